This design comes from an exercise in tuning for small area on the open sky130 flow, not from production work.
Where RTL was checked, it was by simulation tests only, not by an equivalence proof against the original.
Order is by start time. A run may have started before the one above it ended, and the first run may already hold edits.
The series may have gaps, and a smaller design here may also do less where the tests do not look.
Only the layout flow was run in runs 4 to 6; the RTL was not checked for function there.
Power figures rest on the tool's default switching activity, not on a simulated workload.

==> flow/run.sh <==
#!/bin/bash
# synth_recipe.tcl (not shown) runs the flow's synth.tcl, then flattens the netlist and writes it again
# the make line also repeats each setting of config.mk as NAME=value (left out here)
make -C /OpenROAD-flow-scripts/flow DESIGN_CONFIG=/design/flow/config.mk WORK_HOME=/design/flow/orfs CLKGATE_MAP_FILE= SYNTH_SCRIPT=/design/flow/synth_recipe.tcl finish
==> flow/config.mk <==
export PLATFORM = sky130hd
export DESIGN_NAME = matrix_column_loader
export DESIGN_NICKNAME = matrix_column_loader
export VERILOG_FILES = /design/flow/design.v
export SDC_FILE = /design/flow/constraint.sdc
export NUM_CORES = 4
export LEC_CHECK = 0
export CAP_MARGIN = 20
export CORE_MARGIN = 2
export CORE_UTILIZATION = 30
export SLEW_MARGIN = 20
==> flow/constraint.sdc <==
create_clock -name core_clock -period 10.0 [get_ports {clk_i}]
set_input_delay 2.0000 -clock core_clock [delete_from_list [all_inputs] [get_ports {clk_i}]]
set_output_delay 2.0000 -clock core_clock [all_outputs]
set_load 0.01 [all_outputs]
==> flow/design.v <==
module matrix_column_loader #(
   parameter int          COLS       = 32,
   parameter int          MSG_LEN    = 64,
   parameter int unsigned SCROLL_DIV = 200,
   parameter int          SETUP_CYC  = 2,
   parameter int          HOLD_CYC   = 2
) (
   input  logic                  clk_i,
   input  logic                  rst_i,
   input  logic                  msg_we,
   input  logic [5:0]            msg_addr,
   input  logic [15:0]           msg_data,
   input  logic                  enable,
   output logic [4:0]            column_id,
   output logic [15:0]           in_column,
   output logic                  load,
   output logic                  busy,
   output logic                  frame_done,
   output logic [5:0]            offset
);
   localparam int AW = 6;
   localparam int CW = 5;
   localparam int DW = 16;
   localparam int NW = 8;
   localparam int TW = (SCROLL_DIV > 1) ? $clog2(SCROLL_DIV) : 1;
   localparam logic [TW-1:0] TICK_LAST  = TW'(SCROLL_DIV - 1);
   localparam logic [AW:0]   MSG_LEN_W  = (AW+1)'(MSG_LEN);
   localparam logic [AW-1:0] OFF_LAST   = AW'(MSG_LEN - 1);
   localparam logic [CW-1:0] COL_LAST   = CW'(COLS - 1);
   localparam logic [NW-1:0] SETUP_LAST = NW'(SETUP_CYC - 1);
   localparam logic [NW-1:0] HOLD_LAST  = NW'(HOLD_CYC - 1);
   typedef enum logic [2:0] {
      ST_IDLE,
      ST_SETUP,
      ST_STROBE,
      ST_GAP,
      ST_DONE
   } state_e;
   state_e          state_q, state_d;
   logic [TW-1:0]   tick_cnt_q, tick_cnt_d;
   logic            tick;
   logic            pending_q, pending_d;
   logic [NW-1:0]   cyc_q, cyc_d;
   logic [CW-1:0]   col_q, col_d;
   logic [AW-1:0]   base_q, base_d;
   logic [AW-1:0]   offset_q, offset_d;
   logic [CW-1:0]   column_id_q, column_id_d;
   logic [DW-1:0]   in_column_q, in_column_d;
   logic            load_q, load_d;
   logic            busy_q, busy_d;
   logic            frame_done_q, frame_done_d;
   logic            frame_start;
   logic            enter_setup;
   logic [AW:0]     rd_sum;
   logic [AW-1:0]   rd_addr;
   logic [DW-1:0]      buf_q [MSG_LEN];
   logic [MSG_LEN-1:0] wr_sel;
   logic               wr_en;
   assign wr_en = msg_we && (32'(msg_addr) < MSG_LEN);
   generate
      for (genvar gi = 0; gi < MSG_LEN; gi++) begin : g_wr_sel
         assign wr_sel[gi] = wr_en && (msg_addr == AW'(gi));
      end
   endgenerate
   always_ff @(posedge clk_i or posedge rst_i) begin
      if (rst_i) begin
         for (int i = 0; i < MSG_LEN; i++) begin
            buf_q[i] <= '0;
         end
      end else begin
         for (int i = 0; i < MSG_LEN; i++) begin
            if (wr_sel[i]) begin
               buf_q[i] <= msg_data;
            end
         end
      end
   end
   always_ff @(posedge clk_i or posedge rst_i) begin
      if (rst_i) begin
         state_q      <= ST_IDLE;
         tick_cnt_q   <= '0;
         pending_q    <= 1'b0;
         cyc_q        <= '0;
         col_q        <= '0;
         base_q       <= '0;
         offset_q     <= '0;
         column_id_q  <= '0;
         in_column_q  <= '0;
         load_q       <= 1'b0;
         busy_q       <= 1'b0;
         frame_done_q <= 1'b0;
      end else begin
         state_q      <= state_d;
         tick_cnt_q   <= tick_cnt_d;
         pending_q    <= pending_d;
         cyc_q        <= cyc_d;
         col_q        <= col_d;
         base_q       <= base_d;
         offset_q     <= offset_d;
         column_id_q  <= column_id_d;
         in_column_q  <= in_column_d;
         load_q       <= load_d;
         busy_q       <= busy_d;
         frame_done_q <= frame_done_d;
      end
   end
   always_comb begin
      tick       = (tick_cnt_q == TICK_LAST);
      tick_cnt_d = tick ? '0 : tick_cnt_q + 1'b1;
   end
   always_comb begin
      state_d     = state_q;
      cyc_d       = cyc_q;
      col_d       = col_q;
      base_d      = base_q;
      offset_d    = offset_q;
      column_id_d = column_id_q;
      in_column_d = in_column_q;
      frame_start = 1'b0;
      enter_setup = 1'b0;
      rd_sum      = '0;
      rd_addr     = '0;
      unique case (state_q)
         ST_IDLE: begin
            if (pending_q) begin
               frame_start = 1'b1;
               enter_setup = 1'b1;
               base_d      = offset_q;
               col_d       = '0;
               cyc_d       = '0;
               state_d     = ST_SETUP;
            end
         end
         ST_SETUP: begin
            if (cyc_q == SETUP_LAST) begin
               cyc_d   = '0;
               state_d = ST_STROBE;
            end else begin
               cyc_d = cyc_q + 1'b1;
            end
         end
         ST_STROBE: begin
            if (cyc_q == HOLD_LAST) begin
               cyc_d   = '0;
               state_d = ST_GAP;
            end else begin
               cyc_d = cyc_q + 1'b1;
            end
         end
         ST_GAP: begin
            if (col_q == COL_LAST) begin
               state_d = ST_DONE;
            end else begin
               enter_setup = 1'b1;
               col_d       = col_q + 1'b1;
               cyc_d       = '0;
               state_d     = ST_SETUP;
            end
         end
         ST_DONE: begin
            offset_d = (offset_q == OFF_LAST) ? '0 : offset_q + 1'b1;
            state_d  = ST_IDLE;
         end
         default: begin
            state_d = ST_IDLE;
         end
      endcase
      rd_sum  = {1'b0, base_d} + (AW+1)'(col_d);
      rd_addr = (rd_sum >= MSG_LEN_W) ? AW'(rd_sum - MSG_LEN_W) : AW'(rd_sum);
      if (enter_setup) begin
         column_id_d = col_d;
         in_column_d = buf_q[rd_addr];
      end
   end
   always_comb begin
      load_d       = (state_d == ST_STROBE);
      busy_d       = (state_d != ST_IDLE);
      frame_done_d = (state_d == ST_DONE);
   end
   always_comb begin
      if (!enable) begin
         pending_d = 1'b0;
      end else if (tick) begin
         pending_d = 1'b1;
      end else if (frame_start) begin
         pending_d = 1'b0;
      end else begin
         pending_d = pending_q;
      end
   end
   assign column_id  = column_id_q;
   assign in_column  = in_column_q;
   assign load       = load_q;
   assign busy       = busy_q;
   assign frame_done = frame_done_q;
   assign offset     = offset_q;
endmodule
==> notes.md, run 1 <==
* Placeable Area: 165,000 µm²
- DR pass1 iterations: 7
* Share of total power consumed by net switching: 0.247
* Portion of the post-synthesis area used by sequential elements: 0.544
- After clock tree synthesis, the setup repair step added 0 buffers.
* Critical path launch point: col_q[0]
- Worst hold path stage count: 1
* DR DRC count: 0
- Met3 GRT Util: 0.0789
- Register-to-Register Path Depth: 18
- Total clock buffers created by CTS: 114
- Maxcap violations: 0
- Minimum setup slack after placement: just under 3 ns
* Vertical extent of the die: around 400 µm
* Cell area after placement: ~53,000 µm²
- The worst setup path is launched from a flop.
* Total internal power: between 7000 and 8000 µW
* Warning count from the yosys run: 2
- In this run the static leakage power is ~0.025 µW.
* Share of async-settable or async-resettable flops after synthesis: 1.00
* RSZ-0062 raised after global routing: false
- Clock network fraction of total power: 0.413
- When the netlist entered floorplanning its net count stood at approximately 4.0k.
- Antenna violation net count after detailed routing: 0
- From left edge to right edge, the die measures about 410 µm.
* Maximum clock skew at final layout: 0.0244 ns
- The critical path in this run is classified as reg2reg.
- Combined buffer and inverter count along the critical path: 3
- Area fraction of the dominant cell type after synthesis: 0.544
- Antenna violations before repair: 17
- On the critical path the largest part of the delay comes from compound AO/OA/AOI/OAI gates.
- Maximum clock insertion buffer count: 3
- Fraction of met2 tracks used by global routing: 0.357
- Most used flip-flop cell after synthesis: sky130_fd_sc_hd__dfrtp_1
- The portion of synthesized area spent on multiplexers is 0.250.
* Global routing met1 resource utilization: 0.312
- Final estimated routing congestion in global placement: about 1
- For this run, the slowest stage of the critical path takes roughly 0.86 ns.
- Quantity of I/O buffers inserted on ports: 55
- Share of synthesized cell area in and, or, nand and nor gates: 0.0657
* Reg area: approximately 27,000 µm²
* Cell variety after synth: 90
* Worst Hold Class: reg2reg
* Multi-input gate area: 21,700 µm²
* Power per cell area: 184 nW/µm²
* Parity-gate share of the synthesized area counting xor and xnor cells: 0.00256
- In the final layout, the share of cells above drive strength 1 is 0.371.
* Overall via count from detail_route: ~38k
- The clock tree synthesis step divided the H-tree into 3 levels.
* Remaining Overflow, GRT: 0
- In the layout the commonest cells are sky130_fd_sc_hd__dfrtp_1 (1,085), sky130_fd_sc_hd__mux2_2 (1,046), sky130_fd_sc_hd__nand2_1 (213), sky130_fd_sc_hd__a22oi_1 (147), sky130_fd_sc_hd__buf_4 (143).
* Setup slack, reg-to-reg: between 2 and 3 ns
* Vias/cell: between 6 and 7
* Boundary Pins: between 50 and 60
- Setup slack closes at around 2.5 ns.
- Post-synthesis cell type with the largest combined area: sky130_fd_sc_hd__dfrtp_1
- Headroom to the max-slew limit came out at 0.140.
- The final hold violation count was 0.
- Data arrival, critical path: between 8 and 9 ns
- Maximum number of pins on one net before global-route repair: 172
- Post_cts resized: 0
- For this block, the routed nets add up to roughly 210,000 µm of wire.
- The slowest stage of the critical path belongs to the cell sky130_fd_sc_hd__o21ba_2.
- The via count of the first global-routing pass came to around 37k.
- The later pin in the worst-skew pair is clocked with a latency of 0.72 ns.
* Critical path required time: roughly 11 ns
* Maximum clock frequency: between 100 and 150 MHz
- Wire length of the first global-routing pass: approximately 300,000 µm
- Across every metal layer, demand over resource in global routing totals 0.244.
- Area fraction in compound gates after synthesis: 0.105
- Detailed placer's ending HPWL: 132,000 µm
- The run finished with no timing, DRC or antenna violations.
- Hold repair after CTS inserted 0 buffers.
* Start of the worst register-to-register path: col_q[0]
- Compared with the post-synthesis result, the final layout area differs by 14.8%.
* Main area contributors after synthesis: sky130_fd_sc_hd__dfrtp_1 (54%), sky130_fd_sc_hd__mux2_2 (24%), sky130_fd_sc_hd__a22oi_1 (2.2%)
- Max Transition Viols Final: 0
* Clk pin slew, worst setup/hold paths: approximately 0.060 ns
- Startpoint of the worst hold path: tick_cnt_q[0]
- TritonCTS built the clock tree.
- The critical path crosses 18 cells after its start point.
- Avg Cell Area, Syn: ~12 µm²
- VDD sags by at most about 0.13 mV.
* Mapped Area: 49,900 µm²
- CTS Root Cell: sky130_fd_sc_hd__clkbuf_16
- For this design the total switching power over the nets is 2600 µW.
- Of the total power, registers draw 0.500.
- By area, the combinational part of the netlist is dominated by multiplexers.
- For the pin with the worst max-slew slack, the measured transition is 1.28 ns.
- Most common library cell in the layout ignoring fill and taps: sky130_fd_sc_hd__dfrtp_1
* Overall die area: about 170,000 µm²
- With fillers left out, the area of the finished cells amounts to between 50,000 and 60,000 µm².
- Element type at the critical path end: flop
- Setup Viol. Count Final: 0
- The most critical setup path has its endpoint at in_column_q[12].
* Gate power share: 0.087
* Setup Total Neg Slack: 0 ns
- The endpoint identified for the worst register-to-register timing path is in_column_q[12].
* Average routed wire per standard cell: between 30 and 40 µm
- Of the total synthesized cell area, the portion taken by full adders, half adders and majority gates is 0.00291.
- After the last flow step, the layout net total stands at 4,001.
- Placement Rows: 149
- Cell-by-cell trace of the critical path: ha_1, nand4_1, and2_1, nor2_4, a22oi_1, inv_1, ha_1, a211oi_1, o21ba_2, nor2_4, buf_12, xnor3_1, a32oi_1, o2111ai_1, nor3_2, buf_4, nor4b_1, o31ai_1
- Post-synth EDFFs: 0
- Starting density of the core: 0.302
- In this run the worst path has a maximum fanout of between 90 and 100.
- Fill cells in the final layout number 16.2k.
- Part of the cycle the worst path needs: 0.749
* Minimum period implied by the final worst setup slack: around 7.5 ns
- Busiest grt layer: met2
* Iteration-0 DRC count of the detailed router: roughly 6.0k
* Clock sink total: 1,085
* FF+latch count, synth: 1,085
- Synthesized netlist cell count: 4,004
## cells by family (layout without fill, tap and decap cells)
logic type,after synthesis,count (layout)
XOR/XNOR,13,13
multiplexers,1112,1112
AO/OA/AOI/OAI,733,733
flip-flops,1085,1085
AND/OR/NAND/NOR,672,672
other,0,3
adder cells (fa/ha/maj),11,11
buffers and inverters,378,428
## worst min-delay path by stage
stage | end | slack (ns)
after floorplan | tick_cnt_q[0] | 0.43
after global placement | tick_cnt_q[0] | 0.44
after detailed placement | tick_cnt_q[0] | 0.46
after CTS | tick_cnt_q[0] | 0.46
after global routing | tick_cnt_q[0] | 0.47
final | tick_cnt_q[0] | 0.46
## synthesized netlist by cell type, types with 11 or more instances
cell type and instances:
sky130_fd_sc_hd__a22oi_1 147, sky130_fd_sc_hd__buf_2 32, sky130_fd_sc_hd__o22ai_1 15, sky130_fd_sc_hd__nor2_1 115
sky130_fd_sc_hd__o31ai_1 21, sky130_fd_sc_hd__buf_1 50, sky130_fd_sc_hd__a32o_1 12, sky130_fd_sc_hd__o2bb2ai_1 13
sky130_fd_sc_hd__a211oi_1 12, sky130_fd_sc_hd__nor4_1 17, sky130_fd_sc_hd__a221o_1 15, sky130_fd_sc_hd__nand4_1 38
sky130_fd_sc_hd__and3_1 48, sky130_fd_sc_hd__mux2_2 1046, sky130_fd_sc_hd__clkbuf_1 280, sky130_fd_sc_hd__nand2b_1 13
sky130_fd_sc_hd__a221oi_1 31, sky130_fd_sc_hd__a2111oi_0 20, sky130_fd_sc_hd__nand3_1 99, sky130_fd_sc_hd__o211ai_1 24
sky130_fd_sc_hd__a21oi_1 121, sky130_fd_sc_hd__mux2i_1 62, sky130_fd_sc_hd__a32oi_1 11, sky130_fd_sc_hd__a222oi_1 38
sky130_fd_sc_hd__nor3_1 52, sky130_fd_sc_hd__nand2_1 232, sky130_fd_sc_hd__dfrtp_1 1085, sky130_fd_sc_hd__a22o_1 22
sky130_fd_sc_hd__o21ai_0 115, sky130_fd_sc_hd__a31oi_1 39
## flip-flops by register name (all words and copies together), names as in the netlist, 3 cells and up
signal,flops
base_q,6
column_id_q,5
state_q,3
buf_q,1024
offset_q,6
cyc_q,8
col_q,5
tick_cnt_q,8
in_column_q,16
## through the flow
stage | power (µW) | util | hold WS, ns | instances
finish | 10500 | 0.347 | 0.455 | 6246
global route | 10800 | 0.347 | 0.468 | 6243
CTS | 10500 | 0.347 | 0.463 | 6240
detailed placement | 6230 | 0.324 | 0.461 | 6034
global placement | 6180 | 0.323 | 0.442 | 6032
floorplan | 5910 | - | 0.425 | 4004
## area by class of cell
type | instances | area share
well taps | 2189 | 0.0478
diodes | 3 | 0.000131
clock inverters | 33 | 0.00551
multi-input cells | 2541 | 0.380
flip-flops and latches | 1085 | 0.474
repair buffers | 212 | 0.0315
clock buffers | 173 | 0.0604
inverters | 10 | 0.000721
## worst register-to-register path, delay by kind of cell (launching register included)
| family | cells | cell delay, ns |
|---|---|---|
| AO/OA/AOI/OAI | 6 | 2.62 |
| AND/OR/NAND/NOR | 6 | 2.35 |
| XOR/XNOR | 1 | 0.75 |
| buffers and inverters | 3 | 0.69 |
| adder cells (fa/ha/maj) | 2 | 0.54 |
| flip-flops | 1 | 0.39 |
## layer usage
metal  part of all wire  wire length [µm]
met5            0.00024                51
met4              0.074             15700
met3               0.12             26300
met2               0.42             88900
met1               0.38             80000
## power groups by stage
stage,Combinational [µW],Sequential (µW),Clock (µW)
finish,917,5260,4340
global route,983,5310,4550
detailed placement,907,5320,0
global placement,875,5310,0
CTS,909,5240,4350
floorplan,684,5230,0
==> run 2: changes to the inputs <==
==> flow/design.v (replaced) <==
module matrix_column_loader #(
   parameter int          COLS       = 32,
   parameter int          MSG_LEN    = 64,
   parameter int unsigned SCROLL_DIV = 200,
   parameter int          SETUP_CYC  = 2,
   parameter int          HOLD_CYC   = 2
) (
   input  logic                  clk_i,
   input  logic                  rst_i,
   input  logic                  msg_we,
   input  logic [5:0]            msg_addr,
   input  logic [15:0]           msg_data,
   input  logic                  enable,
   output logic [4:0]            column_id,
   output logic [15:0]           in_column,
   output logic                  load,
   output logic                  busy,
   output logic                  frame_done,
   output logic [5:0]            offset
);
   localparam int DW = 16;
   localparam int NR = 64;
   logic [5:0]    q;
   logic [2:0]    r;
   logic          act;         
   logic          had;         
   logic [5:0]    offset_q;
   logic [DW-1:0] in_col_q;
   logic [DW-1:0] pf;          
   logic [5:0]    ph;          
   logic          run;         
   logic          ldc;
   logic [5:0]    ent;         
   logic [5:0]    ent_row;     
   logic [5:0]    wr_row;      
   logic          snoop;
   logic [DW-1:0] tap;
   logic [DW-1:0] ring [NR];
   logic [NR-1:0] sel, nsel;
   assign ldc     = act && (r == 3'd4) && (q == 6'd63 || q < 6'd31);
   assign ent     = offset_q + q + 6'd1;
   assign ent_row = ent + ph;
   assign wr_row  = msg_addr + ph + 6'd1;
   assign snoop   = msg_we && (msg_addr == ent);
   assign tap     = ring[{ent_row[5:2], 2'b00}];
   always_ff @(posedge clk_i or posedge rst_i) begin
      if (rst_i) begin
         q        <= 6'd63;
         r        <= 3'd4;
         act      <= 1'b0;
         had      <= 1'b0;
         offset_q <= '0;
         in_col_q <= '0;
         ph       <= '0;
         run      <= 1'b0;
      end else begin
         ph  <= ph + 6'd1;
         run <= 1'b1;
         if (r == 3'd4) begin
            r <= 3'd0;
            q <= (q == 6'd38) ? 6'd63 : q + 6'd1;
         end else begin
            r <= r + 3'd1;
         end
         if (q == 6'd63 && r == 3'd3) act <= enable;
         if (ldc) begin
            in_col_q <= pf;
            had      <= 1'b1;
         end
         if (act && q == 6'd32 && r == 3'd0) offset_q <= offset_q + 6'd1;
      end
   end
   always_ff @(posedge clk_i) begin
      if (snoop)                  pf <= msg_data;
      else if (ent_row[1:0] == 0) pf <= tap;
   end
   generate
      for (genvar j = 0; j < NR; j++) begin : g_row
         logic ws;
         assign ws = msg_we && (wr_row == 6'(j));
         if (j % 2 == 0) begin : g_even
            assign sel[j]  = ws | ~run;
            assign nsel[j] = ~ws;
            always_ff @(posedge clk_i)
               ring[j] <= ~((~msg_data | {DW{nsel[j]}}) & (ring[(j+NR-1)%NR] | {DW{sel[j]}}));
         end else begin : g_odd
            assign sel[j]  = ws;
            assign nsel[j] = ~ws & run;
            always_ff @(posedge clk_i)
               ring[j] <= ~((msg_data & {DW{sel[j]}}) | (ring[j-1] & {DW{nsel[j]}}));
         end
      end
   endgenerate
   assign busy       = act && (q < 6'd32 || (q == 6'd32 && r == 3'd0));
   assign load       = act && q < 6'd32 && (r == 3'd2 || r == 3'd3);
   assign frame_done = act && q == 6'd32 && r == 3'd0;
   assign column_id  = (act && q < 6'd32) ? q[4:0] : {5{had}};
   assign in_column  = in_col_q;
   assign offset     = offset_q;
endmodule
==> run 2 against run 1 <==
Still clean. Sequential power shrank 17%. Global-route usage shrank 7.2 points. Non-clock buffer count shrank 90. Clock skew grew 0.017 ns. Die area shrank 9.6%. Hold slack gained 0.029 ns. Synthesized area shrank 9.7%. Final area shrank 11%. Final cell count shrank 2.5%. Maximum frequency grew 29%. Utilization shrank 0.47 points. Largest cell class unchanged. Highest routed layer unchanged.
==> notes.md, run 2 <==
- The number of synthesis warnings was 2 (unchanged).
- Critical path required time: 10.41 ns (was 10.56 ns)
* Portion of the post-synthesis area used by sequential elements: 0.488 (was 0.544)
- The number of nets in the layout was 4,032 (was 4,001).
- Area fraction of the dominant cell type after synthesis: 0.455 (was 0.544)
- The leakage power came to 0.0209 µW (was 0.0254 µW).
- Iteration-0 DRC count of the detailed router: 2,318 (was 5,953)
- Wire length of the first global-routing pass: 196,000 µm (was 295,000 µm)
- Overall via count from detail_route: 28.9k (was 38.1k)
* Critical path class: reg2reg (unchanged)
- Worst slew margin: 0.205 (was 0.140)
* Vias in the first global route: 28.1k (was 37.1k)
- The longest individual stage delay on the worst path is 0.87 ns (was 0.86 ns).
- The setup TNS is 0 ns (unchanged).
* Commonest cells after routing, fill and taps aside: sky130_fd_sc_hd__dfxtp_1 (1,024), sky130_fd_sc_hd__mux2i_1 (528), sky130_fd_sc_hd__and2_1 (527), sky130_fd_sc_hd__nor2b_1 (521), sky130_fd_sc_hd__mux2_2 (520) (was sky130_fd_sc_hd__dfrtp_1 (1,085), sky130_fd_sc_hd__mux2_2 (1,046), sky130_fd_sc_hd__nand2_1 (213), sky130_fd_sc_hd__a22oi_1 (147), sky130_fd_sc_hd__buf_4 (143))
- The final cell count without fillers was 6,092 (was 6,246).
- Top Registers: ring: 1024 flops, in_col_q: 16 flops, pf: 16 flops (was buf_q: 1024 flops, in_column_q: 16 flops)
- Element type at the critical path end: flop (unchanged)
- The leftover overflow at the end of global routing was 0 (unchanged).
- Quantity of I/O buffers inserted on ports: 55 (unchanged)
* Flip-flop count of the largest register, all copies and words added: 1,024 (unchanged)
- DR DRC count: 0 (unchanged)
- The number of primary I/O pins came to 56 (unchanged).
- Placeable Area: 149,000 µm² (was 165,000 µm²)
- Fraction of final layout cells sized beyond drive strength 1: 0.213 (was 0.371)
* FF+latch count, synth: 1,080 (was 1,085)
- Register ranked first by flip-flop count: ring (was buf_q)
- Starting density of the core: 0.301 (was 0.302)
- The final count of negative-setup-slack endpoints is 0 (unchanged).
- Number of cells in the design after placement: 5,881 (was 6,034)
* Avg Cell Area, Syn: 11.0 µm² (was 12.5 µm²)
- The post-layout utilization of the core is 0.342 (was 0.347).
- The aggregate routed wire length came to 134,000 µm (was 211,000 µm).
* Clock tree from TritonCTS: done (unchanged)
- The number of fillers in the final layout is 14.9k (was 16.2k).
- Data arrival, critical path: 6.20 ns (was 8.05 ns)
- CP max stage cell: sky130_fd_sc_hd__nor4_2 (was sky130_fd_sc_hd__o21ba_2)
* Share of async-settable or async-resettable flops after synthesis: 0.0370 (was 1.00)
* Most common library cells after synthesis: sky130_fd_sc_hd__dfxtp_1 (1,024), sky130_fd_sc_hd__mux2i_1 (528), sky130_fd_sc_hd__and2_1 (527) (was sky130_fd_sc_hd__dfrtp_1 (1,085), sky130_fd_sc_hd__mux2_2 (1,046), sky130_fd_sc_hd__clkbuf_1 (280))
- The horizontal die dimension was 391 µm (was 412 µm).
- The distinct cell type count of the synthesized netlist came to 79 (was 90).
- Synthesized netlist cell count: 4,080 (was 4,004)
- GR Util All Layers: 0.172 (was 0.244)
- Number of buffers added for setup after CTS: 0 (unchanged)
* Highest ir drop seen on vdd: 0.131 mV (was 0.127 mV)
- The die outline height came to 391 µm (was 412 µm).
* Reg area: 22,000 µm² (was 27,200 µm²)
- The final hold violation count was 0 (unchanged).
* Outcome: timing/DRC/antenna clean (unchanged)
- The origin of the critical flop-to-flop path is q[2] (was col_q[0]).
- Max Fanout on Critical Path: 17 (was 96)
- Post-synth EDFFs: 16 (was 0)
* Main area contributors after synthesis: sky130_fd_sc_hd__dfxtp_1 (46%), sky130_fd_sc_hd__mux2_2 (13%), sky130_fd_sc_hd__mux2i_1 (12%) (was sky130_fd_sc_hd__dfrtp_1 (54%), sky130_fd_sc_hd__mux2_2 (24%), sky130_fd_sc_hd__a22oi_1 (2.2%))
- Post-synthesis cell type with the largest combined area: sky130_fd_sc_hd__dfxtp_1 (was sky130_fd_sc_hd__dfrtp_1)
- Most used flip-flop cell after synthesis: sky130_fd_sc_hd__dfxtp_1 (was sky130_fd_sc_hd__dfrtp_1)
- The post-synthesis net count is 4,133 (was 4,041).
- The clock insertion delay at the later pin of the skew report came to 0.73 ns (was 0.72 ns).
- Combined buffer and inverter count along the critical path: 1 (was 3)
- Maximum clock skew at final layout: 0.0414 ns (was 0.0244 ns)
- Power per cell area: 176 nW/µm² (was 184 nW/µm²)
- Average routed wire per standard cell: 22.0 µm (was 33.8 µm)
- The max-slew violation total from the final report is 0 (unchanged).
- Mapped Area: 45,000 µm² (was 49,900 µm²)
- The most common cell after layout, fill and taps aside is sky130_fd_sc_hd__dfxtp_1 (was sky130_fd_sc_hd__dfrtp_1).
* Maximum clock insertion buffer count: 3 (unchanged)
* Final estimated routing congestion in global placement: 0.976 (was 0.993)
* Overall die area: 153,000 µm² (was 170,000 µm²)
- The area added between synthesis and finish was 13.6% (was 14.8%).
* Multi-input gate area: 21,600 µm² (was 21,700 µm²)
* FF-to-FF End: pf[13] (was in_column_q[12])
* DR pass1 iterations: 7 (unchanged)
* Minimum period implied by the final worst setup slack: 5.80 ns (was 7.49 ns)
- Maximum level of the CTS H-tree: 3 (unchanged)
* Setup slack, reg-to-reg: 4.20 ns (was 2.51 ns)
- Maximum clock frequency: 173 MHz (was 134 MHz)
* Critical path launch point: q[2] (was col_q[0])
- Cell-by-cell trace of the critical path: ha_1, a21o_1, a31oi_1, xnor2_1, ha_1, a21o_1, nor3b_1, nor4_2, buf_4, a22o_1, a221oi_1, mux2i_1, nor4_2, a31oi_1 (was ha_1, nand4_1, and2_1, nor2_4, a22oi_1, inv_1, ha_1, a211oi_1, o21ba_2, nor2_4, buf_12, xnor3_1, a32oi_1, o2111ai_1, nor3_2, buf_4, nor4b_1, o31ai_1).
- The number of cells traversed by the worst hold path came to 1 (unchanged).
- The row count came to 142 (was 149).
- Maxcap violations: 0 (unchanged)
- The path class of the lowest-slack min-delay path is reg2reg (unchanged).
- RSZ-0062 raised after global routing: false (unchanged)
- CTS Hold Bufs: 0 (unchanged)
- Transition time of the tightest slew-check pin: 1.19 ns (was 1.28 ns)
* Vias/cell: 4.74 (was 6.10)
- Post_cts resized: 0 (unchanged)
- The element type at the critical path start is a flop (unchanged).
* Total number of cells along the worst setup path: 14 (was 18)
- Register-to-Register Path Depth: 14 (was 18)
- CP delay by family, top: compound AO/OA/AOI/OAI gates (unchanged)
* CTS Root Cell: sky130_fd_sc_hd__clkbuf_16 (unchanged)
* Antenna violations before repair: 6 (was 17)
* Detailed placer's ending HPWL: 85,900 µm (was 132,000 µm)
- Antenna violation net count after detailed routing: 0 (unchanged)
* Part of the cycle the worst path needs: 0.580 (was 0.749)
- The clock-pin slew on the worst setup and hold paths came to 0.06 ns (about the same).
- The number of clock buffers inserted by TritonCTS was 109 (was 114).
* Destination of the critical timing path: pf[13] (was in_column_q[12])
- The largest net degree at the start of global routing came to 338 (was 172).
- Clock sink total: 1,080 (was 1,085)
- The dominant cell by count in the synthesized netlist was sky130_fd_sc_hd__dfxtp_1 (was sky130_fd_sc_hd__dfrtp_1).
## run 2: changes by cell type in the layout (fill, tap and decap cells not counted), moves of 84 or more
cell,before,now
sky130_fd_sc_hd__mux2i_1,62,528
sky130_fd_sc_hd__o21ai_0,112,6
sky130_fd_sc_hd__nor2b_1,5,521
sky130_fd_sc_hd__mux2_2,1046,520
sky130_fd_sc_hd__dfxtp_1,0,1024
sky130_fd_sc_hd__a21oi_1,114,30
sky130_fd_sc_hd__and2_1,4,527
sky130_fd_sc_hd__dfrtp_1,1085,32
sky130_fd_sc_hd__a22oi_1,147,42
sky130_fd_sc_hd__nand2_1,213,100
sky130_fd_sc_hd__nand3_1,99,15
## run 2: layout make-up
type	count	area share
clock inverters	37	0.00817
clock buffers	169	0.0665
flip-flops and latches	1080	0.430
inverters	27	0.00198
repair buffers	122	0.0214
multi-input cells	2639	0.423
diodes	2	0.0000978
well taps	2016	0.0493
## run 2: routing by layer
| metal | wire length, µm | vias to the layer above | track usage |
|---|---|---|---|
| met5 | 35 | - | 0 |
| met4 | 4560 | 6 | 0.0652 |
| met3 | 7050 | 205 | 0.0254 |
| met2 | 60900 | 730 | 0.273 |
| met1 | 61500 | 14400 | 0.235 |
| li1 | - | 13500 | - |
## run 2: where the power goes
group / internal, µW / switching, µW / leakage, µW
registers: 4360 / 26.3 / 0.00898
logic: 103 / 210 / 0.0101
clock network: 2540 / 1770 / 0.00190
total: 7000 / 2010 / 0.0209
## run 2: kinds of logic (layout without fill, tap and decap cells)
family                   after synthesis  count (layout)  share of synthesized area
other                                  1               3                  0.0000833
flip-flops                          1080            1080                      0.488
buffers and inverters                361             355                     0.0334
XOR/XNOR                              41              41                     0.0106
AND/OR/NAND/NOR                     1302            1302                      0.173
multiplexers                        1064            1064                      0.252
adder cells (fa/ha/maj)               27              27                    0.00800
AO/OA/AOI/OAI                        204             204                     0.0348
## run 2: worst min-delay path by stage
stage	start	end	slack, ns
global placement	r[0]	r[0]	0.46
CTS	r[0]	r[0]	0.48
detailed placement	had	had	0.47
global route	r[0]	r[0]	0.48
finish	r[0]	r[0]	0.48
floorplan	had	had	0.43
## run 2: through the flow
stage | worst slack [ns] | hold slack (ns) | instance area, µm² | power, µW
after floorplan | 5.47 | 0.426 | 45000 | 4680
after global routing | 3.86 | 0.483 | 51100 | 9260
final | 4.20 | 0.484 | 51100 | 9010
after global placement | 3.74 | 0.455 | 47200 | 4790
after detailed placement | 3.77 | 0.466 | 47300 | 4790
after CTS | 4.31 | 0.480 | 51100 | 9080
==> run 3: changes to the inputs <==
--- a/flow/design.v
+++ b/flow/design.v
@@ -39,2 +39,4 @@
    logic [NR-1:0] sel, nsel;
+   logic [DW-1:0] wdata_n;
+   assign wdata_n = ~msg_data;
    assign ldc     = act && (r == 3'd4) && (q == 6'd63 || q < 6'd31);
@@ -83,4 +85,6 @@
             assign nsel[j] = ~ws;
-            always_ff @(posedge clk_i)
-               ring[j] <= ~((~msg_data | {DW{nsel[j]}}) & (ring[(j+NR-1)%NR] | {DW{sel[j]}}));
+            mcl_row #(.INV(1'b0)) u_row (
+               .clk_i(clk_i), .sel(sel[j]), .nsel(nsel[j]), .w(wdata_n),
+               .prev(ring[(j+NR-1)%NR]), .q(ring[j])
+            );
          end else begin : g_odd
@@ -88,4 +92,6 @@
             assign nsel[j] = ~ws & run;
-            always_ff @(posedge clk_i)
-               ring[j] <= ~((msg_data & {DW{sel[j]}}) | (ring[j-1] & {DW{nsel[j]}}));
+            mcl_row #(.INV(1'b1)) u_row (
+               .clk_i(clk_i), .sel(sel[j]), .nsel(nsel[j]), .w(msg_data),
+               .prev(ring[j-1]), .q(ring[j])
+            );
          end
@@ -100 +106,33 @@
 endmodule
+module mcl_row #(
+   parameter bit INV = 1'b0
+) (
+   input  logic        clk_i,
+   input  logic        sel,
+   input  logic        nsel,
+   input  logic [15:0] w,
+   input  logic [15:0] prev,
+   output logic [15:0] q
+);
+   for (genvar b = 0; b < 16; b++) begin : g_bit
+      mcl_bit #(.INV(INV)) u_bit (
+         .clk_i(clk_i), .sel(sel), .nsel(nsel), .w(w[b]), .prev(prev[b]), .q(q[b])
+      );
+   end
+endmodule
+module mcl_bit #(
+   parameter bit INV = 1'b0
+) (
+   input  logic clk_i,
+   input  logic sel,
+   input  logic nsel,
+   input  logic w,
+   input  logic prev,
+   output logic q
+);
+   if (!INV) begin : g_oai
+      always_ff @(posedge clk_i) q <= ~((w | nsel) & (prev | sel));
+   end else begin : g_aoi
+      always_ff @(posedge clk_i) q <= ~((w & sel) | (prev & nsel));
+   end
+endmodule
--- a/flow/config.mk
+++ b/flow/config.mk
@@ -11 +11,2 @@
 export SLEW_MARGIN = 20
+export SYNTH_HIERARCHICAL = 1
==> run 3 against run 2 <==
Flip-flop and latch count unchanged. Clock skew down 0.0054 ns. Maximum frequency down 4.9%. Hold slack worse by 0.096 ns. Setup slack worse by 0.30 ns. Synthesized area down 18%. Die area down 18%. Power down 1.9%. Non-clock buffer count up 25. Sequential share of layout area up 7.6 points. Synthesized cell count down 28%. Largest cell class unchanged. Largest power group unchanged.
==> notes.md, run 3 <==
- Element type at the critical path end: flop (unchanged)
- Max Fanout on Critical Path: 52 (was 17)
* FF-to-FF End: pf[12] (was pf[13])
* Number of buffers added for setup after CTS: 0 (unchanged)
* Power per cell area: 203 nW/µm² (was 176 nW/µm²)
* Die span in x: 355 µm (was 391 µm)
* Max Transition Viols Final: 0 (unchanged)
- DR pass1 iterations: 9 (was 7)
- Synthesized netlist cell count: 2,943 (was 4,080)
* Post_cts resized: 0 (unchanged)
* Most prevalent standard cell on the critical path: sky130_fd_sc_hd__buf_4
- RSZ-0062 raised after global routing: false (unchanged).
- The final worst slack was 3.91 ns (was 4.20 ns).
- Vias in the first global route: 26.8k (was 28.1k)
* Avg Cell Area, Syn: 12.6 µm² (was 11.0 µm²)
- Warning count from the yosys run: 10 (was 2)
- The via count normalized by instance count was 5.76 (was 4.74).
- Static leakage: 0.0143 µW (was 0.0209 µW)
- The first-iteration detailed-routing DRC count was 3,054 (was 2,318).
- The dominant cell by count in the synthesized netlist was sky130_fd_sc_hd__dfxtp_1 (unchanged).
- The total die area came to 126,000 µm² (was 153,000 µm²).
- Highest ir drop seen on vdd: 0.140 mV (was 0.131 mV)
- The initial antenna violation count was 4 (was 6).
- Clock tree from TritonCTS: done (unchanged)
- The hold path startpoint was g_row[57].g_odd.u_row.g_bit[10].u_bit.q (was r[0]).
* DR DRC count: 0 (unchanged)
* Maximum level of the CTS H-tree: 3 (unchanged)
- The setup TNS is 0 ns (unchanged).
- Vertical extent of the die: 355 µm (was 391 µm)
- Final hold vios: 0 (unchanged)
- The most common cell after layout, fill and taps aside is sky130_fd_sc_hd__dfxtp_1 (unchanged).
- Portion of the post-synthesis area used by sequential elements: 0.595 (was 0.488)
- Worst Hold Class: reg2reg (unchanged)
- Maximum clock skew at final layout: 0.0360 ns (was 0.0414 ns)
- The mapped cell area was 37,000 µm² (was 45,000 µm²).
* Synthesized netlist net count: 2,995 (was 4,133)
- Average routed wire per standard cell: 29.0 µm (was 22.0 µm)
- Part of the cycle the worst path needs: 0.609 (was 0.580)
- The leading register cell type out of synthesis is sky130_fd_sc_hd__dfxtp_1 (unchanged).
- Maximum number of pins on one net before global-route repair: 65 (was 338)
* Fraction of final layout cells sized beyond drive strength 1: 0.276 (was 0.213)
- Final estimated routing congestion in global placement: 1.01 (was 0.976)
* Final #Nets: 3,174 (was 4,032)
- The number of port buffers was 55 (unchanged).
- The cell at the root of the clock tree is sky130_fd_sc_hd__clkbuf_16 (unchanged).
- Crit-path max cell delay: 0.80 ns (was 0.87 ns)
- The starting density of the core was 0.303 (was 0.301).
- The wire length of the first global-routing pass came to 199,000 µm (was 196,000 µm).
* Top Registers: g_row.g_even.u_row.g_bit.u_bit.q: 512 flops, g_row.g_odd.u_row.g_bit.u_bit.q: 512 flops (was ring: 1024 flops, in_col_q: 16 flops, pf: 16 flops)
* Main area contributors after synthesis: sky130_fd_sc_hd__dfxtp_1 (55%), sky130_fd_sc_hd__a22oi_2 (17%), sky130_fd_sc_hd__o22ai_1 (9.1%) (was sky130_fd_sc_hd__dfxtp_1 (46%), sky130_fd_sc_hd__mux2_2 (13%), sky130_fd_sc_hd__mux2i_1 (12%))
* Register-to-Register Path Depth: 17 (was 14)
- Clock sink total: 1,080 (unchanged)
* Detailed placer's ending HPWL: 91,500 µm (was 85,900 µm)
- Setup Viol. Count Final: 0 (unchanged)
- Share of async-settable or async-resettable flops after synthesis: 0.0370 (unchanged)
* Critical path class: reg2reg (unchanged)
- Most common library cells after synthesis: sky130_fd_sc_hd__dfxtp_1 (1,024), sky130_fd_sc_hd__o22ai_1 (539), sky130_fd_sc_hd__a22oi_2 (512) (was sky130_fd_sc_hd__dfxtp_1 (1,024), sky130_fd_sc_hd__mux2i_1 (528), sky130_fd_sc_hd__and2_1 (527))
- Cell-by-cell trace of the critical path: inv_1, ha_1, inv_1, fa_1, xor2_1, ha_1, buf_4, a21o_1, a21oi_1, xor2_4, buf_4, nor2_1, buf_4, a222oi_1, o22ai_1, nor4_1, a21oi_1 (was ha_1, a21o_1, a31oi_1, xnor2_1, ha_1, a21o_1, nor3b_1, nor4_2, buf_4, a22o_1, a221oi_1, mux2i_1, nor4_2, a31oi_1).
* Post-synthesis cell type with the largest combined area: sky130_fd_sc_hd__dfxtp_1 (unchanged)
- Total clock buffers created by CTS: 103 (was 109)
- The slack of the worst reg-to-reg path is 3.91 ns (was 4.20 ns).
- The count of hold-fix buffers inserted at cts came to 0 (unchanged).
* GR Util All Layers: 0.215 (was 0.172)
- CP max stage cell: sky130_fd_sc_hd__a222oi_1 (was sky130_fd_sc_hd__nor4_2)
- The area added between synthesis and finish came to 17.5% (was 13.6%).
- The number of synthesized flops with an enable pin came to 16 (unchanged).
- Source-to-sink clock delay at the later pin of the worst-skew pair: 0.70 ns (was 0.73 ns)
* Category of the worst setup path launch point: flop (unchanged)
- The transition time of the tightest slew-check pin came to 1.35 ns (was 1.19 ns).
- The worst setup slack before clock tree synthesis came to 3.83 ns (was 3.77 ns).
- Overall via count from detail_route: 27.9k (was 28.9k)
* Placement Rows: 128 (was 142)
- Worst slew margin: 0.0941 (was 0.205)
- Minimum period implied by the final worst setup slack: 6.09 ns (was 5.80 ns)
- Total number of cells along the worst setup path: 17 (was 14)
- Boundary Pins: 56 (unchanged)
- The leftover overflow at the end of global routing is 0 (unchanged).
- Outcome: timing/DRC/antenna clean (unchanged)
- CP delay by family, top: compound AO/OA/AOI/OAI gates (unchanged)
- The distinct cell type count of the synthesized netlist is 57 (was 79).
* Area fraction of the dominant cell type after synthesis: 0.555 (was 0.455)
- The origin of the critical flop-to-flop path was offset_q[0] (was q[2]).
- Fill cell instance count of the final layout: 12.0k (was 14.9k)
* Placeable Area: 122,000 µm² (was 149,000 µm²)
- The number of cells traversed by the worst hold path came to 1 (unchanged).
- Combined buffer and inverter count along the critical path: 5 (was 1)
- Data arrival, critical path: 6.49 ns (was 6.20 ns)
- The fmax is 164 MHz (was 173 MHz).
- Maxcap violations: 0 (unchanged)
* Commonest cells after routing, fill and taps aside: sky130_fd_sc_hd__dfxtp_1 (1,024), sky130_fd_sc_hd__o22ai_1 (539), sky130_fd_sc_hd__a22oi_2 (512), sky130_fd_sc_hd__clkbuf_16 (104), sky130_fd_sc_hd__buf_4 (90) (was sky130_fd_sc_hd__dfxtp_1 (1,024), sky130_fd_sc_hd__mux2i_1 (528), sky130_fd_sc_hd__and2_1 (527), sky130_fd_sc_hd__nor2b_1 (521), sky130_fd_sc_hd__mux2_2 (520))
- Critical path required time: 10.39 ns (was 10.41 ns)
- The buffer levels on the longest clock path is 3 (unchanged).
* FF+latch count, synth: 1,080 (unchanged)
- The clock-pin slew on the worst setup and hold paths came to 0.06 ns (about the same).
- The worst-case hold path end point is g_row[58].g_even.u_row.g_bit[10].u_bit.q (was r[0]).
* Antenna violation net count after detailed routing: 0 (unchanged)
- Total Routed Length: 140,000 µm (was 134,000 µm)
run 3: cell type report:
| cell class | instances | area (µm²) | area share |
|---|---|---|---|
| sequential | 1080 | 22000 | 0.506 |
| multi-input combinational | 1748 | 14600 | 0.336 |
| clock buffer | 151 | 2970 | 0.0683 |
| tap | 1625 | 2030 | 0.0468 |
| timing repair buffer | 147 | 1170 | 0.0269 |
| clock inverter | 42 | 529 | 0.0122 |
| inverter | 42 | 161 | 0.00371 |
| antenna | 2 | 5.00 | 0.000115 |
run 3: how the worst max path moves through the flow:
stage                            from                                       to  slack, ns
final                     offset_q[0]                                   pf[12]       3.91
after global routing      offset_q[0]                                   pf[12]       3.84
after CTS                 offset_q[0]                                   pf[12]       4.13
after detailed placement  msg_addr[1]  g_row[42].g_even.u_row.g_bit[3].u_bit.q       3.83
after global placement    msg_addr[1]  g_row[46].g_even.u_row.g_bit[5].u_bit.q       3.89
after floorplan           msg_addr[1]   g_row[0].g_even.u_row.g_bit[0].u_bit.q       5.10
run 3: stage by stage:
step                 util  area [µm²]  hold slack (ns)  cells  total power [µW]
finish              0.356       43400            0.388   4837              8840
global route        0.356       43400            0.408   4835              9060
CTS                 0.355       43400            0.384   4834              8870
detailed placement  0.327       39900            0.394   4641              4900
global placement    0.327       39900            0.389   4640              4900
floorplan               -       37000            0.388   2943              4660
run 3: kinds of logic after synthesis:
kind of cell               count (synthesis)  share of synthesized area
AOI/OAI and AO/OA                       1349                      0.321
xor gates and xnor gates                  47                     0.0118
adders and majority gates                 26                    0.00941
buffers and inverters                    115                     0.0131
DFF                                     1080                      0.595
muxes                                     47                     0.0139
other                                      1                   0.000101
and+or+nand+nor                          278                     0.0357
run 3: per-layer routing:
| metal | vias to the layer above | GRT usage | share of wire |
|---|---|---|---|
| met5 | - | 0 | 0 |
| met4 | 0 | 0.0808 | 0.042 |
| met3 | 299 | 0.0546 | 0.097 |
| met2 | 1417 | 0.311 | 0.42 |
| met1 | 14100 | 0.307 | 0.44 |
| li1 | 12100 | - | - |
run 3: power by group:
part           internal [µW]  switching (µW)
Sequential              4360            30.3
Clock                   2300            1710
Combinational           82.2             351
Total                   6750            2090
==> run 4: changes to the inputs <==
--- a/flow/design.v
+++ b/flow/design.v
@@ -39,4 +39,5 @@
    logic [NR-1:0] sel, nsel;
-   logic [DW-1:0] wdata_n;
-   assign wdata_n = ~msg_data;
+   logic [DW-1:0] wdata_e, wdata_o;
+   logic          wr_odd, zclr, clr2;
+   logic [4:0]    w1_half;
    assign ldc     = act && (r == 3'd4) && (q == 6'd63 || q < 6'd31);
@@ -78,2 +79,11 @@
    end
+   assign wr_odd  = msg_we && wr_row[0];
+   assign zclr    = ~run && ~wr_odd;
+   assign wdata_o = msg_data & {DW{~zclr}};
+   assign wdata_e = ~msg_data;
+   always_ff @(posedge clk_i) w1_half <= wr_row[5:1];
+   always_ff @(posedge clk_i or posedge rst_i) begin
+      if (rst_i) clr2 <= 1'b0;
+      else       clr2 <= ~run && wr_odd;
+   end
    generate
@@ -83,6 +93,8 @@
          if (j % 2 == 0) begin : g_even
-            assign sel[j]  = ws | ~run;
+            logic keep2;
+            assign keep2   = clr2 && (w1_half == 5'((j / 2) + 31));
+            assign sel[j]  = ws | ~run | (clr2 & ~keep2);
             assign nsel[j] = ~ws;
-            mcl_row #(.INV(1'b0)) u_row (
-               .clk_i(clk_i), .sel(sel[j]), .nsel(nsel[j]), .w(wdata_n),
+            mcl_row u_row (
+               .clk_i(clk_i), .sel(sel[j]), .nsel(nsel[j]), .w(wdata_e),
                .prev(ring[(j+NR-1)%NR]), .q(ring[j])
@@ -90,6 +102,6 @@
          end else begin : g_odd
-            assign sel[j]  = ws;
-            assign nsel[j] = ~ws & run;
-            mcl_row #(.INV(1'b1)) u_row (
-               .clk_i(clk_i), .sel(sel[j]), .nsel(nsel[j]), .w(msg_data),
+            assign sel[j]  = ws | zclr;
+            assign nsel[j] = ~sel[j];
+            mcl_row u_row (
+               .clk_i(clk_i), .sel(sel[j]), .nsel(nsel[j]), .w(wdata_o),
                .prev(ring[j-1]), .q(ring[j])
@@ -106,5 +118,3 @@
 endmodule
-module mcl_row #(
-   parameter bit INV = 1'b0
-) (
+module mcl_row (
    input  logic        clk_i,
@@ -117,3 +127,3 @@
    for (genvar b = 0; b < 16; b++) begin : g_bit
-      mcl_bit #(.INV(INV)) u_bit (
+      mcl_bit u_bit (
          .clk_i(clk_i), .sel(sel), .nsel(nsel), .w(w[b]), .prev(prev[b]), .q(q[b])
@@ -122,5 +132,3 @@
 endmodule
-module mcl_bit #(
-   parameter bit INV = 1'b0
-) (
+module mcl_bit (
    input  logic clk_i,
@@ -132,7 +140,3 @@
 );
-   if (!INV) begin : g_oai
-      always_ff @(posedge clk_i) q <= ~((w | nsel) & (prev | sel));
-   end else begin : g_aoi
-      always_ff @(posedge clk_i) q <= ~((w & sel) | (prev & nsel));
-   end
+   always_ff @(posedge clk_i) q <= ~((w | nsel) & (prev | sel));
 endmodule
--- a/flow/config.mk
+++ b/flow/config.mk
@@ -10,2 +10,3 @@
 export CORE_UTILIZATION = 30
+export CTS_BUF_LIST = sky130_fd_sc_hd__clkbuf_4 sky130_fd_sc_hd__clkbuf_8
 export SLEW_MARGIN = 20
==> run 4 against run 3 <==
Sequential power grew 13%. Clock skew rose by 0.013 ns. Routed wire length rose by 5.8%. Highest routed layer is now met5. Hold slack lost 0.023 ns. Sequential share of layout area rose by 3.0 points. Clock power up 1%. Register-to-register slack better by 0.30 ns.
==> notes.md, run 4 <==
* Maximum level of the CTS H-tree: 4 (was 3)
- Critical path class: reg2reg (unchanged)
- Antenna violation net count after detailed routing: 0 (unchanged)
- The post-cts gate resize count was 0 (unchanged).
- The first-iteration detailed-routing DRC count was 3,705 (was 3,054).
- Outcome: timing/DRC/antenna clean (unchanged).
- The first-pass iteration count of the detailed router came to 6 (was 9).
- Top Registers: g_row.g_even.u_row.g_bit.u_bit.q: 512 flops, g_row.g_odd.u_row.g_bit.u_bit.q: 512 flops (unchanged)
- Library cell with the highest instance count after synthesis: sky130_fd_sc_hd__o22ai_1 (was sky130_fd_sc_hd__dfxtp_1)
- The number of primary I/O pins was 56 (unchanged).
* Element type at the critical path end: flop (unchanged)
- The capturing point of the worst reg2reg path is pf[10] (was pf[12]).
- The number of synthesized flops with an enable pin is 16 (unchanged).
- Main area contributors after synthesis: sky130_fd_sc_hd__dfxtp_1 (60%), sky130_fd_sc_hd__o22ai_1 (19%), sky130_fd_sc_hd__dfrtp_1 (2.5%) (was sky130_fd_sc_hd__dfxtp_1 (55%), sky130_fd_sc_hd__a22oi_2 (17%), sky130_fd_sc_hd__o22ai_1 (9.1%))
- The data required time at the worst endpoint was 10.50 ns (was 10.39 ns).
* Worst Hold Class: reg2reg (unchanged)
- The final cell count without fillers was 4,896 (was 4,837).
- The xor/xnor share of the synthesized area came to 0.0116 (was 0.0118).
- Avg Cell Area, Syn: 11.5 µm² (was 12.6 µm²)
- Startpoint of the worst hold path: g_row[61].g_odd.u_row.g_bit[0].u_bit.q (was g_row[57].g_odd.u_row.g_bit[10].u_bit.q)
* Number of buffers added for setup after CTS: 0 (unchanged)
* Final hold vios: 0 (unchanged)
* Worst slew margin: 0.199 (was 0.0941)
- The total placed cells including tap cells came to 4,587 (was 4,641).
- The clock insertion delay at the later pin of the skew report is 0.86 ns (was 0.70 ns).
- The element type at the critical path start was a flop (unchanged).
* Share of async-settable or async-resettable flops after synthesis: 0.0378 (was 0.0370)
- The count of unresolved DRC violations after routing is 0 (unchanged).
* Area fraction of the dominant cell type after synthesis: 0.602 (was 0.555)
- Static leakage: 0.0153 µW (was 0.0143 µW)
- Share of synthesized cell area in and, or, nand and nor gates: 0.0400 (was 0.0357)
- RSZ-0062 raised after global routing: false (unchanged).
- Clock sink total: 1,086 (was 1,080)
- The initial antenna violation count was 9 (was 4).
* Total Routed Length: 148,000 µm (was 140,000 µm)
* Synthesized netlist cell count: 2,979 (was 2,943)
- The mux cell area share after synthesis came to 0.0164 (was 0.0139).
* Most common library cell in the layout ignoring fill and taps: sky130_fd_sc_hd__o22ai_1 (was sky130_fd_sc_hd__dfxtp_1)
- Most common library cells after synthesis: sky130_fd_sc_hd__o22ai_1 (1,041), sky130_fd_sc_hd__dfxtp_1 (1,029), sky130_fd_sc_hd__nand2_1 (105) (was sky130_fd_sc_hd__dfxtp_1 (1,024), sky130_fd_sc_hd__o22ai_1 (539), sky130_fd_sc_hd__a22oi_2 (512))
* GR Util All Layers: 0.246 (was 0.215)
* Synthesized netlist net count: 3,032 (was 2,995)
* Highest ir drop seen on vdd: 0.111 mV (was 0.140 mV)
- Maximum clock skew at final layout: 0.0488 ns (was 0.0360 ns)
- Endpoint, Worst Hold: g_row[62].g_even.u_row.g_bit[0].u_bit.q (was g_row[58].g_even.u_row.g_bit[10].u_bit.q)
* Register-to-Register Path Depth: 13 (was 17)
- Quantity of I/O buffers inserted on ports: 55 (unchanged)
* Power per cell area: 239 nW/µm² (was 203 nW/µm²)
- The HPWL after detailed placement came to 99,000 µm (was 91,500 µm).
* Final #Nets: 3,315 (was 3,174)
* Portion of the post-synthesis area used by sequential elements: 0.647 (was 0.595)
- Overall via count from detail_route: 29.6k (was 27.9k)
* Setup Total Neg Slack: 0 ns (unchanged)
- Vias/cell: 6.04 (was 5.76)
- The core region area came to 113,000 µm² (was 122,000 µm²).
- The per-cell routed wire length is 30.3 µm (was 29.0 µm).
- Warning count from the yosys run: 9 (was 10)
- The largest net degree at the start of global routing came to 42 (was 65).
- The library cell occupying the most area in the post-synthesis netlist was sky130_fd_sc_hd__dfxtp_1 (unchanged).
* Maximum clock insertion buffer count: 3 (unchanged)
* Vias in the first global route: 28.1k (was 26.8k)
* CTS Root Cell: sky130_fd_sc_hd__clkbuf_8 (was sky130_fd_sc_hd__clkbuf_16)
- CTS Hold Bufs: 0 (unchanged)
* Starting density of the core: 0.303 (about the same)
- The final clock period utilization by the worst path is 0.580 (was 0.609).
- Data arrival, critical path: 6.30 ns (was 6.49 ns)
- The main combinational cell family by area after synthesis is compound AO/OA/AOI/OAI gates (unchanged).
- Commonest cells after routing, fill and taps aside: sky130_fd_sc_hd__o22ai_1 (1,041), sky130_fd_sc_hd__dfxtp_1 (1,029), sky130_fd_sc_hd__clkbuf_8 (208), sky130_fd_sc_hd__buf_4 (118), sky130_fd_sc_hd__nand2_1 (105) (was sky130_fd_sc_hd__dfxtp_1 (1,024), sky130_fd_sc_hd__o22ai_1 (539), sky130_fd_sc_hd__a22oi_2 (512), sky130_fd_sc_hd__clkbuf_16 (104), sky130_fd_sc_hd__buf_4 (90)).
* Max Fanout on Critical Path: 17 (was 52)
- The mapped cell area is 34,200 µm² (was 37,000 µm²).
* Max Transition Viols Final: 0 (unchanged)
- Maximum clock frequency: 173 MHz (was 164 MHz)
- The distinct cell type count of the synthesized netlist came to 83 (was 57).
* Worst hold path stage count: 1 (unchanged)
* Total clock buffers created by CTS: 169 (was 103)
- Clock tree from TritonCTS: done (unchanged)
- Minimum period implied by the final worst setup slack: 5.80 ns (was 6.09 ns)
* FF+latch count, synth: 1,086 (was 1,080)
* Die span in x: 342 µm (was 355 µm)
* Final estimated routing congestion in global placement: 1.05 (was 1.01)
- Placement Rows: 123 (was 128)
- The wire length of the first global-routing pass is 208,000 µm (was 199,000 µm).
- Setup Viol. Count Final: 0 (unchanged)
* Transition time of the tightest slew-check pin: 1.20 ns (was 1.35 ns)
- The leading register cell type out of synthesis was sky130_fd_sc_hd__dfxtp_1 (unchanged).
* Start of the worst register-to-register path: q[0] (was offset_q[0])
- Synthesized-area fraction occupied by adder cells: 0.0105 (was 0.00941)
- The share of layout cells above drive strength 1 was 0.165 (was 0.276).
* Clk pin slew, worst setup/hold paths: 0.06 ns (about the same)
- Area delta synth->final: 20.7% (was 17.5%)
* Maxcap violations: 0 (unchanged)
- The die outline height is 342 µm (was 355 µm).
- The slack of the worst reg-to-reg path is 4.20 ns (was 3.91 ns).
- Remaining Overflow, GRT: 0 (unchanged)
- The area fraction in compound gates after synthesis was 0.261 (was 0.321).
* Overall die area: 117,000 µm² (was 126,000 µm²)
[run 4: area by class of cell]
| cell class | count | area, µm² |
|---|---|---|
| diodes | 4 | 10.0 |
| inverters | 39 | 146 |
| clock inverters | 39 | 455 |
| clock buffers | 262 | 3270 |
| repair buffers | 178 | 1510 |
| fillers | 11100 | 71500 |
| well taps | 1500 | 1880 |
| flip-flops and latches | 1086 | 22100 |
| multi-input cells | 1788 | 11900 |
[run 4: critical path: stages, from the launching register on]
cell,delay (ns)
sky130_fd_sc_hd__dfstp_2,0.58
sky130_fd_sc_hd__inv_1,0.09
sky130_fd_sc_hd__ha_1,0.22
sky130_fd_sc_hd__inv_1,0.08
sky130_fd_sc_hd__fa_1,0.48
sky130_fd_sc_hd__fa_1,0.61
sky130_fd_sc_hd__a211o_1,0.39
sky130_fd_sc_hd__and3_4,0.23
sky130_fd_sc_hd__nor2_2,0.53
sky130_fd_sc_hd__nor2_1,0.18
sky130_fd_sc_hd__mux2_4,0.46
sky130_fd_sc_hd__a21bo_2,0.40
sky130_fd_sc_hd__a2111oi_0,0.93
sky130_fd_sc_hd__a31oi_1,0.29
[run 4: how the worst max path moves through the flow]
stage,from,end,cells past startpoint
after floorplan,msg_addr[1],g_row[11].g_odd.u_row.g_bit[0].u_bit.q,11
after global placement,msg_addr[1],g_row[29].g_odd.u_row.g_bit[1].u_bit.q,11
after detailed placement,msg_addr[1],g_row[15].g_odd.u_row.g_bit[14].u_bit.q,11
after CTS,offset_q[0],pf[15],15
after global routing,offset_q[0],pf[8],14
final,q[0],pf[10],13
[run 4: kinds of logic (layout without fill, tap and decap cells)]
group                    after synthesis  in the layout
adder cells (fa/ha/maj)               27             27
AO/OA/AOI/OAI                       1381           1381
buffers and inverters                105            518
XOR/XNOR                              39             39
flip-flops                          1086           1086
AND/OR/NAND/NOR                      287            287
multiplexers                          53             53
other                                  1              5
[run 4: through the flow]
step | area (µm²) | utilization | total power [µW] | worst slack, ns | hold WS [ns]
finish | 41300 | 0.366 | 9850 | 4.20 | 0.365
detailed placement | 37400 | 0.332 | 5820 | 3.66 | 0.394
global placement | 37300 | 0.331 | 5810 | 3.64 | 0.390
floorplan | 34200 | - | 5370 | 5.12 | 0.388
global route | 41300 | 0.366 | 10100 | 4.10 | 0.380
CTS | 41200 | 0.365 | 9810 | 4.31 | 0.367
[run 4: power breakdown]
part / total, µW / internal (µW) / switching (µW)
logic: 804 / 251 / 553
registers: 4980 / 4760 / 223
clock network: 4060 / 2240 / 1830
[run 4: layer usage]
metal	part of all wire	track usage	vias up
li1	-	-	12600
met1	0.40	0.327	14500
met2	0.41	0.352	2005
met3	0.12	0.0755	525
met4	0.068	0.146	6
met5	0.00029	0	-
[run 4: modules after synthesis, one instance, submodules excluded, a selection]
| module | times used | flops+latches | area, µm² | cells inside |
|---|---|---|---|---|
| matrix_column_loader | 1 | 62 | 7290 | 931 |
| mcl_bit | 1024 | 1 | 26.3 | 2 |
==> run 5: changes to the inputs <==
--- a/flow/config.mk
+++ b/flow/config.mk
@@ -10,3 +10,5 @@
 export CORE_UTILIZATION = 30
-export CTS_BUF_LIST = sky130_fd_sc_hd__clkbuf_4 sky130_fd_sc_hd__clkbuf_8
+export CTS_BUF_LIST = sky130_fd_sc_hd__clkbuf_8
+export CTS_CLUSTER_DIAMETER = 40
+export CTS_CLUSTER_SIZE = 16
 export SLEW_MARGIN = 20
==> run 5 against run 4 <==
Maximum frequency increased by 1.5%. Combinational power about the same. Synthesized area unchanged. Non-clock buffer count decreased by 1. Power decreased by 6.1%. Clock power decreased by 15%. Count of clock-buffer cells in the layout decreased by 133. Via count decreased by 2.0%. First-iteration DRC count increased by 6.3%. Critical endpoint is now g_row[25].g_odd.u_row.g_bit[4].u_bit.q. Largest cell class unchanged. Highest routed layer unchanged.
==> notes.md, run 5 <==
- The worst endpoint data arrival time was 6.33 ns (was 6.30 ns).
- Vertical extent of the die: 342 µm (unchanged)
- The cell type group with the largest total delay on the critical path is compound AO/OA/AOI/OAI gates (unchanged).
- Crit-path max cell delay: 1.13 ns (was 0.93 ns)
* Part of the cycle the worst path needs: 0.571 (was 0.580)
* Start of the worst register-to-register path: q[0] (unchanged)
- Main area contributors after synthesis: sky130_fd_sc_hd__dfxtp_1 (60%), sky130_fd_sc_hd__o22ai_1 (19%), sky130_fd_sc_hd__dfrtp_1 (2.5%) (unchanged)
- Worst Hold Class: reg2reg (unchanged)
- Placeable Area: 113,000 µm² (unchanged)
- The via count normalized by instance count came to 6.02 (was 6.04).
- Maximum level of the CTS H-tree: 3 (was 4)
- The switching power share of the total came to 0.281 (was 0.264).
- Outcome: timing/DRC/antenna clean (unchanged).
- Final hold vios: 0 (unchanged)
- The switching component of the power came to 2600 µW (about the same).
* Critical path required time: 10.63 ns (was 10.50 ns)
- Cell-by-cell trace of the critical path: clkdlybuf4s50_1, ha_1, nor2b_1, o21ai_0, nand2b_1, a21o_1, a21o_1, xnor2_1, nand2_1, o21ai_1, o22ai_1 (was inv_1, ha_1, inv_1, fa_1, fa_1, a211o_1, and3_4, nor2_2, nor2_1, mux2_4, a21bo_2, a2111oi_0, a31oi_1).
- The power density over cell area came to 228 nW/µm² (was 239 nW/µm²).
* Commonest cells after routing, fill and taps aside: sky130_fd_sc_hd__o22ai_1 (1,041), sky130_fd_sc_hd__dfxtp_1 (1,029), sky130_fd_sc_hd__clkbuf_8 (129), sky130_fd_sc_hd__buf_4 (118), sky130_fd_sc_hd__nand2_1 (105) (was sky130_fd_sc_hd__o22ai_1 (1,041), sky130_fd_sc_hd__dfxtp_1 (1,029), sky130_fd_sc_hd__clkbuf_8 (208), sky130_fd_sc_hd__buf_4 (118), sky130_fd_sc_hd__nand2_1 (105))
- The clock-pin slew on the worst setup and hold paths came to 0.09 ns (was 0.06 ns).
- RSZ-0062 raised after global routing: false (unchanged)
- Post-synth EDFFs: 16 (unchanged)
- DR pass1 iterations: 8 (was 6)
- Avg Cell Area, Syn: 11.5 µm² (unchanged)
- The proportion of synthesized chip area in sequential cells came to 0.647 (unchanged).
* Share of async-settable or async-resettable flops after synthesis: 0.0378 (unchanged)
- Minimum period implied by the final worst setup slack: 5.71 ns (was 5.80 ns)
* CP max stage cell: sky130_fd_sc_hd__o21ai_1 (was sky130_fd_sc_hd__a2111oi_0)
- Average routed wire per standard cell: 30.4 µm (was 30.3 µm)
* Critical path class: in2reg (was reg2reg)
- The library cell occupying the most area in the post-synthesis netlist was sky130_fd_sc_hd__dfxtp_1 (unchanged).
- Setup Total Neg Slack: 0 ns (unchanged)
- Highest ir drop seen on vdd: 0.113 mV (was 0.111 mV)
* Clock network fraction of total power: 0.376 (was 0.413)
- The part of the total power dissipated in combinational logic came to 0.087 (was 0.082).
- Critical path launch point: msg_addr[1] (was q[0])
* Maximum number of pins on one net before global-route repair: 42 (unchanged)
* Total internal power: 6650 µW (was 7240 µW)
- Post_cts resized: 0 (unchanged)
* Antenna violation net count after detailed routing: 0 (unchanged)
* Category of the worst setup path launch point: primary input (was flop)
* Maxcap violations: 0 (unchanged)
- Total clock buffers created by CTS: 118 (was 169)
* Most prevalent standard cell on the critical path: sky130_fd_sc_hd__a21o_1
* FF+latch count, synth: 1,086 (unchanged)
- The leading register cell type out of synthesis is sky130_fd_sc_hd__dfxtp_1 (unchanged).
- The clock insertion delay at the later pin of the skew report is 0.82 ns (was 0.86 ns).
* Setup slack, reg-to-reg: 4.31 ns (was 4.20 ns)
- Top Registers: g_row.g_even.u_row.g_bit.u_bit.q: 512 flops, g_row.g_odd.u_row.g_bit.u_bit.q: 512 flops (unchanged).
* Combined buffer and inverter count along the critical path: 1 (was 2)
* Die span in x: 342 µm (unchanged)
- Final estimated routing congestion in global placement: 1.05 (unchanged)
- The number of cell instances on the worst register-to-register path came to 13 (unchanged).
- The total number of cells along the worst setup path came to 11 (was 13).
* Transition time of the tightest slew-check pin: 1.14 ns (was 1.20 ns)
- Iteration-0 DRC count of the detailed router: 3,938 (was 3,705)
- The worst slew margin relative to its limit was 0.224 (was 0.199).
- Final #Nets: 3,263 (was 3,315)
- The post-synthesis net count was 3,032 (unchanged).
- The capturing point of the worst reg2reg path is pf[10] (unchanged).
- The distinct cell type count of the synthesized netlist came to 83 (unchanged).
- Destination of the critical timing path: g_row[25].g_odd.u_row.g_bit[4].u_bit.q (was pf[10])
* Overall via count from detail_route: 29.0k (was 29.6k)
* Area fraction of the dominant cell type after synthesis: 0.602 (unchanged)
- The number of primary I/O pins is 56 (unchanged).
- The overall routing resource usage came to 0.243 (was 0.246).
* Sequential group share of total power: 0.538 (was 0.506)
- Total Routed Length: 146,000 µm (was 148,000 µm)
- Clock tree from TritonCTS: done (unchanged)
* Placement Rows: 123 (unchanged)
- DR DRC count: 0 (unchanged)
* Clock sink total: 1,086 (unchanged)
* Library cell with the highest instance count after synthesis: sky130_fd_sc_hd__o22ai_1 (unchanged)
- Area delta synth->final: 18.3% (was 20.7%)
- Static leakage: 0.0148 µW (was 0.0153 µW)
- The cell at the root of the clock tree was sky130_fd_sc_hd__clkbuf_8 (unchanged).
- Vias in the first global route: 27.5k (was 28.1k)
- CTS Hold Bufs: 0 (unchanged)
- Setup Viol. Count Final: 0 (unchanged)
- Warning count from the yosys run: 9 (unchanged)
- The worst slack on hold paths is 0.370 ns (was 0.365 ns).
- The number of port buffers is 55 (unchanged).
- Remaining Overflow, GRT: 0 (unchanged)
* Number of buffers added for setup after CTS: 0 (unchanged)
- Wire length of the first global-routing pass: 205,000 µm (was 208,000 µm)
* Antenna violations before repair: 16 (was 9)
- The total die area is 117,000 µm² (unchanged).
- Max Transition Viols Final: 0 (unchanged)
- The number of instances in the synthesized netlist is 2,979 (unchanged).
- The most common cell after layout, fill and taps aside is sky130_fd_sc_hd__o22ai_1 (unchanged).
- Max Fanout on Critical Path: 16 (was 17)
- Maximum clock frequency: 175 MHz (was 173 MHz)
* Detailed placer's ending HPWL: 99,000 µm (unchanged)
- Mapped Area: 34,200 µm² (unchanged)
- Most common library cells after synthesis: sky130_fd_sc_hd__o22ai_1 (1,041), sky130_fd_sc_hd__dfxtp_1 (1,029), sky130_fd_sc_hd__nand2_1 (105) (unchanged).
- Element type at the critical path end: flop (unchanged)
* Maximum clock insertion buffer count: 3 (unchanged)
* Starting density of the core: 0.303 (unchanged)
* Maximum clock skew at final layout: 0.0649 ns (was 0.0488 ns)
- Fraction of final layout cells sized beyond drive strength 1: 0.144 (was 0.165)
-- run 5: cell types whose count changed in the layout (fill, tap and decap cells not counted), moves of 2 or more --
cell	previous run	this run
sky130_fd_sc_hd__clkinvlp_4	4	14
sky130_fd_sc_hd__clkbuf_4	57	2
sky130_fd_sc_hd__inv_8	1	13
sky130_fd_sc_hd__clkinv_2	13	11
sky130_fd_sc_hd__clkbuf_8	208	129
sky130_fd_sc_hd__clkinv_8	3	8
sky130_fd_sc_hd__clkinv_4	1	13
sky130_fd_sc_hd__inv_6	1	11
sky130_fd_sc_hd__clkinv_1	4	0
sky130_fd_sc_hd__bufinv_16	5	13
sky130_fd_sc_hd__inv_1	22	28
-- run 5: routing by layer --
metal / vias up / global-route usage / routed length (µm)
met2: 1784 / 0.350 / 60400
met3: 502 / 0.0816 / 16900
met5: - / 0 / 92
li1: 12400 / - / -
met1: 14300 / 0.320 / 59700
met4: 14 / 0.127 / 9190
-- run 5: final cells by class --
type,instances,area [µm²]
multi-input cells,1788,11900
fillers,11100,72300
repair buffers,177,1500
well taps,1500,1880
clock buffers,129,1780
inverters,39,146
clock inverters,95,1150
diodes,5,12.5
flip-flops and latches,1086,22100
-- run 5: worst min-delay path by stage --
stage | to | start | depth (start not counted)
after global routing | g_row[34].g_even.u_row.g_bit[3].u_bit.q | g_row[33].g_odd.u_row.g_bit[3].u_bit.q | 1
after detailed placement | g_row[12].g_even.u_row.g_bit[2].u_bit.q | g_row[11].g_odd.u_row.g_bit[2].u_bit.q | 1
after global placement | g_row[11].g_odd.u_row.g_bit[2].u_bit.q | g_row[10].g_even.u_row.g_bit[2].u_bit.q | 1
after CTS | g_row[16].g_even.u_row.g_bit[8].u_bit.q | g_row[15].g_odd.u_row.g_bit[8].u_bit.q | 1
after floorplan | g_row[0].g_even.u_row.g_bit[0].u_bit.q | g_row[63].g_odd.u_row.g_bit[0].u_bit.q | 1
final | g_row[34].g_even.u_row.g_bit[3].u_bit.q | g_row[33].g_odd.u_row.g_bit[3].u_bit.q | 1
-- run 5: per-module statistics from Yosys, one instance, submodules excluded, excerpt --
module | cells inside | copies in the design
matrix_column_loader | 931 | 1
mcl_bit | 2 | 1024
-- run 5: power groups by stage --
stage               clock, µW  combinational [µW]  sequential, µW
CTS                      3490                 768            4960
global placement            0                 751            5060
floorplan                   0                 431            4940
global route             3680                 830            4990
detailed placement          0                 765            5060
finish                   3470                 801            4970
-- run 5: cells by family (layout without fill, tap and decap cells) --
| logic type | after synthesis | in the layout | synth area share |
|---|---|---|---|
| other | 1 | 6 | 0.000110 |
| flip-flops | 1086 | 1086 | 0.647 |
| buffers and inverters | 105 | 440 | 0.0133 |
| AND/OR/NAND/NOR | 287 | 287 | 0.0400 |
| adder cells (fa/ha/maj) | 27 | 27 | 0.0105 |
| AO/OA/AOI/OAI | 1381 | 1381 | 0.261 |
| XOR/XNOR | 39 | 39 | 0.0116 |
| multiplexers | 53 | 53 | 0.0164 |
-- run 5: per-stage QoR --
stage | instances | util | power (µW) | worst slack (ns) | cell area (µm²)
final | 4819 | 0.359 | 9250 | 4.29 | 40500
after global routing | 4816 | 0.359 | 9500 | 4.13 | 40500
after CTS | 4811 | 0.358 | 9220 | 4.33 | 40400
after detailed placement | 4587 | 0.332 | 5820 | 3.66 | 37400
after global placement | 4582 | 0.331 | 5810 | 3.64 | 37300
after floorplan | 2979 | - | 5370 | 5.12 | 34200
==> run 6: changes to the inputs <==
==> flow/flow/run.sh (new file) <==
#!/bin/bash
# Standard ORFS layout, with clock tree synthesis told not to add dummy balancing loads and to
# build the tree from mid-size clock buffers. Every step's full output stays in orfs/logs; the
# make output goes to flow_make.log.
set -euo pipefail
export CTS_ARGS="-sink_clustering_enable -repair_clock_nets -dont_use_dummy_load -buf_list {sky130_fd_sc_hd__clkbuf_4 sky130_fd_sc_hd__clkbuf_8}"
bash standard.sh > flow_make.log 2>&1
==> flow/standard.sh (new file) <==
#!/bin/bash
# synth_recipe.tcl (not shown) runs the flow's synth.tcl, then flattens the netlist and writes it again
# the make line also repeats each setting of config.mk as NAME=value (left out here)
make -C /OpenROAD-flow-scripts/flow DESIGN_CONFIG=/design/flow/config.mk WORK_HOME=/design/flow/orfs CLKGATE_MAP_FILE= SYNTH_SCRIPT=/design/flow/synth_recipe.tcl "${@:-finish}"
--- a/flow/config.mk
+++ b/flow/config.mk
@@ -10,5 +10,2 @@
 export CORE_UTILIZATION = 30
-export CTS_BUF_LIST = sky130_fd_sc_hd__clkbuf_8
-export CTS_CLUSTER_DIAMETER = 40
-export CTS_CLUSTER_SIZE = 16
 export SLEW_MARGIN = 20
removed: flow/run.sh
==> run 6 against run 5 <==
Still clean. Flip-flop and latch count unchanged. Die area unchanged. Clock skew increased by 0.045 ns. Sequential share of layout area increased by 0.81 points. Final area decreased by 1.5%. Via count increased by 0.80%. Largest power group unchanged.
==> notes.md, run 6 <==
* Element type at the critical path end: flop (unchanged)
- Number of cells in the design after placement: 4,587 (unchanged)
* Vias in the first global route: 27.9k (was 27.5k)
- The leading register cell type out of synthesis was sky130_fd_sc_hd__dfxtp_1 (unchanged).
- CP max stage cell: sky130_fd_sc_hd__o21ai_1 (unchanged)
- CTS Root Cell: sky130_fd_sc_hd__clkbuf_8 (unchanged)
- Avg Cell Area, Syn: 11.5 µm² (unchanged)
- The element type at the critical path start is a primary input (unchanged).
* Worst slew margin: 0.201 (was 0.224)
- Uppermost layer routed: met5 (unchanged)
- The count of unresolved DRC violations after routing came to 0 (unchanged).
* Final #Nets: 3,315 (was 3,263)
- Commonest cells after routing, fill and taps aside: sky130_fd_sc_hd__o22ai_1 (1,041), sky130_fd_sc_hd__dfxtp_1 (1,029), sky130_fd_sc_hd__clkbuf_8 (169), sky130_fd_sc_hd__buf_4 (119), sky130_fd_sc_hd__nand2_1 (105) (was sky130_fd_sc_hd__o22ai_1 (1,041), sky130_fd_sc_hd__dfxtp_1 (1,029), sky130_fd_sc_hd__clkbuf_8 (129), sky130_fd_sc_hd__buf_4 (118), sky130_fd_sc_hd__nand2_1 (105)).
- The sequential standard cell area is 22,100 µm² (unchanged).
* DR pass1 iterations: 6 (was 8)
* Most common library cell in the layout ignoring fill and taps: sky130_fd_sc_hd__o22ai_1 (unchanged)
* Mapped Area: 34,200 µm² (unchanged)
* Met3 WL: 17,100 µm (was 16,900 µm)
- Metal2 WL: 60,400 µm (about the same)
- The cell type with the highest occurrence count on the critical path was sky130_fd_sc_hd__a21o_1 (unchanged).
* Top Registers: g_row.g_even.u_row.g_bit.u_bit.q: 512 flops, g_row.g_odd.u_row.g_bit.u_bit.q: 512 flops (unchanged)
* Number of buffers added for setup after CTS: 0 (unchanged)
* Remaining Overflow, GRT: 0 (unchanged)
- Power per cell area: 221 nW/µm² (was 228 nW/µm²)
- Worst Hold Class: reg2reg (unchanged)
- Setup Total Neg Slack: 0 ns (unchanged)
- The horizontal die dimension is 342 µm (unchanged).
* Maximum clock frequency: 176 MHz (was 175 MHz)
* Vertical extent of the die: 342 µm (unchanged)
- Outcome: timing/DRC/antenna clean (unchanged)
- The worst endpoint data arrival time is 6.31 ns (was 6.33 ns).
* Max Fanout on Critical Path: 16 (unchanged)
* Setup Viol. Count Final: 0 (unchanged)
- CTS Hold Bufs: 0 (unchanged)
* Source-to-sink clock delay at the later pin of the worst-skew pair: 0.87 ns (was 0.82 ns)
* Overall die area: 117,000 µm² (unchanged)
- The number of instances in the synthesized netlist is 2,979 (unchanged).
- The met1 routed wirelength after detailed routing came to 59,900 µm (was 59,700 µm).
* Total Routed Length: 147,000 µm (was 146,000 µm)
- The wire length of the first global-routing pass is 206,000 µm (was 205,000 µm).
- Max Transition Viols Final: 0 (unchanged)
* Maximum clock skew at final layout: 0.110 ns (was 0.0649 ns)
- Placeable Area: 113,000 µm² (unchanged)
- Clock tree from TritonCTS: done (unchanged)
- The dominant cell by count in the synthesized netlist was sky130_fd_sc_hd__o22ai_1 (unchanged).
- The count of nets left with antenna violations after detail routing was 0 (unchanged).
- Critical path required time: 10.62 ns (was 10.63 ns)
* Clk pin slew, worst setup/hold paths: 0.06 ns (was 0.09 ns)
* Placement Rows: 123 (unchanged)
- Cell-by-cell trace of the critical path: clkdlybuf4s50_1, ha_1, nor2b_1, o21ai_0, nand2b_1, a21o_1, a21o_1, xnor2_1, nand2_1, o21ai_1, o22ai_1 (unchanged)
- Most common library cells after synthesis: sky130_fd_sc_hd__o22ai_1 (1,041), sky130_fd_sc_hd__dfxtp_1 (1,029), sky130_fd_sc_hd__nand2_1 (105) (unchanged)
- The number of max-capacitance violations reported came to 0 (unchanged).
- FF+latch count, synth: 1,086 (unchanged)
* Setup slack, reg-to-reg: 4.32 ns (was 4.31 ns)
- The via count normalized by instance count is 6.14 (was 6.02).
- Quantity of I/O buffers inserted on ports: 55 (unchanged)
- Static leakage: 0.0146 µW (was 0.0148 µW)
- The number of synthesized flops with an enable pin is 16 (unchanged).
- Portion of the post-synthesis area used by sequential elements: 0.647 (unchanged)
- Maximum number of pins on one net before global-route repair: 42 (unchanged)
* Critical path class: in2reg (unchanged)
* Post-layout utilization of the core: 0.353 (was 0.359)
- Iteration-0 DRC count of the detailed router: 3,885 (was 3,938)
- The top-area cell type share of the netlist area is 0.602 (unchanged).
- The count of H-tree levels built during CTS is 4 (was 3).
- Antenna violations before repair: 12 (was 16)
* Post-synthesis cell type with the largest combined area: sky130_fd_sc_hd__dfxtp_1 (unchanged)
- The distinct cell type count of the synthesized netlist is 83 (unchanged).
- Average routed wire per standard cell: 30.9 µm (was 30.4 µm)
- Post_cts resized: 0 (unchanged)
- Main area contributors after synthesis: sky130_fd_sc_hd__dfxtp_1 (60%), sky130_fd_sc_hd__o22ai_1 (19%), sky130_fd_sc_hd__dfrtp_1 (2.5%) (unchanged).
- Fill cell instance count of the final layout: 11.2k (was 11.1k)
* RSZ-0062 raised after global routing: false (unchanged)
- The area added between synthesis and finish is 16.6% (was 18.3%).
- Boundary Pins: 56 (unchanged)
- Total clock buffers created by CTS: 169 (was 118)
- GR Util All Layers: 0.246 (was 0.243)
- The placer congestion estimate came to 1.05 (unchanged).
* Overall via count from detail_route: 29.2k (was 29.0k)
* Multi-input gate area: 11,900 µm² (about the same)
- The transition time of the tightest slew-check pin was 1.20 ns (was 1.14 ns).
- Design area: 39,900 µm² (was 40,500 µm²)
* Clock sink total: 1,086 (unchanged)
- The buffer levels on the longest clock path came to 3 (unchanged).
- Final hold vios: 0 (unchanged)
- The post-synthesis net count came to 3,032 (unchanged).
- Fraction of final layout cells sized beyond drive strength 1: 0.132 (was 0.144)
* Part of the cycle the worst path needs: 0.569 (was 0.571)
- The HPWL after detailed placement came to 99,000 µm (unchanged).
- Post-layout instance count excluding filler cells: 4,763 (was 4,819)
- The number of synthesis warnings is 9 (unchanged).
- The time the worst path needs with I/O delays and setup came to 5.69 ns (was 5.71 ns).
- Share of async-settable or async-resettable flops after synthesis: 0.0378 (unchanged)
- Post-layout total power: 8820 µW (was 9250 µW)
- The starting density of the core was 0.303 (unchanged).
- The cell area after placement was 37,400 µm² (unchanged).
* Highest ir drop seen on vdd: 0.0970 mV (was 0.113 mV)
- Crit-path max cell delay: 1.10 ns (was 1.13 ns)
run 6: layout make-up:
type                       instances  area share
multi-input combinational       1788       0.298
antenna                            3    0.000188
sequential                      1086       0.555
tap                             1500      0.0471
inverter                          39     0.00367
clock buffer                     169      0.0583
timing repair buffer             178      0.0378
run 6: cells by family (layout without fill, tap and decap cells):
group | Yosys count | after routing | share of synthesized area
muxes | 53 | 53 | 0.0164
AOI/OAI and AO/OA | 1381 | 1381 | 0.261
adders and majority gates | 27 | 27 | 0.0105
xor gates and xnor gates | 39 | 39 | 0.0116
DFF | 1086 | 1086 | 0.647
buffers and inverters | 105 | 386 | 0.0133
and+or+nand+nor | 287 | 287 | 0.0400
other | 1 | 4 | 0.000110
run 6: critical path, delay by kind of cell:
kind / cells / cell delay (ns)
compound gates: 5 / 1.83
fa+ha+maj: 1 / 0.32
buf+inv: 1 / 0.48
simple gates: 3 / 1.02
xor+xnor: 1 / 0.65
run 6: worst paths after layout:
check | startpoint | endpoint | cells past startpoint
worst max register to register | q[0] | pf[5] | 13
max in group asynchronous | rst_i | offset_q[0] | 2
min in group asynchronous | rst_i | in_col_q[11] | 2
worst max-delay path | msg_addr[1] | g_row[13].g_odd.u_row.g_bit[11].u_bit.q | 11
worst min-delay path | g_row[11].g_odd.u_row.g_bit[3].u_bit.q | g_row[12].g_even.u_row.g_bit[3].u_bit.q | 1
worst min register to register | g_row[11].g_odd.u_row.g_bit[3].u_bit.q | g_row[12].g_even.u_row.g_bit[3].u_bit.q | 1
run 6: power breakdown:
part / internal [µW] / total (µW) / switching [µW]
clock network: 1480 / 3030 / 1550
registers: 4760 / 4980 / 222
logic: 251 / 802 / 551
run 6: metal layers:
metal / vias to the layer above / GRT usage
met2: 1947 / 0.352
met4: 14 / 0.140
met5: - / 0
li1: 12400 / -
met3: 520 / 0.0796
met1: 14300 / 0.324
run 6: per-module statistics from Yosys, one instance, submodules excluded, a selection:
| module | area (µm²) | flops+latches | cells inside | times used |
|---|---|---|---|---|
| matrix_column_loader | 7290 | 62 | 931 | 1 |
| mcl_bit | 26.3 | 1 | 2 | 1024 |
run 6: through the flow:
step                setup slack, ns  hold slack, ns
floorplan                      5.12           0.388
global placement               3.64           0.390
detailed placement             3.66           0.394
CTS                            4.32           0.320
global route                   4.11           0.331
finish                         4.31           0.336
==> run 7: changes to the inputs <==
--- a/flow/design.v
+++ b/flow/design.v
@@ -36,3 +36,5 @@
    logic          snoop;
-   logic [DW-1:0] tap;
+   logic          refresh;
+   logic [17:0]   pf_sel;
+   logic [DW-1:0] pf_d;
    logic [DW-1:0] ring [NR];
@@ -47,3 +49,2 @@
    assign snoop   = msg_we && (msg_addr == ent);
-   assign tap     = ring[{ent_row[5:2], 2'b00}];
    always_ff @(posedge clk_i or posedge rst_i) begin
@@ -75,6 +76,25 @@
    end
-   always_ff @(posedge clk_i) begin
-      if (snoop)                  pf <= msg_data;
-      else if (ent_row[1:0] == 0) pf <= tap;
+   assign refresh = (ent_row[1:0] == 2'd0);
+   assign pf_sel[17] = snoop;
+   assign pf_sel[16] = ~snoop & ~refresh;
+   for (genvar k = 0; k < 16; k++) begin : g_tap_sel
+      assign pf_sel[k] = ~snoop & refresh & (ent_row[5:2] == 4'(k));
    end
+   for (genvar b = 0; b < DW; b++) begin : g_pf
+      logic [17:0] term;
+      logic [5:0]  grp_n;
+      for (genvar k = 0; k < 16; k++) begin : g_term
+         assign term[k] = ring[4*k][b];
+      end
+      assign term[16] = pf[b];
+      assign term[17] = msg_data[b];
+      for (genvar g = 0; g < 6; g++) begin : g_grp
+         mcl_aoi222 u_aoi (
+            .a0(term[3*g]), .s0(pf_sel[3*g]), .a1(term[3*g+1]), .s1(pf_sel[3*g+1]),
+            .a2(term[3*g+2]), .s2(pf_sel[3*g+2]), .y(grp_n[g])
+         );
+      end
+      mcl_nand6 u_or (.a(grp_n), .y(pf_d[b]));
+   end
+   always_ff @(posedge clk_i) pf <= pf_d;
    assign wr_odd  = msg_we && wr_row[0];
@@ -142 +162,13 @@
 endmodule
+module mcl_aoi222 (
+   input  logic a0, s0, a1, s1, a2, s2,
+   output logic y
+);
+   assign y = ~((a0 & s0) | (a1 & s1) | (a2 & s2));
+endmodule
+module mcl_nand6 (
+   input  logic [5:0] a,
+   output logic       y
+);
+   assign y = ~(&a);
+endmodule
==> flow/run.sh (new file) <==
#!/bin/bash
# synth_recipe.tcl (not shown) runs the flow's synth.tcl, then flattens the netlist and writes it again
# the make line also repeats each setting of config.mk as NAME=value (left out here)
make -C /OpenROAD-flow-scripts/flow DESIGN_CONFIG=/design/flow/config.mk WORK_HOME=/design/flow/orfs CLKGATE_MAP_FILE= SYNTH_SCRIPT=/design/flow/synth_recipe.tcl finish
--- a/flow/config.mk
+++ b/flow/config.mk
@@ -10,2 +10,5 @@
 export CORE_UTILIZATION = 30
+export CTS_BUF_LIST = sky130_fd_sc_hd__clkbuf_8
+export CTS_CLUSTER_DIAMETER = 40
+export CTS_CLUSTER_SIZE = 16
 export SLEW_MARGIN = 20
removed: flow/flow/run.sh
removed: flow/standard.sh
==> run 7 against run 6 <==
Still clean. Setup slack lost 0.26 ns. Die area shrank 3.8%. Register-to-register slack lost 0.27 ns. Global-route usage shrank 2.5 points. Clock power grew 7%. Combinational power grew 2%. Hold slack gained 0.053 ns. Maximum frequency shrank 4.4%. Critical endpoint is now pf[5].
==> notes.md, run 7 <==
- The met2 global-route usage came to 0.313 (was 0.352).
- Multi-input gate area: 10,900 µm² (was 11,900 µm²)
- Transition time of the tightest slew-check pin: 1.34 ns (was 1.20 ns)
* Most common library cells after synthesis: sky130_fd_sc_hd__dfxtp_1 (1,045), sky130_fd_sc_hd__o22ai_1 (1,024), sky130_fd_sc_hd__a222oi_1 (96) (was sky130_fd_sc_hd__o22ai_1 (1,041), sky130_fd_sc_hd__dfxtp_1 (1,029), sky130_fd_sc_hd__nand2_1 (105))
- Maximum level of the CTS H-tree: 3 (was 4)
- The count of hold-fix buffers inserted at cts came to 0 (unchanged).
- Detailed placer's ending HPWL: 82,500 µm (was 99,000 µm)
- Crit-path max cell delay: 1.14 ns (was 1.10 ns)
- Starting density of the core: 0.302 (was 0.303)
* Global routing met1 resource utilization: 0.303 (was 0.324)
- RSZ-0062 raised after global routing: false (unchanged)
* Setup Total Neg Slack: 0 ns (unchanged)
- Worst Hold Class: reg2reg (unchanged)
* Clock network fraction of total power: 0.356 (was 0.344)
* Most used flip-flop cell after synthesis: sky130_fd_sc_hd__dfxtp_1 (unchanged)
- Commonest cells after routing, fill and taps aside: sky130_fd_sc_hd__dfxtp_1 (1,045), sky130_fd_sc_hd__o22ai_1 (1,024), sky130_fd_sc_hd__clkbuf_8 (128), sky130_fd_sc_hd__buf_4 (111), sky130_fd_sc_hd__a222oi_1 (96) (was sky130_fd_sc_hd__o22ai_1 (1,041), sky130_fd_sc_hd__dfxtp_1 (1,029), sky130_fd_sc_hd__clkbuf_8 (169), sky130_fd_sc_hd__buf_4 (119), sky130_fd_sc_hd__nand2_1 (105))
- The number of port buffers is 55 (unchanged).
- The register bit total from synthesis is 1,086 (unchanged).
* Average routed wire per standard cell: 28.4 µm (was 30.9 µm)
- Post-synthesis cell type with the largest combined area: sky130_fd_sc_hd__dfxtp_1 (unchanged)
- The element type at the critical path start was a flop (was primary input).
- The dominant cell by count in the synthesized netlist was sky130_fd_sc_hd__dfxtp_1 (was sky130_fd_sc_hd__o22ai_1).
- The cell-internal power came to 6590 µW (was 6490 µW).
* Source-to-sink clock delay at the later pin of the worst-skew pair: 0.77 ns (was 0.87 ns)
- The count of nets left with antenna violations after detail routing was 0 (unchanged).
- The placer congestion estimate came to 1.03 (was 1.05).
- Most common library cell in the layout ignoring fill and taps: sky130_fd_sc_hd__dfxtp_1 (was sky130_fd_sc_hd__o22ai_1)
* Data arrival, critical path: 6.52 ns (was 6.31 ns)
- The total die area was 112,000 µm² (was 117,000 µm²).
- The post-cts gate resize count was 0 (unchanged).
- Gate power share: 0.090 (was 0.091)
- Synthesized netlist cell count: 2,762 (was 2,979)
- The total via count in the routed design was 27.0k (was 29.2k).
- The switching power share of the total was 0.273 (was 0.263).
- Outcome: timing/DRC/antenna clean (unchanged).
- The final count of negative-setup-slack endpoints came to 0 (unchanged).
* Worst slew margin: 0.109 (was 0.201)
* Sequential group share of total power: 0.554 (was 0.565)
* Final hold vios: 0 (unchanged)
- The number of synthesis warnings is 9 (unchanged).
- Busiest grt layer: met2 (unchanged)
- The sink count of the clock tree was 1,086 (unchanged).
- The number of max-capacitance violations reported is 0 (unchanged).
- Post-synth EDFFs: 0 (was 16)
- The distinct cell type count of the synthesized netlist came to 54 (was 83).
* Remaining Overflow, GRT: 0 (unchanged)
* Final #Nets: 3,062 (was 3,315)
- Iteration-0 DRC count of the detailed router: 3,819 (was 3,885)
- The top-area cell type share of the netlist area was 0.636 (was 0.602).
* Highest ir drop seen on vdd: 0.142 mV (was 0.0970 mV)
- Top Registers: g_row.g_even.u_row.g_bit.u_bit.q: 512 flops, g_row.g_odd.u_row.g_bit.u_bit.q: 512 flops (unchanged)
* Maximum clock skew at final layout: 0.0414 ns (was 0.110 ns)
- Critical path class: reg2reg (was in2reg)
- The number of buffers inserted to repair setup after CTS came to 0 (unchanged).
- The fmax came to 168 MHz (was 176 MHz).
* Boundary Pins: 56 (unchanged)
- Cell-by-cell trace of the critical path: inv_1, ha_1, inv_1, fa_1, fa_1, a21o_1, a21oi_1, xor2_1, nor2_1, mux2i_1, nor3_1, buf_4, a222oi_1, and4_1, nand3_1 (was clkdlybuf4s50_1, ha_1, nor2b_1, o21ai_0, nand2b_1, a21o_1, a21o_1, xnor2_1, nand2_1, o21ai_1, o22ai_1)
- Main area contributors after synthesis: sky130_fd_sc_hd__dfxtp_1 (64%), sky130_fd_sc_hd__o22ai_1 (19%), sky130_fd_sc_hd__a222oi_1 (2.9%) (was sky130_fd_sc_hd__dfxtp_1 (60%), sky130_fd_sc_hd__o22ai_1 (19%), sky130_fd_sc_hd__dfrtp_1 (2.5%))
* Maximum clock insertion buffer count: 3 (unchanged)
- The slowest library cell on the worst path was sky130_fd_sc_hd__a222oi_1 (was sky130_fd_sc_hd__o21ai_1).
* Max Fanout on Critical Path: 16 (unchanged)
* Mapped Area: 32,900 µm² (was 34,200 µm²)
* Placeable Area: 109,000 µm² (was 113,000 µm²)
- Max Transition Viols Final: 0 (unchanged)
* Power per cell area: 233 nW/µm² (was 221 nW/µm²)
- The cell at the root of the clock tree is sky130_fd_sc_hd__clkbuf_8 (unchanged).
* Avg Cell Area, Syn: 11.9 µm² (was 11.5 µm²)
- The TritonCTS clock tree was done (unchanged).
- The via count of the first global-routing pass came to 25.7k (was 27.9k).
- Die span in x: 335 µm (was 342 µm)
- Static leakage: 0.0141 µW (was 0.0146 µW)
* Share of async-settable or async-resettable flops after synthesis: 0.0378 (unchanged)
- Vertical extent of the die: 335 µm (was 342 µm)
* Area delta synth->final: 18.1% (was 16.6%)
- The initial antenna violation count is 6 (was 12).
- Met3 GRT Util: 0.0672 (was 0.0796)
- Reg area: 22,000 µm² (was 22,100 µm²)
* Hold slack final: 0.389 ns (was 0.336 ns)
* Critical path required time: 10.57 ns (was 10.62 ns)
- Fraction of final layout cells sized beyond drive strength 1: 0.143 (was 0.132)
- The overall routing resource usage came to 0.221 (was 0.246).
- The time the worst path needs with I/O delays and setup came to 5.95 ns (was 5.69 ns).
- Total clock buffers created by CTS: 113 (was 169)
- Total Routed Length: 129,000 µm (was 147,000 µm)
- DR DRC count: 0 (unchanged)
- The post-synthesis net count came to 2,814 (was 3,032).
- The via count normalized by instance count was 5.96 (was 6.14).
* Clk pin slew, worst setup/hold paths: 0.09 ns (was 0.06 ns)
* Portion of the post-synthesis area used by sequential elements: 0.668 (was 0.647)
* Wire length of the first global-routing pass: 183,000 µm (was 206,000 µm)
- DR pass1 iterations: 10 (was 6)
- The switching component of the power came to 2470 µW (was 2320 µW).
- Element type at the critical path end: flop (unchanged)
* Fill cell instance count of the final layout: 10.7k (was 11.2k)
- Placement Rows: 121 (was 123)
- Maximum number of pins on one net before global-route repair: 42 (unchanged)
* Part of the cycle the worst path needs: 0.595 (was 0.569)
[run 7: path summary, 6_finish.rpt]
kind,startpoint,end,slack [ns],depth (start not counted)
setup / recovery,q[0],pf[5],4.05,15
hold / removal,g_row[61].g_odd.u_row.g_bit[11].u_bit.q,g_row[62].g_even.u_row.g_bit[11].u_bit.q,0.39,1
setup reg to reg,q[0],pf[5],4.05,15
hold reg to reg,g_row[61].g_odd.u_row.g_bit[11].u_bit.q,g_row[62].g_even.u_row.g_bit[11].u_bit.q,0.39,1
max in group asynchronous,rst_i,q[0],7.94,3
min in group asynchronous,rst_i,in_col_q[5],1.67,3
[run 7: cell families after synthesis]
kind of cell    synth area share
flops                      0.668
simple gates              0.0361
mux                      0.00772
buf+inv                  0.00928
fa+ha+maj                 0.0106
other cells             0.000114
xor+xnor                  0.0109
compound gates             0.258
[run 7: layer usage]
metal  vias up  share of wire
li1      11800              -
met5         -        0.00038
met3       322           0.11
met1     13300           0.42
met2      1587           0.41
met4         8          0.051
[run 7: per-module statistics from Yosys, one instance, submodules excluded, a selection]
module / copies in the design / flops+latches / cells inside / area [µm²]
mcl_bit: 1024 / 1 / 2 / 26.3
mcl_nand6: 16 / 0 / 2 / 13.8
mcl_aoi222: 96 / 0 / 1 / 10.0
matrix_column_loader: 1 / 62 / 586 / 4800
[run 7: per-stage QoR]
step / util / cell area, µm² / worst slack [ns] / std cells / total power, µW
3_3_place_gp: 0.331 / 36000 / 3.98 / 4300 / 5870
5_1_grt: 0.357 / 38800 / 4.08 / 4521 / 9340
4_1_cts: 0.356 / 38700 / 4.41 / 4515 / 9050
2_1_floorplan: - / 32900 / 5.21 / 2762 / 5470
6_report: 0.357 / 38800 / 4.05 / 4521 / 9070
3_5_place_dp: 0.331 / 36100 / 4.00 / 4304 / 5890
[run 7: cell type report]
cell class,count,share of cell area
Timing Repair Buffer,170,0.0363
Clock inverter,83,0.0233
Inverter,32,0.00309
Antenna cell,1,0.0000644
Tap cell,1414,0.0455
Multi-Input combinational cell,1607,0.281
Clock buffer,128,0.0453
Sequential cell,1086,0.565
[run 7: power groups by stage]
stage | Combinational [µW] | Sequential [µW] | Clock, µW
2_1_floorplan | 466 | 5000 | 0
3_3_place_gp | 769 | 5100 | 0
6_report | 820 | 5020 | 3230
3_5_place_dp | 787 | 5100 | 0
4_1_cts | 790 | 5010 | 3250
5_1_grt | 861 | 5050 | 3430
[run 7: worst max-delay path: cells and delay by family, from the launching register on]
| family | cells | cell delay (ns) |
|---|---|---|
| flops | 1 | 0.56 |
| buf+inv | 3 | 0.42 |
| fa+ha+maj | 3 | 1.21 |
| simple gates | 4 | 0.82 |
| xor+xnor | 1 | 0.22 |
| mux | 1 | 0.92 |
| compound gates | 3 | 1.60 |
==> run 8: changes to the inputs <==
--- a/flow/design.v
+++ b/flow/design.v
@@ -42,4 +42,3 @@
    logic [DW-1:0] wdata_e, wdata_o;
-   logic          wr_odd, zclr, clr2;
-   logic [4:0]    w1_half;
+   logic [5:0]    ph_next;
    assign ldc     = act && (r == 3'd4) && (q == 6'd63 || q < 6'd31);
@@ -47,3 +46,3 @@
    assign ent_row = ent + ph;
-   assign wr_row  = msg_addr + ph + 6'd1;
+   assign wr_row  = msg_addr + ph_next;
    assign snoop   = msg_we && (msg_addr == ent);
@@ -60,3 +59,3 @@
       end else begin
-         ph  <= ph + 6'd1;
+         ph  <= ph_next;
          run <= 1'b1;
@@ -99,11 +98,5 @@
    always_ff @(posedge clk_i) pf <= pf_d;
-   assign wr_odd  = msg_we && wr_row[0];
-   assign zclr    = ~run && ~wr_odd;
-   assign wdata_o = msg_data & {DW{~zclr}};
+   assign ph_next = run ? ph + 6'd1 : {4'd0, ~msg_addr[0], msg_addr[0]};
+   assign wdata_o = msg_data & {DW{run}};
    assign wdata_e = ~msg_data;
-   always_ff @(posedge clk_i) w1_half <= wr_row[5:1];
-   always_ff @(posedge clk_i or posedge rst_i) begin
-      if (rst_i) clr2 <= 1'b0;
-      else       clr2 <= ~run && wr_odd;
-   end
    generate
@@ -112,6 +105,4 @@
          assign ws = msg_we && (wr_row == 6'(j));
+         assign sel[j] = ws | ~run;
          if (j % 2 == 0) begin : g_even
-            logic keep2;
-            assign keep2   = clr2 && (w1_half == 5'((j / 2) + 31));
-            assign sel[j]  = ws | ~run | (clr2 & ~keep2);
             assign nsel[j] = ~ws;
@@ -122,3 +113,2 @@
          end else begin : g_odd
-            assign sel[j]  = ws | zclr;
             assign nsel[j] = ~sel[j];
==> flow/flow/run.sh (new file) <==
#!/bin/bash
# Standard ORFS layout; clock tree synthesis adds no dummy balancing loads and builds the
# tree from the given clock buffers and sink clusters. Every step's full output stays in
# orfs/logs; the make output goes to flow_make.log.
set -euo pipefail
export CTS_ARGS="-sink_clustering_enable -repair_clock_nets -dont_use_dummy_load -buf_list {sky130_fd_sc_hd__clkbuf_16} -sink_clustering_size 32 -sink_clustering_max_diameter 60"
bash standard.sh > flow_make.log 2>&1
==> flow/standard.sh (new file) <==
#!/bin/bash
# synth_recipe.tcl (not shown) runs the flow's synth.tcl, then flattens the netlist and writes it again
# the make line also repeats each setting of config.mk as NAME=value (left out here)
make -C /OpenROAD-flow-scripts/flow DESIGN_CONFIG=/design/flow/config.mk WORK_HOME=/design/flow/orfs CLKGATE_MAP_FILE= SYNTH_SCRIPT=/design/flow/synth_recipe.tcl "${@:-finish}"
--- a/flow/config.mk
+++ b/flow/config.mk
@@ -10,5 +10,2 @@
 export CORE_UTILIZATION = 30
-export CTS_BUF_LIST = sky130_fd_sc_hd__clkbuf_8
-export CTS_CLUSTER_DIAMETER = 40
-export CTS_CLUSTER_SIZE = 16
 export SLEW_MARGIN = 20
removed: flow/run.sh
==> run 8 against run 7 <==
Final area decreased by 6.0%. Die area is 2.0% lower. Non-clock buffer count down 50. Final cell count down 6.5%. Setup slack got worse by 0.11 ns. Via count decreased by 6.1%. Hold slack got worse by 0.032 ns. Sequential share of layout area rose by 3.3 points. Clock skew rose by 0.070 ns. Critical path depth shrank 2.
==> notes.md, run 8 <==
* Outcome: timing/DRC/antenna clean (unchanged)
- The number of max-capacitance violations reported was 0 (unchanged).
* Overall die area: 110,000 µm² (was 112,000 µm²)
- The data required time at the worst endpoint came to 10.47 ns (was 10.57 ns).
* Mapped Area: 32,200 µm² (was 32,900 µm²)
- The TritonCTS clock tree is done (unchanged).
- Post-layout utilization of the core: 0.342 (was 0.357)
- Worst Hold Class: reg2reg (unchanged)
* Post_cts resized: 0 (unchanged)
* Data arrival, critical path: 6.53 ns (was 6.52 ns)
- Clock sink total: 1,080 (was 1,086)
- Most prevalent standard cell on the critical path: sky130_fd_sc_hd__o21ai_1
- The maximum clock skew at final layout was 0.111 ns (was 0.0414 ns).
- Antenna violations before repair: 10 (was 6)
* Setup Total Neg Slack: 0 ns (unchanged)
* Crit-path max cell delay: 1.00 ns (was 1.14 ns)
- Final hold vios: 0 (unchanged)
* Category of the worst setup path launch point: primary input (was flop)
- The clock-pin slew on the worst setup and hold paths was 0.10 ns (was 0.09 ns).
- CTS Root Cell: sky130_fd_sc_hd__clkbuf_16 (was sky130_fd_sc_hd__clkbuf_8)
- Setup Viol. Count Final: 0 (unchanged)
* Post-synth EDFFs: 0 (unchanged)
- The met2 global-route usage is 0.279 (was 0.313).
* Highest ir drop seen on vdd: 0.157 mV (was 0.142 mV)
- Share of async-settable or async-resettable flops after synthesis: 0.0370 (was 0.0378)
- Remaining Overflow, GRT: 0 (unchanged)
* Fraction of final layout cells sized beyond drive strength 1: 0.0752 (was 0.143)
- Boundary Pins: 56 (unchanged)
- The max-slew violation total from the final report is 0 (unchanged).
- The aggregate routed wire length was 110,000 µm (was 129,000 µm).
- Iteration-0 DRC count of the detailed router: 3,436 (was 3,819)
* Area delta synth->final: 13.3% (was 18.1%)
- The HPWL after detailed placement came to 73,500 µm (was 82,500 µm).
- Area fraction of the dominant cell type after synthesis: 0.646 (was 0.636)
- The cell area after placement came to 35,000 µm² (was 36,100 µm²).
- Die span in x: 332 µm (was 335 µm)
* Power per cell area: 224 nW/µm² (was 233 nW/µm²)
* Main area contributors after synthesis: sky130_fd_sc_hd__dfxtp_1 (65%), sky130_fd_sc_hd__o22ai_1 (20%), sky130_fd_sc_hd__a222oi_1 (3.0%) (was sky130_fd_sc_hd__dfxtp_1 (64%), sky130_fd_sc_hd__o22ai_1 (19%), sky130_fd_sc_hd__a222oi_1 (2.9%))
- Most common library cell in the layout ignoring fill and taps: sky130_fd_sc_hd__dfxtp_1 (unchanged)
* Total clock buffers created by CTS: 56 (was 113)
- Vertical extent of the die: 332 µm (was 335 µm)
- The per-cell routed wire length is 26.1 µm (was 28.4 µm).
- Global routing met1 resource utilization: 0.280 (was 0.303)
* Most used flip-flop cell after synthesis: sky130_fd_sc_hd__dfxtp_1 (unchanged)
* Quantity of I/O buffers inserted on ports: 55 (unchanged)
* Final estimated routing congestion in global placement: 0.965 (was 1.03)
- Avg Cell Area, Syn: 12.1 µm² (was 11.9 µm²)
- The kind of end point of the critical path is a flop (unchanged).
- Hold slack final: 0.357 ns (was 0.389 ns)
- GR Util All Layers: 0.191 (was 0.221)
* Antenna violation net count after detailed routing: 0 (unchanged)
- Starting density of the core: 0.302 (about the same)
* Number of buffers added for setup after CTS: 0 (unchanged)
- Commonest cells after routing, fill and taps aside: sky130_fd_sc_hd__dfxtp_1 (1,040), sky130_fd_sc_hd__o22ai_1 (1,024), sky130_fd_sc_hd__a222oi_1 (96), sky130_fd_sc_hd__nand2_1 (64), sky130_fd_sc_hd__buf_4 (60) (was sky130_fd_sc_hd__dfxtp_1 (1,045), sky130_fd_sc_hd__o22ai_1 (1,024), sky130_fd_sc_hd__clkbuf_8 (128), sky130_fd_sc_hd__buf_4 (111), sky130_fd_sc_hd__a222oi_1 (96)).
* Part of the cycle the worst path needs: 0.606 (was 0.595)
* Fill cell instance count of the final layout: 10.5k (was 10.7k)
- The transition time of the tightest slew-check pin came to 1.19 ns (was 1.34 ns).
- Most common library cells after synthesis: sky130_fd_sc_hd__dfxtp_1 (1,040), sky130_fd_sc_hd__o22ai_1 (1,024), sky130_fd_sc_hd__a222oi_1 (96) (was sky130_fd_sc_hd__dfxtp_1 (1,045), sky130_fd_sc_hd__o22ai_1 (1,024), sky130_fd_sc_hd__a222oi_1 (96)).
- The peak-usage layer in the global routing report was met1 (was met2).
- The count of H-tree levels built during CTS is 2 (was 3).
* Maximum clock insertion buffer count: 3 (unchanged)
* Top Registers: g_row.g_even.u_row.g_bit.u_bit.q: 512 flops, g_row.g_odd.u_row.g_bit.u_bit.q: 512 flops (unchanged)
- The total via count in the routed design is 25.3k (was 27.0k).
- Maximum clock frequency: 165 MHz (was 168 MHz)
- Synthesized netlist net count: 2,725 (was 2,814)
* Static leakage: 0.0133 µW (was 0.0141 µW)
- Minimum period implied by the final worst setup slack: 6.06 ns (was 5.95 ns)
* CTS Hold Bufs: 0 (unchanged)
- The hold path startpoint is g_row[7].g_odd.u_row.g_bit[2].u_bit.q (was g_row[61].g_odd.u_row.g_bit[11].u_bit.q).
- Portion of the post-synthesis area used by sequential elements: 0.677 (was 0.668)
- Cell-by-cell trace of the critical path: clkdlybuf4s50_1, nor2_1, a21oi_1, ha_1, inv_1, fa_1, nor2b_1, o21ai_1, nand2b_1, xor2_1, nand2b_2, o21ai_1, o22ai_1 (was inv_1, ha_1, inv_1, fa_1, fa_1, a21o_1, a21oi_1, xor2_1, nor2_1, mux2i_1, nor3_1, buf_4, a222oi_1, and4_1, nand3_1)
- Worst slew margin: 0.206 (was 0.109)
* RSZ-0062 raised after global routing: false (unchanged)
* FF+latch count, synth: 1,080 (was 1,086)
- The first-pass iteration count of the detailed router is 14 (was 10).
- The number of nets in the layout is 2,876 (was 3,062).
* CP max stage cell: sky130_fd_sc_hd__o21ai_1 (was sky130_fd_sc_hd__a222oi_1)
- The core region area is 107,000 µm² (was 109,000 µm²).
- Max Fanout on Critical Path: 24 (was 16)
- Start of the worst register-to-register path: q[0] (unchanged)
- Post-synthesis cell type with the largest combined area: sky130_fd_sc_hd__dfxtp_1 (unchanged)
* Synthesized netlist cell count: 2,672 (was 2,762)
* Multi-input gate area: 10,400 µm² (was 10,900 µm²)
- The sequential standard cell area came to 21,800 µm² (was 22,000 µm²).
* Warning count from the yosys run: 9 (unchanged)
- The clock insertion delay at the later pin of the skew report was 0.70 ns (was 0.77 ns).
- Library cell with the highest instance count after synthesis: sky130_fd_sc_hd__dfxtp_1 (unchanged)
* Wire length of the first global-routing pass: 162,000 µm (was 183,000 µm)
- Placement Rows: 120 (was 121)
- The largest net degree at the start of global routing was 83 (was 42).
* Met3 GRT Util: 0.0413 (was 0.0672)
* Vias/cell: 5.99 (was 5.96)
- Cell variety after synth: 48 (was 54)
- Critical path launch point: msg_addr[0] (was q[0])
* Design area: 36,500 µm² (was 38,800 µm²)
- The count of unresolved DRC violations after routing came to 0 (unchanged).
- The category of the most critical setup path was in2reg (was reg2reg).
- The via count of the first global-routing pass is 23.7k (was 25.7k).
## run 8: changes by cell type in the layout (fill, tap and decap cells not counted), moves of 15 or more
cell	change
sky130_fd_sc_hd__buf_4	-51
sky130_fd_sc_hd__o21a_1	+29
sky130_fd_sc_hd__o21ai_0	-39
sky130_fd_sc_hd__inv_2	-15
sky130_fd_sc_hd__and2_2	+16
sky130_fd_sc_hd__a21oi_2	-18
sky130_fd_sc_hd__a21oi_1	-19
sky130_fd_sc_hd__o211ai_1	-24
sky130_fd_sc_hd__clkinvlp_4	-17
sky130_fd_sc_hd__clkbuf_8	-128
sky130_fd_sc_hd__nor2_4	-17
sky130_fd_sc_hd__clkbuf_16	+56
## run 8: path summary, 6_finish.rpt
kind                                                          end  slack [ns]  cells past startpoint
max in group asynchronous                                     run        7.61                      3
hold / removal             g_row[8].g_even.u_row.g_bit[2].u_bit.q        0.36                      1
setup reg to reg                                            pf[5]        4.57                     15
setup / recovery           g_row[49].g_odd.u_row.g_bit[4].u_bit.q        3.94                     13
min in group asynchronous                             in_col_q[0]        1.84                      3
hold reg to reg            g_row[8].g_even.u_row.g_bit[2].u_bit.q        0.36                      1
## run 8: power by group
part           internal (µW)  leakage [µW]  total (µW)  switching, µW
Clock                    993      0.000690        2310           1320
Sequential              4730       0.00921        4970            234
Combinational            282       0.00341         897            614
Total                   6010        0.0133        8180           2170
## run 8: cell families (layout without fill, tap and decap cells)
family / Yosys count / in the layout / share of synthesized area
muxes: 23 / 23 / 0.00788
xor gates and xnor gates: 41 / 41 / 0.0116
adders and majority gates: 27 / 27 / 0.0112
and+or+nand+nor: 205 / 205 / 0.0330
AOI/OAI and AO/OA: 1238 / 1238 / 0.252
buffers and inverters: 57 / 206 / 0.00738
DFF: 1080 / 1080 / 0.677
other: 1 / 3 / 0.000116
## run 8: per-layer routing
layer | share of wire | up-vias
met5 | 0.00038 | -
met3 | 0.10 | 208
li1 | - | 11100
met1 | 0.45 | 12700
met4 | 0.031 | 10
met2 | 0.42 | 1294
## run 8: layout make-up
class                           count  area share
Multi-Input combinational cell   1535       0.284
Timing Repair Buffer              120      0.0284
Inverter                           30     0.00308
Clock buffer                       56      0.0384
Antenna cell                        2    0.000137
Sequential cell                  1080       0.598
Tap cell                         1403      0.0481
## run 8: per-module statistics from Yosys (local to each module, per instance), a selection
| module | cells | times used | flops+latches |
|---|---|---|---|
| matrix_column_loader | 496 | 1 | 56 |
| mcl_nand6 | 2 | 16 | 0 |
| mcl_aoi222 | 1 | 96 | 0 |
| mcl_bit | 2 | 1024 | 1 |
## run 8: per-stage QoR
stage | total power, µW | cells | worst slack [ns]
2_1_floorplan | 5460 | 2672 | 4.80
3_3_place_gp | 5890 | 4158 | 3.42
3_5_place_dp | 5910 | 4162 | 3.36
4_1_cts | 8160 | 4218 | 4.05
5_1_grt | 8430 | 4224 | 3.66
6_report | 8180 | 4226 | 3.94
## run 8: worst max-delay path, delay by kind of cell
family / cells / cell delay [ns]
AO/OA/AOI/OAI: 4 / 1.53
buffers and inverters: 2 / 0.72
XOR/XNOR: 1 / 0.67
adder cells (fa/ha/maj): 2 / 0.65
AND/OR/NAND/NOR: 4 / 0.93
==> run 9: changes to the inputs <==
--- a/flow/config.mk
+++ b/flow/config.mk
@@ -7,6 +7,6 @@
 export LEC_CHECK = 0
-export CAP_MARGIN = 20
+export CAP_MARGIN = 10
 export CORE_MARGIN = 2
-export CORE_UTILIZATION = 30
-export SLEW_MARGIN = 20
+export CORE_UTILIZATION = 45
+export SLEW_MARGIN = 10
 export SYNTH_HIERARCHICAL = 1
==> run 9 against run 8 <==
Maximum frequency up 1.9%. Synthesized area stayed put. Non-clock buffer count up 5. Combinational power grew 5.2%. Clock power up 2%. Via count is 3.9% higher. Global-route usage up 14 points. Sequential power is essentially flat. Flip-flop and latch count did not move. Critical path type unchanged. Largest cell class unchanged.
==> notes.md, run 9 <==
- The capturing point of the worst reg2reg path is pf[2] (was pf[5]).
- The buffer levels on the longest clock path is 3 (unchanged).
- Main area contributors after synthesis: sky130_fd_sc_hd__dfxtp_1 (65%), sky130_fd_sc_hd__o22ai_1 (20%), sky130_fd_sc_hd__a222oi_1 (3.0%) (unchanged).
- The top-area cell type share of the netlist area is 0.646 (unchanged).
- The worst slew margin relative to its limit came to 0.136 (was 0.206).
* Post_cts resized: 0 (unchanged)
* Fill cell instance count of the final layout: 6,251 (was 10.5k)
- The number of nets in the layout is 2,883 (was 2,876).
* Max Fanout on Critical Path: 17 (was 24)
- Overall die area: 73,800 µm² (was 110,000 µm²)
* Power per cell area: 231 nW/µm² (was 224 nW/µm²)
* CTS Root Cell: sky130_fd_sc_hd__clkbuf_16 (unchanged)
- CTS Hold Bufs: 0 (unchanged)
* Clk pin slew, worst setup/hold paths: 0.11 ns (was 0.10 ns)
- The leading register cell type out of synthesis is sky130_fd_sc_hd__dfxtp_1 (unchanged).
- The number of synthesized flops with an enable pin is 0 (unchanged).
* Data arrival, critical path: 6.47 ns (was 6.53 ns)
- The final hold violation count was 0 (unchanged).
* Element type at the critical path end: flop (unchanged)
- The proportion of synthesized flip-flops having asynchronous set or reset is 0.0370 (unchanged).
- The number of cells traversed by the worst hold path is 1 (unchanged).
* Number of buffers added for setup after CTS: 0 (unchanged)
* Wire length of the first global-routing pass: 179,000 µm (was 162,000 µm)
* Part of the cycle the worst path needs: 0.595 (was 0.606)
* Category of the worst setup path launch point: primary input (unchanged)
* Startpoint of the worst hold path: g_row[17].g_odd.u_row.g_bit[14].u_bit.q (was g_row[7].g_odd.u_row.g_bit[2].u_bit.q)
* Antenna violation net count after detailed routing: 0 (unchanged)
- Maximum number of pins on one net before global-route repair: 72 (was 83)
* Most common library cells after synthesis: sky130_fd_sc_hd__dfxtp_1 (1,040), sky130_fd_sc_hd__o22ai_1 (1,024), sky130_fd_sc_hd__a222oi_1 (96) (unchanged)
- GR Util All Layers: 0.330 (was 0.191)
- The per-cell routed wire length came to 33.2 µm (was 26.1 µm).
- Placeable Area: 71,200 µm² (was 107,000 µm²)
* Warning count from the yosys run: 9 (unchanged)
- Overall via count from detail_route: 26.3k (was 25.3k)
* Most common library cell in the layout ignoring fill and taps: sky130_fd_sc_hd__dfxtp_1 (unchanged)
- The starting density of the core is 0.452 (was 0.302).
- Mapped Area: 32,200 µm² (unchanged)
- Clock tree from TritonCTS: done (unchanged)
- Source-to-sink clock delay at the later pin of the worst-skew pair: 0.68 ns (was 0.70 ns)
* Library cell with the highest instance count after synthesis: sky130_fd_sc_hd__dfxtp_1 (unchanged)
- Post-synthesis cell type with the largest combined area: sky130_fd_sc_hd__dfxtp_1 (unchanged)
- Multi-input gate area: 10,300 µm² (was 10,400 µm²)
- The register bit total from synthesis is 1,080 (unchanged).
- The total power is 8290 µW (was 8180 µW).
- Vias in the first global route: 25.0k (was 23.7k)
- The fmax was 168 MHz (was 165 MHz).
- The count of unresolved DRC violations after routing came to 0 (unchanged).
* Maximum clock skew at final layout: 0.0770 ns (was 0.111 ns)
- Highest ir drop seen on vdd: 0.153 mV (was 0.157 mV)
- The HPWL after detailed placement came to 81,000 µm (was 73,500 µm).
- Maximum level of the CTS H-tree: 2 (unchanged)
* Reg area: 21,800 µm² (unchanged)
* Cell-by-cell trace of the critical path: clkdlybuf4s50_1, nor2_1, a21oi_1, ha_1, inv_1, fa_1, nor3b_1, and3_1, nand3_1, nand2_1, o22ai_1 (was clkdlybuf4s50_1, nor2_1, a21oi_1, ha_1, inv_1, fa_1, nor2b_1, o21ai_1, nand2b_1, xor2_1, nand2b_2, o21ai_1, o22ai_1)
- Vias/cell: 6.96 (was 5.99)
- The data required time at the worst endpoint is 10.52 ns (was 10.47 ns).
- Crit-path max cell delay: 0.77 ns (was 1.00 ns)
- The proportion of synthesized chip area in sequential cells was 0.677 (unchanged).
- Die span in x: 272 µm (was 332 µm)
- Avg Cell Area, Syn: 12.1 µm² (unchanged)
- Combined buffer and inverter count along the critical path: 2 (unchanged)
- The number of max-capacitance violations reported was 0 (unchanged).
* Setup Total Neg Slack: 0 ns (unchanged)
- Register-to-Register Path Depth: 14 (was 15)
* CP max stage cell: sky130_fd_sc_hd__nand2_1 (was sky130_fd_sc_hd__o21ai_1)
* RSZ-0062 raised after global routing: false (unchanged)
* Fraction of final layout cells sized beyond drive strength 1: 0.0704 (was 0.0752)
- CP delay by family, top: simple AND/OR/NAND/NOR gates (was compound AO/OA/AOI/OAI gates)
- The leftover overflow at the end of global routing is 0 (unchanged).
- The initial antenna violation count came to 4 (was 10).
- Static leakage: 0.0133 µW (about the same)
* Clock sink total: 1,080 (unchanged)
- The origin of the critical flop-to-flop path was q[0] (unchanged).
* Final estimated routing congestion in global placement: 1.01 (was 0.965)
- The category of the most critical setup path was in2reg (unchanged).
- Cell variety after synth: 48 (unchanged)
- Quantity of I/O buffers inserted on ports: 55 (unchanged)
- Max Transition Viols Final: 0 (unchanged)
- The transition time of the tightest slew-check pin is 1.30 ns (was 1.19 ns).
* Endpoint, Worst Hold: g_row[18].g_even.u_row.g_bit[14].u_bit.q (was g_row[8].g_even.u_row.g_bit[2].u_bit.q)
* Synthesized netlist net count: 2,725 (unchanged)
- Setup Viol. Count Final: 0 (unchanged)
* Vertical extent of the die: 272 µm (was 332 µm)
* Top Registers: g_row.g_even.u_row.g_bit.u_bit.q: 512 flops, g_row.g_odd.u_row.g_bit.u_bit.q: 512 flops (unchanged)
- The row count was 98 (was 120).
* Outcome: timing/DRC/antenna clean (unchanged)
- DR pass1 iterations: 12 (was 14)
- Commonest cells after routing, fill and taps aside: sky130_fd_sc_hd__dfxtp_1 (1,040), sky130_fd_sc_hd__o22ai_1 (1,024), sky130_fd_sc_hd__a222oi_1 (96), sky130_fd_sc_hd__buf_4 (69), sky130_fd_sc_hd__nand2_1 (64) (was sky130_fd_sc_hd__dfxtp_1 (1,040), sky130_fd_sc_hd__o22ai_1 (1,024), sky130_fd_sc_hd__a222oi_1 (96), sky130_fd_sc_hd__nand2_1 (64), sky130_fd_sc_hd__buf_4 (60))
- The time the worst path needs with I/O delays and setup is 5.95 ns (was 6.06 ns).
- The path class of the lowest-slack min-delay path is reg2reg (unchanged).
* Iteration-0 DRC count of the detailed router: 4,527 (was 3,436)
* Boundary Pins: 56 (unchanged)
- The number of instances in the synthesized netlist was 2,672 (unchanged).
* Area delta synth->final: 11.5% (was 13.3%)
- Total clock buffers created by CTS: 58 (was 56)
* Setup slack, reg-to-reg: 4.28 ns (was 4.57 ns)
- The aggregate routed wire length was 126,000 µm (was 110,000 µm).
[run 9: Yosys stat by module, one instance, submodules excluded, a selection]
module	times used	flops+latches
matrix_column_loader	1	56
mcl_bit	1024	1
mcl_nand6	16	0
mcl_aoi222	96	0
[run 9: cell type report]
type                    instances  share of cell area
inverters                      30             0.00313
diodes                          1           0.0000696
well taps                     950              0.0331
flip-flops and latches       1080               0.607
repair buffers                125              0.0301
multi-input cells            1535               0.286
clock buffers                  58              0.0404
[run 9: cell families after synthesis]
family / synth area share
xor gates and xnor gates: 0.0116
other: 0.000116
adders and majority gates: 0.0112
buffers and inverters: 0.00738
AOI/OAI and AO/OA: 0.252
DFF: 0.677
and+or+nand+nor: 0.0330
muxes: 0.00788
[run 9: worst max path at each step]
stage	cells past startpoint	end	start
after CTS	11	g_row[48].g_even.u_row.g_bit[7].u_bit.q	msg_addr[0]
after global placement	11	g_row[54].g_even.u_row.g_bit[11].u_bit.q	msg_addr[0]
after global routing	11	g_row[26].g_even.u_row.g_bit[7].u_bit.q	msg_addr[0]
after detailed placement	11	g_row[48].g_even.u_row.g_bit[7].u_bit.q	msg_addr[0]
final	11	g_row[18].g_even.u_row.g_bit[2].u_bit.q	msg_addr[0]
after floorplan	14	g_row[55].g_odd.u_row.g_bit[0].u_bit.q	msg_addr[0]
[run 9: through the flow]
| step | area [µm²] | utilization | hold slack (ns) | setup WS [ns] | cells |
|---|---|---|---|---|---|
| floorplan | 32200 | - | 0.388 | 4.80 | 2672 |
| global placement | 34400 | 0.483 | 0.390 | 3.55 | 3717 |
| detailed placement | 34500 | 0.484 | 0.394 | 3.49 | 3718 |
| CTS | 35900 | 0.504 | 0.360 | 4.11 | 3776 |
| global route | 35900 | 0.505 | 0.381 | 3.94 | 3778 |
| finish | 35900 | 0.505 | 0.351 | 4.05 | 3779 |
[run 9: per-layer routing]
metal  vias to the layer above  track usage  routed length [µm]
li1                      11200            -                   -
met1                     12900        0.479               52900
met2                      1914        0.457               50300
met3                       329       0.0875               15700
met4                         0        0.147                6620
met5                         -            0                   0
[run 9: power breakdown]
| part | total [µW] | internal (µW) | leakage (µW) | switching (µW) |
|---|---|---|---|---|
| registers | 4990 | 4730 | 0.00921 | 255 |
| clock network | 2360 | 1030 | 0.000715 | 1340 |
| logic | 944 | 285 | 0.00338 | 658 |
| total | 8290 | 6040 | 0.0133 | 2250 |
==> run 10: changes to the inputs <==
==> flow/flow/run.sh (replaced) <==
#!/bin/bash
# Standard ORFS layout, with the smallest buffer on each port; clock tree synthesis adds no dummy balancing loads and builds the
# tree from the given clock buffers and sink clusters. Every step's full output stays in
# orfs/logs; the make output goes to flow_make.log.
set -euo pipefail
export BUFFER_PORTS_ARGS="-buffer_cell sky130_fd_sc_hd__buf_1"
export CTS_ARGS="-sink_clustering_enable -repair_clock_nets -dont_use_dummy_load -buf_list {sky130_fd_sc_hd__clkbuf_16} -sink_clustering_size 32 -sink_clustering_max_diameter 60"
bash standard.sh > flow_make.log 2>&1
--- a/flow/config.mk
+++ b/flow/config.mk
@@ -7,6 +7,6 @@
 export LEC_CHECK = 0
-export CAP_MARGIN = 10
+export CAP_MARGIN = 20
 export CORE_MARGIN = 2
-export CORE_UTILIZATION = 45
-export SLEW_MARGIN = 10
+export CORE_UTILIZATION = 30
+export SLEW_MARGIN = 20
 export SYNTH_HIERARCHICAL = 1
==> run 10 against run 9 <==
Final area is 0.40% higher. Global-route usage is 14 points lower. Setup slack worse by 0.0041 ns. Utilization is 17 points lower. Die area is 49% higher. Sequential power hardly changed. Count of clock-buffer cells in the layout is 2 lower. Sequential share of layout area is 0.24 points lower. Combinational power is 7.6% lower. Synthesized cell count stayed put. Largest cell class unchanged. Critical endpoint is now g_row[53].g_odd.u_row.g_bit[7].u_bit.q. Non-clock buffer count is 14 lower. Power is 1.7% lower. Critical path type unchanged. Still clean on timing, DRC and antenna.
==> notes.md, run 10 <==
- The proportion of synthesized flip-flops having asynchronous set or reset was 0.0370 (unchanged).
- The highest net fanout along the worst path is 24 (was 17).
- Crit-path max cell delay: 1.05 ns (was 0.77 ns)
- Maximum clock insertion buffer count: 3 (unchanged)
* Setup Viol. Count Final: 0 (unchanged)
- Main area contributors after synthesis: sky130_fd_sc_hd__dfxtp_1 (65%), sky130_fd_sc_hd__o22ai_1 (20%), sky130_fd_sc_hd__a222oi_1 (3.0%) (unchanged)
- The mapped cell area came to 32,200 µm² (unchanged).
* Total clock buffers created by CTS: 56 (was 58)
- CP delay by family, top: compound AO/OA/AOI/OAI gates (was simple AND/OR/NAND/NOR gates)
- Portion of the post-synthesis area used by sequential elements: 0.677 (unchanged)
- Commonest cells after routing, fill and taps aside: sky130_fd_sc_hd__dfxtp_1 (1,040), sky130_fd_sc_hd__o22ai_1 (1,024), sky130_fd_sc_hd__a222oi_1 (96), sky130_fd_sc_hd__nand2_1 (64), sky130_fd_sc_hd__clkbuf_16 (56) (was sky130_fd_sc_hd__dfxtp_1 (1,040), sky130_fd_sc_hd__o22ai_1 (1,024), sky130_fd_sc_hd__a222oi_1 (96), sky130_fd_sc_hd__buf_4 (69), sky130_fd_sc_hd__nand2_1 (64)).
- Maximum number of pins on one net before global-route repair: 71 (was 72)
* Maximum clock skew at final layout: 0.124 ns (was 0.0770 ns)
- Most common library cell in the layout ignoring fill and taps: sky130_fd_sc_hd__dfxtp_1 (unchanged)
- The total die area came to 110,000 µm² (was 73,800 µm²).
- Data arrival, critical path: 6.44 ns (was 6.47 ns)
* Busiest grt layer: met1 (unchanged)
* Final #Nets: 2,867 (was 2,883)
- The total via count in the routed design is 25.0k (was 26.3k).
- Iteration-0 DRC count of the detailed router: 3,295 (was 4,527)
- The kind of end point of the critical path is a flop (unchanged).
* Clk pin slew, worst setup/hold paths: 0.11 ns (about the same)
* CP max stage cell: sky130_fd_sc_hd__o21ai_1 (was sky130_fd_sc_hd__nand2_1)
- Clock sink total: 1,080 (unchanged)
- The time the worst path needs with I/O delays and setup came to 5.95 ns (about the same).
- Critical path class: in2reg (unchanged)
- The count of hold-fix buffers inserted at cts is 0 (unchanged).
- Category of the worst setup path launch point: primary input (unchanged)
* Transition time of the tightest slew-check pin: 1.24 ns (was 1.30 ns)
* Worst Hold Class: reg2reg (unchanged)
- The number of synthesis warnings came to 9 (unchanged).
* GR Util All Layers: 0.186 (was 0.330)
- The count of nets left with antenna violations after detail routing was 0 (unchanged).
- Avg Cell Area, Syn: 12.1 µm² (unchanged)
- Most prevalent standard cell on the critical path: sky130_fd_sc_hd__o21ai_1
- DR pass1 iterations: 14 (was 12)
- The sequential standard cell area came to 21,800 µm² (unchanged).
- The number of primary I/O pins came to 56 (unchanged).
* RSZ-0062 raised after global routing: false (unchanged)
- The library cell occupying the most area in the post-synthesis netlist is sky130_fd_sc_hd__dfxtp_1 (unchanged).
* Maximum level of the CTS H-tree: 2 (unchanged)
* Clock tree from TritonCTS: done (unchanged)
- The number of port buffers came to 55 (unchanged).
- Part of the cycle the worst path needs: 0.595 (about the same)
- The fmax was 168 MHz (about the same).
- Fraction of met2 tracks used by global routing: 0.272 (was 0.457)
- Cell-by-cell trace of the critical path: buf_1, nor2_1, a21oi_1, ha_1, inv_1, fa_1, nor2b_1, o21ai_1, nand2b_1, xor2_1, nand2b_2, o21ai_1, o22ai_1 (was clkdlybuf4s50_1, nor2_1, a21oi_1, ha_1, inv_1, fa_1, nor3b_1, and3_1, nand3_1, nand2_1, o22ai_1).
- The placer congestion estimate was 1.00 (was 1.01).
* Static leakage: 0.0131 µW (was 0.0133 µW)
- The post-cts gate resize count was 0 (unchanged).
- The number of buffers and inverters on the critical path was 2 (unchanged).
- Cell variety after synth: 48 (unchanged)
* Antenna violations before repair: 4 (unchanged)
- Fill cell instance count of the final layout: 10.6k (was 6,251)
- The core region area came to 107,000 µm² (was 71,200 µm²).
- Vias in the first global route: 23.4k (was 25.0k)
* Design area: 36,100 µm² (was 35,900 µm²)
- Vertical extent of the die: 332 µm (was 272 µm)
* Multi-input gate area: 10,400 µm² (was 10,300 µm²)
* Total Routed Length: 107,000 µm (was 126,000 µm)
- Detailed placer's ending HPWL: 71,500 µm (was 81,000 µm)
- The global-route met1 utilization was 0.272 (was 0.479).
* Synthesized netlist cell count: 2,672 (unchanged)
- The number of synthesized flops with an enable pin came to 0 (unchanged).
* FF+latch count, synth: 1,080 (unchanged)
- Average routed wire per standard cell: 25.5 µm (was 33.2 µm)
* Area delta synth->final: 12.0% (was 11.5%)
- Worst slew margin: 0.176 (was 0.136)
- The share of layout cells above drive strength 1 was 0.0733 (was 0.0704).
- Source-to-sink clock delay at the later pin of the worst-skew pair: 0.70 ns (was 0.68 ns)
- The wire length of the first global-routing pass was 158,000 µm (was 179,000 µm).
- Highest ir drop seen on vdd: 0.150 mV (was 0.153 mV)
- Top Registers: g_row.g_even.u_row.g_bit.u_bit.q: 512 flops, g_row.g_odd.u_row.g_bit.u_bit.q: 512 flops (unchanged).
- Most common library cells after synthesis: sky130_fd_sc_hd__dfxtp_1 (1,040), sky130_fd_sc_hd__o22ai_1 (1,024), sky130_fd_sc_hd__a222oi_1 (96) (unchanged)
- Post-layout utilization of the core: 0.338 (was 0.505)
- The row count is 120 (was 98).
* Vias/cell: 5.92 (was 6.96)
* CTS Root Cell: sky130_fd_sc_hd__clkbuf_16 (unchanged)
* Area fraction of the dominant cell type after synthesis: 0.646 (unchanged)
- The post-synthesis net count was 2,725 (unchanged).
- The setup TNS is 0 ns (unchanged).
* DR DRC count: 0 (unchanged)
* Library cell with the highest instance count after synthesis: sky130_fd_sc_hd__dfxtp_1 (unchanged)
- Die span in x: 332 µm (was 272 µm)
* Power per cell area: 226 nW/µm² (was 231 nW/µm²)
- Outcome: timing/DRC/antenna clean (unchanged)
* Cell area after placement: 34,600 µm² (was 34,500 µm²)
- The leading register cell type out of synthesis was sky130_fd_sc_hd__dfxtp_1 (unchanged).
* Critical path required time: 10.49 ns (was 10.52 ns)
- Met3 GRT Util: 0.0394 (was 0.0875)
* Maxcap violations: 0 (unchanged)
- Starting density of the core: 0.302 (was 0.452)
* Remaining Overflow, GRT: 0 (unchanged)
- Max Transition Viols Final: 0 (unchanged)
- Final hold vios: 0 (unchanged)
- The number of buffers inserted to repair setup after CTS was 0 (unchanged).
[run 10: metrics by stage]
| stage | instances | hold slack, ns | total power (µW) | setup slack (ns) |
|---|---|---|---|---|
| final | 4216 | 0.355 | 8150 | 4.05 |
| after global routing | 4215 | 0.365 | 8420 | 3.87 |
| after CTS | 4214 | 0.359 | 8140 | 4.31 |
| after detailed placement | 4158 | 0.394 | 5880 | 3.62 |
| after global placement | 4156 | 0.389 | 5870 | 3.66 |
| after floorplan | 2672 | 0.388 | 5460 | 4.80 |
[run 10: path summary, 6_finish.rpt]
kind / to / slack (ns) / depth (start not counted) / start
worst min register to register: g_row[8].g_even.u_row.g_bit[0].u_bit.q / 0.35 / 1 / g_row[7].g_odd.u_row.g_bit[0].u_bit.q
worst min-delay path: g_row[8].g_even.u_row.g_bit[0].u_bit.q / 0.35 / 1 / g_row[7].g_odd.u_row.g_bit[0].u_bit.q
worst max register to register: pf[11] / 4.46 / 16 / q[0]
max in group asynchronous: run / 7.98 / 3 / rst_i
min in group asynchronous: in_col_q[9] / 1.50 / 3 / rst_i
worst max-delay path: g_row[53].g_odd.u_row.g_bit[7].u_bit.q / 4.05 / 13 / msg_addr[0]
[run 10: area by class of cell]
| cell class | count | area share |
|---|---|---|
| Multi-Input combinational cell | 1535 | 0.287 |
| Antenna cell | 1 | 0.0000693 |
| Tap cell | 1403 | 0.0486 |
| Sequential cell | 1080 | 0.605 |
| Timing Repair Buffer | 111 | 0.0174 |
| Inverter | 30 | 0.00312 |
| Clock buffer | 56 | 0.0388 |
[run 10: cells by family (layout without fill, tap and decap cells)]
group                    after synthesis  after routing  share of synthesized area
AO/OA/AOI/OAI                       1238           1238                      0.252
flip-flops                          1080           1080                      0.677
AND/OR/NAND/NOR                      205            205                     0.0330
buffers and inverters                 57            197                    0.00738
XOR/XNOR                              41             41                     0.0116
adder cells (fa/ha/maj)               27             27                     0.0112
multiplexers                          23             23                    0.00788
other                                  1              2                   0.000116
[run 10: routing by layer]
metal  wire (µm)  share of wire  vias up
li1            -              -    11200
met1       49000           0.46    12400
met2       45100           0.42     1185
met3       10000          0.094      184
met4        3140          0.029        2
met5          13        0.00012        -
[run 10: per-module statistics from Yosys (local to each module, per instance), a selection]
module,cells,copies in the design
mcl_bit,2,1024
mcl_nand6,2,16
mcl_aoi222,1,96
matrix_column_loader,496,1
[run 10: report_power, final]
part	switching (µW)	internal, µW	leakage (µW)
Sequential	229	4730	0.00921
Combinational	598	274	0.00324
Clock	1330	993	0.000690
[run 10: worst register-to-register path: cells and delay by family, from the launching register on]
| family | cells | cell delay, ns |
|---|---|---|
| AO/OA/AOI/OAI | 3 | 1.48 |
| flip-flops | 1 | 0.40 |
| multiplexers | 1 | 0.52 |
| XOR/XNOR | 2 | 0.72 |
| adder cells (fa/ha/maj) | 3 | 0.99 |
| AND/OR/NAND/NOR | 4 | 0.92 |
| buffers and inverters | 3 | 0.40 |
==> run 11: changes to the inputs <==
--- a/flow/design.v
+++ b/flow/design.v
@@ -43,2 +43,3 @@
    logic [5:0]    ph_next;
+   logic [7:0]    wr_lo, wr_hi;
    assign ldc     = act && (r == 3'd4) && (q == 6'd63 || q < 6'd31);
@@ -101,9 +102,12 @@
    assign wdata_e = ~msg_data;
+   for (genvar i = 0; i < 8; i++) begin : g_predec
+      assign wr_lo[i] = msg_we && (wr_row[2:0] == 3'(i));
+      assign wr_hi[i] = (wr_row[5:3] == 3'(i));
+   end
    generate
       for (genvar j = 0; j < NR; j++) begin : g_row
-         logic ws;
-         assign ws = msg_we && (wr_row == 6'(j));
-         assign sel[j] = ws | ~run;
+         mcl_rdec #(.ODD(j % 2)) u_dec (
+            .pa(wr_lo[j % 8]), .pb(wr_hi[j / 8]), .run(run), .sel(sel[j]), .nsel(nsel[j])
+         );
          if (j % 2 == 0) begin : g_even
-            assign nsel[j] = ~ws;
             mcl_row u_row (
@@ -113,3 +117,2 @@
          end else begin : g_odd
-            assign nsel[j] = ~sel[j];
             mcl_row u_row (
@@ -164 +167,33 @@
 endmodule
+module mcl_rdec #(
+   parameter bit ODD = 1'b0
+) (
+   input  logic pa,
+   input  logic pb,
+   input  logic run,
+   output logic sel,
+   output logic nsel
+);
+   logic ws_n;
+   mcl_nand2 u_ws (.a(pa), .b(pb), .y(ws_n));
+   if (!ODD) begin : g_even
+      assign nsel = ws_n;
+      mcl_nand2 u_sel (.a(ws_n), .b(run), .y(sel));
+   end else begin : g_odd
+      mcl_nand2 u_sel (.a(ws_n), .b(run), .y(sel));
+      mcl_inv u_nsel (.a(sel), .y(nsel));
+   end
+endmodule
+module mcl_nand2 (
+   input  logic a,
+   input  logic b,
+   output logic y
+);
+   assign y = ~(a & b);
+endmodule
+module mcl_inv (
+   input  logic a,
+   output logic y
+);
+   assign y = ~a;
+endmodule
==> run 11 against run 10 <==
Maximum frequency rose by 4.1%. Register-to-register slack improved by 0.26 ns. Via count barely moved. Critical path depth did not move. Die area fell by 1.0%.
==> notes.md, run 11 <==
- The maximum clock skew at final layout came to 0.155 ns (was 0.124 ns).
- The number of clock buffers inserted by TritonCTS came to 57 (was 56).
- The mapped cell area came to 31,900 µm² (was 32,200 µm²).
- Portion of the post-synthesis area used by sequential elements: 0.684 (was 0.677)
- FF+latch count, synth: 1,080 (unchanged)
* Max Fanout on Critical Path: 17 (was 24)
- The final worst slack is 4.29 ns (was 4.05 ns).
* Category of the worst setup path launch point: primary input (unchanged)
- CP max stage cell: sky130_fd_sc_hd__nor3_2 (was sky130_fd_sc_hd__o21ai_1)
- The sink count of the clock tree was 1,080 (unchanged).
* Die span in x: 330 µm (was 332 µm)
* Global routing met1 resource utilization: 0.285 (was 0.272)
* Met3 GRT Util: 0.0543 (was 0.0394)
* CTS Hold Bufs: 0 (unchanged)
* Busiest grt layer: met1 (unchanged)
* Main area contributors after synthesis: sky130_fd_sc_hd__dfxtp_1 (65%), sky130_fd_sc_hd__o22ai_1 (20%), sky130_fd_sc_hd__a222oi_1 (3.0%) (unchanged)
- DR pass1 iterations: 19 (was 14)
- The number of port buffers came to 55 (unchanged).
- Iteration-0 DRC count of the detailed router: 3,296 (was 3,295)
* Avg Cell Area, Syn: 12.0 µm² (was 12.1 µm²)
* Average routed wire per standard cell: 26.4 µm (was 25.5 µm)
- Part of the cycle the worst path needs: 0.571 (was 0.595)
* Source-to-sink clock delay at the later pin of the worst-skew pair: 0.71 ns (was 0.70 ns)
* Fraction of met2 tracks used by global routing: 0.280 (was 0.272)
- The via count of the first global-routing pass was 23.4k (about the same).
- Critical path required time: 10.49 ns (about the same)
* Final estimated routing congestion in global placement: 0.927 (was 1.00)
- The post-cts gate resize count was 0 (unchanged).
* Placeable Area: 105,000 µm² (was 107,000 µm²)
* Maximum level of the CTS H-tree: 2 (unchanged)
* Synthesized netlist net count: 2,713 (was 2,725)
- The final hold violation count came to 0 (unchanged).
- Vertical extent of the die: 330 µm (was 332 µm)
- Most common library cells after synthesis: sky130_fd_sc_hd__dfxtp_1 (1,040), sky130_fd_sc_hd__o22ai_1 (1,024), sky130_fd_sc_hd__nand2_1 (150) (was sky130_fd_sc_hd__dfxtp_1 (1,040), sky130_fd_sc_hd__o22ai_1 (1,024), sky130_fd_sc_hd__a222oi_1 (96))
- The number of max-capacitance violations reported was 0 (unchanged).
- The number of instances in the synthesized netlist came to 2,661 (was 2,672).
- The area occupied by multi-input gates was 9890 µm² (was 10,400 µm²).
- Fill cell instance count of the final layout: 10.6k (about the same)
- The row count was 119 (was 120).
- The initial antenna violation count is 7 (was 4).
- The number of synthesis warnings is 9 (unchanged).
* Minimum setup slack after placement: 3.80 ns (was 3.62 ns)
* RSZ-0062 raised after global routing: false (unchanged)
* Static leakage: 0.0133 µW (was 0.0131 µW)
- The via count normalized by instance count came to 5.93 (was 5.92).
- Area fraction of the dominant cell type after synthesis: 0.653 (was 0.646)
* Detailed placer's ending HPWL: 70,600 µm (was 71,500 µm)
- Cell-by-cell trace of the critical path: buf_1, nor2_1, a21o_1, ha_1, a21o_1, a21oi_1, o21bai_1, a21oi_1, xor2_1, nor3_2, nand2_1, nand2_1, o22ai_1 (was buf_1, nor2_1, a21oi_1, ha_1, inv_1, fa_1, nor2b_1, o21ai_1, nand2b_1, xor2_1, nand2b_2, o21ai_1, o22ai_1)
* Final #Nets: 2,870 (was 2,867)
- Setup Total Neg Slack: 0 ns (unchanged)
* Wire length of the first global-routing pass: 160,000 µm (was 158,000 µm)
- GR Util All Layers: 0.196 (was 0.186)
- Library cell with the highest instance count after synthesis: sky130_fd_sc_hd__dfxtp_1 (unchanged)
- Antenna violation net count after detailed routing: 0 (unchanged)
* Share of async-settable or async-resettable flops after synthesis: 0.0370 (unchanged)
- Commonest cells after routing, fill and taps aside: sky130_fd_sc_hd__dfxtp_1 (1,040), sky130_fd_sc_hd__o22ai_1 (1,024), sky130_fd_sc_hd__nand2_1 (150), sky130_fd_sc_hd__a222oi_1 (96), sky130_fd_sc_hd__clkbuf_16 (57) (was sky130_fd_sc_hd__dfxtp_1 (1,040), sky130_fd_sc_hd__o22ai_1 (1,024), sky130_fd_sc_hd__a222oi_1 (96), sky130_fd_sc_hd__nand2_1 (64), sky130_fd_sc_hd__clkbuf_16 (56)).
- The power density over cell area is 225 nW/µm² (was 226 nW/µm²).
- The area added between synthesis and finish came to 11.9% (was 12.0%).
- The final count of negative-setup-slack endpoints is 0 (unchanged).
- Maximum clock insertion buffer count: 3 (unchanged)
* Highest ir drop seen on vdd: 0.163 mV (was 0.150 mV)
- The most common cell after layout, fill and taps aside is sky130_fd_sc_hd__dfxtp_1 (unchanged).
- The distinct cell type count of the synthesized netlist is 38 (was 48).
* DR DRC count: 0 (unchanged)
* Post-synthesis cell type with the largest combined area: sky130_fd_sc_hd__dfxtp_1 (unchanged)
- Transition time of the tightest slew-check pin: 1.27 ns (was 1.24 ns)
* Top Registers: g_row.g_even.u_row.g_bit.u_bit.q: 512 flops, g_row.g_odd.u_row.g_bit.u_bit.q: 512 flops (unchanged)
- Fraction of final layout cells sized beyond drive strength 1: 0.0597 (was 0.0733)
- The starting density of the core came to 0.303 (was 0.302).
- Element type at the critical path end: flop (unchanged)
* Overall die area: 109,000 µm² (was 110,000 µm²)
- The cell at the root of the clock tree is sky130_fd_sc_hd__clkbuf_16 (unchanged).
* Remaining Overflow, GRT: 0 (unchanged)
* Outcome: timing/DRC/antenna clean (unchanged)
* Clock tree from TritonCTS: done (unchanged)
- The fmax was 175 MHz (was 168 MHz).
- The number of primary I/O pins was 56 (unchanged).
- Design area: 35,700 µm² (was 36,100 µm²)
- The clock-pin slew on the worst setup and hold paths came to 0.09 ns (was 0.11 ns).
* Hold slack final: 0.335 ns (was 0.355 ns)
- Minimum period implied by the final worst setup slack: 5.71 ns (was 5.95 ns)
- The post-layout utilization of the core is 0.339 (was 0.338).
- The path class of the lowest-slack min-delay path is reg2reg (unchanged).
- Total Routed Length: 111,000 µm (was 107,000 µm)
- The number of synthesized flops with an enable pin came to 0 (unchanged).
- The category of the most critical setup path is in2reg (unchanged).
- The total via count in the routed design was 25.0k (about the same).
* Number of buffers added for setup after CTS: 0 (unchanged)
- The max-slew violation total from the final report is 0 (unchanged).
* Worst slew margin: 0.154 (was 0.176)
- The cell area after placement is 34,200 µm² (was 34,600 µm²).
- Data arrival, critical path: 6.21 ns (was 6.44 ns)
- The longest individual stage delay on the worst path came to 0.85 ns (was 1.05 ns).
- The sequential standard cell area was 21,800 µm² (unchanged).
- Most used flip-flop cell after synthesis: sky130_fd_sc_hd__dfxtp_1 (unchanged)
- The largest net degree at the start of global routing was 54 (was 71).
==> run 11: changes by cell type after synthesis, moves of 4 or more <==
cell	change
sky130_fd_sc_hd__nor3_1	+4
sky130_fd_sc_hd__inv_1	+34
sky130_fd_sc_hd__nand2_1	+86
sky130_fd_sc_hd__o21ai_1	-20
sky130_fd_sc_hd__o21ai_0	-39
sky130_fd_sc_hd__buf_2	-5
sky130_fd_sc_hd__clkbuf_1	-13
sky130_fd_sc_hd__buf_4	-4
sky130_fd_sc_hd__and3_1	-6
sky130_fd_sc_hd__nand3_1	-10
sky130_fd_sc_hd__o21a_1	-30
==> run 11: power breakdown <==
group / internal [µW] / total (µW) / switching (µW)
Sequential: 4720 / 4940 / 225
Clock: 1010 / 2350 / 1340
Combinational: 243 / 757 / 513
Total: 5970 / 8040 / 2080
==> run 11: final cells by class <==
class	instances	share of cell area
antenna	2	0.000140
clock buffer	57	0.0400
inverter	64	0.00673
multi-input combinational	1511	0.277
sequential	1080	0.612
tap	1391	0.0488
timing repair buffer	104	0.0159
==> run 11: path summary, 6_finish.rpt <==
kind                                                          from                                        to  slack (ns)  cells past startpoint
max                                                    msg_addr[0]    g_row[4].g_even.u_row.g_bit[6].u_bit.q        4.29                     13
max reg2reg                                                   q[0]                                     pf[8]        4.72                     15
min                        g_row[29].g_odd.u_row.g_bit[13].u_bit.q  g_row[30].g_even.u_row.g_bit[13].u_bit.q        0.34                      1
min reg2reg                g_row[29].g_odd.u_row.g_bit[13].u_bit.q  g_row[30].g_even.u_row.g_bit[13].u_bit.q        0.34                      1
min in group asynchronous                                    rst_i                              in_col_q[14]        1.48                      3
max in group asynchronous                                    rst_i                                       run        7.90                      3
==> run 11: logic make-up after synthesis <==
family,count (synthesis),share of synthesized area
AO/OA/AOI/OAI,1151,0.238
buffers and inverters,70,0.00855
multiplexers,22,0.00761
other,1,0.000118
XOR/XNOR,41,0.0113
flip-flops,1080,0.684
adder cells (fa/ha/maj),26,0.0109
AND/OR/NAND/NOR,270,0.0392
==> run 11: routing by layer <==
metal | wire, µm | share of wire
met2 | 45300 | 0.41
met1 | 49200 | 0.44
met4 | 3520 | 0.032
met3 | 12900 | 0.12
met5 | 77 | 0.00069
==> run 11: stage by stage <==
step,cells,power (µW)
after floorplan,2661,5370
after global placement,4142,5740
after detailed placement,4148,5750
after CTS,4205,8020
after global routing,4207,8280
final,4209,8040
==> run 11: per-module statistics from Yosys (local to each module, per instance), excerpt <==
module | cell area [µm²] | cells | flops+latches
mcl_aoi222 | 10.0 | 1 | 0
matrix_column_loader | 3210 | 325 | 56
mcl_nand2 | 3.75 | 1 | 0
mcl_bit | 26.3 | 2 | 1
mcl_inv | 3.75 | 1 | 0
mcl_nand6 | 13.8 | 2 | 0
==> run 11: worst max-delay path: cells and delay by family <==
kind                     cells  cell delay (ns)
AO/OA/AOI/OAI                6             1.20
XOR/XNOR                     1             0.21
adder cells (fa/ha/maj)      1             0.27
buffers and inverters        1             0.16
AND/OR/NAND/NOR              4             2.36
==> run 12: changes to the inputs <==
--- a/flow/config.mk
+++ b/flow/config.mk
@@ -9,3 +9,4 @@
 export CORE_MARGIN = 2
-export CORE_UTILIZATION = 30
+export CORE_UTILIZATION = 40
+export PLACE_DENSITY = 0.8
 export SLEW_MARGIN = 20
==> run 12 against run 11 <==
Clock skew fell by 0.033 ns. Count of clock-buffer cells in the layout fell by 11. Synthesized cell count did not move. Clock power shrank 11%. Still clean on timing, DRC and antenna. Via count increased by 2.6%. Routed wire length decreased by 7.7%. Hold slack better by 0.029 ns. Highest routed layer unchanged. Critical path type unchanged. Critical endpoint is now g_row[50].g_even.u_row.g_bit[1].u_bit.q. Sequential power about the same.
==> notes.md, run 12 <==
- The data required time at the worst endpoint is 10.46 ns (was 10.49 ns).
* Met3 WL: 14,600 µm (was 12,900 µm)
- Quantity of I/O buffers inserted on ports: 55 (unchanged)
- Total Routed Length: 103,000 µm (was 111,000 µm)
* Number of cells in the design after placement: 3,803 (was 4,148)
- The leakage power came to 0.0132 µW (was 0.0133 µW).
- Maximum level of the CTS H-tree: 2 (unchanged)
* Area fraction of the dominant cell type after synthesis: 0.653 (unchanged)
- The transition time of the tightest slew-check pin was 1.19 ns (was 1.27 ns).
* Average routed wire per standard cell: 26.6 µm (was 26.4 µm)
- The clock insertion delay at the later pin of the skew report is 0.66 ns (was 0.71 ns).
- The number of instances in the synthesized netlist is 2,661 (unchanged).
- Main area contributors after synthesis: sky130_fd_sc_hd__dfxtp_1 (65%), sky130_fd_sc_hd__o22ai_1 (20%), sky130_fd_sc_hd__a222oi_1 (3.0%) (unchanged)
- The number of primary I/O pins is 56 (unchanged).
- The via count of the first global-routing pass is 23.9k (was 23.4k).
* Element type at the critical path end: flop (unchanged)
- The number of cells traversed by the worst hold path was 1 (unchanged).
- Most common library cells after synthesis: sky130_fd_sc_hd__dfxtp_1 (1,040), sky130_fd_sc_hd__o22ai_1 (1,024), sky130_fd_sc_hd__nand2_1 (150) (unchanged)
* Share of async-settable or async-resettable flops after synthesis: 0.0370 (unchanged)
- Max Transition Viols Final: 0 (unchanged)
- Final #Nets: 2,854 (was 2,870)
* Critical path class: in2reg (unchanged)
* Maximum number of pins on one net before global-route repair: 49 (was 54)
- The clock-pin slew on the worst setup and hold paths came to 0.10 ns (was 0.09 ns).
- The worst slew margin relative to its limit came to 0.207 (was 0.154).
* Placement Rows: 103 (was 119)
* Detailed placer's ending HPWL: 65,500 µm (was 70,600 µm)
* Startpoint of the worst hold path: g_row[49].g_odd.u_row.g_bit[14].u_bit.q (was g_row[29].g_odd.u_row.g_bit[13].u_bit.q)
* Data arrival, critical path: 6.17 ns (was 6.21 ns)
- Maxcap violations: 0 (unchanged)
- The worst slack on hold paths was 0.365 ns (was 0.335 ns).
* Post-route setup slack: 4.29 ns (about the same)
- The number of synthesis warnings is 9 (unchanged).
- The starting density of the core was 0.404 (was 0.303).
* Minimum setup slack after placement: 3.87 ns (was 3.80 ns)
* Setup Viol. Count Final: 0 (unchanged)
* CTS Root Cell: sky130_fd_sc_hd__clkbuf_16 (unchanged)
* Die span in x: 286 µm (was 330 µm)
* Library cell with the highest instance count after synthesis: sky130_fd_sc_hd__dfxtp_1 (unchanged)
- The setup TNS came to 0 ns (unchanged).
- The library cell occupying the most area in the post-synthesis netlist was sky130_fd_sc_hd__dfxtp_1 (unchanged).
- Start of the worst register-to-register path: q[0] (unchanged)
- Maximum clock skew at final layout: 0.122 ns (was 0.155 ns)
* Post_cts resized: 0 (unchanged)
* Antenna violations before repair: 6 (was 7)
- The final clock period utilization by the worst path came to 0.571 (about the same).
* Mapped Area: 31,900 µm² (unchanged)
- Number of buffers added for setup after CTS: 0 (unchanged)
- The post-layout utilization of the core came to 0.442 (was 0.339).
- Most used flip-flop cell after synthesis: sky130_fd_sc_hd__dfxtp_1 (unchanged)
- The met2 routed wirelength came to 41,500 µm (was 45,300 µm).
- Top Registers: g_row.g_even.u_row.g_bit.u_bit.q: 512 flops, g_row.g_odd.u_row.g_bit.u_bit.q: 512 flops (unchanged)
- Remaining Overflow, GRT: 0 (unchanged)
- The count of hold-fix buffers inserted at cts was 0 (unchanged).
- Wire length of the first global-routing pass: 151,000 µm (was 160,000 µm)
- Vias/cell: 6.65 (was 5.93)
- GR Util All Layers: 0.240 (was 0.196)
* Endpoint, Worst Hold: g_row[50].g_even.u_row.g_bit[14].u_bit.q (was g_row[30].g_even.u_row.g_bit[13].u_bit.q)
- Placeable Area: 79,000 µm² (was 105,000 µm²)
* Iteration-0 DRC count of the detailed router: 4,709 (was 3,296)
* RSZ-0062 raised after global routing: false (unchanged)
- Fraction of final layout cells sized beyond drive strength 1: 0.0507 (was 0.0597)
- Clock sink total: 1,080 (unchanged)
- Category of the worst setup path launch point: primary input (unchanged)
- The uppermost metal layer occupied by signal nets was met5 (unchanged).
* Post-layout instance count excluding filler cells: 3,852 (was 4,209)
- The number of clock buffers inserted by TritonCTS is 46 (was 57).
- Highest ir drop seen on vdd: 0.217 mV (was 0.163 mV)
- DR DRC count: 0 (unchanged)
- The capturing point of the worst reg2reg path is pf[11] (was pf[8]).
* Worst Hold Class: reg2reg (unchanged)
- The mean post-synth cell area is 12.0 µm² (unchanged).
- Antenna violation net count after detailed routing: 0 (unchanged)
- The power density over cell area was 223 nW/µm² (was 225 nW/µm²).
- Cell variety after synth: 38 (unchanged)
* FF+latch count, synth: 1,080 (unchanged)
- The total die area is 82,000 µm² (was 109,000 µm²).
* Outcome: timing/DRC/antenna clean (unchanged)
* Routed length on met1: 40,500 µm (was 49,200 µm)
- The total via count in the routed design came to 25.6k (was 25.0k).
- The final hold violation count came to 0 (unchanged).
- The post-synthesis net count is 2,713 (unchanged).
- Final estimated routing congestion in global placement: 1.05 (was 0.927)
- The time the worst path needs with I/O delays and setup came to 5.71 ns (about the same).
- The highest net fanout along the worst path is 17 (unchanged).
* Most common library cell in the layout ignoring fill and taps: sky130_fd_sc_hd__dfxtp_1 (unchanged)
- The number of cell instances on the worst register-to-register path was 15 (unchanged).
* Setup slack, reg-to-reg: 4.87 ns (was 4.72 ns)
- The proportion of synthesized chip area in sequential cells was 0.684 (unchanged).
* Post-synth EDFFs: 0 (unchanged)
* Maximum clock insertion buffer count: 3 (unchanged)
* Commonest cells after routing, fill and taps aside: sky130_fd_sc_hd__dfxtp_1 (1,040), sky130_fd_sc_hd__o22ai_1 (1,024), sky130_fd_sc_hd__nand2_1 (150), sky130_fd_sc_hd__a222oi_1 (96), sky130_fd_sc_hd__inv_1 (63) (was sky130_fd_sc_hd__dfxtp_1 (1,040), sky130_fd_sc_hd__o22ai_1 (1,024), sky130_fd_sc_hd__nand2_1 (150), sky130_fd_sc_hd__a222oi_1 (96), sky130_fd_sc_hd__clkbuf_16 (57))
- Vertical extent of the die: 286 µm (was 330 µm)
- The first-pass iteration count of the detailed router came to 17 (was 19).
- The fmax came to 175 MHz (about the same).
- The TritonCTS clock tree is done (unchanged).
- The area added between synthesis and finish was 9.51% (was 11.9%).
[run 12: cell counts after synthesis]
Identical to the previous run, type by type.
[run 12: metal layers]
metal	vias up	GRT usage
met3	392	0.0781
met2	1871	0.338
met4	6	0.119
li1	11000	-
met5	-	0
met1	12400	0.329
[run 12: final cells by class]
class	instances	area [µm²]
diodes	2	5.00
clock buffers	46	1150
fillers	7160	44100
inverters	64	240
multi-input cells	1511	9850
flip-flops and latches	1080	21800
well taps	1050	1310
repair buffers	99	537
[run 12: where the power goes]
group,switching [µW],leakage (µW),internal (µW)
Sequential,214,0.00921,4720
Combinational,512,0.00339,242
Clock,1260,0.000567,827
[run 12: cell families after synthesis]
logic type                 after synthesis  share of synthesized area
other                                    1                   0.000118
AOI/OAI and AO/OA                     1151                      0.238
DFF                                   1080                      0.684
buffers and inverters                   70                    0.00855
xor gates and xnor gates                41                     0.0113
muxes                                   22                    0.00761
adders and majority gates               26                     0.0109
and+or+nand+nor                        270                     0.0392
[run 12: how the worst max path moves through the flow]
stage                     depth (start not counted)         from                                       to  slack (ns)
after detailed placement                         15  msg_addr[0]  g_row[50].g_even.u_row.g_bit[2].u_bit.q        3.87
final                                            15  msg_addr[0]  g_row[50].g_even.u_row.g_bit[1].u_bit.q        4.29
after floorplan                                  12  msg_addr[0]  g_row[32].g_even.u_row.g_bit[0].u_bit.q        5.05
after global routing                             15  msg_addr[0]  g_row[50].g_even.u_row.g_bit[1].u_bit.q        3.91
after CTS                                        15  msg_addr[0]  g_row[50].g_even.u_row.g_bit[1].u_bit.q        4.48
after global placement                           15  msg_addr[0]  g_row[50].g_even.u_row.g_bit[7].u_bit.q        3.99
[run 12: worst max-delay path, cell delays in order]
cell,delay (ns)
sky130_fd_sc_hd__buf_1,0.16
sky130_fd_sc_hd__nor2_1,0.09
sky130_fd_sc_hd__a21oi_1,0.18
sky130_fd_sc_hd__ha_1,0.20
sky130_fd_sc_hd__inv_1,0.06
sky130_fd_sc_hd__fa_1,0.43
sky130_fd_sc_hd__inv_1,0.08
sky130_fd_sc_hd__a21o_1,0.10
sky130_fd_sc_hd__a21oi_1,0.07
sky130_fd_sc_hd__xnor2_1,0.51
sky130_fd_sc_hd__nand2b_1,0.15
sky130_fd_sc_hd__nor2_1,0.62
sky130_fd_sc_hd__nand2_1,0.63
sky130_fd_sc_hd__nand2_1,0.69
sky130_fd_sc_hd__o22ai_1,0.18
[run 12: per-stage QoR]
stage,area (µm²),total power (µW)
6_report,34900,7770
5_1_grt,34900,7980
4_1_cts,34900,7720
3_5_place_dp,33800,5720
3_3_place_gp,33800,5690
2_1_floorplan,31900,5370
[run 12: modules after synthesis (local to each module, per instance), excerpt]
module / flops+latches / cells inside / times used / area (µm²)
matrix_column_loader: 56 / 325 / 1 / 3210
mcl_nand2: 0 / 1 / 128 / 3.75
mcl_nand6: 0 / 2 / 16 / 13.8
mcl_bit: 1 / 2 / 1024 / 26.3
mcl_inv: 0 / 1 / 32 / 3.75
mcl_aoi222: 0 / 1 / 96 / 10.0
==> run 13: changes to the inputs <==
--- a/flow/flow/run.sh
+++ b/flow/flow/run.sh
@@ -6,3 +6,3 @@
 export BUFFER_PORTS_ARGS="-buffer_cell sky130_fd_sc_hd__buf_1"
-export CTS_ARGS="-sink_clustering_enable -repair_clock_nets -dont_use_dummy_load -buf_list {sky130_fd_sc_hd__clkbuf_16} -sink_clustering_size 32 -sink_clustering_max_diameter 60"
+export CTS_ARGS="-sink_clustering_enable -repair_clock_nets -dont_use_dummy_load -buf_list {sky130_fd_sc_hd__clkbuf_8} -sink_clustering_size 18 -sink_clustering_max_diameter 50"
 bash standard.sh > flow_make.log 2>&1
--- a/flow/config.mk
+++ b/flow/config.mk
@@ -9,4 +9,3 @@
 export CORE_MARGIN = 2
-export CORE_UTILIZATION = 40
-export PLACE_DENSITY = 0.8
+export CORE_UTILIZATION = 30
 export SLEW_MARGIN = 20
==> run 13 against run 12 <==
Die area is 33% higher. Clock power is 2% higher. Synthesized cell count unchanged. Critical path depth down 2. Sequential share of layout area shrank 1.0 points. Clock skew rose by 0.059 ns. Sequential power barely moved. Power increased by 0.70%. Non-clock buffer count increased by 5. Combinational power hardly changed. Largest power group unchanged.
==> notes.md, run 13 <==
- The xor/xnor share of the synthesized area is 0.0113 (unchanged).
- DR DRC count: 0 (unchanged)
- Commonest cells after routing, fill and taps aside: sky130_fd_sc_hd__dfxtp_1 (1,040), sky130_fd_sc_hd__o22ai_1 (1,024), sky130_fd_sc_hd__nand2_1 (150), sky130_fd_sc_hd__a222oi_1 (96), sky130_fd_sc_hd__clkbuf_8 (89) (was sky130_fd_sc_hd__dfxtp_1 (1,040), sky130_fd_sc_hd__o22ai_1 (1,024), sky130_fd_sc_hd__nand2_1 (150), sky130_fd_sc_hd__a222oi_1 (96), sky130_fd_sc_hd__inv_1 (63))
- Area fraction of the dominant cell type after synthesis: 0.653 (unchanged)
- Critical path required time: 10.52 ns (was 10.46 ns)
- The library cell occupying the most area in the post-synthesis netlist was sky130_fd_sc_hd__dfxtp_1 (unchanged).
- CTS Hold Bufs: 0 (unchanged)
- The category of the most critical setup path is in2reg (unchanged).
* Most used flip-flop cell after synthesis: sky130_fd_sc_hd__dfxtp_1 (unchanged)
- Placeable Area: 105,000 µm² (was 79,000 µm²)
- The number of instances in the synthesized netlist came to 2,661 (unchanged).
* Overall via count from detail_route: 25.0k (was 25.6k)
- The mapped cell area is 31,900 µm² (unchanged).
- Antenna violations before repair: 8 (was 6)
* Setup Total Neg Slack: 0 ns (unchanged)
- The placer congestion estimate was 0.927 (was 1.05).
- Main area contributors after synthesis: sky130_fd_sc_hd__dfxtp_1 (65%), sky130_fd_sc_hd__o22ai_1 (20%), sky130_fd_sc_hd__a222oi_1 (3.0%) (unchanged).
* Transition time of the tightest slew-check pin: 1.27 ns (was 1.19 ns)
* Post-layout instance count excluding filler cells: 4,243 (was 3,852)
* Quantity of I/O buffers inserted on ports: 55 (unchanged)
- The element type at the critical path start is a primary input (unchanged).
- Remaining Overflow, GRT: 0 (unchanged)
- Maximum clock frequency: 175 MHz (about the same)
* Vertical extent of the die: 330 µm (was 286 µm)
- The via count normalized by instance count is 5.89 (was 6.65).
* Top Registers: g_row.g_even.u_row.g_bit.u_bit.q: 512 flops, g_row.g_odd.u_row.g_bit.u_bit.q: 512 flops (unchanged)
- Most common library cells after synthesis: sky130_fd_sc_hd__dfxtp_1 (1,040), sky130_fd_sc_hd__o22ai_1 (1,024), sky130_fd_sc_hd__nand2_1 (150) (unchanged).
- Hold slack final: 0.335 ns (was 0.365 ns)
- The TritonCTS clock tree is done (unchanged).
- Multiplexer share of the synthesized area: 0.00761 (unchanged)
- Library cell with the highest instance count after synthesis: sky130_fd_sc_hd__dfxtp_1 (unchanged)
- Maximum level of the CTS H-tree: 3 (was 2)
- The post-synthesis net count was 2,713 (unchanged).
- The max-slew violation total from the final report was 0 (unchanged).
- The register bit total from synthesis came to 1,080 (unchanged).
- The wire length of the first global-routing pass is 161,000 µm (was 151,000 µm).
- Post_cts resized: 0 (unchanged)
- The number of buffers inserted to repair setup after CTS came to 0 (unchanged).
* Combinational family with the most area after synthesis: compound AO/OA/AOI/OAI gates (unchanged)
- The proportion of synthesized chip area in sequential cells is 0.684 (unchanged).
- Start of the worst register-to-register path: q[0] (unchanged)
* Part of the cycle the worst path needs: 0.570 (was 0.571)
- The final hold violation count came to 0 (unchanged).
- Post-layout utilization of the core: 0.337 (was 0.442)
* Worst hold path stage count: 1 (unchanged)
- The first-iteration detailed-routing DRC count was 3,203 (was 4,709).
- FF-to-FF End: pf[8] (was pf[11])
- The clock-pin slew on the worst setup and hold paths was 0.09 ns (was 0.10 ns).
* Data arrival, critical path: 6.23 ns (was 6.17 ns)
* Fraction of final layout cells sized beyond drive strength 1: 0.0702 (was 0.0507)
* Source-to-sink clock delay at the later pin of the worst-skew pair: 0.77 ns (was 0.66 ns)
* Boundary Pins: 56 (unchanged)
- Post-layout total power: 7830 µW (was 7770 µW)
* Maximum clock insertion buffer count: 3 (unchanged)
- Starting density of the core: 0.303 (was 0.404)
- The number of synthesis warnings is 9 (unchanged).
- Endpoint, Worst Hold: g_row[38].g_even.u_row.g_bit[4].u_bit.q (was g_row[50].g_even.u_row.g_bit[14].u_bit.q)
- The proportion of synthesized flip-flops having asynchronous set or reset is 0.0370 (unchanged).
- The number of nets in the layout was 2,902 (was 2,854).
- Register-to-Register Path Depth: 15 (unchanged)
- Worst slew margin: 0.153 (was 0.207)
- Number of cells in the design after placement: 4,148 (was 3,803)
* Area delta synth->final: 11.3% (was 9.51%)
* DR pass1 iterations: 27 (was 17)
- Post-synth EDFFs: 0 (unchanged)
- The sink count of the clock tree is 1,080 (unchanged).
* Maximum number of pins on one net before global-route repair: 54 (was 49)
- Total Routed Length: 111,000 µm (was 103,000 µm)
- The hold path startpoint was g_row[37].g_odd.u_row.g_bit[4].u_bit.q (was g_row[49].g_odd.u_row.g_bit[14].u_bit.q).
- Area fraction in compound gates after synthesis: 0.238 (unchanged)
- The arithmetic-cell share of the synthesized area counting full adders, half adders and majority gates was 0.0109 (unchanged).
- The horizontal die dimension is 330 µm (was 286 µm).
- Detailed placer's ending HPWL: 70,600 µm (was 65,500 µm)
- Worst Hold Class: reg2reg (unchanged)
* Avg Cell Area, Syn: 12.0 µm² (unchanged)
- The most common cell after layout, fill and taps aside is sky130_fd_sc_hd__dfxtp_1 (unchanged).
* Minimum period implied by the final worst setup slack: 5.70 ns (was 5.71 ns)
- The number of clock buffers inserted by TritonCTS is 89 (was 46).
- The highest net fanout along the worst path is 17 (unchanged).
- Average routed wire per standard cell: 26.2 µm (was 26.6 µm)
- The final count of negative-setup-slack endpoints was 0 (unchanged).
* Placement Rows: 119 (was 103)
- The overall routing resource usage came to 0.198 (was 0.240).
- Fill cell instance count of the final layout: 10.6k (was 7,160)
* Reg area: 21,800 µm² (unchanged)
- The slack of the worst reg-to-reg path is 4.57 ns (was 4.87 ns).
- The distinct cell type count of the synthesized netlist was 38 (unchanged).
- The power density over cell area came to 220 nW/µm² (was 223 nW/µm²).
* Antenna violation net count after detailed routing: 0 (unchanged)
- The via count of the first global-routing pass came to 23.6k (was 23.9k).
- The leakage power was 0.0132 µW (about the same).
- Element type at the critical path end: flop (unchanged)
* Highest ir drop seen on vdd: 0.109 mV (was 0.217 mV)
- RSZ-0062 raised after global routing: false (unchanged)
- Share of synthesized cell area in and, or, nand and nor gates: 0.0392 (unchanged)
- Multi-input gate area: 9890 µm² (was 9850 µm²)
- CTS Root Cell: sky130_fd_sc_hd__clkbuf_8 (was sky130_fd_sc_hd__clkbuf_16)
- Outcome: timing/DRC/antenna clean (unchanged)
- The number of max-capacitance violations reported was 0 (unchanged).
- The total die area came to 109,000 µm² (was 82,000 µm²).
- Maximum clock skew at final layout: 0.181 ns (was 0.122 ns)
==> run 13: cell counts after synthesis <==
No cell type changed its count.
==> run 13: per-layer routing <==
metal	GRT usage	part of all wire	vias up
li1	-	-	11000
met1	0.281	0.44	12300
met2	0.279	0.40	1409
met3	0.0611	0.12	260
met4	0.0728	0.036	8
met5	0	0.00050	-
==> run 13: layout make-up <==
cell class / count / share of cell area
sequential: 1080 / 0.615
multi-input combinational: 1511 / 0.278
tap: 1391 / 0.0490
clock buffer: 89 / 0.0345
timing repair buffer: 104 / 0.0161
inverter: 64 / 0.00677
antenna: 4 / 0.000282
==> run 13: critical path: stages <==
cell and delay (ns):
sky130_fd_sc_hd__buf_1 0.16, sky130_fd_sc_hd__nor2_1 0.09, sky130_fd_sc_hd__a21o_1 0.21, sky130_fd_sc_hd__ha_1 0.27, sky130_fd_sc_hd__a21o_1 0.18, sky130_fd_sc_hd__a21oi_1 0.22, sky130_fd_sc_hd__o21bai_1 0.09, sky130_fd_sc_hd__a21oi_1 0.33
sky130_fd_sc_hd__xor2_1 0.21, sky130_fd_sc_hd__nor3_2 0.85, sky130_fd_sc_hd__nand2_1 0.71, sky130_fd_sc_hd__nand2_1 0.75, sky130_fd_sc_hd__o22ai_1 0.17
==> run 13: Yosys stat by module, one instance, submodules excluded, excerpt <==
module                cells  area [µm²]  times used  flip-flops and latches
matrix_column_loader    325        3210           1                      56
mcl_bit                   2        26.3        1024                       1
mcl_nand6                 2        13.8          16                       0
mcl_aoi222                1        10.0          96                       0
mcl_inv                   1        3.75          32                       0
mcl_nand2                 1        3.75         128                       0
==> run 13: worst max path at each step <==
stage                      from                                       to  slack [ns]  cells after the start
finish              msg_addr[0]  g_row[6].g_even.u_row.g_bit[11].u_bit.q        4.30                     13
global route        msg_addr[0]  g_row[54].g_even.u_row.g_bit[2].u_bit.q        4.16                     15
CTS                 msg_addr[0]  g_row[6].g_even.u_row.g_bit[11].u_bit.q        4.51                     13
detailed placement  msg_addr[0]   g_row[6].g_even.u_row.g_bit[0].u_bit.q        3.80                     13
global placement    msg_addr[0]  g_row[54].g_even.u_row.g_bit[6].u_bit.q        3.80                     15
floorplan           msg_addr[0]  g_row[32].g_even.u_row.g_bit[0].u_bit.q        5.05                     12
==> run 13: power breakdown <==
group / switching (µW) / leakage [µW] / internal (µW)
Sequential: 225 / 0.00921 / 4710
Clock: 1340 / 0.000640 / 794
Combinational: 514 / 0.00335 / 243
Total: 2080 / 0.0132 / 5750
==> run 13: kinds of logic after synthesis <==
family,count (synthesis)
buffers and inverters,70
muxes,22
xor gates and xnor gates,41
and+or+nand+nor,270
AOI/OAI and AO/OA,1151
DFF,1080
other,1
adders and majority gates,26
==> run 13: through the flow <==
step / instance area (µm²) / setup slack, ns
floorplan: 31900 / 5.05
global placement: 34200 / 3.80
detailed placement: 34200 / 3.80
CTS: 35500 / 4.51
global route: 35500 / 4.16
finish: 35500 / 4.30
==> run 14: changes to the inputs <==
--- a/flow/config.mk
+++ b/flow/config.mk
@@ -9,3 +9,4 @@
 export CORE_MARGIN = 2
-export CORE_UTILIZATION = 30
+export CORE_UTILIZATION = 40
+export PLACE_DENSITY = 0.8
 export SLEW_MARGIN = 20
==> run 14 against run 13 <==
Critical path depth is 2 higher. Hold slack lost 0.022 ns. Die area decreased by 25%. Largest power group unchanged. Sequential power hardly changed. First-iteration DRC count grew 39%. Critical path type unchanged.
==> notes.md, run 14 <==
* Outcome: timing/DRC/antenna clean (unchanged)
- The HPWL after detailed placement was 65,500 µm (was 70,600 µm).
- Category of the worst setup path launch point: primary input (unchanged)
* Synthesized netlist net count: 2,713 (unchanged)
- The worst slew margin relative to its limit was 0.192 (was 0.153).
- Synthesized netlist cell count: 2,661 (unchanged)
- Maximum clock frequency: 176 MHz (was 175 MHz)
* Cell area after placement: 33,800 µm² (was 34,200 µm²)
- FF+latch count, synth: 1,080 (unchanged)
* Maxcap violations: 0 (unchanged)
- Maximum level of the CTS H-tree: 3 (unchanged)
- The sink count of the clock tree came to 1,080 (unchanged).
- The per-cell routed wire length is 26.6 µm (was 26.2 µm).
* Max Transition Viols Final: 0 (unchanged)
- DR pass1 iterations: 20 (was 27)
* Fraction of final layout cells sized beyond drive strength 1: 0.0621 (was 0.0702)
* Cell variety after synth: 38 (unchanged)
- Data arrival, critical path: 6.28 ns (was 6.23 ns)
- Number of buffers added for setup after CTS: 0 (unchanged)
- Area delta synth->final: 9.37% (was 11.3%)
* Wire length of the first global-routing pass: 152,000 µm (was 161,000 µm)
- Most common library cell in the layout ignoring fill and taps: sky130_fd_sc_hd__dfxtp_1 (unchanged)
- The data required time at the worst endpoint was 10.59 ns (was 10.52 ns).
* Setup Total Neg Slack: 0 ns (unchanged)
- The overall routing resource usage came to 0.242 (was 0.198).
- Maximum clock insertion buffer count: 3 (unchanged)
- The worst slack on hold paths is 0.313 ns (was 0.335 ns).
- The largest net degree at the start of global routing was 49 (was 54).
- RSZ-0062 raised after global routing: false (unchanged)
- The leakage power was 0.0132 µW (about the same).
- Max Fanout on Critical Path: 17 (unchanged)
* Most common library cells after synthesis: sky130_fd_sc_hd__dfxtp_1 (1,040), sky130_fd_sc_hd__o22ai_1 (1,024), sky130_fd_sc_hd__nand2_1 (150) (unchanged)
- Avg Cell Area, Syn: 12.0 µm² (unchanged)
- Antenna violations before repair: 8 (unchanged)
- Fill cell instance count of the final layout: 7,146 (was 10.6k)
- Setup Viol. Count Final: 0 (unchanged)
* Die span in x: 286 µm (was 330 µm)
- The placer congestion estimate was 1.05 (was 0.927).
- The total power was 7700 µW (was 7830 µW).
- The library cell occupying the most area in the post-synthesis netlist is sky130_fd_sc_hd__dfxtp_1 (unchanged).
- CTS Root Cell: sky130_fd_sc_hd__clkbuf_8 (unchanged)
- The maximum VDD drop was 0.146 mV (was 0.109 mV).
- The aggregate routed wire length came to 103,000 µm (was 111,000 µm).
- The die outline height came to 286 µm (was 330 µm).
- Transition time of the tightest slew-check pin: 1.21 ns (was 1.27 ns)
* Maximum clock skew at final layout: 0.141 ns (was 0.181 ns)
* Design area: 34,900 µm² (was 35,500 µm²)
- The final clock period utilization by the worst path was 0.569 (was 0.570).
- Final #Nets: 2,888 (was 2,902)
- The total die area came to 82,000 µm² (was 109,000 µm²).
- Warning count from the yosys run: 9 (unchanged)
* Vias in the first global route: 24.1k (was 23.6k)
- The number of primary I/O pins is 56 (unchanged).
* Post-synth EDFFs: 0 (unchanged)
* Critical path class: in2reg (unchanged)
* Minimum period implied by the final worst setup slack: 5.69 ns (was 5.70 ns)
- The clock-pin slew on the worst setup and hold paths came to 0.10 ns (was 0.09 ns).
- The final hold violation count came to 0 (unchanged).
- The count of nets left with antenna violations after detail routing was 0 (unchanged).
- CTS Hold Bufs: 0 (unchanged)
- Source-to-sink clock delay at the later pin of the worst-skew pair: 0.73 ns (was 0.77 ns)
- Top Registers: g_row.g_even.u_row.g_bit.u_bit.q: 512 flops, g_row.g_odd.u_row.g_bit.u_bit.q: 512 flops (unchanged)
- The leading register cell type out of synthesis was sky130_fd_sc_hd__dfxtp_1 (unchanged).
- Number of cells in the design after placement: 3,803 (was 4,148)
* Area fraction of the dominant cell type after synthesis: 0.653 (unchanged)
- Commonest cells after routing, fill and taps aside: sky130_fd_sc_hd__dfxtp_1 (1,040), sky130_fd_sc_hd__o22ai_1 (1,024), sky130_fd_sc_hd__nand2_1 (150), sky130_fd_sc_hd__a222oi_1 (96), sky130_fd_sc_hd__clkbuf_8 (81) (was sky130_fd_sc_hd__dfxtp_1 (1,040), sky130_fd_sc_hd__o22ai_1 (1,024), sky130_fd_sc_hd__nand2_1 (150), sky130_fd_sc_hd__a222oi_1 (96), sky130_fd_sc_hd__clkbuf_8 (89))
- Iteration-0 DRC count of the detailed router: 4,438 (was 3,203)
* Starting density of the core: 0.404 (was 0.303)
- The total via count in the routed design was 25.9k (was 25.0k).
- The TritonCTS clock tree was done (unchanged).
- Total clock buffers created by CTS: 81 (was 89)
- The post-cts gate resize count was 0 (unchanged).
* Share of async-settable or async-resettable flops after synthesis: 0.0370 (unchanged)
* Library cell with the highest instance count after synthesis: sky130_fd_sc_hd__dfxtp_1 (unchanged)
- The core region area came to 79,000 µm² (was 105,000 µm²).
- Worst Hold Class: reg2reg (unchanged)
- The power density over cell area came to 221 nW/µm² (was 220 nW/µm²).
* Quantity of I/O buffers inserted on ports: 55 (unchanged)
* DR DRC count: 0 (unchanged)
- The row count was 103 (was 119).
- The leftover overflow at the end of global routing is 0 (unchanged).
- The mapped cell area is 31,900 µm² (unchanged).
- Main area contributors after synthesis: sky130_fd_sc_hd__dfxtp_1 (65%), sky130_fd_sc_hd__o22ai_1 (20%), sky130_fd_sc_hd__a222oi_1 (3.0%) (unchanged)
- Portion of the post-synthesis area used by sequential elements: 0.684 (unchanged)
- The kind of end point of the critical path was a flop (unchanged).
- Post-layout instance count excluding filler cells: 3,886 (was 4,243)
- The via count normalized by instance count came to 6.67 (was 5.89).
==> run 14: cell types whose count changed in the layout (fill, tap and decap cells not counted), sizes merged <==
cell	change
buf	-5
clkbuf	-9
clkinv	-12
diode	-2
inv	+12
==> run 14: final cells by class <==
| class | count | area (µm²) | area share |
|---|---|---|---|
| diodes | 2 | 5.00 | 0.000143 |
| flip-flops and latches | 1080 | 21800 | 0.626 |
| well taps | 1050 | 1310 | 0.0377 |
| inverters | 64 | 240 | 0.00689 |
| clock buffers | 81 | 1110 | 0.0320 |
| repair buffers | 98 | 529 | 0.0152 |
| multi-input cells | 1511 | 9850 | 0.282 |
==> run 14: logic make-up after synthesis <==
kind of cell / share of synthesized area
adders and majority gates: 0.0109
muxes: 0.00761
other: 0.000118
DFF: 0.684
and+or+nand+nor: 0.0392
buffers and inverters: 0.00855
xor gates and xnor gates: 0.0113
AOI/OAI and AO/OA: 0.238
==> run 14: routing by layer <==
| metal | up-vias | part of all wire | global-route usage | wire, µm |
|---|---|---|---|---|
| met5 | - | 0.00081 | 0 | 84 |
| li1 | 11000 | - | - | - |
| met4 | 8 | 0.052 | 0.107 | 5360 |
| met1 | 12600 | 0.39 | 0.331 | 40600 |
| met3 | 420 | 0.15 | 0.0828 | 15100 |
| met2 | 1910 | 0.41 | 0.345 | 42100 |
==> run 14: worst paths after layout <==
| check | end | cells past startpoint | start | slack (ns) |
|---|---|---|---|---|
| hold / removal | g_row[20].g_even.u_row.g_bit[3].u_bit.q | 1 | g_row[19].g_odd.u_row.g_bit[3].u_bit.q | 0.31 |
| hold reg to reg | g_row[20].g_even.u_row.g_bit[3].u_bit.q | 1 | g_row[19].g_odd.u_row.g_bit[3].u_bit.q | 0.31 |
| setup reg to reg | pf[11] | 15 | q[0] | 4.88 |
| min in group asynchronous | in_col_q[7] | 2 | rst_i | 1.49 |
| setup / recovery | g_row[52].g_even.u_row.g_bit[6].u_bit.q | 15 | msg_addr[0] | 4.31 |
| max in group asynchronous | run | 2 | rst_i | 7.67 |
==> run 14: worst max-delay path, cell delays in order <==
cell                       delay (ns)
sky130_fd_sc_hd__buf_1           0.17
sky130_fd_sc_hd__nor2_1          0.09
sky130_fd_sc_hd__a21oi_1         0.18
sky130_fd_sc_hd__ha_1            0.20
sky130_fd_sc_hd__inv_1           0.06
sky130_fd_sc_hd__fa_1            0.43
sky130_fd_sc_hd__inv_1           0.08
sky130_fd_sc_hd__a21o_1          0.10
sky130_fd_sc_hd__a21oi_1         0.07
sky130_fd_sc_hd__xnor2_1         0.51
sky130_fd_sc_hd__nand2b_1        0.16
sky130_fd_sc_hd__nor2_1          0.68
sky130_fd_sc_hd__nand2_1         0.63
sky130_fd_sc_hd__nand2_1         0.67
sky130_fd_sc_hd__o22ai_1         0.22
==> run 14: modules after synthesis (local to each module, per instance), excerpt <==
module,cell area (µm²),times used,cells,flops+latches
matrix_column_loader,3210,1,325,56
mcl_aoi222,10.0,96,1,0
mcl_bit,26.3,1024,2,1
mcl_inv,3.75,32,1,0
mcl_nand2,3.75,128,1,0
mcl_nand6,13.8,16,2,0
==> run 14: power by group <==
part           internal (µW)  switching, µW
logic                    241            511
registers               4710            214
clock network            727           1300
==> run 14: per-stage QoR <==
step	util	setup slack [ns]
4_1_cts	0.442	4.59
3_3_place_gp	0.427	3.99
3_5_place_dp	0.427	3.87
5_1_grt	0.442	4.01
2_1_floorplan	-	5.05
6_report	0.442	4.31
==> run 15: changes to the inputs <==
--- a/flow/config.mk
+++ b/flow/config.mk
@@ -7,3 +7,3 @@
 export LEC_CHECK = 0
-export CAP_MARGIN = 20
+export CAP_MARGIN = 10
 export CORE_MARGIN = 2
@@ -11,3 +11,3 @@
 export PLACE_DENSITY = 0.8
-export SLEW_MARGIN = 20
+export SLEW_MARGIN = 10
 export SYNTH_HIERARCHICAL = 1
==> run 15 against run 14 <==
Still clean. Via count did not move. Maximum frequency did not move. Global-route usage did not move. Combinational power barely moved. First-iteration DRC count did not move. Hold slack did not move. Routed wire length did not move. Synthesized area did not move. Die area did not move. Critical endpoint unchanged. Largest cell class unchanged. Largest power group unchanged. Highest routed layer unchanged.
==> notes.md, run 15 <==
- The HPWL after detailed placement is 65,500 µm (unchanged).
- The element type at the critical path start is a primary input (unchanged).
- The power share of the sequential group is 0.640 (about the same).
- Reg area: 21,800 µm² (unchanged)
* Main area contributors after synthesis: sky130_fd_sc_hd__dfxtp_1 (65%), sky130_fd_sc_hd__o22ai_1 (20%), sky130_fd_sc_hd__a222oi_1 (3.0%) (unchanged)
- The proportion of synthesized flip-flops having asynchronous set or reset is 0.0370 (unchanged).
* Max Fanout on Critical Path: 17 (unchanged)
* DR pass1 iterations: 20 (unchanged)
- The origin of the critical flop-to-flop path is q[0] (unchanged).
- Synthesized netlist cell count: 2,661 (unchanged)
* Clock sink total: 1,080 (unchanged)
* Maximum number of pins on one net before global-route repair: 49 (unchanged)
- The via count normalized by instance count is 6.67 (unchanged).
- The switching power share of the total is 0.262 (unchanged).
* Portion of the post-synthesis area used by sequential elements: 0.684 (unchanged)
- The power density over cell area is 221 nW/µm² (unchanged).
- The count of nets left with antenna violations after detail routing is 0 (unchanged).
- The setup TNS is 0 ns (unchanged).
- Design area: 34,900 µm² (unchanged)
* Combined buffer and inverter count along the critical path: 3 (unchanged)
- The number of buffers inserted to repair setup after CTS came to 0 (unchanged).
- The max-slew violation total from the final report came to 0 (unchanged).
- The data required time at the worst endpoint was 10.59 ns (about the same).
- The area occupied by multi-input gates was 9850 µm² (unchanged).
- Post-synthesis cell type with the largest combined area: sky130_fd_sc_hd__dfxtp_1 (unchanged)
- Final #Nets: 2,888 (unchanged)
- The count of unresolved DRC violations after routing is 0 (unchanged).
- Critical path launch point: msg_addr[0] (unchanged)
- RSZ-0062 raised after global routing: false (unchanged)
- The leakage power is 0.0132 µW (unchanged).
- The row count is 103 (unchanged).
- The number of port buffers was 55 (unchanged).
- The fmax was 176 MHz (unchanged).
- The post-synthesis net count came to 2,713 (unchanged).
* Transition time of the tightest slew-check pin: 1.21 ns (unchanged)
- Post_cts resized: 0 (unchanged)
- FF+latch count, synth: 1,080 (unchanged)
* Crit-path max cell delay: 0.68 ns (about the same)
* Cell variety after synth: 38 (unchanged)
- Highest ir drop seen on vdd: 0.146 mV (unchanged)
* Minimum period implied by the final worst setup slack: 5.69 ns (unchanged)
* Worst Hold Class: reg2reg (unchanged)
- Outcome: timing/DRC/antenna clean (unchanged).
- Remaining Overflow, GRT: 0 (unchanged)
- The count of H-tree levels built during CTS came to 3 (unchanged).
* Final hold vios: 0 (unchanged)
- The leading register cell type out of synthesis was sky130_fd_sc_hd__dfxtp_1 (unchanged).
* CTS Root Cell: sky130_fd_sc_hd__clkbuf_8 (unchanged)
- Maxcap violations: 0 (unchanged)
- The clock-pin slew on the worst setup and hold paths was 0.10 ns (about the same).
- Avg Cell Area, Syn: 12.0 µm² (unchanged)
* Net Switching: 2020 µW (unchanged)
- Part of the cycle the worst path needs: 0.569 (unchanged)
- The kind of end point of the critical path is a flop (unchanged).
- GR Util All Layers: 0.242 (unchanged)
- CTS Hold Bufs: 0 (unchanged)
* Post-synth EDFFs: 0 (unchanged)
* Final estimated routing congestion in global placement: 1.05 (unchanged)
- The starting density of the core was 0.404 (unchanged).
- The die outline height came to 286 µm (unchanged).
- The first-iteration detailed-routing DRC count came to 4,438 (unchanged).
- Top Registers: g_row.g_even.u_row.g_bit.u_bit.q: 512 flops, g_row.g_odd.u_row.g_bit.u_bit.q: 512 flops (unchanged).
* Total clock buffers created by CTS: 81 (unchanged)
- The final cell count without fillers is 3,886 (unchanged).
- The relative contribution of the clock network to total power came to 0.263 (about the same).
- Most common library cells after synthesis: sky130_fd_sc_hd__dfxtp_1 (1,040), sky130_fd_sc_hd__o22ai_1 (1,024), sky130_fd_sc_hd__nand2_1 (150) (unchanged)
- The final count of negative-setup-slack endpoints came to 0 (unchanged).
- Average routed wire per standard cell: 26.6 µm (unchanged)
- CP delay by family, top: simple AND/OR/NAND/NOR gates (unchanged)
- Vias in the first global route: 24.1k (unchanged)
* Die span in x: 286 µm (unchanged)
- The mapped cell area was 31,900 µm² (unchanged).
- The total number of cells along the worst setup path is 15 (unchanged).
- The timing endpoint of the critical path is g_row[52].g_even.u_row.g_bit[6].u_bit.q (unchanged).
- Register-to-Register Path Depth: 15 (unchanged)
- The buffer levels on the longest clock path is 3 (unchanged).
* Cell area after placement: 33,800 µm² (unchanged)
* Fill cell instance count of the final layout: 7,146 (unchanged)
* FF-to-FF End: pf[11] (unchanged)
- Clock tree from TritonCTS: done (unchanged)
- The total power was 7700 µW (unchanged).
* Gate power share: 0.098 (about the same)
* Commonest cells after routing, fill and taps aside: sky130_fd_sc_hd__dfxtp_1 (1,040), sky130_fd_sc_hd__o22ai_1 (1,024), sky130_fd_sc_hd__nand2_1 (150), sky130_fd_sc_hd__a222oi_1 (96), sky130_fd_sc_hd__clkbuf_8 (81) (unchanged)
- Total internal power: 5680 µW (unchanged)
* Most common library cell in the layout ignoring fill and taps: sky130_fd_sc_hd__dfxtp_1 (unchanged)
* Source-to-sink clock delay at the later pin of the worst-skew pair: 0.73 ns (about the same)
* Area fraction of the dominant cell type after synthesis: 0.653 (unchanged)
- Worst slew margin: 0.192 (unchanged)
* Warning count from the yosys run: 9 (unchanged)
- The maximum clock skew at final layout came to 0.141 ns (unchanged).
- The worst endpoint data arrival time is 6.28 ns (about the same).
- The wire length of the first global-routing pass is 152,000 µm (unchanged).
* Area delta synth->final: 9.37% (unchanged)
- Boundary Pins: 56 (unchanged)
* Placeable Area: 79,000 µm² (unchanged)
* Library cell with the highest instance count after synthesis: sky130_fd_sc_hd__dfxtp_1 (unchanged)
- CP max stage cell: sky130_fd_sc_hd__nor2_1 (unchanged)
- The hold path startpoint is g_row[19].g_odd.u_row.g_bit[3].u_bit.q (unchanged).
- Setup slack, reg-to-reg: 4.88 ns (about the same)
- The initial antenna violation count was 8 (unchanged).
- Cell-by-cell trace of the critical path: buf_1, nor2_1, a21oi_1, ha_1, inv_1, fa_1, inv_1, a21o_1, a21oi_1, xnor2_1, nand2b_1, nor2_1, nand2_1, nand2_1, o22ai_1 (unchanged)
- The total placed cells including tap cells came to 3,803 (unchanged).
- Overall die area: 82,000 µm² (unchanged)
* Critical path class: in2reg (unchanged)
- Total Routed Length: 103,000 µm (unchanged)
* Overall via count from detail_route: 25.9k (unchanged)
- The share of layout cells above drive strength 1 is 0.0621 (unchanged).
## run 15: cell counts after synthesis
No cell type changed its count.
## run 15: power groups by stage
stage	registers, µW	logic [µW]	clock network, µW
2_1_floorplan	4910	461	0
3_3_place_gp	5000	688	0
3_5_place_dp	5010	713	0
4_1_cts	4910	716	2020
5_1_grt	4950	787	2180
6_report	4930	753	2020
## run 15: modules after synthesis, one instance, submodules excluded, a selection
module	times used	area, µm²	flip-flops and latches
mcl_nand6	16	13.8	0
mcl_bit	1024	26.3	1
mcl_inv	32	3.75	0
mcl_aoi222	96	10.0	0
matrix_column_loader	1	3210	56
mcl_nand2	128	3.75	0
## run 15: how the worst min path moves through the flow
stage	cells past startpoint	endpoint	slack (ns)
final	1	g_row[20].g_even.u_row.g_bit[3].u_bit.q	0.31
after global routing	1	g_row[20].g_even.u_row.g_bit[3].u_bit.q	0.35
after CTS	1	g_row[20].g_even.u_row.g_bit[3].u_bit.q	0.33
after detailed placement	1	g_row[44].g_even.u_row.g_bit[0].u_bit.q	0.39
after global placement	1	g_row[16].g_even.u_row.g_bit[11].u_bit.q	0.39
after floorplan	1	g_row[0].g_even.u_row.g_bit[0].u_bit.q	0.39
## run 15: layout make-up
type	count	share of cell area
well taps	1050	0.0377
diodes	2	0.000143
clock buffers	81	0.0320
inverters	64	0.00689
flip-flops and latches	1080	0.626
multi-input cells	1511	0.282
repair buffers	98	0.0152
## run 15: worst register-to-register path: cells and delay by family (launching register included)
kind	cells	cell delay (ns)
buffers and inverters	3	0.43
flip-flops	1	0.55
AND/OR/NAND/NOR	4	0.76
XOR/XNOR	1	0.22
multiplexers	1	0.57
adder cells (fa/ha/maj)	3	1.18
AO/OA/AOI/OAI	3	1.35
## run 15: logic make-up after synthesis
family / after synthesis / share of synthesized area
compound gates: 1151 / 0.238
mux: 22 / 0.00761
fa+ha+maj: 26 / 0.0109
simple gates: 270 / 0.0392
xor+xnor: 41 / 0.0113
buf+inv: 70 / 0.00855
other cells: 1 / 0.000118
flops: 1080 / 0.684
## run 15: per-stage QoR
stage,setup WS [ns],util,hold slack (ns)
5_1_grt,4.01,0.442,0.350
4_1_cts,4.59,0.442,0.328
3_5_place_dp,3.87,0.427,0.394
6_report,4.31,0.442,0.313
2_1_floorplan,5.05,-,0.388
3_3_place_gp,3.99,0.427,0.389
## run 15: metal layers
metal | share of wire | routed length [µm] | track usage
met2 | 0.41 | 42100 | 0.345
met5 | 0.00081 | 84 | 0
met1 | 0.39 | 40600 | 0.331
met3 | 0.15 | 15100 | 0.0828
met4 | 0.052 | 5360 | 0.107
==> run 16: changes to the inputs <==
--- a/flow/config.mk
+++ b/flow/config.mk
@@ -7,7 +7,7 @@
 export LEC_CHECK = 0
-export CAP_MARGIN = 10
+export CAP_MARGIN = 20
 export CORE_MARGIN = 2
-export CORE_UTILIZATION = 40
-export PLACE_DENSITY = 0.8
-export SLEW_MARGIN = 10
+export CORE_UTILIZATION = 50
+export PLACE_DENSITY = 0.85
+export SLEW_MARGIN = 20
 export SYNTH_HIERARCHICAL = 1
==> run 16 against run 15 <==
Still clean. Clock skew is 0.028 ns lower. Register-to-register slack worse by 0.09 ns. Flip-flop and latch count is the same. Highest routed layer unchanged.
==> notes.md, run 16 <==
- Critical path required time: 10.58 ns (was 10.59 ns)
- Die span in x: 257 µm (was 286 µm)
- Mapped Area: 31,900 µm² (unchanged)
- Outcome: timing/DRC/antenna clean (unchanged)
- Overall via count from detail_route: 26.0k (was 25.9k)
- The capturing point of the worst reg2reg path is pf[14] (was pf[11]).
- Maximum clock frequency: 180 MHz (was 176 MHz)
* Power per cell area: 223 nW/µm² (was 221 nW/µm²)
- Max Transition Viols Final: 0 (unchanged)
* Setup Viol. Count Final: 0 (unchanged)
- Portion of the post-synthesis area used by sequential elements: 0.684 (unchanged)
- Top Registers: g_row.g_even.u_row.g_bit.u_bit.q: 512 flops, g_row.g_odd.u_row.g_bit.u_bit.q: 512 flops (unchanged)
- The number of clock buffers inserted by TritonCTS was 79 (was 81).
* Boundary Pins: 56 (unchanged)
- Overall die area: 65,800 µm² (was 82,000 µm²)
- The count of nets left with antenna violations after detail routing came to 0 (unchanged).
- The highest net fanout along the worst path came to 17 (unchanged).
- Most common library cells after synthesis: sky130_fd_sc_hd__dfxtp_1 (1,040), sky130_fd_sc_hd__o22ai_1 (1,024), sky130_fd_sc_hd__nand2_1 (150) (unchanged).
* Fill cell instance count of the final layout: 5,234 (was 7,146)
* Hold slack final: 0.359 ns (was 0.313 ns)
- Startpoint of the worst hold path: g_row[33].g_odd.u_row.g_bit[14].u_bit.q (was g_row[19].g_odd.u_row.g_bit[3].u_bit.q)
- The aggregate routed wire length is 104,000 µm (was 103,000 µm).
- The worst endpoint data arrival time is 6.13 ns (was 6.28 ns).
- The number of port buffers is 55 (unchanged).
- Number of buffers added for setup after CTS: 0 (unchanged)
* Source-to-sink clock delay at the later pin of the worst-skew pair: 0.73 ns (about the same)
- Start of the worst register-to-register path: q[0] (unchanged)
- DR DRC count: 0 (unchanged)
* Post-synthesis cell type with the largest combined area: sky130_fd_sc_hd__dfxtp_1 (unchanged)
* Final #Nets: 2,893 (was 2,888)
- Average routed wire per standard cell: 28.1 µm (was 26.6 µm)
- The worst slew margin relative to its limit was 0.209 (was 0.192).
- The TritonCTS clock tree is done (unchanged).
* Starting density of the core: 0.506 (was 0.404)
* Cell variety after synth: 38 (unchanged)
* Maximum clock skew at final layout: 0.113 ns (was 0.141 ns)
- DR pass1 iterations: 14 (was 20)
* Fraction of final layout cells sized beyond drive strength 1: 0.0634 (was 0.0621)
- Post_cts resized: 0 (unchanged)
- The worst setup slack before clock tree synthesis was 3.97 ns (was 3.87 ns).
- Clk pin slew, worst setup/hold paths: 0.11 ns (was 0.10 ns)
- Highest ir drop seen on vdd: 0.190 mV (was 0.146 mV)
* Final estimated routing congestion in global placement: 0.996 (was 1.05)
* Critical path class: in2reg (unchanged)
- Synthesized netlist cell count: 2,661 (unchanged)
- The register bit total from synthesis was 1,080 (unchanged).
- Iteration-0 DRC count of the detailed router: 4,195 (was 4,438)
- Clock sink total: 1,080 (unchanged)
- The dominant cell by count in the synthesized netlist is sky130_fd_sc_hd__dfxtp_1 (unchanged).
- Commonest cells after routing, fill and taps aside: sky130_fd_sc_hd__dfxtp_1 (1,040), sky130_fd_sc_hd__o22ai_1 (1,024), sky130_fd_sc_hd__nand2_1 (150), sky130_fd_sc_hd__a222oi_1 (96), sky130_fd_sc_hd__clkbuf_8 (79) (was sky130_fd_sc_hd__dfxtp_1 (1,040), sky130_fd_sc_hd__o22ai_1 (1,024), sky130_fd_sc_hd__nand2_1 (150), sky130_fd_sc_hd__a222oi_1 (96), sky130_fd_sc_hd__clkbuf_8 (81)).
- The count of H-tree levels built during CTS was 3 (unchanged).
- The buffer levels on the longest clock path was 3 (unchanged).
- The wire length of the first global-routing pass was 152,000 µm (about the same).
- Endpoint, Worst Hold: g_row[34].g_even.u_row.g_bit[14].u_bit.q (was g_row[20].g_even.u_row.g_bit[3].u_bit.q)
- The top-area cell type share of the netlist area is 0.653 (unchanged).
* Transition time of the tightest slew-check pin: 1.19 ns (was 1.21 ns)
- GR Util All Layers: 0.302 (was 0.242)
- The core region area was 63,100 µm² (was 79,000 µm²).
* CTS Root Cell: sky130_fd_sc_hd__clkbuf_8 (unchanged)
- Remaining Overflow, GRT: 0 (unchanged)
* Worst Hold Class: reg2reg (unchanged)
- The via count normalized by instance count was 7.05 (was 6.67).
- Detailed placer's ending HPWL: 65,600 µm (was 65,500 µm)
- The number of cells traversed by the worst hold path is 1 (unchanged).
- Minimum period implied by the final worst setup slack: 5.56 ns (was 5.69 ns)
* Setup Total Neg Slack: 0 ns (unchanged)
* Register-to-Register Path Depth: 15 (unchanged)
- The area added between synthesis and finish is 8.65% (was 9.37%).
* Warning count from the yosys run: 9 (unchanged)
- Vertical extent of the die: 257 µm (was 286 µm)
- The proportion of synthesized flip-flops having asynchronous set or reset was 0.0370 (unchanged).
- The mean post-synth cell area was 12.0 µm² (unchanged).
- The final clock period utilization by the worst path was 0.556 (was 0.569).
* Antenna violations before repair: 10 (was 8)
* CTS Hold Bufs: 0 (unchanged)
* Post-synth EDFFs: 0 (unchanged)
- Post-route setup slack: 4.44 ns (was 4.31 ns)
- RSZ-0062 raised after global routing: false (unchanged).
* Final hold vios: 0 (unchanged)
* Maxcap violations: 0 (unchanged)
- Synthesized netlist net count: 2,713 (unchanged)
- The most common cell after layout, fill and taps aside was sky130_fd_sc_hd__dfxtp_1 (unchanged).
- Static leakage: 0.0132 µW (about the same)
* Setup slack, reg-to-reg: 4.79 ns (was 4.88 ns)
* Maximum number of pins on one net before global-route repair: 70 (was 49)
- The row count was 92 (was 103).
* Element type at the critical path end: flop (unchanged)
* Vias in the first global route: 24.3k (was 24.1k)
* Category of the worst setup path launch point: primary input (unchanged)
- Main area contributors after synthesis: sky130_fd_sc_hd__dfxtp_1 (65%), sky130_fd_sc_hd__o22ai_1 (20%), sky130_fd_sc_hd__a222oi_1 (3.0%) (unchanged)
* Most used flip-flop cell after synthesis: sky130_fd_sc_hd__dfxtp_1 (unchanged)
-- run 16: cell types whose count changed in the layout (fill, tap and decap cells not counted) --
cell                       delta
sky130_fd_sc_hd__and2_4       +1
sky130_fd_sc_hd__nor3_2       -1
sky130_fd_sc_hd__nor3_1       +1
sky130_fd_sc_hd__clkbuf_8     -2
sky130_fd_sc_hd__and2_2       -1
sky130_fd_sc_hd__buf_4        +7
sky130_fd_sc_hd__diode_2      +1
-- run 16: modules after synthesis (local to each module, per instance), a selection --
| module | cell area [µm²] | flops+latches | cells inside |
|---|---|---|---|
| matrix_column_loader | 3210 | 56 | 325 |
| mcl_bit | 26.3 | 1 | 2 |
| mcl_nand6 | 13.8 | 0 | 2 |
| mcl_aoi222 | 10.0 | 0 | 1 |
| mcl_inv | 3.75 | 0 | 1 |
| mcl_nand2 | 3.75 | 0 | 1 |
-- run 16: kinds of logic after synthesis --
group | Yosys count | share of synthesized area
compound gates | 1151 | 0.238
flops | 1080 | 0.684
simple gates | 270 | 0.0392
buf+inv | 70 | 0.00855
xor+xnor | 41 | 0.0113
fa+ha+maj | 26 | 0.0109
mux | 22 | 0.00761
other cells | 1 | 0.000118
-- run 16: layout make-up --
type | count | area, µm² | area share
Sequential cell | 1080 | 21800 | 0.630
Clock buffer | 79 | 1090 | 0.0314
Inverter | 64 | 240 | 0.00693
Multi-Input combinational cell | 1511 | 9850 | 0.284
Antenna cell | 3 | 7.51 | 0.000217
Timing Repair Buffer | 105 | 582 | 0.0168
Tap cell | 846 | 1060 | 0.0305
-- run 16: worst max path at each step --
stage,depth (start not counted),start,slack (ns),endpoint
after floorplan,12,msg_addr[0],5.05,g_row[32].g_even.u_row.g_bit[0].u_bit.q
after global placement,15,msg_addr[0],4.11,g_row[50].g_even.u_row.g_bit[0].u_bit.q
after detailed placement,15,msg_addr[0],3.97,g_row[58].g_even.u_row.g_bit[7].u_bit.q
after CTS,13,msg_addr[0],4.72,g_row[38].g_even.u_row.g_bit[4].u_bit.q
after global routing,13,msg_addr[0],4.23,g_row[32].g_even.u_row.g_bit[6].u_bit.q
final,15,msg_addr[0],4.44,g_row[60].g_even.u_row.g_bit[6].u_bit.q
-- run 16: power by group --
part	leakage, µW	switching (µW)	internal, µW
sequential	0.00921	225	4720
clock	0.000568	1300	710
combinational	0.00341	534	243
-- run 16: worst max-delay path: stages --
cell and delay, ns:
sky130_fd_sc_hd__buf_1 0.15, sky130_fd_sc_hd__nor2_1 0.08, sky130_fd_sc_hd__a21oi_1 0.17, sky130_fd_sc_hd__ha_1 0.21, sky130_fd_sc_hd__inv_1 0.06, sky130_fd_sc_hd__fa_1 0.43, sky130_fd_sc_hd__inv_1 0.08, sky130_fd_sc_hd__a21o_1 0.11
sky130_fd_sc_hd__a21oi_1 0.07, sky130_fd_sc_hd__xnor2_1 0.53, sky130_fd_sc_hd__nand2_1 0.19, sky130_fd_sc_hd__nor2_1 0.67, sky130_fd_sc_hd__nand2_1 0.58, sky130_fd_sc_hd__nand2_1 0.63, sky130_fd_sc_hd__o22ai_1 0.19
-- run 16: metrics by stage --
stage / power (µW) / cell area, µm² / util / std cells
2_1_floorplan: 5370 / 31900 / - / 2661
5_1_grt: 7910 / 34700 / 0.549 / 3686
3_3_place_gp: 5720 / 33600 / 0.532 / 3606
6_report: 7730 / 34700 / 0.549 / 3688
3_5_place_dp: 5750 / 33600 / 0.532 / 3606
4_1_cts: 7650 / 34600 / 0.549 / 3685
-- run 16: layer usage --
metal	part of all wire	global-route usage	up-vias
li1	-	-	11000
met1	0.39	0.409	12500
met2	0.42	0.436	2049
met3	0.14	0.0960	440
met4	0.053	0.146	10
met5	0.00062	0	-

==> port drivers added, routing unchanged <==
In the flow no input, the clock included, has a driving cell. The finished layouts below were timed again as built, in two steps. Step 1: set_driving_cell puts a clkbuf_16 on clk_i and a buf_2 on each other input, an assumption about the parent block. Step 2 also shifts input and output timing later by t, the mid clock arrival at the registers, as if the neighbouring blocks saw the same clock. a / b / c = ideal ports / drivers / drivers and shift; a / b = the first two.
run | t (ns) | setup WS [ns] | worst hold slack (ns) | slew at the worst register clock pin (ns)
run 1 | 0.786 | 2.510 / 2.510 / 2.510 | 0.455 / 0.455 / 0.455 | 0.07 / 0.07
run 2 | 0.794 | 4.203 / 4.203 / 3.740 | 0.484 / 0.484 / 0.484 | 0.07 / 0.07
run 3 | 0.749 | 3.905 / 3.905 / 3.828 | 0.388 / 0.388 / 0.388 | 0.07 / 0.07
run 4 | 0.901 | 4.205 / 4.205 / 3.509 | 0.365 / 0.365 / 0.365 | 0.07 / 0.07
run 5 | 0.850 | 4.291 / 4.312 / 3.485 | 0.370 / 0.370 / 0.370 | 0.10 / 0.10
run 6 | 0.878 | 4.312 / 4.322 / 3.477 | 0.336 / 0.336 / 0.336 | 0.06 / 0.06
run 7 | 0.816 | 4.050 / 4.050 / 3.692 | 0.389 / 0.389 / 0.389 | 0.10 / 0.10
run 8 | 0.698 | 3.941 / 3.917 / 3.219 | 0.357 / 0.357 / 0.357 | 0.12 / 0.12
run 9 | 0.706 | 4.054 / 4.090 / 3.384 | 0.351 / 0.351 / 0.351 | 0.12 / 0.12
run 10 | 0.699 | 4.050 / 4.066 / 3.368 | 0.355 / 0.355 / 0.355 | 0.11 / 0.11
run 11 | 0.699 | 4.285 / 4.299 / 3.600 | 0.335 / 0.335 / 0.335 | 0.12 / 0.12
run 12 | 0.659 | 4.289 / 4.311 / 3.652 | 0.365 / 0.365 / 0.365 | 0.12 / 0.12
run 13 | 0.746 | 4.298 / 4.306 / 3.561 | 0.335 / 0.335 / 0.335 | 0.11 / 0.11
run 14 | 0.730 | 4.312 / 4.330 / 3.601 | 0.313 / 0.313 / 0.313 | 0.11 / 0.11
run 15 | 0.730 | 4.312 / 4.330 / 3.601 | 0.313 / 0.313 / 0.313 | 0.11 / 0.11
run 16 | 0.734 | 4.444 / 4.457 / 3.723 | 0.359 / 0.359 / 0.359 | 0.11 / 0.11
After both steps every run listed still meets setup and hold. The setup slack of run 6, which loses most, moves by +0.010 ns with the drivers and by -0.835 ns with both steps.
